This design comes from an exercise in tuning for small area, a short achievable clock period and few clock cycles per item on the open sky130 flow, not from production work.
RTL that was checked went through simulation tests only; none was proved equivalent to the original.
Runs are listed by start time; runs that overlapped did not see each other's results, and the first one shown may already differ from the original design.
The series may have gaps, and a smaller design here may also do less where the tests do not look.
No functional check of the RTL was part of runs 3 to 5, 8 and 9.
No activity file was given, so power comes from the tool's default toggle rates.

<file path="design/flow/config.mk">
export PLATFORM = sky130hd
export DESIGN_NAME = timer_multiplexer_min_heap_core
export DESIGN_NICKNAME = timer_multiplexer_min_heap_core
export VERILOG_FILES = /design/flow/design.v
export SDC_FILE = /design/flow/constraint.sdc
export NUM_CORES = 4
export LEC_CHECK = 0
export CAP_MARGIN = 20
export CORE_MARGIN = 2
export CORE_UTILIZATION = 40
export SLEW_MARGIN = 20
</file>
<file path="design/flow/run.sh">
#!/bin/bash
# synth_recipe.tcl (not shown) runs the flow's synth.tcl, then flattens the netlist and writes it again
# the make line also repeats each setting of config.mk as NAME=value (left out here)
make -C /OpenROAD-flow-scripts/flow DESIGN_CONFIG=/design/flow/config.mk WORK_HOME=/design/flow/orfs CLKGATE_MAP_FILE= SYNTH_SCRIPT=/design/flow/synth_recipe.tcl finish
</file>
<file path="design/flow/design.v">
    localparam SLOTS  = 16;
    localparam IDX_W  = $clog2(SLOTS);
    localparam CNT_W  = $clog2(SLOTS + 1);
    localparam QDEPTH = 2;
    localparam QPTR_W = $clog2(QDEPTH);
    localparam QCNT_W = $clog2(QDEPTH + 1);
    localparam logic       OP_ARM    = 1'b0;
    localparam logic       OP_EXPIRE = 1'b1;
    localparam logic [2:0] KIND_FIRE     = 3'd0;
    localparam logic [2:0] KIND_PROGRAM  = 3'd1;
    localparam logic [2:0] KIND_ACCEPTED = 3'd2;
    localparam logic [2:0] KIND_REJECTED = 3'd3;
    localparam logic [2:0] KIND_IDLE     = 3'd4;
    typedef struct packed {
        logic        operation;
        logic [31:0] timeout;
        logic [7:0]  callback_handle;
    } req_t;
    typedef struct packed {
        logic [2:0]  kind;
        logic [7:0]  fired_handle;
        logic [31:0] delay_ms;
        logic        last;
    } rsp_t;
    typedef struct packed {
        logic        is_arm;
        logic [31:0] timeout;
        logic [7:0]  handle;
    } cmd_t;
    function automatic logic [47:0] sat_add48(input logic [47:0] a, input logic [47:0] b);
        logic [48:0] s;
        s = {1'b0, a} + {1'b0, b};
        sat_add48 = s[48] ? 48'hFFFF_FFFF_FFFF : s[47:0];
    endfunction
    function automatic logic [31:0] delay_to(input logic [47:0] expiry,
                                             input logic [47:0] now);
        logic [47:0] d;
        d = expiry - now;
        if (expiry <= now)
            delay_to = 32'd0;
        else if (|d[47:32])
            delay_to = 32'hFFFF_FFFF;
        else
            delay_to = d[31:0];
    endfunction
module tmmh_front (
    input  logic           clk,
    input  logic           rst_n,
    input  logic           req_valid,
    output logic           req_ready,
    input  logic [40:0]    req_bits,
    output logic           cmd_valid,
    output logic [40:0]    cmd_bits,
    input  logic           cmd_pop
);
    localparam SLOTS  = 16;
    localparam IDX_W  = $clog2(SLOTS);
    localparam CNT_W  = $clog2(SLOTS + 1);
    localparam QDEPTH = 2;
    localparam QPTR_W = $clog2(QDEPTH);
    localparam QCNT_W = $clog2(QDEPTH + 1);
    localparam logic       OP_ARM    = 1'b0;
    localparam logic       OP_EXPIRE = 1'b1;
    localparam logic [2:0] KIND_FIRE     = 3'd0;
    localparam logic [2:0] KIND_PROGRAM  = 3'd1;
    localparam logic [2:0] KIND_ACCEPTED = 3'd2;
    localparam logic [2:0] KIND_REJECTED = 3'd3;
    localparam logic [2:0] KIND_IDLE     = 3'd4;
    typedef struct packed {
        logic        operation;
        logic [31:0] timeout;
        logic [7:0]  callback_handle;
    } req_t;
    typedef struct packed {
        logic [2:0]  kind;
        logic [7:0]  fired_handle;
        logic [31:0] delay_ms;
        logic        last;
    } rsp_t;
    typedef struct packed {
        logic        is_arm;
        logic [31:0] timeout;
        logic [7:0]  handle;
    } cmd_t;
    function automatic logic [47:0] sat_add48(input logic [47:0] a, input logic [47:0] b);
        logic [48:0] s;
        s = {1'b0, a} + {1'b0, b};
        sat_add48 = s[48] ? 48'hFFFF_FFFF_FFFF : s[47:0];
    endfunction
    function automatic logic [31:0] delay_to(input logic [47:0] expiry,
                                             input logic [47:0] now);
        logic [47:0] d;
        d = expiry - now;
        if (expiry <= now)
            delay_to = 32'd0;
        else if (|d[47:32])
            delay_to = 32'hFFFF_FFFF;
        else
            delay_to = d[31:0];
    endfunction
    req_t              req;
    cmd_t              cmd;
    assign req      = req_bits;
    assign cmd_bits = cmd;
    logic [40:0]       q_mem [0:QDEPTH-1];
    logic [QPTR_W-1:0] wr_ptr_reg, wr_ptr_next;
    logic [QPTR_W-1:0] rd_ptr_reg, rd_ptr_next;
    logic [QCNT_W-1:0] cnt_reg, cnt_next;
    logic              push, pop;
    cmd_t              cls;
    assign req_ready = (cnt_reg != QCNT_W'(QDEPTH));
    assign push      = req_valid && req_ready;
    assign pop       = cmd_pop && cmd_valid;
    assign cmd_valid = (cnt_reg != '0);
    assign cmd       = q_mem[rd_ptr_reg];
    always_comb
    begin
        cls.is_arm  = (req.operation == OP_ARM);
        cls.timeout = req.timeout;
        cls.handle  = req.callback_handle;
    end
    always_comb
    begin
        wr_ptr_next = wr_ptr_reg;
        rd_ptr_next = rd_ptr_reg;
        cnt_next    = cnt_reg;
        if (push)
            wr_ptr_next = (wr_ptr_reg == QPTR_W'(QDEPTH - 1)) ? '0 : wr_ptr_reg + 1'b1;
        if (pop)
            rd_ptr_next = (rd_ptr_reg == QPTR_W'(QDEPTH - 1)) ? '0 : rd_ptr_reg + 1'b1;
        if (push && !pop)
            cnt_next = cnt_reg + 1'b1;
        else if (pop && !push)
            cnt_next = cnt_reg - 1'b1;
    end
    always_ff @(posedge clk or negedge rst_n)
    begin
        if (!rst_n)
        begin
            wr_ptr_reg <= '0;
            rd_ptr_reg <= '0;
            cnt_reg    <= '0;
        end
        else
        begin
            wr_ptr_reg <= wr_ptr_next;
            rd_ptr_reg <= rd_ptr_next;
            cnt_reg    <= cnt_next;
        end
    end
    always_ff @(posedge clk)
    begin
        if (push)
            q_mem[wr_ptr_reg] <= cls;
    end
endmodule
module tmmh_back (
    input  logic           clk,
    input  logic           rst_n,
    input  logic           cmd_valid,
    input  logic [40:0]    cmd_bits,
    output logic           cmd_pop,
    output logic           rsp_valid,
    input  logic           rsp_ready,
    output logic [43:0]    rsp_bits
);
    localparam SLOTS  = 16;
    localparam IDX_W  = $clog2(SLOTS);
    localparam CNT_W  = $clog2(SLOTS + 1);
    localparam QDEPTH = 2;
    localparam QPTR_W = $clog2(QDEPTH);
    localparam QCNT_W = $clog2(QDEPTH + 1);
    localparam logic       OP_ARM    = 1'b0;
    localparam logic       OP_EXPIRE = 1'b1;
    localparam logic [2:0] KIND_FIRE     = 3'd0;
    localparam logic [2:0] KIND_PROGRAM  = 3'd1;
    localparam logic [2:0] KIND_ACCEPTED = 3'd2;
    localparam logic [2:0] KIND_REJECTED = 3'd3;
    localparam logic [2:0] KIND_IDLE     = 3'd4;
    typedef struct packed {
        logic        operation;
        logic [31:0] timeout;
        logic [7:0]  callback_handle;
    } req_t;
    typedef struct packed {
        logic [2:0]  kind;
        logic [7:0]  fired_handle;
        logic [31:0] delay_ms;
        logic        last;
    } rsp_t;
    typedef struct packed {
        logic        is_arm;
        logic [31:0] timeout;
        logic [7:0]  handle;
    } cmd_t;
    function automatic logic [47:0] sat_add48(input logic [47:0] a, input logic [47:0] b);
        logic [48:0] s;
        s = {1'b0, a} + {1'b0, b};
        sat_add48 = s[48] ? 48'hFFFF_FFFF_FFFF : s[47:0];
    endfunction
    function automatic logic [31:0] delay_to(input logic [47:0] expiry,
                                             input logic [47:0] now);
        logic [47:0] d;
        d = expiry - now;
        if (expiry <= now)
            delay_to = 32'd0;
        else if (|d[47:32])
            delay_to = 32'hFFFF_FFFF;
        else
            delay_to = d[31:0];
    endfunction
    typedef enum logic [3:0] {
        ST_IDLE,
        ST_REJECT,
        ST_ARM_SCAN,
        ST_ARM_DONE,
        ST_EXP_START,
        ST_EXP_SCAN,
        ST_EXP_DECIDE,
        ST_FIRE
    } back_state_t;
    cmd_t cmd;
    rsp_t rsp;
    assign cmd      = cmd_bits;
    assign rsp_bits = rsp;
    logic [47:0] exp_mem  [0:SLOTS-1];
    logic [7:0]  hand_mem [0:SLOTS-1];
    logic [15:0] arr_mem  [0:SLOTS-1];
    back_state_t state_reg, state_next;
    logic [CNT_W-1:0] count_reg, count_next;
    logic [CNT_W-1:0] scan_reg, scan_next;
    logic [15:0] arrival_reg, arrival_next;
    logic [47:0] now_reg, now_next;
    logic [31:0] pd_reg, pd_next;
    logic [47:0] new_exp_reg, new_exp_next;
    logic [7:0]  new_hand_reg, new_hand_next;
    logic        early_reg, early_next;
    logic [IDX_W-1:0] best_idx_reg, best_idx_next;
    logic [47:0] best_exp_reg, best_exp_next;
    logic [15:0] best_arr_reg, best_arr_next;
    logic [7:0]  best_hand_reg, best_hand_next;
    logic        rsp_valid_reg, rsp_valid_next;
    rsp_t        rsp_reg, rsp_next;
    logic [IDX_W-1:0] rd_idx;
    logic [47:0] rd_exp;
    logic [15:0] rd_arr;
    logic [7:0]  rd_hand;
    logic [15:0] arr_diff;
    logic        rd_before;
    logic        can_emit;
    logic [CNT_W-1:0] last_cnt;
    logic             wr_en;
    logic [IDX_W-1:0] wr_idx;
    logic [47:0]      wr_exp;
    logic [7:0]       wr_hand;
    logic [15:0]      wr_arr;
    assign rsp_valid = rsp_valid_reg;
    assign rsp       = rsp_reg;
    assign can_emit  = !rsp_valid_reg || rsp_ready;
    assign last_cnt  = count_reg - 1'b1;
    always_comb
    begin
        unique case (state_reg)
            ST_ARM_SCAN,
            ST_EXP_SCAN:   rd_idx = scan_reg[IDX_W-1:0];
            ST_EXP_DECIDE: rd_idx = last_cnt[IDX_W-1:0];
            default:       rd_idx = '0;
        endcase
    end
    assign rd_exp    = exp_mem[rd_idx];
    assign rd_arr    = arr_mem[rd_idx];
    assign rd_hand   = hand_mem[rd_idx];
    assign arr_diff  = rd_arr - best_arr_reg;
    assign rd_before = (rd_exp < best_exp_reg) ||
                       ((rd_exp == best_exp_reg) && arr_diff[15]);
    always_comb
    begin
        state_next     = state_reg;
        count_next     = count_reg;
        scan_next      = scan_reg;
        arrival_next   = arrival_reg;
        now_next       = now_reg;
        pd_next        = pd_reg;
        new_exp_next   = new_exp_reg;
        new_hand_next  = new_hand_reg;
        early_next     = early_reg;
        best_idx_next  = best_idx_reg;
        best_exp_next  = best_exp_reg;
        best_arr_next  = best_arr_reg;
        best_hand_next = best_hand_reg;
        rsp_valid_next = rsp_valid_reg && !rsp_ready;
        rsp_next       = rsp_reg;
        cmd_pop        = 1'b0;
        wr_en          = 1'b0;
        wr_idx         = '0;
        wr_exp         = new_exp_reg;
        wr_hand        = new_hand_reg;
        wr_arr         = arrival_reg;
        unique case (state_reg)
            ST_IDLE:
            begin
                if (cmd_valid)
                begin
                    cmd_pop = 1'b1;
                    if (cmd.is_arm)
                    begin
                        new_exp_next  = sat_add48(now_reg, {16'd0, cmd.timeout});
                        new_hand_next = cmd.handle;
                        early_next    = 1'b1;
                        scan_next     = '0;
                        if (count_reg == CNT_W'(SLOTS))
                            state_next = ST_REJECT;
                        else
                            state_next = ST_ARM_SCAN;
                    end
                    else
                    begin
                        now_next   = sat_add48(now_reg, {16'd0, pd_reg});
                        state_next = ST_EXP_START;
                    end
                end
            end
            ST_REJECT:
            begin
                if (can_emit)
                begin
                    rsp_valid_next = 1'b1;
                    rsp_next       = {KIND_REJECTED, 8'd0, 32'd0, 1'b1};
                    state_next     = ST_IDLE;
                end
            end
            ST_ARM_SCAN:
            begin
                if (scan_reg == count_reg)
                    state_next = ST_ARM_DONE;
                else
                begin
                    if (rd_exp < new_exp_reg)
                        early_next = 1'b0;
                    scan_next = scan_reg + 1'b1;
                end
            end
            ST_ARM_DONE:
            begin
                if (can_emit)
                begin
                    wr_en          = 1'b1;
                    wr_idx         = count_reg[IDX_W-1:0];
                    count_next     = count_reg + 1'b1;
                    arrival_next   = arrival_reg + 1'b1;
                    rsp_valid_next = 1'b1;
                    if (early_reg)
                    begin
                        pd_next  = delay_to(new_exp_reg, now_reg);
                        rsp_next = {KIND_PROGRAM, 8'd0, delay_to(new_exp_reg, now_reg), 1'b1};
                    end
                    else
                        rsp_next = {KIND_ACCEPTED, 8'd0, 32'd0, 1'b1};
                    state_next = ST_IDLE;
                end
            end
            ST_EXP_START:
            begin
                if (count_reg == '0)
                begin
                    if (can_emit)
                    begin
                        rsp_valid_next = 1'b1;
                        rsp_next       = {KIND_IDLE, 8'd0, 32'd0, 1'b1};
                        state_next     = ST_IDLE;
                    end
                end
                else
                begin
                    best_idx_next  = '0;
                    best_exp_next  = rd_exp;
                    best_arr_next  = rd_arr;
                    best_hand_next = rd_hand;
                    scan_next      = CNT_W'(1);
                    state_next     = ST_EXP_SCAN;
                end
            end
            ST_EXP_SCAN:
            begin
                if (scan_reg == count_reg)
                    state_next = ST_EXP_DECIDE;
                else
                begin
                    if (rd_before)
                    begin
                        best_idx_next  = scan_reg[IDX_W-1:0];
                        best_exp_next  = rd_exp;
                        best_arr_next  = rd_arr;
                        best_hand_next = rd_hand;
                    end
                    scan_next = scan_reg + 1'b1;
                end
            end
            ST_EXP_DECIDE:
            begin
                if (best_exp_reg > now_reg)
                begin
                    if (can_emit)
                    begin
                        pd_next        = delay_to(best_exp_reg, now_reg);
                        rsp_valid_next = 1'b1;
                        rsp_next       = {KIND_PROGRAM, 8'd0,
                                           delay_to(best_exp_reg, now_reg), 1'b1};
                        state_next     = ST_IDLE;
                    end
                end
                else
                begin
                    wr_en      = 1'b1;
                    wr_idx     = best_idx_reg;
                    wr_exp     = rd_exp;
                    wr_hand    = rd_hand;
                    wr_arr     = rd_arr;
                    count_next = last_cnt;
                    state_next = (best_hand_reg != 8'd0) ? ST_FIRE : ST_EXP_START;
                end
            end
            ST_FIRE:
            begin
                if (can_emit)
                begin
                    rsp_valid_next = 1'b1;
                    rsp_next       = {KIND_FIRE, best_hand_reg, 32'd0, 1'b0};
                    state_next     = ST_EXP_START;
                end
            end
            default:
                state_next = ST_IDLE;
        endcase
    end
    always_ff @(posedge clk or negedge rst_n)
    begin
        if (!rst_n)
        begin
            state_reg     <= ST_IDLE;
            count_reg     <= '0;
            arrival_reg   <= '0;
            now_reg       <= '0;
            pd_reg        <= '0;
            rsp_valid_reg <= 1'b0;
        end
        else
        begin
            state_reg     <= state_next;
            count_reg     <= count_next;
            arrival_reg   <= arrival_next;
            now_reg       <= now_next;
            pd_reg        <= pd_next;
            rsp_valid_reg <= rsp_valid_next;
        end
    end
    always_ff @(posedge clk)
    begin
        scan_reg      <= scan_next;
        new_exp_reg   <= new_exp_next;
        new_hand_reg  <= new_hand_next;
        early_reg     <= early_next;
        best_idx_reg  <= best_idx_next;
        best_exp_reg  <= best_exp_next;
        best_arr_reg  <= best_arr_next;
        best_hand_reg <= best_hand_next;
        rsp_reg       <= rsp_next;
    end
    always_ff @(posedge clk)
    begin
        if (wr_en)
        begin
            exp_mem[wr_idx]  <= wr_exp;
            hand_mem[wr_idx] <= wr_hand;
            arr_mem[wr_idx]  <= wr_arr;
        end
    end
endmodule
module timer_multiplexer_min_heap_core (
    input  logic        clk,
    input  logic        rst_n,
    input  logic        req_valid,
    output logic        req_ready,
    input  logic        req_operation,
    input  logic [31:0] req_timeout,
    input  logic [7:0]  req_callback_handle,
    output logic        rsp_valid,
    input  logic        rsp_ready,
    output logic [2:0]  rsp_kind,
    output logic [7:0]  rsp_fired_handle,
    output logic [31:0] rsp_delay_ms,
    output logic        rsp_last
);
    logic        cmd_valid;
    logic        cmd_pop;
    logic [40:0] cmd;
    logic [40:0] req;
    logic [43:0] rsp;
    assign req = {req_operation, req_timeout, req_callback_handle};
    assign {rsp_kind, rsp_fired_handle, rsp_delay_ms, rsp_last} = rsp;
    tmmh_front u_front (
        .clk       (clk),
        .rst_n     (rst_n),
        .req_valid (req_valid),
        .req_ready (req_ready),
        .req_bits  (req),
        .cmd_valid (cmd_valid),
        .cmd_bits  (cmd),
        .cmd_pop   (cmd_pop)
    );
    tmmh_back u_back (
        .clk       (clk),
        .rst_n     (rst_n),
        .cmd_valid (cmd_valid),
        .cmd_bits  (cmd),
        .cmd_pop   (cmd_pop),
        .rsp_valid (rsp_valid),
        .rsp_ready (rsp_ready),
        .rsp_bits  (rsp)
    );
endmodule
</file>
<file path="design/flow/constraint.sdc">
create_clock -name core_clock -period 7.0 [get_ports {clk}]
set_input_delay 1.4000 -clock core_clock [delete_from_list [all_inputs] [get_ports {clk}]]
set_output_delay 1.4000 -clock core_clock [all_outputs]
set_load 0.01 [all_outputs]
</file>
==> results of run 1 <==
layout by cell type (no fill, tap or decap), types with 34 or more instances in the layout:
master | Yosys | layout
clkdlybuf4s50_1 | 0 | 89
xnor2_1 | 102 | 102
buf_4 | 14 | 147
nand4_1 | 66 | 66
o21ai_0 | 189 | 185
a21o_1 | 84 | 84
ha_1 | 275 | 275
and2_1 | 94 | 94
nor2b_1 | 39 | 39
a211oi_1 | 91 | 91
nor2_1 | 223 | 202
nor2_4 | 20 | 42
nand3_1 | 54 | 54
a22oi_1 | 34 | 34
a31oi_1 | 138 | 138
nand2_1 | 459 | 459
buf_12 | 0 | 49
nand2b_1 | 43 | 43
mux4_2 | 288 | 288
mux2_2 | 44 | 44
edfxtp_1 | 1416 | 1416
clkbuf_16 | 0 | 164
o22ai_1 | 42 | 42
nor3_1 | 50 | 50
dfrtp_1 | 110 | 109
xor2_1 | 69 | 69
a21oi_1 | 247 | 247
o211ai_1 | 56 | 56
inv_1 | 219 | 219
where the power goes:
group	switching, mW	internal (mW)
clock network	3.59	5.00
logic	7.03	4.20
registers	0.604	11.3
worst max-delay path, cell delays in order (launching register included):
cell	delay (ns)
dfrtp_1	0.52
nor2b_1	0.48
o2bb2ai_1	0.26
a32oi_1	0.15
nor2_4	0.36
buf_12	0.37
buf_12	0.40
buf_4	0.32
mux4_2	0.53
and2_1	0.17
a211oi_1	0.21
a31oi_1	0.12
ha_1	0.34
nor2b_1	0.13
o21ai_0	0.15
nand2b_1	0.07
a21oi_1	0.15
o31ai_1	0.13
xnor2_1	0.41
a31o_4	0.27
buf_4	0.36
Yosys cell counts (all sizes together), types with 21 or more instances:
library cell / instances
a22oi: 34
inv: 219
nand4: 67
xnor2: 102
a21oi: 247
a31oi: 138
xor2: 69
nor2b: 39
o21bai: 24
dfrtp: 110
nor3: 51
a21o: 84
a211oi: 91
nand2: 460
o211ai: 56
nor2: 245
and2: 95
nand3: 54
and3: 21
mux2: 44
o22ai: 42
mux4: 288
buf: 75
nand2b: 43
o21a: 33
edfxtp: 1416
clkbuf: 166
ha: 275
o21ai: 192
layer usage:
layer | global-route usage | up-vias | part of all wire
met3 | 0.02978 | 290 | 0.065
li1 | - | 19760 | -
met4 | 0.05651 | 0 | 0.023
met1 | 0.3056 | 22770 | 0.43
met5 | 0 | - | 0
met2 | 0.3587 | 1544 | 0.48
cells by family after synthesis:
family / Yosys count / share of synthesized area
adders and majority gates: 279 / 0.04921
xor gates and xnor gates: 171 / 0.02093
and+or+nand+nor: 1140 / 0.07679
other: 1 / 0.00005241
buffers and inverters: 460 / 0.02614
muxes: 347 / 0.09968
AOI/OAI and AO/OA: 1052 / 0.09443
DFF: 1526 / 0.6328
through the flow:
step / hold slack (ns) / std cells / instance area [um2] / utilization / setup WS (ns)
floorplan: 0.4453 / 4976 / 71550 / - / 0.5335
CTS: 0.4805 / 7664 / 81950 / 0.4603 / 0.5899
global route: 0.5052 / 7665 / 81980 / 0.4605 / 0.1495
detailed placement: 0.4726 / 7376 / 76680 / 0.4307 / 0.6018
global placement: 0.4657 / 7375 / 76660 / 0.4306 / 0.7029
finish: 0.4818 / 7665 / 81980 / 0.4605 / 0.5713
worst paths after layout:
kind,from,end,slack [ns],depth (start not counted)
hold / removal,u_back.arrival_reg[15],u_back.arrival_reg[15],0.48,1
max in group asynchronous,rst_n,u_front.rd_ptr_reg,5.00,2
min in group asynchronous,rst_n,u_back.now_reg[3],0.66,1
setup / recovery,u_back.state_reg[1],u_back.best_hand_reg[5],0.57,20
setup reg to reg,u_back.state_reg[1],u_back.best_hand_reg[5],0.57,20
hold reg to reg,u_back.arrival_reg[15],u_back.arrival_reg[15],0.48,1
cell type report:
type	count	share of cell area
clock inverter	90	0.01232
sequential	1526	0.5523
inverter	219	0.01003
timing repair buffer	287	0.03681
multi-input combinational	2990	0.3006
tap	2355	0.03594
clock buffer	198	0.05198
==> flow_summary.json, run 1 <==
{
  "status": "complete, no violations",
  "irDropWorstVdd_mv": 0.2345,
  "clock_path_buffers": 3,
  "cts_sinks": 1526,
  "critical_path_class": "reg -> reg",
  "cts_tree": "built",
  "slew_viol_final": 0,
  "drive_gt1_frac": 0.1576,
  "hp-class": "reg -> reg",
  "worstPathArrival_ns": 6.86,
  "path_max_fanout": 52,
  "area.growth.synth_to_final_pct": 14.58,
  "multi_input_area_um2": 24650,
  "die_h_um": 426.9,
  "rsz0062_at_grt": "false",
  "root_buffer": "clkbuf_16",
  "period_needed_ns": 6.429,
  "synth-seq-cells": 1526,
  "rows": 155,
  "wirelength_um": 200000,
  "ys_async_sr_fraction": 0.07208,
  "max_slew.worst_pin.slew_ns": 1.091,
  "layout.nets": 5507,
  "ys_warn_count": 2,
  "avgRoutedWirePerCell_um": 26.10,
  "grt_usage": 0.2182,
  "worstPathRequired_ns": 7.43,
  "syn_nets": 5300,
  "avgSynthCellArea_um2": 14.38,
  "grt_pass1_wl_um": 294500,
  "core-area_um2": 178000,
  "drtIter0Drc": 4322,
  "drt_drc_violations_left": 0,
  "grt_pass1_vias": 44240,
  "largest_register_ffs": 768,
  "critPathLaunchType": "register",
  "slew_headroom": 0.2699,
  "setup_violations": 0,
  "fin_crit_sh": 0.9184,
  "netlist_area_um2": 71550,
  "routabilityCongestion": 0.9349,
  "clkLatencyLatePin_ns": 0.79,
  "maxCapViolations": 0,
  "start_util": 0.4019,
  "synth_top_area_cell": "edfxtp_1",
  "dieArea_um2": 182300,
  "synthCells": 4976,
  "cts_made_buffers": 159,
  "viasPerCell": 5.787,
  "power_mw": 31.74,
  "hold_viol_final": 0,
  "drtAntennaViolNets": 0,
  "seq_area_um2": 45270,
  "cts_resized": 0,
  "h-tree-depth": 4,
  "synth_top_cell_area_share": 0.5943,
  "antenna_found_initial": 2,
  "pwr_density_cell_nw_per_um2": 387.2,
  "ctsHoldBuffers": 0,
  "antenna_cells": 0,
  "synthTopCellsByArea": "edfxtp_1, mux4_2, ha_1",
  "setup_tns_ns": 0,
  "end_kind": "register",
  "overflow": 0,
  "grt_max_degree": 125,
  "drt_pass1_iterations": 5,
  "p_leak_nw": 28.65,
  "numPortBuffers": 90,
  "die_w_um": 426.9,
  "post-dp-hpwl_um": 131200,
  "synth_flop_cell": "edfxtp_1",
  "ys_seq_area_frac": 0.6328,
  "cts.clk_slew.worst_paths_ns": 0.06,
  "synth_cell_types": 87,
  "pin_count": 91,
  "nFillCells": 15600,
  "cts_setup_buffers": 0,
  "fin_skew_ns": 0.04682,
  "fmax_ghz": 0.1556,
  "synth_edf_count": 1416,
  "vias": 44350
}
Testbench counts, summed over its fixed seeds: cycles 91,904, requests 4,800.
==> run 2, diff against run 1 <==
==> design/flow/design.v (replaced) <==
    localparam SLOTS  = 16;
    localparam EW     = 33;      
    localparam logic       OP_ARM    = 1'b0;
    localparam logic       OP_EXPIRE = 1'b1;
    localparam logic [2:0] KIND_FIRE     = 3'd0;
    localparam logic [2:0] KIND_PROGRAM  = 3'd1;
    localparam logic [2:0] KIND_ACCEPTED = 3'd2;
    localparam logic [2:0] KIND_REJECTED = 3'd3;
    localparam logic [2:0] KIND_IDLE     = 3'd4;
module tmmh_front (
    input  logic           clk,
    input  logic           rst_n,
    input  logic           req_valid,
    output logic           req_ready,
    input  logic [40:0]    req_bits,
    output logic           cmd_valid,
    output logic [40:0]    cmd_bits,
    input  logic           cmd_pop
);
    localparam SLOTS  = 16;
    localparam EW     = 33;      
    localparam logic       OP_ARM    = 1'b0;
    localparam logic       OP_EXPIRE = 1'b1;
    localparam logic [2:0] KIND_FIRE     = 3'd0;
    localparam logic [2:0] KIND_PROGRAM  = 3'd1;
    localparam logic [2:0] KIND_ACCEPTED = 3'd2;
    localparam logic [2:0] KIND_REJECTED = 3'd3;
    localparam logic [2:0] KIND_IDLE     = 3'd4;
    logic        valid_reg;
    logic [40:0] bits_reg;
    logic        push;
    assign req_ready = !valid_reg || cmd_pop;
    assign push      = req_valid && req_ready;
    assign cmd_valid = valid_reg;
    assign cmd_bits  = bits_reg;
    always_ff @(posedge clk or negedge rst_n)
    begin
        if (!rst_n)
            valid_reg <= 1'b0;
        else if (push)
            valid_reg <= 1'b1;
        else if (cmd_pop)
            valid_reg <= 1'b0;
    end
    always_ff @(posedge clk)
    begin
        if (push)
            bits_reg <= req_bits;
    end
endmodule
module tmmh_back (
    input  logic           clk,
    input  logic           rst_n,
    input  logic           cmd_valid,
    input  logic [40:0]    cmd_bits,
    output logic           cmd_pop,
    output logic           rsp_valid,
    input  logic           rsp_ready,
    output logic [43:0]    rsp_bits
);
    localparam SLOTS  = 16;
    localparam EW     = 33;      
    localparam logic       OP_ARM    = 1'b0;
    localparam logic       OP_EXPIRE = 1'b1;
    localparam logic [2:0] KIND_FIRE     = 3'd0;
    localparam logic [2:0] KIND_PROGRAM  = 3'd1;
    localparam logic [2:0] KIND_ACCEPTED = 3'd2;
    localparam logic [2:0] KIND_REJECTED = 3'd3;
    localparam logic [2:0] KIND_IDLE     = 3'd4;
    logic          cmd_arm;
    logic [31:0]   cmd_timeout;
    logic [7:0]    cmd_handle;
    assign cmd_arm     = (cmd_bits[40] == OP_ARM);
    assign cmd_timeout = cmd_bits[39:8];
    assign cmd_handle  = cmd_bits[7:0];
    logic [SLOTS-1:0] v_reg, v_next;
    logic [EW-1:0]    se_reg [0:SLOTS-1];
    logic [7:0]       sh_reg [0:SLOTS-1];
    logic [47:0]   now_reg, now_next;
    logic [31:0]   pd_reg, pd_next;
    logic          pop_reg, pop_next;      
    logic          fin_reg, fin_next;      
    logic          rsp_valid_reg, rsp_valid_next;
    logic [43:0]   rsp_reg, rsp_next;
    logic          can_emit, go;
    logic          do_arm, do_rej, exp_first, exp_empty, do_pop, do_fin;
    logic          pop_done;
    logic [48:0]   arm_sum;
    logic          arm_sat;
    logic [EW-1:0] arm_exp;
    logic [31:0]   arm_delay;
    logic [SLOTS-1:0] le;           
    logic          head_eq;
    logic          arm_first;
    logic [48:0]   exp_sum;
    logic          tie;
    logic [EW-1:0] next_diff;
    logic [31:0]   next_delay;
    assign can_emit  = !rsp_valid_reg || rsp_ready;
    assign go        = cmd_valid && can_emit;
    assign arm_sum   = {1'b0, now_reg} + {17'd0, cmd_timeout};
    assign arm_sat   = arm_sum[48];
    assign arm_exp   = arm_sat ? {EW{1'b1}} : arm_sum[EW-1:0];
    assign arm_delay = arm_sat ? ~now_reg[31:0] : cmd_timeout;
    genvar g;
    generate
        for (g = 0; g < SLOTS; g = g + 1)
        begin : g_cmp
            assign le[g] = v_reg[g] &&
                           !(arm_exp[EW-1] ^ se_reg[g][EW-1] ^
                             (arm_exp[EW-2:0] < se_reg[g][EW-2:0]));
        end
    endgenerate
    assign head_eq   = (se_reg[0] == arm_exp);
    assign arm_first = !le[0] || head_eq;
    assign exp_sum    = {1'b0, now_reg} + {17'd0, pd_reg};
    assign tie        = v_reg[1] && (se_reg[1] == se_reg[0]);
    assign next_diff  = se_reg[1] - se_reg[0];
    assign next_delay = next_diff[31:0];
    assign do_arm    = go &&  cmd_arm && !v_reg[SLOTS-1];
    assign do_rej    = go &&  cmd_arm &&  v_reg[SLOTS-1];
    assign exp_first = go && !cmd_arm && !pop_reg && !fin_reg;
    assign exp_empty = exp_first && !v_reg[0];
    assign do_pop    = go && !cmd_arm && !fin_reg && v_reg[0];
    assign do_fin    = go && !cmd_arm && fin_reg;
    assign pop_done  = do_pop && (sh_reg[0] == 8'd0) && !tie;
    assign cmd_pop   = do_arm || do_rej || exp_empty || do_fin || pop_done;
    always_comb
    begin
        now_next       = now_reg;
        pd_next        = pd_reg;
        pop_next       = pop_reg;
        fin_next       = fin_reg;
        rsp_valid_next = rsp_valid_reg && !rsp_ready;
        rsp_next       = rsp_reg;
        if (exp_first)
            now_next = exp_sum[48] ? 48'hFFFF_FFFF_FFFF : exp_sum[47:0];
        if (do_rej)
        begin
            rsp_valid_next = 1'b1;
            rsp_next       = {KIND_REJECTED, 8'd0, 32'd0, 1'b1};
        end
        if (do_arm)
        begin
            rsp_valid_next = 1'b1;
            if (arm_first)
            begin
                pd_next  = arm_delay;
                rsp_next = {KIND_PROGRAM, 8'd0, arm_delay, 1'b1};
            end
            else
                rsp_next = {KIND_ACCEPTED, 8'd0, 32'd0, 1'b1};
        end
        if (exp_empty)
        begin
            rsp_valid_next = 1'b1;
            rsp_next       = {KIND_IDLE, 8'd0, 32'd0, 1'b1};
        end
        if (do_pop)
        begin
            pop_next = tie;
            if (!tie && v_reg[1])
                pd_next = next_delay;
            if (sh_reg[0] != 8'd0)
            begin
                fin_next       = !tie;
                rsp_valid_next = 1'b1;
                rsp_next       = {KIND_FIRE, sh_reg[0], 32'd0, 1'b0};
            end
            else if (!tie)
            begin
                rsp_valid_next = 1'b1;
                if (v_reg[1])
                    rsp_next = {KIND_PROGRAM, 8'd0, next_delay, 1'b1};
                else
                    rsp_next = {KIND_IDLE, 8'd0, 32'd0, 1'b1};
            end
            else
                rsp_valid_next = 1'b0;
        end
        if (do_fin)
        begin
            fin_next       = 1'b0;
            rsp_valid_next = 1'b1;
            if (v_reg[0])
                rsp_next = {KIND_PROGRAM, 8'd0, pd_reg, 1'b1};
            else
                rsp_next = {KIND_IDLE, 8'd0, 32'd0, 1'b1};
        end
    end
    generate
        for (g = 0; g < SLOTS; g = g + 1)
        begin : g_slot
            logic          ins_here, from_below;
            logic          v_up, v_dn;
            logic [EW-1:0] se_up, se_dn;
            logic [7:0]    sh_up, sh_dn;
            if (g == 0)
            begin : g_first
                assign ins_here   = !le[0];
                assign from_below = 1'b0;
                assign v_up       = 1'b0;
                assign se_up      = '0;
                assign sh_up      = '0;
            end
            else
            begin : g_rest
                assign ins_here   = le[g-1] && !le[g];
                assign from_below = !le[g-1];
                assign v_up       = v_reg[g-1];
                assign se_up      = se_reg[g-1];
                assign sh_up      = sh_reg[g-1];
            end
            if (g == SLOTS - 1)
            begin : g_last
                assign v_dn  = 1'b0;
                assign se_dn = se_reg[g];
                assign sh_dn = sh_reg[g];
            end
            else
            begin : g_inner
                assign v_dn  = v_reg[g+1];
                assign se_dn = se_reg[g+1];
                assign sh_dn = sh_reg[g+1];
            end
            always_comb
            begin
                v_next[g] = v_reg[g];
                if (do_arm)
                begin
                    if (ins_here)
                        v_next[g] = 1'b1;
                    else if (from_below)
                        v_next[g] = v_up;
                end
                else if (do_pop)
                    v_next[g] = v_dn;
            end
            always_ff @(posedge clk)
            begin
                if (do_arm)
                begin
                    if (ins_here)
                    begin
                        se_reg[g] <= arm_exp;
                        sh_reg[g] <= cmd_handle;
                    end
                    else if (from_below)
                    begin
                        se_reg[g] <= se_up;
                        sh_reg[g] <= sh_up;
                    end
                end
                else if (do_pop)
                begin
                    se_reg[g] <= se_dn;
                    sh_reg[g] <= sh_dn;
                end
            end
        end
    endgenerate
    assign rsp_valid = rsp_valid_reg;
    assign rsp_bits  = rsp_reg;
    always_ff @(posedge clk or negedge rst_n)
    begin
        if (!rst_n)
        begin
            v_reg         <= '0;
            now_reg       <= '0;
            pd_reg        <= '0;
            pop_reg       <= 1'b0;
            fin_reg       <= 1'b0;
            rsp_valid_reg <= 1'b0;
        end
        else
        begin
            v_reg         <= v_next;
            now_reg       <= now_next;
            pd_reg        <= pd_next;
            pop_reg       <= pop_next;
            fin_reg       <= fin_next;
            rsp_valid_reg <= rsp_valid_next;
        end
    end
    always_ff @(posedge clk)
    begin
        rsp_reg <= rsp_next;
    end
endmodule
module timer_multiplexer_min_heap_core (
    input  logic        clk,
    input  logic        rst_n,
    input  logic        req_valid,
    output logic        req_ready,
    input  logic        req_operation,
    input  logic [31:0] req_timeout,
    input  logic [7:0]  req_callback_handle,
    output logic        rsp_valid,
    input  logic        rsp_ready,
    output logic [2:0]  rsp_kind,
    output logic [7:0]  rsp_fired_handle,
    output logic [31:0] rsp_delay_ms,
    output logic        rsp_last
);
    logic        cmd_valid;
    logic        cmd_pop;
    logic [40:0] cmd;
    logic [40:0] req;
    logic [43:0] rsp;
    assign req = {req_operation, req_timeout, req_callback_handle};
    assign {rsp_kind, rsp_fired_handle, rsp_delay_ms, rsp_last} = rsp;
    tmmh_front u_front (
        .clk       (clk),
        .rst_n     (rst_n),
        .req_valid (req_valid),
        .req_ready (req_ready),
        .req_bits  (req),
        .cmd_valid (cmd_valid),
        .cmd_bits  (cmd),
        .cmd_pop   (cmd_pop)
    );
    tmmh_back u_back (
        .clk       (clk),
        .rst_n     (rst_n),
        .cmd_valid (cmd_valid),
        .cmd_bits  (cmd),
        .cmd_pop   (cmd_pop),
        .rsp_valid (rsp_valid),
        .rsp_ready (rsp_ready),
        .rsp_bits  (rsp)
    );
endmodule
==> run 2 against run 1 <==
Compared with the run above: largest cell class is now multi-input combinational cells; critical path depth grew 5; core utilization shrank 0.37 points; register-to-register slack lost 0.37 ns; sequential share of layout area shrank 19 points; global-route usage grew 4.3 points.
==> flow_summary.json, run 2 <==
{
  "slowest_stage": "or4b_2",
  "layout.nets": 7037,
  "netlist_area_um2": 59270,
  "synthTopCellsByArea": "edfxtp_1, ha_1, nand2_1",
  "slowest_delay_ns": 0.61,
  "cts_sinks": 841,
  "critPathMostFrequentCell": "buf_4",
  "start_util": 0.4018,
  "h-tree-depth": 3,
  "rows": 141,
  "slew_viol_final": 0,
  "layout.cells.most_common_list": "nand2_1, edfxtp_1, ha_1, inv_1, nand3_1",
  "vias": 52110,
  "reg2reg_to": "u_back.sh_reg[7][6]",
  "dieArea_um2": 151300,
  "synth_flop_cell": "edfxtp_1",
  "die_h_um": 388.9,
  "max_slew.worst_pin.slew_ns": 1.093,
  "root_buffer": "clkbuf_16",
  "ctsHoldBuffers": 0,
  "core-area_um2": 147500,
  "avgRoutedWirePerCell_um": 24.12,
  "largest_register_ffs": 528,
  "synth_cell_types": 99,
  "synthCells": 6362,
  "post-dp-hpwl_um": 152000,
  "maxCapViolations": 0,
  "pin_count": 91,
  "overflow": 0,
  "reg2reg_depth": 25,
  "yosysMostFrequentCell": "nand2_1",
  "grt_max_degree": 190,
  "slew_headroom": 0.2697,
  "area.growth.synth_to_final_pct": 13.67,
  "clock_path_buffers": 3,
  "fmax_ghz": 0.1471,
  "path_max_fanout": 16,
  "synth_commonest_cells": "nand2_1, edfxtp_1, ha_1, inv_1, nand3_1",
  "worstPathRequired_ns": 7.47,
  "cts_made_buffers": 98,
  "status": "complete, no violations",
  "synth_top_cell_area_share": 0.3532,
  "worst_hold_slack_ns": 0.4964,
  "min_to": "u_back.rsp_reg[5]",
  "synth-seq-cells": 841,
  "wirelength_um": 202900,
  "critPathLaunchType": "register",
  "die_w_um": 388.9,
  "period_needed_ns": 6.798,
  "fin_crit_sh": 0.9711,
  "reg2reg_from": "u_back.now_reg[0]",
  "worstPathArrival_ns": 7.26,
  "viasPerCell": 6.196,
  "synth_edf_count": 697,
  "final_common_cell": "nand2_1",
  "fin_skew_ns": 0.03120,
  "cts.clk_slew.worst_paths_ns": 0.06,
  "drive_gt1_frac": 0.09616,
  "end_kind": "register",
  "numPortBuffers": 90,
  "antenna_found_initial": 0,
  "avgSynthCellArea_um2": 9.316,
  "grt_pass1_wl_um": 311000,
  "rsz0062_at_grt": "true",
  "ys_seq_area_frac": 0.4102,
  "cts_tree": "built",
  "synth_top_area_cell": "edfxtp_1",
  "syn_nets": 7002,
  "clkLatencyLatePin_ns": 0.74,
  "hold_viol_final": 0,
  "hold_depth": 2,
  "drt_pass1_iterations": 8,
  "routabilityCongestion": 0.9102,
  "min_from": "u_back.rsp_reg[5]",
  "critical_path_class": "reg -> reg",
  "ys_async_sr_fraction": 0.1189,
  "hp-class": "reg -> reg",
  "grt_pass1_vias": 51790,
  "drtAntennaViolNets": 0,
  "drtIter0Drc": 5271,
  "drt_drc_violations_left": 0,
  "setup_violations": 0,
  "ys_warn_count": 4,
  "crit_start": "u_back.now_reg[0]",
  "r2r_setup_slack_ns": 0.20,
  "grt_usage": 0.2616
}
run 2: changes by cell type after synthesis, sizes merged, moves of 56 or more:
| cell | delta |
|---|---|
| a21o | +120 |
| a31oi | -68 |
| and2 | -69 |
| clkbuf | +177 |
| edfxtp | -719 |
| ha | +317 |
| inv | +342 |
| mux4 | -288 |
| nand2 | +448 |
| nand3 | +466 |
| nand4 | +60 |
| o211ai | +81 |
| o311ai | +404 |
| xnor2 | -56 |
run 2: worst max path at each step:
stage / end / slack [ns] / depth (start not counted)
6_report: u_back.sh_reg[7][6] / 0.20 / 25
3_5_place_dp: u_back.sh_reg[11][6] / -0.35 / 23
5_1_grt: u_back.se_reg[14][26] / -0.01 / 26
4_1_cts: u_back.se_reg[12][19] / 0.04 / 22
3_3_place_gp: u_back.se_reg[12][25] / -0.26 / 23
2_1_floorplan: u_back.se_reg[10][0] / 0.01 / 21
run 2: logic make-up after synthesis:
kind of cell,share of synthesized area
XOR/XNOR,0.01191
AND/OR/NAND/NOR,0.1611
adder cells (fa/ha/maj),0.1260
AO/OA/AOI/OAI,0.2083
multiplexers,0.01659
flip-flops,0.4102
buffers and inverters,0.06578
run 2: stage by stage:
stage / std cells / util / setup TNS (ns) / worst slack (ns) / area [um2]
after CTS: 8402 / 0.4556 / 0 / 0.03951 / 67190
after floorplan: 6362 / - / 0 / 0.01207 / 59300
after global routing: 8409 / 0.4567 / -0.02685 / -0.01490 / 67360
final: 8411 / 0.4568 / 0 / 0.2024 / 67370
after global placement: 8216 / 0.4339 / -25.48 / -0.2551 / 63990
after detailed placement: 8216 / 0.4339 / -41.27 / -0.3460 / 63990
run 2: repair_timing:
item                       4_1_cts  5_1_grt
resized for setup                7       22
pin swaps                        1        4
cloned                           1        0
setup buffers                    3        7
setup endpoints to repair      367      856
run 2: per-layer routing:
layer / share of wire / track usage / up-vias
met4: 0.037 / 0.09972 / 0
met3: 0.064 / 0.03437 / 342
met1: 0.44 / 0.3582 / 25810
met2: 0.46 / 0.4207 / 1915
met5: 0 / 0 / -
li1: - / - / 24040
run 2: area by class of cell:
cell class	instances	area, um2
multi-input cells	4517	31560
clock buffers	120	2619
repair buffers	378	3852
fillers	14130	80120
well taps	1930	2415
diodes	2	5.005
clock inverters	62	491.7
inverters	561	2113
flip-flops and latches	841	24310
run 2: worst max-delay path: cells and delay by family (launching register included):
family          cells  cell delay, ns
fa+ha+maj           3            0.73
buf+inv             7            1.51
compound gates      9            1.81
flops               1            0.40
simple gates        6            2.05
Testbench counts for the RTL of run 2, summed over its fixed seeds: cycles 6,571, requests 4,800.
Power of run 2 is left out: the tool's default activity adds up to more than one toggle a clock period on the data nets, which glitch-free logic cannot reach.
==> run 3, diff against run 2 <==
--- a/design/flow/design.v
+++ b/design/flow/design.v
@@ -13,9 +13,14 @@
     input  logic           req_valid,
     output logic           req_ready,
     input  logic [40:0]    req_bits,
+    input  logic [47:0]    now,
+    input  logic           cmd_done,      
+    input  logic           hold,          
     output logic           cmd_valid,
-    output logic [40:0]    cmd_bits,
-    input  logic           cmd_pop
+    output logic           cmd_arm,
+    output logic [32:0]    cmd_exp,       
+    output logic           cmd_sat,       
+    output logic [7:0]     cmd_handle
 );
     localparam SLOTS  = 16;
     localparam EW     = 33;      
@@ -27,33 +32,51 @@
     localparam logic [2:0] KIND_REJECTED = 3'd3;
     localparam logic [2:0] KIND_IDLE     = 3'd4;
     logic        valid_reg;
-    logic [40:0] bits_reg;
+    logic        arm_reg;
+    logic [32:0] exp_reg;
+    logic        sat_reg;
+    logic [7:0]  handle_reg;
     logic        push;
-    assign req_ready = !valid_reg || cmd_pop;
+    logic [32:0] low_sum;
+    assign req_ready = !valid_reg || (cmd_done && !hold);
     assign push      = req_valid && req_ready;
-    assign cmd_valid = valid_reg;
-    assign cmd_bits  = bits_reg;
+    assign low_sum   = {1'b0, now[31:0]} + {1'b0, req_bits[39:8]};
     always_ff @(posedge clk or negedge rst_n)
     begin
         if (!rst_n)
             valid_reg <= 1'b0;
         else if (push)
             valid_reg <= 1'b1;
-        else if (cmd_pop)
+        else if (cmd_done)
             valid_reg <= 1'b0;
     end
     always_ff @(posedge clk)
     begin
         if (push)
-            bits_reg <= req_bits;
+        begin
+            arm_reg    <= (req_bits[40] == OP_ARM);
+            exp_reg    <= {now[32] ^ low_sum[32], low_sum[31:0]};
+            sat_reg    <= low_sum[32] && (&now[47:32]);
+            handle_reg <= req_bits[7:0];
+        end
     end
+    assign cmd_valid  = valid_reg;
+    assign cmd_arm    = arm_reg;
+    assign cmd_exp    = exp_reg;
+    assign cmd_sat    = sat_reg;
+    assign cmd_handle = handle_reg;
 endmodule
 module tmmh_back (
     input  logic           clk,
     input  logic           rst_n,
     input  logic           cmd_valid,
-    input  logic [40:0]    cmd_bits,
-    output logic           cmd_pop,
+    input  logic           cmd_arm,
+    input  logic [32:0]    cmd_exp,
+    input  logic           cmd_sat,
+    input  logic [7:0]     cmd_handle,
+    output logic           cmd_done,
+    output logic           hold,
+    output logic [47:0]    now,
     output logic           rsp_valid,
     input  logic           rsp_ready,
     output logic [43:0]    rsp_bits
@@ -67,12 +90,36 @@
     localparam logic [2:0] KIND_ACCEPTED = 3'd2;
     localparam logic [2:0] KIND_REJECTED = 3'd3;
     localparam logic [2:0] KIND_IDLE     = 3'd4;
-    logic          cmd_arm;
-    logic [31:0]   cmd_timeout;
-    logic [7:0]    cmd_handle;
-    assign cmd_arm     = (cmd_bits[40] == OP_ARM);
-    assign cmd_timeout = cmd_bits[39:8];
-    assign cmd_handle  = cmd_bits[7:0];
+    function automatic logic less32(input logic [31:0] a, input logic [31:0] b);
+        logic [31:0] lt1, eq1;
+        logic [15:0] lt2, eq2;
+        logic [7:0]  lt3, eq3;
+        logic [3:0]  lt4, eq4;
+        logic [1:0]  lt5, eq5;
+        lt1 = ~a & b;
+        eq1 = ~(a ^ b);
+        for (int i = 0; i < 16; i++)
+        begin
+            lt2[i] = lt1[2*i+1] | (eq1[2*i+1] & lt1[2*i]);
+            eq2[i] = eq1[2*i+1] & eq1[2*i];
+        end
+        for (int i = 0; i < 8; i++)
+        begin
+            lt3[i] = lt2[2*i+1] | (eq2[2*i+1] & lt2[2*i]);
+            eq3[i] = eq2[2*i+1] & eq2[2*i];
+        end
+        for (int i = 0; i < 4; i++)
+        begin
+            lt4[i] = lt3[2*i+1] | (eq3[2*i+1] & lt3[2*i]);
+            eq4[i] = eq3[2*i+1] & eq3[2*i];
+        end
+        for (int i = 0; i < 2; i++)
+        begin
+            lt5[i] = lt4[2*i+1] | (eq4[2*i+1] & lt4[2*i]);
+            eq5[i] = eq4[2*i+1] & eq4[2*i];
+        end
+        less32 = lt5[1] | (eq5[1] & lt5[0]);
+    endfunction
     logic [SLOTS-1:0] v_reg, v_next;
     logic [EW-1:0]    se_reg [0:SLOTS-1];
     logic [7:0]       sh_reg [0:SLOTS-1];
@@ -80,14 +127,17 @@
     logic [31:0]   pd_reg, pd_next;
     logic          pop_reg, pop_next;      
     logic          fin_reg, fin_next;      
-    logic          rsp_valid_reg, rsp_valid_next;
-    logic [43:0]   rsp_reg, rsp_next;
-    logic          can_emit, go;
+    logic          rsp_valid_reg;
+    logic [43:0]   rsp_reg;
+    logic          skid_valid_reg;
+    logic [43:0]   skid_reg;
+    logic          out_valid;              
+    logic [43:0]   out_bits;
+    logic          go;
     logic          do_arm, do_rej, exp_first, exp_empty, do_pop, do_fin;
     logic          pop_done;
-    logic [48:0]   arm_sum;
-    logic          arm_sat;
     logic [EW-1:0] arm_exp;
+    logic [31:0]   arm_diff;
     logic [31:0]   arm_delay;
     logic [SLOTS-1:0] le;           
     logic          head_eq;
@@ -96,19 +146,18 @@
     logic          tie;
     logic [EW-1:0] next_diff;
     logic [31:0]   next_delay;
-    assign can_emit  = !rsp_valid_reg || rsp_ready;
-    assign go        = cmd_valid && can_emit;
-    assign arm_sum   = {1'b0, now_reg} + {17'd0, cmd_timeout};
-    assign arm_sat   = arm_sum[48];
-    assign arm_exp   = arm_sat ? {EW{1'b1}} : arm_sum[EW-1:0];
-    assign arm_delay = arm_sat ? ~now_reg[31:0] : cmd_timeout;
+    assign go        = cmd_valid && !skid_valid_reg;
+    assign arm_exp   = cmd_sat ? {EW{1'b1}} : cmd_exp;
+    assign arm_diff  = cmd_exp[31:0] - now_reg[31:0];
+    assign arm_delay = cmd_sat ? ~now_reg[31:0] : arm_diff;
     genvar g;
     generate
         for (g = 0; g < SLOTS; g = g + 1)
         begin : g_cmp
             assign le[g] = v_reg[g] &&
-                           !(arm_exp[EW-1] ^ se_reg[g][EW-1] ^
-                             (arm_exp[EW-2:0] < se_reg[g][EW-2:0]));
+                           (cmd_sat ||
+                            !(cmd_exp[EW-1] ^ se_reg[g][EW-1] ^
+                              less32(cmd_exp[EW-2:0], se_reg[g][EW-2:0])));
         end
     endgenerate
     assign head_eq   = (se_reg[0] == arm_exp);
@@ -124,38 +173,37 @@
     assign do_pop    = go && !cmd_arm && !fin_reg && v_reg[0];
     assign do_fin    = go && !cmd_arm && fin_reg;
     assign pop_done  = do_pop && (sh_reg[0] == 8'd0) && !tie;
-    assign cmd_pop   = do_arm || do_rej || exp_empty || do_fin || pop_done;
+    assign cmd_done  = do_arm || do_rej || exp_empty || do_fin || pop_done;
+    assign hold      = exp_first;
+    assign now       = now_reg;
     always_comb
     begin
-        now_next       = now_reg;
-        pd_next        = pd_reg;
-        pop_next       = pop_reg;
-        fin_next       = fin_reg;
-        rsp_valid_next = rsp_valid_reg && !rsp_ready;
-        rsp_next       = rsp_reg;
+        now_next  = now_reg;
+        pd_next   = pd_reg;
+        pop_next  = pop_reg;
+        fin_next  = fin_reg;
+        out_valid = 1'b0;
+        out_bits  = {KIND_IDLE, 8'd0, 32'd0, 1'b1};
         if (exp_first)
             now_next = exp_sum[48] ? 48'hFFFF_FFFF_FFFF : exp_sum[47:0];
         if (do_rej)
         begin
-            rsp_valid_next = 1'b1;
-            rsp_next       = {KIND_REJECTED, 8'd0, 32'd0, 1'b1};
+            out_valid = 1'b1;
+            out_bits  = {KIND_REJECTED, 8'd0, 32'd0, 1'b1};
         end
         if (do_arm)
         begin
-            rsp_valid_next = 1'b1;
+            out_valid = 1'b1;
             if (arm_first)
             begin
                 pd_next  = arm_delay;
-                rsp_next = {KIND_PROGRAM, 8'd0, arm_delay, 1'b1};
+                out_bits = {KIND_PROGRAM, 8'd0, arm_delay, 1'b1};
             end
             else
-                rsp_next = {KIND_ACCEPTED, 8'd0, 32'd0, 1'b1};
+                out_bits = {KIND_ACCEPTED, 8'd0, 32'd0, 1'b1};
         end
         if (exp_empty)
-        begin
-            rsp_valid_next = 1'b1;
-            rsp_next       = {KIND_IDLE, 8'd0, 32'd0, 1'b1};
-        end
+            out_valid = 1'b1;
         if (do_pop)
         begin
             pop_next = tie;
@@ -163,29 +211,23 @@
                 pd_next = next_delay;
             if (sh_reg[0] != 8'd0)
             begin
-                fin_next       = !tie;
-                rsp_valid_next = 1'b1;
-                rsp_next       = {KIND_FIRE, sh_reg[0], 32'd0, 1'b0};
+                fin_next  = !tie;
+                out_valid = 1'b1;
+                out_bits  = {KIND_FIRE, sh_reg[0], 32'd0, 1'b0};
             end
             else if (!tie)
             begin
-                rsp_valid_next = 1'b1;
+                out_valid = 1'b1;
                 if (v_reg[1])
-                    rsp_next = {KIND_PROGRAM, 8'd0, next_delay, 1'b1};
-                else
-                    rsp_next = {KIND_IDLE, 8'd0, 32'd0, 1'b1};
+                    out_bits = {KIND_PROGRAM, 8'd0, next_delay, 1'b1};
             end
-            else
-                rsp_valid_next = 1'b0;
         end
         if (do_fin)
         begin
-            fin_next       = 1'b0;
-            rsp_valid_next = 1'b1;
+            fin_next  = 1'b0;
+            out_valid = 1'b1;
             if (v_reg[0])
-                rsp_next = {KIND_PROGRAM, 8'd0, pd_reg, 1'b1};
-            else
-                rsp_next = {KIND_IDLE, 8'd0, 32'd0, 1'b1};
+                out_bits = {KIND_PROGRAM, 8'd0, pd_reg, 1'b1};
         end
     end
     generate
@@ -265,26 +307,36 @@
     begin
         if (!rst_n)
         begin
-            v_reg         <= '0;
-            now_reg       <= '0;
-            pd_reg        <= '0;
-            pop_reg       <= 1'b0;
-            fin_reg       <= 1'b0;
-            rsp_valid_reg <= 1'b0;
+            v_reg          <= '0;
+            now_reg        <= '0;
+            pd_reg         <= '0;
+            pop_reg        <= 1'b0;
+            fin_reg        <= 1'b0;
+            rsp_valid_reg  <= 1'b0;
+            skid_valid_reg <= 1'b0;
         end
         else
         begin
-            v_reg         <= v_next;
-            now_reg       <= now_next;
-            pd_reg        <= pd_next;
-            pop_reg       <= pop_next;
-            fin_reg       <= fin_next;
-            rsp_valid_reg <= rsp_valid_next;
+            v_reg    <= v_next;
+            now_reg  <= now_next;
+            pd_reg   <= pd_next;
+            pop_reg  <= pop_next;
+            fin_reg  <= fin_next;
+            if (!rsp_valid_reg || rsp_ready)
+            begin
+                rsp_valid_reg  <= skid_valid_reg || out_valid;
+                skid_valid_reg <= 1'b0;
+            end
+            else if (out_valid)
+                skid_valid_reg <= 1'b1;
         end
     end
     always_ff @(posedge clk)
     begin
-        rsp_reg <= rsp_next;
+        if (!rsp_valid_reg || rsp_ready)
+            rsp_reg <= skid_valid_reg ? skid_reg : out_bits;
+        if (!skid_valid_reg)
+            skid_reg <= out_bits;
     end
 endmodule
 module timer_multiplexer_min_heap_core (
@@ -303,30 +355,45 @@
     output logic        rsp_last
 );
     logic        cmd_valid;
-    logic        cmd_pop;
-    logic [40:0] cmd;
+    logic        cmd_done;
+    logic        hold;
+    logic        cmd_arm;
+    logic [32:0] cmd_exp;
+    logic        cmd_sat;
+    logic [7:0]  cmd_handle;
+    logic [47:0] now;
     logic [40:0] req;
     logic [43:0] rsp;
     assign req = {req_operation, req_timeout, req_callback_handle};
     assign {rsp_kind, rsp_fired_handle, rsp_delay_ms, rsp_last} = rsp;
     tmmh_front u_front (
-        .clk       (clk),
-        .rst_n     (rst_n),
-        .req_valid (req_valid),
-        .req_ready (req_ready),
-        .req_bits  (req),
-        .cmd_valid (cmd_valid),
-        .cmd_bits  (cmd),
-        .cmd_pop   (cmd_pop)
+        .clk        (clk),
+        .rst_n      (rst_n),
+        .req_valid  (req_valid),
+        .req_ready  (req_ready),
+        .req_bits   (req),
+        .now        (now),
+        .cmd_done   (cmd_done),
+        .hold       (hold),
+        .cmd_valid  (cmd_valid),
+        .cmd_arm    (cmd_arm),
+        .cmd_exp    (cmd_exp),
+        .cmd_sat    (cmd_sat),
+        .cmd_handle (cmd_handle)
     );
     tmmh_back u_back (
-        .clk       (clk),
-        .rst_n     (rst_n),
-        .cmd_valid (cmd_valid),
-        .cmd_bits  (cmd),
-        .cmd_pop   (cmd_pop),
-        .rsp_valid (rsp_valid),
-        .rsp_ready (rsp_ready),
-        .rsp_bits  (rsp)
+        .clk        (clk),
+        .rst_n      (rst_n),
+        .cmd_valid  (cmd_valid),
+        .cmd_arm    (cmd_arm),
+        .cmd_exp    (cmd_exp),
+        .cmd_sat    (cmd_sat),
+        .cmd_handle (cmd_handle),
+        .cmd_done   (cmd_done),
+        .hold       (hold),
+        .now        (now),
+        .rsp_valid  (rsp_valid),
+        .rsp_ready  (rsp_ready),
+        .rsp_bits   (rsp)
     );
 endmodule
--- a/design/flow/config.mk
+++ b/design/flow/config.mk
@@ -5,7 +5,9 @@
 export SDC_FILE = /design/flow/constraint.sdc
 export NUM_CORES = 4
 export LEC_CHECK = 0
+export ABC_CLOCK_PERIOD_IN_PS = 4000
 export CAP_MARGIN = 20
 export CORE_MARGIN = 2
 export CORE_UTILIZATION = 40
+export SETUP_SLACK_MARGIN = 3.0
 export SLEW_MARGIN = 20
==> run 3 against run 2 <==
Compared with the run above: core utilization grew 6.6 points; first-iteration DRC count shrank 1.2%; synthesized area fell by 3.2%; final cell count fell by 5.4%; non-clock buffer count is 255 higher; via count fell by 2.7%; die area down 3.2%; synthesized cell count is 14% lower; register-to-register slack improved by 2.0 ns; wire length is 8.8% higher; highest routed layer is now met5.
==> flow_summary.json, run 3 <==
{
  "post-dp-hpwl_um": 132100,
  "synth_commonest_cells": "edfxtp_1, ha_1, nor2_1, nand2_1, a221o_1",
  "fin_crit_sh": 0.6902,
  "hold_viol_final": 0,
  "critical_path_class": "reg -> reg",
  "dieArea_um2": 146500,
  "synth_edf_count": 743,
  "netlist_area_um2": 57370,
  "reg2reg_depth": 27,
  "synth_cell_types": 94,
  "drt_drc_violations_left": 0,
  "antenna_found_initial": 6,
  "reg2reg_to": "u_back.se_reg[4][1]",
  "fin_skew_ns": 0.03952,
  "reg2reg_from": "u_front.exp_reg[25]",
  "final_common_cell": "edfxtp_1",
  "period_needed_ns": 4.831,
  "rsz0062_at_grt": "true",
  "root_buffer": "clkbuf_16",
  "critPathTopFamily": "buffers and inverters",
  "ctsHoldBuffers": 0,
  "largest_register_ffs": 528,
  "drt_pass1_iterations": 6,
  "numPortBuffers": 90,
  "die_w_um": 382.7,
  "synth-seq-cells": 888,
  "rows": 138,
  "cts_sinks": 888,
  "end_kind": "register",
  "hp-class": "reg -> reg",
  "worstPathRequired_ns": 7.42,
  "drtAntennaViolNets": 0,
  "wirelength_um": 220800,
  "synth_top_cell_area_share": 0.3889,
  "syn_nets": 6160,
  "routabilityCongestion": 0.9651,
  "die_h_um": 382.7,
  "setup_violations": 0,
  "layout.cells.most_common_list": "edfxtp_1, ha_1, nand2_1, a221o_1, nor2_1",
  "max_slew.worst_pin.slew_ns": 1.291,
  "slowest_delay_ns": 0.44,
  "grt_pass1_vias": 47280,
  "cts_tree": "built",
  "avgSynthCellArea_um2": 10.45,
  "min_from": "u_back.skid_reg[0]",
  "worstPathArrival_ns": 5.26,
  "synth_flop_cell": "edfxtp_1",
  "fmax_ghz": 0.2070,
  "cts.clk_slew.worst_paths_ns": 0.07,
  "worst-path-buf-inv": 15,
  "grt_pass1_wl_um": 300600,
  "h-tree-depth": 3,
  "clock_path_buffers": 3,
  "avgRoutedWirePerCell_um": 27.74,
  "drive_gt1_frac": 0.2215,
  "setup_tns_ns": 0,
  "pin_count": 91,
  "maxCapViolations": 0,
  "ys_seq_area_frac": 0.4484,
  "overflow": 0,
  "grt_max_degree": 232,
  "status": "complete, no violations",
  "synthCells": 5489,
  "ys_warn_count": 4,
  "critPathLaunchType": "register",
  "core-area_um2": 141900,
  "yosysMostFrequentCell": "edfxtp_1",
  "slew_headroom": 0.1392,
  "r2r_setup_slack_ns": 2.17,
  "path_max_fanout": 4,
  "area.growth.synth_to_final_pct": 29.33,
  "critPathMostFrequentCell": "buf_6",
  "hold_depth": 2,
  "synth_top_area_cell": "edfxtp_1",
  "slowest_stage": "edfxtp_1",
  "min_to": "u_back.skid_reg[0]",
  "clkLatencyLatePin_ns": 0.73,
  "ys_async_sr_fraction": 0.1137,
  "start_util": 0.4042,
  "slew_viol_final": 0,
  "synthTopCellsByArea": "edfxtp_1, ha_1, a221o_1",
  "grt_usage": 0.2698,
  "cts_made_buffers": 103,
  "vias": 50730,
  "layout.nets": 6652,
  "drtIter0Drc": 5206,
  "viasPerCell": 6.374
}
run 3: cell count changes after synthesis, moves of 46 or more:
cell      before  now
a21o_1       204  156
a221o_1       54  430
clkbuf_1     343  248
edfxtp_1     697  743
inv_1        561  144
nand2_1      908  540
nand3_1      520  144
nor2_1       219  561
o311ai_0     251    2
o311ai_1     136    0
xnor2_1       46  104
run 3: worst max-delay path by stage:
| stage | from | slack, ns | end | cells past startpoint |
|---|---|---|---|---|
| after detailed placement | u_front.exp_reg[21] | 1.48 | u_back.se_reg[11][11] | 14 |
| after floorplan | u_front.exp_reg[13] | 2.75 | u_back.se_reg[1][0] | 10 |
| after global routing | u_front.exp_reg[25] | 2.22 | u_back.se_reg[4][14] | 26 |
| after global placement | u_front.exp_reg[13] | 0.72 | u_back.se_reg[1][0] | 11 |
| final | u_front.exp_reg[25] | 2.17 | u_back.se_reg[4][1] | 27 |
| after CTS | u_back.se_reg[0][1] | 2.48 | req_ready | 11 |
run 3: layer usage:
metal,part of all wire,vias to the layer above,GRT usage
li1,-,22500,-
met1,0.38,24830,0.3441
met2,0.45,2628,0.4292
met3,0.076,769,0.03365
met4,0.090,4,0.1820
met5,0.00011,-,0
run 3: worst reg2reg max path: cells and delay by family, from the launching register on:
kind / cells / cell delay, ns
flops: 1 / 0.44
buf+inv: 15 / 2.05
compound gates: 5 / 0.86
fa+ha+maj: 1 / 0.23
simple gates: 5 / 0.71
xor+xnor: 1 / 0.23
run 3: cells by family after synthesis:
| logic type | after synthesis | synth area share |
|---|---|---|
| compound gates | 1631 | 0.2109 |
| simple gates | 1593 | 0.1237 |
| flops | 888 | 0.4484 |
| fa+ha+maj | 626 | 0.1371 |
| buf+inv | 467 | 0.03263 |
| xor+xnor | 151 | 0.02305 |
| mux | 133 | 0.02430 |
run 3: per-stage QoR:
step | instances | utilization | setup slack, ns | hold WS (ns) | area, um2
2_1_floorplan | 5489 | - | 2.747 | 0.4225 | 57410
3_3_place_gp | 7244 | 0.4244 | 0.7159 | 0.4453 | 60240
3_5_place_dp | 7246 | 0.4245 | 1.482 | 0.4534 | 60260
4_1_cts | 7781 | 0.4910 | 2.478 | 0.4618 | 69690
5_1_grt | 7957 | 0.5227 | 2.217 | 0.4871 | 74190
6_report | 7959 | 0.5227 | 2.169 | 0.4558 | 74190
run 3: layout make-up:
cell class	instances	area, um2
Fill cell	12140	67740
Multi-Input combinational cell	4209	34270
Sequential cell	888	25720
Timing Repair Buffer	633	7719
Clock buffer	142	2930
Tap cell	1890	2365
Inverter	146	663.1
Clock inverter	49	519.2
Antenna cell	2	5.005
run 3: timing repair:
action | in CTS | in global routing
pin swaps | 132 | 154
cloned | 85 | 52
setup buffers | 259 | 123
resized for setup | 548 | 603
endpoints found under the setup margin | 1344 | 1219
Power of run 3 is left out for the same reason.
==> run 4, diff against run 3 <==
--- a/design/flow/config.mk
+++ b/design/flow/config.mk
@@ -8,6 +8,7 @@
 export ABC_CLOCK_PERIOD_IN_PS = 4000
 export CAP_MARGIN = 20
 export CORE_MARGIN = 2
-export CORE_UTILIZATION = 40
-export SETUP_SLACK_MARGIN = 3.0
+export CORE_UTILIZATION = 65
+export PLACE_DENSITY = 0.8
+export SETUP_SLACK_MARGIN = 2.5
 export SLEW_MARGIN = 20
==> run 4 against run 3 <==
Compared with the run above: still clean; wire length down 22%; cell area down 14%; register-to-register slack better by 0.32 ns; sequential cell count unchanged; critical path depth down 18; first-iteration DRC count up 26%; global-route usage up 10 points; final cell count down 15%; critical path type is now reg -> out; largest cell class unchanged.
==> flow_summary.json, run 4 <==
{
  "slowest_delay_ns": 0.51,
  "worstPathRequired_ns": 5.60,
  "die_w_um": 301.1,
  "dieArea_um2": 90650,
  "hp-class": "reg -> reg",
  "clock_path_buffers": 3,
  "start_util": 0.6582,
  "syn_nets": 6160,
  "synth_flop_cell": "edfxtp_1",
  "status": "complete, no violations",
  "drtIter0Drc": 6561,
  "synthCells": 5489,
  "cts_made_buffers": 96,
  "rsz0062_at_grt": "true",
  "root_buffer": "clkbuf_16",
  "avgRoutedWirePerCell_um": 25.25,
  "yosysMostFrequentCell": "edfxtp_1",
  "cts_sinks": 888,
  "synth-seq-cells": 888,
  "vias": 48210,
  "routabilityCongestion": 0.9741,
  "slowest_stage": "edfxtp_1",
  "drt_pass1_iterations": 6,
  "clkLatencyLatePin_ns": 0.69,
  "setup_tns_ns": 0,
  "hold_viol_final": 0,
  "antenna_cells": 0,
  "path_max_fanout": 5,
  "layout.cells.most_common_list": "edfxtp_1, ha_1, nor2_1, nand2_1, a221o_1",
  "ys_warn_count": 4,
  "h-tree-depth": 3,
  "final_common_cell": "edfxtp_1",
  "path_cells": "ha_4 -> nand4_1 -> nor3_4 -> nand3b_1 -> inv_2 -> nand2_4 -> a221oi_4 -> nor2_1 -> buf_2",
  "grt_pass1_vias": 46350,
  "synth_top_cell_area_share": 0.3889,
  "fin_skew_ns": 0.02499,
  "synth_commonest_cells": "edfxtp_1, ha_1, nor2_1, nand2_1, a221o_1",
  "drive_gt1_frac": 0.09842,
  "ctsHoldBuffers": 0,
  "viasPerCell": 7.086,
  "pin_count": 91,
  "overflow": 0,
  "drtAntennaViolNets": 0,
  "maxCapViolations": 0,
  "layout_setup_ws_ns": 2.375,
  "end_kind": "output pin",
  "avgSynthCellArea_um2": 10.45,
  "critical_path_class": "reg -> out",
  "numPortBuffers": 90,
  "netlist_area_um2": 57370,
  "cts_tree": "built",
  "post-dp-hpwl_um": 122600,
  "synth_cell_types": 94,
  "die_h_um": 301.1,
  "synth_top_area_cell": "edfxtp_1",
  "core-area_um2": 87160,
  "antenna_found_initial": 0,
  "fin_crit_sh": 0.6607,
  "dp_worst_setup_slack_ns": 1.313,
  "worstPathArrival_ns": 3.22,
  "slew_headroom": 0.2467,
  "setup_violations": 0,
  "max_slew.worst_pin.slew_ns": 1.130,
  "wirelength_um": 171800,
  "synth_edf_count": 743,
  "fmax_ghz": 0.2162,
  "area.growth.synth_to_final_pct": 11.78,
  "slew_viol_final": 0,
  "grt_usage": 0.3703,
  "synthTopCellsByArea": "edfxtp_1, ha_1, a221o_1",
  "cts.clk_slew.worst_paths_ns": 0.06,
  "drt_drc_violations_left": 0,
  "grt_pass1_wl_um": 262400,
  "grt_max_degree": 203,
  "rows": 108,
  "period_needed_ns": 4.625,
  "ys_async_sr_fraction": 0.1137,
  "layout.nets": 6243,
  "ys_seq_area_frac": 0.4484,
  "critPathLaunchType": "register",
  "largest_register_ffs": 528
}
-- run 4: cell counts after synthesis --
Identical to the previous run, type by type.
-- run 4: per-stage QoR --
stage	util	instances	area, um2	hold WS, ns
after global routing	0.7357	6804	64120	0.5006
after floorplan	-	5489	57390	0.4225
after global placement	0.6788	6488	59160	0.4404
final	0.7357	6804	64120	0.4916
after detailed placement	0.6789	6488	59170	0.4482
after CTS	0.7252	6724	63210	0.4817
-- run 4: area by class of cell --
type / count / area [um2]
multi-input combinational: 4143 / 30570
clock inverter: 41 / 310.3
inverter: 146 / 641.9
tap: 1155 / 1445
fill: 6031 / 23040
sequential: 888 / 25720
timing repair buffer: 297 / 2684
clock buffer: 134 / 2749
-- run 4: timing repair --
item / 4_1_cts / 5_1_grt
gates cloned: 6 / 3
pin swaps: 9 / 12
setup endpoints to repair: 1294 / 1001
resized for setup: 95 / 66
setup buffers: 55 / 77
-- run 4: worst paths after layout --
kind                                              to  cells after the start                start  slack [ns]
worst max register to register  u_back.se_reg[2][13]                     14  u_front.exp_reg[19]        2.49
max in group asynchronous           u_back.pd_reg[0]                      2                rst_n        4.98
worst min-delay path             u_back.skid_reg[12]                      2  u_back.skid_reg[12]        0.49
worst max-delay path                       req_ready                      9  u_back.se_reg[1][9]        2.38
worst min register to register   u_back.skid_reg[12]                      2  u_back.skid_reg[12]        0.49
min in group asynchronous         u_back.now_reg[40]                      1                rst_n        0.81
-- run 4: logic make-up (layout without fill, tap and decap cells) --
group / count (synthesis) / after routing / synth area share
flip-flops: 888 / 888 / 0.4484
buffers and inverters: 467 / 618 / 0.03263
XOR/XNOR: 151 / 151 / 0.02305
AO/OA/AOI/OAI: 1631 / 1634 / 0.2109
adder cells (fa/ha/maj): 626 / 626 / 0.1371
multiplexers: 133 / 133 / 0.02430
AND/OR/NAND/NOR: 1593 / 1599 / 0.1237
-- run 4: per-layer routing --
layer / GRT usage / part of all wire / vias to the layer above
met5: 0 / 0 / -
met4: 0.2241 / 0.067 / 0
met3: 0.05338 / 0.092 / 531
met2: 0.5833 / 0.45 / 2860
met1: 0.4879 / 0.39 / 23260
li1: - / - / 21560
-- run 4: worst max-delay path: cells and delay by family, from the launching register on --
family / cells / cell delay (ns)
flip-flops: 1 / 0.51
AO/OA/AOI/OAI: 1 / 0.33
AND/OR/NAND/NOR: 5 / 1.01
buffers and inverters: 2 / 0.35
adder cells (fa/ha/maj): 1 / 0.35
Power of run 4 is not shown: the default activity estimate is doubtful for this run.
==> run 5, diff against run 4 <==
--- a/design/flow/config.mk
+++ b/design/flow/config.mk
@@ -5,10 +5,9 @@
 export SDC_FILE = /design/flow/constraint.sdc
 export NUM_CORES = 4
 export LEC_CHECK = 0
-export ABC_CLOCK_PERIOD_IN_PS = 4000
+export ABC_CLOCK_PERIOD_IN_PS = 4500
 export CAP_MARGIN = 20
 export CORE_MARGIN = 2
 export CORE_UTILIZATION = 65
-export PLACE_DENSITY = 0.8
-export SETUP_SLACK_MARGIN = 2.5
+export SETUP_SLACK_MARGIN = 1.5
 export SLEW_MARGIN = 20
==> run 5 against run 4 <==
Compared with the run above: sequential share of layout area rose by 1.1 points; critical path depth increased by 1; fmax down 15%; clock skew is 0.0013 ns lower; still clean on timing, DRC and antenna; non-clock buffer count shrank 118; final cell count fell by 1.8%.
==> flow_summary.json, run 5 <==
{
  "synth-simple-area-share": 0.1237,
  "drive_gt1_frac": 0.06209,
  "grt_usage": 0.3691,
  "fin_skew_ns": 0.02368,
  "status": "complete, no violations",
  "die_w_um": 301.1,
  "synth_flop_cell": "edfxtp_1",
  "area.growth.synth_to_final_pct": 8.807,
  "dieArea_um2": 90650,
  "ys_warn_count": 4,
  "grt_pass1_vias": 45030,
  "antenna_found_initial": 1,
  "hold_depth": 2,
  "grt_max_degree": 210,
  "final_common_cell": "edfxtp_1",
  "cts.clk_slew.worst_paths_ns": 0.06,
  "r2r_setup_slack_ns": 1.61,
  "max_slew.worst_pin.slew_ns": 1.132,
  "maxCapViolations": 0,
  "h-tree-depth": 3,
  "syn_nets": 6160,
  "grt_use_met3": 0.04899,
  "path_max_fanout": 5,
  "critPathMostFrequentCell": "inv_1",
  "viasPerCell": 6.979,
  "drt_drc_violations_left": 0,
  "rows": 108,
  "synthTopCellsByArea": "edfxtp_1, ha_1, a221o_1",
  "fin_crit_sh": 0.7734,
  "cts_made_buffers": 97,
  "critPathTopFamily": "simple AND/OR/NAND/NOR gates",
  "synth-seq-cells": 888,
  "synth_comb_area_leader": "compound AO/OA/AOI/OAI gates",
  "start_util": 0.6582,
  "synth_compound_area_frac": 0.2109,
  "fmax_ghz": 0.1847,
  "ys_seq_area_frac": 0.4484,
  "met1_usage": 0.4917,
  "min_from": "u_back.skid_reg[43]",
  "slew_viol_final": 0,
  "netlist_area_um2": 57370,
  "slowest_stage": "edfxtp_1",
  "synth_top_area_cell": "edfxtp_1",
  "root_buffer": "clkbuf_16",
  "drt_pass1_iterations": 6,
  "synth_cell_types": 94,
  "worstPathRequired_ns": 5.60,
  "die_h_um": 301.1,
  "yosysMostFrequentCell": "edfxtp_1",
  "numPortBuffers": 90,
  "layout.nets": 6117,
  "synth_top_cell_area_share": 0.3889,
  "ys_async_sr_fraction": 0.1137,
  "drtIter0Drc": 5061,
  "grt_pass1_wl_um": 259500,
  "reg2reg_to": "u_back.se_reg[2][12]",
  "clock_path_buffers": 3,
  "largest_register_ffs": 528,
  "drtAntennaViolNets": 0,
  "path_cells": "inv_1 -> ha_1 -> nand4_1 -> nor3_4 -> nand3b_1 -> inv_1 -> nand2_1 -> a221oi_2 -> nor2_1 -> clkdlybuf4s50_1",
  "hp-class": "reg -> reg",
  "setup_tns_ns": 0,
  "end_kind": "output pin",
  "routabilityCongestion": 0.9523,
  "hold_viol_final": 0,
  "cts_tree": "built",
  "antenna_cells": 0,
  "period_needed_ns": 5.414,
  "synth-xor-area-share": 0.02305,
  "post-dp-hpwl_um": 126700,
  "overflow": 0,
  "reg2reg_depth": 14,
  "synth_commonest_cells": "edfxtp_1, ha_1, nor2_1, nand2_1, a221o_1",
  "use_met2": 0.5979,
  "rsz0062_at_grt": "false",
  "grt_busiest_layer": "met2",
  "critPathLaunchType": "register",
  "reg2reg_from": "u_front.exp_reg[23]",
  "min_to": "u_back.skid_reg[43]",
  "avgSynthCellArea_um2": 10.45,
  "worst-path-buf-inv": 3,
  "slew_headroom": 0.2422,
  "muxShareOfSynthArea": 0.02430,
  "cts_sinks": 888,
  "pin_count": 91,
  "core-area_um2": 87160,
  "wirelength_um": 170300,
  "synthCells": 5489,
  "clkLatencyLatePin_ns": 0.69,
  "synth_fa_ha_area_frac": 0.1371,
  "setup_violations": 0,
  "layout.cells.most_common_list": "edfxtp_1, ha_1, nor2_1, nand2_1, a221o_1",
  "worstPathArrival_ns": 4.01,
  "vias": 46620,
  "slowest_delay_ns": 0.60,
  "avgRoutedWirePerCell_um": 25.50,
  "synth_edf_count": 743,
  "critical_path_class": "reg -> out"
}
==> run 5: cell type report <==
cell class / count / area (um2)
Sequential cell: 888 / 25720
Fill cell: 6366 / 24740
Clock inverter: 49 / 422.9
Inverter: 146 / 560.5
Multi-Input combinational cell: 4134 / 29980
Clock buffer: 128 / 2649
Timing Repair Buffer: 179 / 1637
Tap cell: 1155 / 1445
==> run 5: logic make-up after synthesis <==
logic type      count (synthesis)
compound gates               1631
buf+inv                       467
flops                         888
mux                           133
xor+xnor                      151
fa+ha+maj                     626
simple gates                 1593
==> run 5: worst min-delay path, stage by stage (launching register included) <==
cell	delay [ns]
dfxtp_1	0.31
nand2_1	0.05
o31ai_1	0.07
==> run 5: routing by layer <==
| layer | share of wire | vias to the layer above |
|---|---|---|
| li1 | - | 21260 |
| met1 | 0.40 | 22640 |
| met2 | 0.46 | 2320 |
| met3 | 0.081 | 402 |
| met4 | 0.053 | 0 |
| met5 | 0 | - |
==> run 5: worst max path at each step <==
stage                                from                   to  depth (start not counted)
floorplan           u_back.skid_valid_reg      u_front.arm_reg                          8
global placement      u_front.exp_reg[23]  u_back.se_reg[3][3]                         14
detailed placement    u_front.exp_reg[23]  u_back.se_reg[3][5]                         14
CTS                   u_front.exp_reg[23]  u_back.se_reg[3][5]                         14
global route          u_back.se_reg[0][2]            req_ready                         11
finish                u_back.se_reg[0][7]            req_ready                         10
==> run 5: through the flow <==
step	hold slack (ns)	setup slack, ns	util	instance area [um2]	std cells
2_1_floorplan	0.4225	1.564	-	57370	5489
3_3_place_gp	0.4437	0.1326	0.6798	59250	6499
3_5_place_dp	0.4406	0.9325	0.6802	59290	6501
4_1_cts	0.4566	1.533	0.7158	62390	6678
5_1_grt	0.4974	1.512	0.7161	62420	6679
6_report	0.4534	1.586	0.7161	62420	6679
==> run 5: what timing repair did <==
action                                  in CTS  in global routing
hold buffers                                 0                  0
setup buffers                                0                  1
resized for setup                            9                  1
endpoints found under the setup margin     107                 33
Power of run 5 is not shown: the default activity estimate is doubtful for this run.
==> run 6, diff against run 5 <==
--- a/design/flow/design.v
+++ b/design/flow/design.v
@@ -15,7 +15,8 @@
     input  logic [40:0]    req_bits,
     input  logic [47:0]    now,
     input  logic           cmd_done,      
-    input  logic           hold,          
+    input  logic           room_next,     
+    input  logic           fin_next,      
     output logic           cmd_valid,
     output logic           cmd_arm,
     output logic [32:0]    cmd_exp,       
@@ -31,24 +32,33 @@
     localparam logic [2:0] KIND_ACCEPTED = 3'd2;
     localparam logic [2:0] KIND_REJECTED = 3'd3;
     localparam logic [2:0] KIND_IDLE     = 3'd4;
-    logic        valid_reg;
+    logic        valid_reg, valid_next;
+    logic        ready_reg, ready_next;
+    logic        arm_next;
     logic        arm_reg;
     logic [32:0] exp_reg;
     logic        sat_reg;
     logic [7:0]  handle_reg;
     logic        push;
     logic [32:0] low_sum;
-    assign req_ready = !valid_reg || (cmd_done && !hold);
-    assign push      = req_valid && req_ready;
+    assign req_ready  = ready_reg;
+    assign push       = req_valid && ready_reg;
+    assign valid_next = push || (valid_reg && !cmd_done);
+    assign arm_next   = push ? (req_bits[40] == OP_ARM) : arm_reg;
+    assign ready_next = !valid_next || (room_next && (arm_next || fin_next));
     assign low_sum   = {1'b0, now[31:0]} + {1'b0, req_bits[39:8]};
     always_ff @(posedge clk or negedge rst_n)
     begin
         if (!rst_n)
+        begin
             valid_reg <= 1'b0;
-        else if (push)
-            valid_reg <= 1'b1;
-        else if (cmd_done)
-            valid_reg <= 1'b0;
+            ready_reg <= 1'b0;
+        end
+        else
+        begin
+            valid_reg <= valid_next;
+            ready_reg <= ready_next;
+        end
     end
     always_ff @(posedge clk)
     begin
@@ -75,7 +85,8 @@
     input  logic           cmd_sat,
     input  logic [7:0]     cmd_handle,
     output logic           cmd_done,
-    output logic           hold,
+    output logic           room_next,
+    output logic           fin_next,
     output logic [47:0]    now,
     output logic           rsp_valid,
     input  logic           rsp_ready,
@@ -126,10 +137,10 @@
     logic [47:0]   now_reg, now_next;
     logic [31:0]   pd_reg, pd_next;
     logic          pop_reg, pop_next;      
-    logic          fin_reg, fin_next;      
-    logic          rsp_valid_reg;
+    logic          fin_reg;                
+    logic          rsp_valid_reg, rsp_valid_next;
     logic [43:0]   rsp_reg;
-    logic          skid_valid_reg;
+    logic          skid_valid_reg, skid_valid_next;
     logic [43:0]   skid_reg;
     logic          out_valid;              
     logic [43:0]   out_bits;
@@ -174,7 +185,6 @@
     assign do_fin    = go && !cmd_arm && fin_reg;
     assign pop_done  = do_pop && (sh_reg[0] == 8'd0) && !tie;
     assign cmd_done  = do_arm || do_rej || exp_empty || do_fin || pop_done;
-    assign hold      = exp_first;
     assign now       = now_reg;
     always_comb
     begin
@@ -322,15 +332,23 @@
             pd_reg   <= pd_next;
             pop_reg  <= pop_next;
             fin_reg  <= fin_next;
-            if (!rsp_valid_reg || rsp_ready)
-            begin
-                rsp_valid_reg  <= skid_valid_reg || out_valid;
-                skid_valid_reg <= 1'b0;
-            end
-            else if (out_valid)
-                skid_valid_reg <= 1'b1;
+            rsp_valid_reg  <= rsp_valid_next;
+            skid_valid_reg <= skid_valid_next;
+        end
+    end
+    always_comb
+    begin
+        rsp_valid_next  = rsp_valid_reg;
+        skid_valid_next = skid_valid_reg;
+        if (!rsp_valid_reg || rsp_ready)
+        begin
+            rsp_valid_next  = skid_valid_reg || out_valid;
+            skid_valid_next = 1'b0;
         end
+        else if (out_valid)
+            skid_valid_next = 1'b1;
     end
+    assign room_next = !skid_valid_next;
     always_ff @(posedge clk)
     begin
         if (!rsp_valid_reg || rsp_ready)
@@ -356,7 +374,8 @@
 );
     logic        cmd_valid;
     logic        cmd_done;
-    logic        hold;
+    logic        room_next;
+    logic        fin_next;
     logic        cmd_arm;
     logic [32:0] cmd_exp;
     logic        cmd_sat;
@@ -374,7 +393,8 @@
         .req_bits   (req),
         .now        (now),
         .cmd_done   (cmd_done),
-        .hold       (hold),
+        .room_next  (room_next),
+        .fin_next   (fin_next),
         .cmd_valid  (cmd_valid),
         .cmd_arm    (cmd_arm),
         .cmd_exp    (cmd_exp),
@@ -390,7 +410,8 @@
         .cmd_sat    (cmd_sat),
         .cmd_handle (cmd_handle),
         .cmd_done   (cmd_done),
-        .hold       (hold),
+        .room_next  (room_next),
+        .fin_next   (fin_next),
         .now        (now),
         .rsp_valid  (rsp_valid),
         .rsp_ready  (rsp_ready),
--- a/design/flow/config.mk
+++ b/design/flow/config.mk
@@ -5,9 +5,10 @@
 export SDC_FILE = /design/flow/constraint.sdc
 export NUM_CORES = 4
 export LEC_CHECK = 0
-export ABC_CLOCK_PERIOD_IN_PS = 4500
+export ABC_CLOCK_PERIOD_IN_PS = 3500
 export CAP_MARGIN = 20
 export CORE_MARGIN = 2
 export CORE_UTILIZATION = 65
-export SETUP_SLACK_MARGIN = 1.5
+export PLACE_DENSITY = 0.8
+export SETUP_SLACK_MARGIN = 3.2
 export SLEW_MARGIN = 20
==> run 6 against run 5 <==
Compared with the run above: the run now fails in global routing (5_1_grt); synthesized cell count increased by 1.8%; synthesized area increased by 0.67%.
==> flow_summary.json, run 6 <==
{
  "synth-seq-cells": 889,
  "error": "[ERROR GRT-0232] Routing congestion too high. Check the congestion heatmap in the GUI.",
  "synth_flop_cell": "edfxtp_1",
  "synthTopCellsByArea": "edfxtp_1, ha_1, a221o_1",
  "cts_sinks": 889,
  "start_util": 0.6544,
  "status": "aborted with a tool error",
  "h-tree-depth": 3,
  "root_buffer": "clkbuf_16",
  "die_h_um": 302.1,
  "synth_top_cell_area_share": 0.3858,
  "synth_top_area_cell": "edfxtp_1",
  "clock_path_buffers": 3,
  "synth_commonest_cells": "edfxtp_1, ha_1, nand2_1, nor2_1, a221o_1",
  "overflow": 208,
  "grt_max_degree": 213,
  "die_w_um": 302.1,
  "synth_edf_count": 742,
  "crit_endpoint": "u_back.se_reg[11][23]$_DFFE_PP_/D",
  "synth_cell_types": 91,
  "yosysMostFrequentCell": "edfxtp_1",
  "post-dp-hpwl_um": 127200,
  "rows": 109,
  "pin_count": 91,
  "synthCells": 5586,
  "ys_warn_count": 4,
  "ctsHoldBuffers": 0,
  "ys_seq_area_frac": 0.4456,
  "netlist_area_um2": 57750,
  "ys_async_sr_fraction": 0.1147,
  "cts_made_buffers": 97,
  "grt_usage": 0.7097,
  "avgSynthCellArea_um2": 10.34,
  "numPortBuffers": 90,
  "stop_stage": "global routing (5_1_grt)",
  "syn_nets": 6257,
  "worst_path_end_type": "sequential cell input",
  "routabilityCongestion": 0.9993
}
run 6: changes by cell type after synthesis, sizes merged, moves of 12 or more:
| cell | delta |
|---|---|
| a221o | -49 |
| a21oi | -23 |
| buf | -29 |
| o211ai | -14 |
| xor2 | +13 |
| nand2 | +60 |
| a2111oi | -14 |
| clkbuf | +25 |
| inv | +39 |
| o31ai | +12 |
| a211o | +13 |
| o221ai | +63 |
run 6: repair_timing:
item | in CTS
setup buffers | 169
cloned | 40
pin swaps | 68
resized for setup | 345
setup endpoints to repair | 1390
run 6: metal layers:
metal  overflow  track usage
met5          1       0.2578
met4        121       0.6611
met3          6       0.5717
met2         75       0.8643
met1          5       0.7274
run 6: how the worst min path moves through the flow:
stage	cells past startpoint	end	start
after floorplan	2	u_back.skid_reg[43]	u_back.skid_reg[43]
after global placement	2	u_back.skid_reg[0]	u_back.skid_reg[0]
after detailed placement	2	u_back.skid_reg[43]	u_back.skid_reg[43]
after CTS	2	u_back.skid_reg[43]	u_back.skid_reg[43]
run 6: stage by stage:
step	hold WS, ns	worst slack, ns	cells	area [um2]
2_1_floorplan	0.4225	2.814	5586	57870
3_3_place_gp	0.4423	1.598	6610	59740
3_5_place_dp	0.4506	1.520	6610	59740
4_1_cts	0.4677	3.001	6994	66420
run 6: cell families after synthesis:
family,count (synthesis),synth area share
AO/OA/AOI/OAI,1630,0.2101
XOR/XNOR,153,0.02321
adder cells (fa/ha/maj),626,0.1362
buffers and inverters,503,0.03393
flip-flops,889,0.4456
multiplexers,124,0.02249
AND/OR/NAND/NOR,1661,0.1285
Testbench counts for the RTL of run 6, summed over its fixed seeds: cycles 6,709, requests 4,800.
==> run 7, diff against run 6 <==
--- a/design/flow/config.mk
+++ b/design/flow/config.mk
@@ -5,10 +5,10 @@
 export SDC_FILE = /design/flow/constraint.sdc
 export NUM_CORES = 4
 export LEC_CHECK = 0
-export ABC_CLOCK_PERIOD_IN_PS = 3500
+export ABC_CLOCK_PERIOD_IN_PS = 4000
 export CAP_MARGIN = 20
 export CORE_MARGIN = 2
 export CORE_UTILIZATION = 65
 export PLACE_DENSITY = 0.8
-export SETUP_SLACK_MARGIN = 3.2
+export SETUP_SLACK_MARGIN = 2.5
 export SLEW_MARGIN = 20
==> run 7 against run 6 <==
Compared with the run above: now clean on timing, DRC and antenna; synthesized area is the same; synthesized cell count is the same.
==> flow_summary.json, run 7 <==
{
  "status": "complete, no violations",
  "slew_headroom": 0.3152,
  "area.growth.synth_to_final_pct": 11.17,
  "ys_seq_area_frac": 0.4456,
  "place_inst": 6598,
  "antenna_found_initial": 3,
  "crit_start": "u_front.exp_reg[19]",
  "synthCells": 5586,
  "period_needed_ns": 4.551,
  "min_from": "u_back.skid_reg[41]",
  "maxCapViolations": 0,
  "drive_gt1_frac": 0.08416,
  "drtAntennaViolNets": 0,
  "clock_path_buffers": 3,
  "cts_made_buffers": 97,
  "start_util": 0.6544,
  "fin_skew_ns": 0.02956,
  "dieArea_um2": 91240,
  "core-area_um2": 88240,
  "fin_crit_sh": 0.6502,
  "synth_top_cell_area_share": 0.3858,
  "h-tree-depth": 3,
  "synth-seq-cells": 889,
  "synth_cell_types": 91,
  "wirelength_um": 175400,
  "grt_usage": 0.3714,
  "cts_tree": "built",
  "rsz0062_at_grt": "true",
  "place_area_um2": 59570,
  "yosysMostFrequentCell": "edfxtp_1",
  "synth_flop_cell": "edfxtp_1",
  "drtIter0Drc": 5706,
  "endpoint": "u_back.sh_reg[12][7]",
  "layout.cells.most_common_list": "edfxtp_1, ha_1, nand2_1, nor2_1, a221o_1",
  "slew_viol_final": 0,
  "rows": 109,
  "routabilityCongestion": 0.9844,
  "stdcell_area_um2": 64200,
  "overflow": 0,
  "critPathLaunchType": "register",
  "synth_commonest_cells": "edfxtp_1, ha_1, nand2_1, nor2_1, a221o_1",
  "ys_warn_count": 4,
  "synthTopCellsByArea": "edfxtp_1, ha_1, a221o_1",
  "post-dp-hpwl_um": 127200,
  "netlist_area_um2": 57750,
  "syn_nets": 6257,
  "grt_pass1_vias": 46070,
  "reg2reg_from": "u_front.exp_reg[19]",
  "reg2reg_to": "u_back.sh_reg[12][7]",
  "hp-class": "reg -> reg",
  "utilization": 0.7276,
  "viasPerCell": 7.112,
  "drt_drc_violations_left": 0,
  "root_buffer": "clkbuf_16",
  "numPortBuffers": 90,
  "cts_sinks": 889,
  "grt_max_degree": 158,
  "end_kind": "register",
  "hold_depth": 1,
  "clkLatencyLatePin_ns": 0.71,
  "avgRoutedWirePerCell_um": 25.50,
  "hold_viol_final": 0,
  "avgSynthCellArea_um2": 10.34,
  "die_h_um": 302.1,
  "final_common_cell": "edfxtp_1",
  "die_w_um": 302.1,
  "ctsHoldBuffers": 0,
  "worstPathRequired_ns": 7.42,
  "synth_edf_count": 742,
  "pin_count": 91,
  "final_cells": 6881,
  "drt_pass1_iterations": 7,
  "r2r_setup_slack_ns": 2.45,
  "nFillCells": 6137,
  "max_slew.worst_pin.slew_ns": 1.024,
  "cts.clk_slew.worst_paths_ns": 0.07,
  "grt_pass1_wl_um": 263400,
  "vias": 48940,
  "reg2reg_depth": 13,
  "worstPathArrival_ns": 4.97,
  "largest_register_ffs": 528,
  "ys_async_sr_fraction": 0.1147,
  "setup_tns_ns": 0,
  "synth_top_area_cell": "edfxtp_1",
  "setup_violations": 0,
  "layout.nets": 6303,
  "fmax_ghz": 0.2197,
  "critical_path_class": "reg -> reg",
  "path_max_fanout": 41
}
-- run 7: cell counts after synthesis --
No cell type changed its count.
-- run 7: critical path, stage by stage, from the launching register on --
cell and delay [ns]:
edfxtp_1 0.46, clkinvlp_4 0.32, ha_1 0.42, nand4_1 0.23, nor4_2 0.39, o21ai_0 0.20
a31oi_2 0.32, o21ai_1 0.18, a2111oi_1 0.62, a311oi_2 0.15, nand2b_2 0.21, buf_8 0.33
mux2i_1 0.27, o21ai_0 0.10
-- run 7: worst min path at each step --
stage	to	slack [ns]
6_report	u_back.skid_reg[41]	0.47
5_1_grt	u_back.skid_reg[41]	0.50
4_1_cts	u_back.skid_reg[41]	0.47
2_1_floorplan	u_back.skid_reg[43]	0.42
3_5_place_dp	u_back.skid_reg[41]	0.45
3_3_place_gp	u_back.skid_reg[0]	0.45
-- run 7: layer usage --
layer / vias to the layer above / track usage / share of wire
met4: 0 / 0.2003 / 0.060
met2: 2869 / 0.6011 / 0.46
li1: 21810 / - / -
met1: 23740 / 0.4899 / 0.39
met5: - / 0 / 0
met3: 522 / 0.04654 / 0.089
-- run 7: layout make-up --
cell class / count / area, um2 / share of cell area
Tap cell: 1165 / 1458 / 0.02271
Timing Repair Buffer: 257 / 2307 / 0.03594
Antenna cell: 1 / 2.502 / 0.00003898
Sequential cell: 889 / 25730 / 0.4009
Inverter: 186 / 767.0 / 0.01195
Multi-Input combinational cell: 4201 / 30590 / 0.4765
Clock inverter: 53 / 626.9 / 0.009764
Clock buffer: 129 / 2711 / 0.04223
-- run 7: logic make-up (layout without fill, tap and decap cells) --
logic type      count (synthesis)  in the layout  synth area share
mux                           124            124           0.02249
buf+inv                       503            625           0.03393
other cells                     0              1                 0
fa+ha+maj                     626            626            0.1362
simple gates                 1661           1665            0.1285
xor+xnor                      153            153           0.02321
flops                         889            889            0.4456
compound gates               1630           1633            0.2101
-- run 7: per-stage QoR --
step,hold slack [ns],setup WS [ns]
floorplan,0.4225,2.535
global placement,0.4481,1.845
detailed placement,0.4543,1.819
CTS,0.4692,2.399
global route,0.4994,2.437
finish,0.4697,2.449
-- run 7: timing repair --
| item | 4_1_cts | 5_1_grt |
|---|---|---|
| resized for setup | 52 | 49 |
| gates cloned | 2 | 5 |
| setup buffers | 36 | 57 |
| pin swaps | 3 | 9 |
| endpoints found under the setup margin | 1022 | 1111 |
Power of run 7 is left out: the tool's default activity adds up to more than one toggle a clock period on the data nets, which glitch-free logic cannot reach.
==> run 8, diff against run 7 <==
==> design/flow/design.v (replaced) <==
    localparam SLOTS  = 16;
    localparam EW     = 33;      
    localparam logic       OP_ARM    = 1'b0;
    localparam logic       OP_EXPIRE = 1'b1;
    localparam logic [2:0] KIND_FIRE     = 3'd0;
    localparam logic [2:0] KIND_PROGRAM  = 3'd1;
    localparam logic [2:0] KIND_ACCEPTED = 3'd2;
    localparam logic [2:0] KIND_REJECTED = 3'd3;
    localparam logic [2:0] KIND_IDLE     = 3'd4;
module tmmh_front (
    input  logic           clk,
    input  logic           rst_n,
    input  logic           req_valid,
    output logic           req_ready,
    input  logic [40:0]    req_bits,
    input  logic [47:0]    now,
    input  logic [31:0]    pd,
    input  logic           adv,           
    input  logic           take,          
    input  logic           ready_next,    
    output logic           f_valid,
    output logic           f_arm,
    output logic [32:0]    f_exp,         
    output logic           f_sat,         
    output logic [7:0]     f_handle
);
    localparam SLOTS  = 16;
    localparam EW     = 33;      
    localparam logic       OP_ARM    = 1'b0;
    localparam logic       OP_EXPIRE = 1'b1;
    localparam logic [2:0] KIND_FIRE     = 3'd0;
    localparam logic [2:0] KIND_PROGRAM  = 3'd1;
    localparam logic [2:0] KIND_ACCEPTED = 3'd2;
    localparam logic [2:0] KIND_REJECTED = 3'd3;
    localparam logic [2:0] KIND_IDLE     = 3'd4;
    logic        valid_reg;
    logic        ready_reg;
    logic        arm_reg;
    logic [47:0] exp_reg;
    logic        sat_reg;
    logic [7:0]  handle_reg;
    logic        push;
    logic [48:0] in_sum;
    logic [48:0] adv_sum;
    assign req_ready = ready_reg;
    assign push      = req_valid && ready_reg;
    assign in_sum    = {1'b0, now} + {17'd0, req_bits[39:8]};
    assign adv_sum   = {1'b0, exp_reg} + {17'd0, pd};
    always_ff @(posedge clk or negedge rst_n)
    begin
        if (!rst_n)
        begin
            valid_reg <= 1'b0;
            ready_reg <= 1'b0;
        end
        else
        begin
            if (push)
                valid_reg <= 1'b1;
            else if (take)
                valid_reg <= 1'b0;
            ready_reg <= ready_next;
        end
    end
    always_ff @(posedge clk)
    begin
        if (push)
        begin
            arm_reg    <= (req_bits[40] == OP_ARM);
            exp_reg    <= in_sum[47:0];
            sat_reg    <= in_sum[48];
            handle_reg <= req_bits[7:0];
        end
        else if (adv)
        begin
            exp_reg    <= adv_sum[47:0];
            sat_reg    <= sat_reg || adv_sum[48];
        end
    end
    assign f_valid  = valid_reg;
    assign f_arm    = arm_reg;
    assign f_exp    = exp_reg[32:0];
    assign f_sat    = sat_reg;
    assign f_handle = handle_reg;
endmodule
module tmmh_back (
    input  logic           clk,
    input  logic           rst_n,
    input  logic           f_valid,
    input  logic           f_arm,
    input  logic [32:0]    f_exp,
    input  logic           f_sat,
    input  logic [7:0]     f_handle,
    input  logic           push,
    output logic           take,
    output logic           adv,
    output logic           ready_next,
    output logic [47:0]    now,
    output logic [31:0]    pd,
    output logic           rsp_valid,
    input  logic           rsp_ready,
    output logic [43:0]    rsp_bits
);
    localparam SLOTS  = 16;
    localparam EW     = 33;      
    localparam logic       OP_ARM    = 1'b0;
    localparam logic       OP_EXPIRE = 1'b1;
    localparam logic [2:0] KIND_FIRE     = 3'd0;
    localparam logic [2:0] KIND_PROGRAM  = 3'd1;
    localparam logic [2:0] KIND_ACCEPTED = 3'd2;
    localparam logic [2:0] KIND_REJECTED = 3'd3;
    localparam logic [2:0] KIND_IDLE     = 3'd4;
    function automatic logic le33(input logic [32:0] se, input logic [32:0] e);
        logic [31:0] lt1, gt1;
        logic [15:0] lt2, gt2;
        logic [7:0]  lt3, gt3;
        logic [3:0]  lt4, gt4;
        logic [1:0]  lt5, gt5;
        logic        lt6;
        lt1 = ~e[31:0] & se[31:0];
        gt1 = e[31:0] & ~se[31:0];
        for (int i = 0; i < 16; i++)
        begin
            lt2[i] = lt1[2*i+1] | (~gt1[2*i+1] & lt1[2*i]);
            gt2[i] = gt1[2*i+1] | (~lt1[2*i+1] & gt1[2*i]);
        end
        for (int i = 0; i < 8; i++)
        begin
            lt3[i] = lt2[2*i+1] | (~gt2[2*i+1] & lt2[2*i]);
            gt3[i] = gt2[2*i+1] | (~lt2[2*i+1] & gt2[2*i]);
        end
        for (int i = 0; i < 4; i++)
        begin
            lt4[i] = lt3[2*i+1] | (~gt3[2*i+1] & lt3[2*i]);
            gt4[i] = gt3[2*i+1] | (~lt3[2*i+1] & gt3[2*i]);
        end
        for (int i = 0; i < 2; i++)
        begin
            lt5[i] = lt4[2*i+1] | (~gt4[2*i+1] & lt4[2*i]);
            gt5[i] = gt4[2*i+1] | (~lt4[2*i+1] & gt4[2*i]);
        end
        lt6  = lt5[1] | (~gt5[1] & lt5[0]);
        le33 = !(e[32] ^ se[32] ^ lt6);
    endfunction
    logic [SLOTS-1:0] v_reg, v_next;
    logic [EW-1:0]    se_reg [0:SLOTS-1];
    logic [7:0]       sh_reg [0:SLOTS-1];
    logic             c_valid_reg, c_valid_next;
    logic             c_arm_reg;
    logic [EW-1:0]    c_exp_reg;
    logic             c_sat_reg;
    logic [7:0]       c_handle_reg;
    logic [SLOTS-1:0] le_reg, le_next;    
    logic          [47:0] now_reg, now_next;
    logic          [31:0] pd_reg, pd_next;
    logic          pop_reg, pop_next;      
    logic          fin_reg, fin_next;      
    logic          rsp_valid_reg, rsp_valid_next;
    logic [43:0]   rsp_reg;
    logic          skid_valid_reg, skid_valid_next;
    logic [43:0]   skid_reg;
    logic          out_valid;              
    logic [43:0]   out_bits;
    logic          go;
    logic          do_arm, do_rej, exp_first, exp_empty, do_pop, do_fin;
    logic          pop_done, c_done;
    logic [EW-1:0] arm_exp;
    logic [31:0]   arm_diff;
    logic [31:0]   arm_delay;
    logic          head_eq;
    logic          arm_first;
    logic [48:0]   exp_sum;
    logic          tie;
    logic [EW-1:0] next_diff;
    logic [31:0]   next_delay;
    logic [SLOTS-1:0] f_le;
    logic             f_le_new;
    assign go        = c_valid_reg && !skid_valid_reg;
    assign arm_exp   = c_sat_reg ? {EW{1'b1}} : c_exp_reg;
    assign arm_diff  = c_exp_reg[31:0] - now_reg[31:0];
    assign arm_delay = c_sat_reg ? ~now_reg[31:0] : arm_diff;
    assign head_eq   = (se_reg[0] == arm_exp);
    assign arm_first = !le_reg[0] || head_eq;
    assign exp_sum    = {1'b0, now_reg} + {17'd0, pd_reg};
    assign tie        = v_reg[1] && (se_reg[1] == se_reg[0]);
    assign next_diff  = se_reg[1] - se_reg[0];
    assign next_delay = next_diff[31:0];
    assign do_arm    = go &&  c_arm_reg && !v_reg[SLOTS-1];
    assign do_rej    = go &&  c_arm_reg &&  v_reg[SLOTS-1];
    assign exp_first = go && !c_arm_reg && !pop_reg && !fin_reg;
    assign exp_empty = exp_first && !v_reg[0];
    assign do_pop    = go && !c_arm_reg && !fin_reg && v_reg[0];
    assign do_fin    = go && !c_arm_reg && fin_reg;
    assign pop_done  = do_pop && (sh_reg[0] == 8'd0) && !tie;
    assign c_done    = do_arm || do_rej || exp_empty || do_fin || pop_done;
    assign take      = f_valid && (!c_valid_reg || (c_done && !exp_first));
    assign adv       = exp_first;
    assign now       = now_reg;
    assign pd        = pd_reg;
    always_comb
    begin
        now_next  = now_reg;
        pd_next   = pd_reg;
        pop_next  = pop_reg;
        fin_next  = fin_reg;
        out_valid = 1'b0;
        out_bits  = {KIND_IDLE, 8'd0, 32'd0, 1'b1};
        if (exp_first)
            now_next = exp_sum[48] ? 48'hFFFF_FFFF_FFFF : exp_sum[47:0];
        if (do_rej)
        begin
            out_valid = 1'b1;
            out_bits  = {KIND_REJECTED, 8'd0, 32'd0, 1'b1};
        end
        if (do_arm)
        begin
            out_valid = 1'b1;
            if (arm_first)
            begin
                pd_next  = arm_delay;
                out_bits = {KIND_PROGRAM, 8'd0, arm_delay, 1'b1};
            end
            else
                out_bits = {KIND_ACCEPTED, 8'd0, 32'd0, 1'b1};
        end
        if (exp_empty)
            out_valid = 1'b1;
        if (do_pop)
        begin
            pop_next = tie;
            if (!tie && v_reg[1])
                pd_next = next_delay;
            if (sh_reg[0] != 8'd0)
            begin
                fin_next  = !tie;
                out_valid = 1'b1;
                out_bits  = {KIND_FIRE, sh_reg[0], 32'd0, 1'b0};
            end
            else if (!tie)
            begin
                out_valid = 1'b1;
                if (v_reg[1])
                    out_bits = {KIND_PROGRAM, 8'd0, next_delay, 1'b1};
            end
        end
        if (do_fin)
        begin
            fin_next  = 1'b0;
            out_valid = 1'b1;
            if (v_reg[0])
                out_bits = {KIND_PROGRAM, 8'd0, pd_reg, 1'b1};
        end
    end
    genvar g;
    generate
        for (g = 0; g < SLOTS; g = g + 1)
        begin : g_cmp
            assign f_le[g] = f_sat || le33(se_reg[g], f_exp);
        end
    endgenerate
    assign f_le_new = f_sat || le33(arm_exp, f_exp);
    generate
        for (g = 0; g < SLOTS; g = g + 1)
        begin : g_slot
            logic          ins_here, from_below;
            logic          v_up, v_dn;
            logic          le_up, le_dn;
            logic [EW-1:0] se_up, se_dn;
            logic [7:0]    sh_up, sh_dn;
            if (g == 0)
            begin : g_first
                assign ins_here   = !le_reg[0];
                assign from_below = 1'b0;
                assign v_up       = 1'b0;
                assign le_up      = 1'b0;
                assign se_up      = '0;
                assign sh_up      = '0;
            end
            else
            begin : g_rest
                assign ins_here   = le_reg[g-1] && !le_reg[g];
                assign from_below = !le_reg[g-1];
                assign v_up       = v_reg[g-1];
                assign le_up      = f_le[g-1];
                assign se_up      = se_reg[g-1];
                assign sh_up      = sh_reg[g-1];
            end
            if (g == SLOTS - 1)
            begin : g_last
                assign v_dn  = 1'b0;
                assign le_dn = 1'b0;
                assign se_dn = se_reg[g];
                assign sh_dn = sh_reg[g];
            end
            else
            begin : g_inner
                assign v_dn  = v_reg[g+1];
                assign le_dn = f_le[g+1];
                assign se_dn = se_reg[g+1];
                assign sh_dn = sh_reg[g+1];
            end
            always_comb
            begin
                v_next[g]  = v_reg[g];
                le_next[g] = f_le[g];
                if (do_arm)
                begin
                    if (ins_here)
                    begin
                        v_next[g]  = 1'b1;
                        le_next[g] = f_le_new;
                    end
                    else if (from_below)
                    begin
                        v_next[g]  = v_up;
                        le_next[g] = le_up;
                    end
                end
                else if (do_pop)
                begin
                    v_next[g]  = v_dn;
                    le_next[g] = le_dn;
                end
                le_next[g] = le_next[g] && v_next[g];
            end
            always_ff @(posedge clk)
            begin
                if (do_arm)
                begin
                    if (ins_here)
                    begin
                        se_reg[g] <= arm_exp;
                        sh_reg[g] <= c_handle_reg;
                    end
                    else if (from_below)
                    begin
                        se_reg[g] <= se_up;
                        sh_reg[g] <= sh_up;
                    end
                end
                else if (do_pop)
                begin
                    se_reg[g] <= se_dn;
                    sh_reg[g] <= sh_dn;
                end
            end
        end
    endgenerate
    always_comb
    begin
        rsp_valid_next  = rsp_valid_reg;
        skid_valid_next = skid_valid_reg;
        if (!rsp_valid_reg || rsp_ready)
        begin
            rsp_valid_next  = skid_valid_reg || out_valid;
            skid_valid_next = 1'b0;
        end
        else if (out_valid)
            skid_valid_next = 1'b1;
    end
    logic f_valid_next, c_arm_next, room_next, exp_first_next, c_ends_next;
    assign c_valid_next   = take || (c_valid_reg && !c_done);
    assign c_arm_next     = take ? f_arm : c_arm_reg;
    assign f_valid_next   = push || (f_valid && !take);
    assign room_next      = !skid_valid_next;
    assign exp_first_next = room_next && c_valid_next && !c_arm_next &&
                            !pop_next && !fin_next;
    assign c_ends_next    = !c_valid_next || (room_next && (c_arm_next || fin_next));
    assign ready_next     = !exp_first_next && (!f_valid_next || c_ends_next);
    assign rsp_valid = rsp_valid_reg;
    assign rsp_bits  = rsp_reg;
    always_ff @(posedge clk or negedge rst_n)
    begin
        if (!rst_n)
        begin
            v_reg          <= '0;
            c_valid_reg    <= 1'b0;
            now_reg        <= '0;
            pd_reg         <= '0;
            pop_reg        <= 1'b0;
            fin_reg        <= 1'b0;
            rsp_valid_reg  <= 1'b0;
            skid_valid_reg <= 1'b0;
        end
        else
        begin
            v_reg          <= v_next;
            c_valid_reg    <= c_valid_next;
            now_reg        <= now_next;
            pd_reg         <= pd_next;
            pop_reg        <= pop_next;
            fin_reg        <= fin_next;
            rsp_valid_reg  <= rsp_valid_next;
            skid_valid_reg <= skid_valid_next;
        end
    end
    always_ff @(posedge clk)
    begin
        if (take)
        begin
            c_arm_reg    <= f_arm;
            c_exp_reg    <= f_exp;
            c_sat_reg    <= f_sat;
            c_handle_reg <= f_handle;
            le_reg       <= le_next;
        end
        if (!rsp_valid_reg || rsp_ready)
            rsp_reg <= skid_valid_reg ? skid_reg : out_bits;
        if (!skid_valid_reg)
            skid_reg <= out_bits;
    end
endmodule
module timer_multiplexer_min_heap_core (
    input  logic        clk,
    input  logic        rst_n,
    input  logic        req_valid,
    output logic        req_ready,
    input  logic        req_operation,
    input  logic [31:0] req_timeout,
    input  logic [7:0]  req_callback_handle,
    output logic        rsp_valid,
    input  logic        rsp_ready,
    output logic [2:0]  rsp_kind,
    output logic [7:0]  rsp_fired_handle,
    output logic [31:0] rsp_delay_ms,
    output logic        rsp_last
);
    logic        f_valid;
    logic        f_arm;
    logic [32:0] f_exp;
    logic        f_sat;
    logic [7:0]  f_handle;
    logic        take;
    logic        adv;
    logic        ready_next;
    logic        push;
    logic [47:0] now;
    logic [31:0] pd;
    logic [40:0] req;
    logic [43:0] rsp;
    assign req  = {req_operation, req_timeout, req_callback_handle};
    assign push = req_valid && req_ready;
    assign {rsp_kind, rsp_fired_handle, rsp_delay_ms, rsp_last} = rsp;
    tmmh_front u_front (
        .clk        (clk),
        .rst_n      (rst_n),
        .req_valid  (req_valid),
        .req_ready  (req_ready),
        .req_bits   (req),
        .now        (now),
        .pd         (pd),
        .adv        (adv),
        .take       (take),
        .ready_next (ready_next),
        .f_valid    (f_valid),
        .f_arm      (f_arm),
        .f_exp      (f_exp),
        .f_sat      (f_sat),
        .f_handle   (f_handle)
    );
    tmmh_back u_back (
        .clk        (clk),
        .rst_n      (rst_n),
        .f_valid    (f_valid),
        .f_arm      (f_arm),
        .f_exp      (f_exp),
        .f_sat      (f_sat),
        .f_handle   (f_handle),
        .push       (push),
        .take       (take),
        .adv        (adv),
        .ready_next (ready_next),
        .now        (now),
        .pd         (pd),
        .rsp_valid  (rsp_valid),
        .rsp_ready  (rsp_ready),
        .rsp_bits   (rsp)
    );
endmodule
==> run 8 against run 7 <==
Compared with the run above: register-to-register slack improved by 0.12 ns; critical path depth is 1 lower; via count is 23% higher; critical path type unchanged; critical endpoint is now u_back.le_reg[13].
==> flow_summary.json, run 8 <==
{
  "grt_max_degree": 194,
  "fin_crit_sh": 0.6327,
  "clock_path_buffers": 3,
  "slew_headroom": 0.2255,
  "min_from": "u_front.handle_reg[2]",
  "met1_usage": 0.5060,
  "netlist_area_um2": 64730,
  "synth-xor-area-share": 0.02950,
  "cts.clk_slew.worst_paths_ns": 0.06,
  "ys_warn_count": 4,
  "rows": 115,
  "reg2reg_depth": 12,
  "grt_pass1_vias": 56170,
  "multi_input_area_um2": 34220,
  "synthCells": 7553,
  "crit_start": "u_front.exp_reg[0]",
  "critPathLaunchType": "register",
  "h-tree-depth": 3,
  "fin_skew_ns": 0.02443,
  "rsz0062_at_grt": "false",
  "hold_depth": 0,
  "reg2reg_to": "u_back.le_reg[13]",
  "cts_made_buffers": 105,
  "synth_compound_area_frac": 0.2478,
  "reg2reg_from": "u_front.exp_reg[0]",
  "yosysMostFrequentCell": "nand2_1",
  "grt_busiest_layer": "met2",
  "critPathMostFrequentCell": "maj3_1",
  "area.growth.synth_to_final_pct": 8.888,
  "grt_pass1_wl_um": 312000,
  "worstPathArrival_ns": 4.96,
  "slew_viol_final": 0,
  "grt_use_met3": 0.06491,
  "seq_area_um2": 27980,
  "antenna_found_initial": 3,
  "final_common_cell": "o21ai_0",
  "synth_top_cell_area_share": 0.3785,
  "die_h_um": 319.6,
  "synth_fa_ha_area_frac": 0.05747,
  "synth-seq-cells": 964,
  "slowest_delay_ns": 0.58,
  "maxCapViolations": 0,
  "r2r_setup_slack_ns": 2.57,
  "end_kind": "register",
  "critPathTopFamily": "compound AO/OA/AOI/OAI gates",
  "numPortBuffers": 90,
  "setup_violations": 0,
  "fmax_ghz": 0.2258,
  "largest_register_ffs": 528,
  "max_slew.worst_pin.slew_ns": 1.162,
  "start_util": 0.6567,
  "syn_nets": 7762,
  "path_cells": "buf_4 -> nor2b_1 -> maj3_1 -> maj3_1 -> maj3_1 -> o2111ai_1 -> a2111oi_0 -> a211oi_1 -> o21ai_0 -> xnor2_1 -> a211o_1 -> a221oi_1",
  "dieArea_um2": 102100,
  "core-area_um2": 98560,
  "die_w_um": 319.6,
  "synth_edf_count": 816,
  "root_buffer": "clkbuf_16",
  "pin_count": 91,
  "period_needed_ns": 4.429,
  "synth_top_area_cell": "edfxtp_1",
  "ys_seq_area_frac": 0.4323,
  "synth-simple-area-share": 0.1603,
  "synth_flop_cell": "edfxtp_1",
  "min_to": "u_back.c_handle_reg[2]",
  "hold_viol_final": 0,
  "drtAntennaViolNets": 0,
  "overflow": 0,
  "vias": 59960,
  "drive_gt1_frac": 0.05874,
  "layout.nets": 7612,
  "cts_tree": "built",
  "viasPerCell": 6.830,
  "drt_pass1_iterations": 8,
  "clkLatencyLatePin_ns": 0.73,
  "grt_usage": 0.3834,
  "slowest_stage": "a211oi_1",
  "drtIter0Drc": 8251,
  "hp-class": "reg -> reg",
  "synth_commonest_cells": "nand2_1, o21ai_0, edfxtp_1, a21oi_1, nor2_1",
  "synth_comb_area_leader": "compound AO/OA/AOI/OAI gates",
  "drt_drc_violations_left": 0,
  "routabilityCongestion": 0.9876,
  "status": "complete, no violations",
  "ys_async_sr_fraction": 0.1068,
  "synth_cell_types": 93,
  "critical_path_class": "reg -> reg",
  "avgRoutedWirePerCell_um": 23.05,
  "wirelength_um": 202300,
  "worstPathRequired_ns": 7.53,
  "avgSynthCellArea_um2": 8.570,
  "synthTopCellsByArea": "edfxtp_1, o21ai_0, nand2_1",
  "setup_tns_ns": 0,
  "post-dp-hpwl_um": 141400,
  "cts_sinks": 964,
  "worst-path-buf-inv": 1,
  "muxShareOfSynthArea": 0.02752,
  "layout.cells.most_common_list": "o21ai_0, nand2_1, edfxtp_1, a21oi_1, nor2_1",
  "path_max_fanout": 18,
  "use_met2": 0.6201,
  "nFillCells": 7557
}
## run 8: stage by stage
step,util,cells,setup WS (ns),cell area [um2],hold WS [ns]
after CTS,0.7128,8770,2.503,70260,0.4178
after global placement,0.6763,8569,1.524,66650,0.4012
after global routing,0.7151,8778,2.503,70480,0.4263
final,0.7151,8779,2.571,70480,0.4173
after floorplan,-,7553,2.525,64740,0.4003
after detailed placement,0.6764,8569,1.484,66660,0.4045
## run 8: cell families (layout without fill, tap and decap cells)
group | count (synthesis) | after routing
AOI/OAI and AO/OA | 2706 | 2706
xor gates and xnor gates | 218 | 218
adders and majority gates | 326 | 326
buffers and inverters | 771 | 708
DFF | 964 | 964
muxes | 176 | 176
other | 0 | 1
and+or+nand+nor | 2392 | 2393
## run 8: worst max-delay path by stage
| stage | slack (ns) | endpoint | cells past startpoint |
|---|---|---|---|
| 2_1_floorplan | 2.53 | u_back.le_reg[9] | 12 |
| 3_3_place_gp | 1.52 | u_front.exp_reg[38] | 15 |
| 3_5_place_dp | 1.48 | u_front.exp_reg[38] | 15 |
| 4_1_cts | 2.50 | u_back.le_reg[15] | 12 |
| 5_1_grt | 2.50 | u_back.le_reg[13] | 12 |
| 6_report | 2.57 | u_back.le_reg[13] | 12 |
## run 8: what timing repair did
item / in CTS / in global routing
resized for setup: 8 / 29
pin swaps: 1 / 3
setup buffers: 4 / 7
setup endpoints to repair: 27 / 220
gates cloned: 2 / 1
hold buffers: 0 / 0
## run 8: cell type report
| class | instances | area share |
|---|---|---|
| clock buffer | 135 | 0.04021 |
| multi-input combinational | 5819 | 0.4855 |
| sequential | 964 | 0.3970 |
| timing repair buffer | 239 | 0.03064 |
| tap | 1287 | 0.02285 |
| inverter | 273 | 0.01477 |
| timing repair inverter | 1 | 0.00007101 |
| antenna | 1 | 0.00003550 |
| clock inverter | 60 | 0.008965 |
## run 8: worst reg2reg max path, stage by stage (launching register included)
cell and delay, ns:
edfxtp_1 0.39, buf_4 0.27, nor2b_1 0.10, maj3_1 0.36, maj3_1 0.36, maj3_1 0.39
o2111ai_1 0.32, a2111oi_0 0.21, a211oi_1 0.58, o21ai_0 0.41, xnor2_1 0.30, a211o_1 0.31
a221oi_1 0.24
## run 8: per-layer routing
metal  part of all wire  vias up  routed length (um)
li1                   -    27150                   -
met3              0.094      628               19090
met2               0.47     3619               94370
met4              0.047        0                9502
met1               0.39    28560               79360
met5                  0        -                   0
Power of run 8 is not shown: the default activity estimate is doubtful for this run.
==> run 9, diff against run 8 <==
==> design/flow/design.v (replaced) <==
    localparam SLOTS  = 16;
    localparam EW     = 33;      
    localparam logic       OP_ARM    = 1'b0;
    localparam logic       OP_EXPIRE = 1'b1;
    localparam logic [2:0] KIND_FIRE     = 3'd0;
    localparam logic [2:0] KIND_PROGRAM  = 3'd1;
    localparam logic [2:0] KIND_ACCEPTED = 3'd2;
    localparam logic [2:0] KIND_REJECTED = 3'd3;
    localparam logic [2:0] KIND_IDLE     = 3'd4;
module tmmh_front (
    input  logic           clk,
    input  logic           rst_n,
    input  logic           req_valid,
    output logic           req_ready,
    input  logic [40:0]    req_bits,
    input  logic [47:0]    now,
    input  logic           cmd_done,      
    input  logic           can_take,      
    output logic           cmd_valid,
    output logic           cmd_arm,
    output logic [32:0]    cmd_exp,       
    output logic [32:0]    cmd_exp_n,     
    output logic           cmd_sat,       
    output logic [7:0]     cmd_handle
);
    localparam SLOTS  = 16;
    localparam EW     = 33;      
    localparam logic       OP_ARM    = 1'b0;
    localparam logic       OP_EXPIRE = 1'b1;
    localparam logic [2:0] KIND_FIRE     = 3'd0;
    localparam logic [2:0] KIND_PROGRAM  = 3'd1;
    localparam logic [2:0] KIND_ACCEPTED = 3'd2;
    localparam logic [2:0] KIND_REJECTED = 3'd3;
    localparam logic [2:0] KIND_IDLE     = 3'd4;
    logic        valid_reg;
    logic        arm_reg;
    logic [32:0] exp_reg;
    logic [32:0] exp_n_reg;
    logic        sat_reg;
    logic [7:0]  handle_reg;
    logic        push;
    logic [32:0] low_sum;
    assign req_ready  = !valid_reg || can_take;
    assign push       = req_valid && req_ready;
    assign low_sum   = {1'b0, now[31:0]} + {1'b0, req_bits[39:8]};
    always_ff @(posedge clk or negedge rst_n)
    begin
        if (!rst_n)
            valid_reg <= 1'b0;
        else if (push)
            valid_reg <= 1'b1;
        else if (cmd_done)
            valid_reg <= 1'b0;
    end
    always_ff @(posedge clk)
    begin
        if (push)
        begin
            arm_reg    <= (req_bits[40] == OP_ARM);
            exp_reg    <= {now[32] ^ low_sum[32], low_sum[31:0]};
            exp_n_reg  <= ~{now[32] ^ low_sum[32], low_sum[31:0]};
            sat_reg    <= low_sum[32] && (&now[47:32]);
            handle_reg <= req_bits[7:0];
        end
    end
    assign cmd_valid  = valid_reg;
    assign cmd_arm    = arm_reg;
    assign cmd_exp    = exp_reg;
    assign cmd_exp_n  = exp_n_reg;
    assign cmd_sat    = sat_reg;
    assign cmd_handle = handle_reg;
endmodule
module tmmh_back (
    input  logic           clk,
    input  logic           rst_n,
    input  logic           cmd_valid,
    input  logic           cmd_arm,
    input  logic [32:0]    cmd_exp,
    input  logic [32:0]    cmd_exp_n,
    input  logic           cmd_sat,
    input  logic [7:0]     cmd_handle,
    output logic           cmd_done,
    output logic           can_take,
    output logic [47:0]    now,
    output logic           rsp_valid,
    input  logic           rsp_ready,
    output logic [43:0]    rsp_bits
);
    localparam SLOTS  = 16;
    localparam EW     = 33;      
    localparam logic       OP_ARM    = 1'b0;
    localparam logic       OP_EXPIRE = 1'b1;
    localparam logic [2:0] KIND_FIRE     = 3'd0;
    localparam logic [2:0] KIND_PROGRAM  = 3'd1;
    localparam logic [2:0] KIND_ACCEPTED = 3'd2;
    localparam logic [2:0] KIND_REJECTED = 3'd3;
    localparam logic [2:0] KIND_IDLE     = 3'd4;
    function automatic logic less32(input logic [31:0] a, input logic [31:0] b);
        logic [31:0] lt1, eq1;
        logic [15:0] lt2, eq2;
        logic [7:0]  lt3, eq3;
        logic [3:0]  lt4, eq4;
        logic [1:0]  lt5, eq5;
        lt1 = ~a & b;
        eq1 = ~(a ^ b);
        for (int i = 0; i < 16; i++)
        begin
            lt2[i] = lt1[2*i+1] | (eq1[2*i+1] & lt1[2*i]);
            eq2[i] = eq1[2*i+1] & eq1[2*i];
        end
        for (int i = 0; i < 8; i++)
        begin
            lt3[i] = lt2[2*i+1] | (eq2[2*i+1] & lt2[2*i]);
            eq3[i] = eq2[2*i+1] & eq2[2*i];
        end
        for (int i = 0; i < 4; i++)
        begin
            lt4[i] = lt3[2*i+1] | (eq3[2*i+1] & lt3[2*i]);
            eq4[i] = eq3[2*i+1] & eq3[2*i];
        end
        for (int i = 0; i < 2; i++)
        begin
            lt5[i] = lt4[2*i+1] | (eq4[2*i+1] & lt4[2*i]);
            eq5[i] = eq4[2*i+1] & eq4[2*i];
        end
        less32 = lt5[1] | (eq5[1] & lt5[0]);
    endfunction
    logic [SLOTS-1:0] v_reg, v_next;
    logic [EW-1:0]    se_reg [0:SLOTS-1];
    logic [7:0]       sh_reg [0:SLOTS-1];
    logic             p_valid_reg;
    logic [EW-1:0]    p_exp_reg;
    logic [7:0]       p_handle_reg;
    logic [SLOTS-1:0] p_le_reg;        
    logic [SLOTS-1:0] p_ins;           
    logic [SLOTS-1:0] p_up;            
    logic [47:0]   now_reg, now_next;
    logic [31:0]   pd_reg, pd_next;
    logic          pop_reg, pop_next;      
    logic          fin_reg, fin_next;      
    logic          rsp_valid_reg;
    logic [35:0]   rsp_reg;                
    logic          out_valid;              
    logic [35:0]   out_bits;
    logic          can_emit, go;
    logic          do_arm, do_rej, exp_first, exp_empty, do_pop, do_fin;
    logic          pop_done;
    logic [SLOTS-1:0] ev;
    logic [EW-1:0]    e0_exp, e1_exp;
    logic [7:0]       e0_handle;
    logic [EW-1:0]    arm_exp;
    logic [31:0]      arm_diff;
    logic [31:0]      arm_delay;
    logic [SLOTS-1:0] c;           
    logic             c_p;         
    logic [SLOTS-1:0] le;          
    logic             head_eq;
    logic             arm_first;
    logic [48:0]   exp_sum;
    logic          tie;
    logic [EW-1:0] next_diff;
    logic [31:0]   next_delay;
    assign can_emit  = !rsp_valid_reg || rsp_ready;
    assign go        = cmd_valid && can_emit;
    assign can_take  = go && (cmd_arm || fin_reg);
    genvar g;
    generate
        for (g = 0; g < SLOTS; g = g + 1)
        begin : g_pend
            if (g == 0)
            begin : g_first
                assign p_ins[g] = p_valid_reg && !p_le_reg[0];
                assign p_up[g]  = 1'b0;
                assign ev[g]    = v_reg[0] || p_valid_reg;
            end
            else
            begin : g_rest
                assign p_ins[g] = p_valid_reg && p_le_reg[g-1] && !p_le_reg[g];
                assign p_up[g]  = p_valid_reg && !p_le_reg[g-1];
                assign ev[g]    = p_ins[g] || (p_up[g] ? v_reg[g-1] : v_reg[g]);
            end
        end
    endgenerate
    assign e0_exp    = p_ins[0] ? p_exp_reg    : se_reg[0];
    assign e0_handle = p_ins[0] ? p_handle_reg : sh_reg[0];
    assign e1_exp    = p_ins[1] ? p_exp_reg : (p_up[1] ? se_reg[0] : se_reg[1]);
    assign arm_exp   = cmd_sat ? {EW{1'b1}} : cmd_exp;
    assign arm_diff  = cmd_exp[31:0] - now_reg[31:0];
    assign arm_delay = cmd_sat ? ~now_reg[31:0] : arm_diff;
    generate
        for (g = 0; g < SLOTS; g = g + 1)
        begin : g_cmp
            assign c[g] = cmd_sat ||
                          (cmd_exp_n[EW-1] ^ se_reg[g][EW-1] ^
                           less32(~cmd_exp_n[EW-2:0], se_reg[g][EW-2:0]));
        end
    endgenerate
    assign c_p = cmd_sat ||
                 (cmd_exp_n[EW-1] ^ p_exp_reg[EW-1] ^
                  less32(~cmd_exp_n[EW-2:0], p_exp_reg[EW-2:0]));
    generate
        for (g = 0; g < SLOTS; g = g + 1)
        begin : g_le
            if (g == 0)
            begin : g_first
                assign le[g] = ev[g] && (p_ins[g] ? c_p : c[g]);
            end
            else
            begin : g_rest
                assign le[g] = ev[g] && (p_ins[g] ? c_p : (p_up[g] ? c[g-1] : c[g]));
            end
        end
    endgenerate
    assign head_eq   = (e0_exp == arm_exp);
    assign arm_first = !le[0] || head_eq;
    assign exp_sum    = {1'b0, now_reg} + {17'd0, pd_reg};
    assign tie        = ev[1] && (e1_exp == e0_exp);
    assign next_diff  = e1_exp - e0_exp;
    assign next_delay = next_diff[31:0];
    assign do_arm    = go &&  cmd_arm && !ev[SLOTS-1];
    assign do_rej    = go &&  cmd_arm &&  ev[SLOTS-1];
    assign exp_first = go && !cmd_arm && !pop_reg && !fin_reg;
    assign exp_empty = exp_first && !ev[0];
    assign do_pop    = go && !cmd_arm && !fin_reg && ev[0];
    assign do_fin    = go && !cmd_arm && fin_reg;
    assign pop_done  = do_pop && (e0_handle == 8'd0) && !tie;
    assign cmd_done  = do_arm || do_rej || exp_empty || do_fin || pop_done;
    assign now       = now_reg;
    always_comb
    begin
        now_next  = now_reg;
        pd_next   = pd_reg;
        pop_next  = pop_reg;
        fin_next  = fin_reg;
        out_valid = 1'b0;
        out_bits  = {1'b0, KIND_IDLE, 32'd0};
        if (exp_first)
            now_next = exp_sum[48] ? 48'hFFFF_FFFF_FFFF : exp_sum[47:0];
        if (do_rej)
        begin
            out_valid = 1'b1;
            out_bits  = {1'b0, KIND_REJECTED, 32'd0};
        end
        if (do_arm)
        begin
            out_valid = 1'b1;
            if (arm_first)
            begin
                pd_next  = arm_delay;
                out_bits = {1'b0, KIND_PROGRAM, arm_delay};
            end
            else
                out_bits = {1'b0, KIND_ACCEPTED, 32'd0};
        end
        if (exp_empty)
            out_valid = 1'b1;
        if (do_pop)
        begin
            pop_next = tie;
            if (!tie && ev[1])
                pd_next = next_delay;
            if (e0_handle != 8'd0)
            begin
                fin_next  = !tie;
                out_valid = 1'b1;
                out_bits  = {1'b1, KIND_FIRE, 24'd0, e0_handle};
            end
            else if (!tie)
            begin
                out_valid = 1'b1;
                if (ev[1])
                    out_bits = {1'b0, KIND_PROGRAM, next_delay};
            end
        end
        if (do_fin)
        begin
            fin_next  = 1'b0;
            out_valid = 1'b1;
            if (ev[0])
                out_bits = {1'b0, KIND_PROGRAM, pd_reg};
        end
    end
    generate
        for (g = 0; g < SLOTS; g = g + 1)
        begin : g_slot
            logic          take_p, take_up, take_dn, hold;
            logic          v_up, v_dn;
            logic [EW-1:0] se_up, se_dn;
            logic [7:0]    sh_up, sh_dn;
            if (g == 0)
            begin : g_first
                assign v_up  = 1'b0;
                assign se_up = '0;
                assign sh_up = '0;
            end
            else
            begin : g_rest
                assign v_up  = v_reg[g-1];
                assign se_up = se_reg[g-1];
                assign sh_up = sh_reg[g-1];
            end
            if (g == SLOTS - 1)
            begin : g_last
                assign v_dn    = 1'b0;
                assign se_dn   = se_reg[g];
                assign sh_dn   = sh_reg[g];
                assign take_p  = do_pop ? 1'b0 : p_ins[g];
                assign take_up = do_pop ? 1'b0 : p_up[g];
                assign take_dn = do_pop && !p_valid_reg;
                assign hold    = !(take_p || take_up || take_dn);
            end
            else
            begin : g_inner
                assign v_dn    = v_reg[g+1];
                assign se_dn   = se_reg[g+1];
                assign sh_dn   = sh_reg[g+1];
                assign take_p  = do_pop ? p_ins[g+1] : p_ins[g];
                assign take_up = do_pop ? 1'b0 : p_up[g];
                assign take_dn = do_pop && !p_ins[g+1] && !p_up[g+1];
                assign hold    = !(take_p || take_up || take_dn);
            end
            always_comb
            begin
                if (g == SLOTS - 1 && do_pop)
                    v_next[g] = 1'b0;
                else if (take_p)
                    v_next[g] = 1'b1;
                else if (take_up)
                    v_next[g] = v_up;
                else if (take_dn)
                    v_next[g] = v_dn;
                else
                    v_next[g] = v_reg[g];
            end
            always_ff @(posedge clk)
            begin
                if (take_p)
                begin
                    se_reg[g] <= p_exp_reg;
                    sh_reg[g] <= p_handle_reg;
                end
                else if (take_up)
                begin
                    se_reg[g] <= se_up;
                    sh_reg[g] <= sh_up;
                end
                else if (take_dn)
                begin
                    se_reg[g] <= se_dn;
                    sh_reg[g] <= sh_dn;
                end
            end
        end
    endgenerate
    assign rsp_valid = rsp_valid_reg;
    assign rsp_bits  = {rsp_reg[34:32],
                        rsp_reg[7:0] & {8{rsp_reg[35]}},
                        rsp_reg[31:8],
                        rsp_reg[7:0] & {8{!rsp_reg[35]}},
                        !rsp_reg[35]};
    always_ff @(posedge clk or negedge rst_n)
    begin
        if (!rst_n)
        begin
            v_reg         <= '0;
            p_valid_reg   <= 1'b0;
            now_reg       <= '0;
            pd_reg        <= '0;
            pop_reg       <= 1'b0;
            fin_reg       <= 1'b0;
            rsp_valid_reg <= 1'b0;
        end
        else
        begin
            v_reg       <= v_next;
            p_valid_reg <= do_arm;
            now_reg     <= now_next;
            pd_reg      <= pd_next;
            pop_reg     <= pop_next;
            fin_reg     <= fin_next;
            if (can_emit)
                rsp_valid_reg <= out_valid;
        end
    end
    always_ff @(posedge clk)
    begin
        if (do_arm)
        begin
            p_exp_reg    <= arm_exp;
            p_handle_reg <= cmd_handle;
            p_le_reg     <= le;
        end
        if (can_emit)
            rsp_reg <= out_bits;
    end
endmodule
module timer_multiplexer_min_heap_core (
    input  logic        clk,
    input  logic        rst_n,
    input  logic        req_valid,
    output logic        req_ready,
    input  logic        req_operation,
    input  logic [31:0] req_timeout,
    input  logic [7:0]  req_callback_handle,
    output logic        rsp_valid,
    input  logic        rsp_ready,
    output logic [2:0]  rsp_kind,
    output logic [7:0]  rsp_fired_handle,
    output logic [31:0] rsp_delay_ms,
    output logic        rsp_last
);
    logic        cmd_valid;
    logic        cmd_done;
    logic        can_take;
    logic        cmd_arm;
    logic [32:0] cmd_exp;
    logic [32:0] cmd_exp_n;
    logic        cmd_sat;
    logic [7:0]  cmd_handle;
    logic [47:0] now;
    logic [40:0] req;
    logic [43:0] rsp;
    assign req = {req_operation, req_timeout, req_callback_handle};
    assign {rsp_kind, rsp_fired_handle, rsp_delay_ms, rsp_last} = rsp;
    tmmh_front u_front (
        .clk        (clk),
        .rst_n      (rst_n),
        .req_valid  (req_valid),
        .req_ready  (req_ready),
        .req_bits   (req),
        .now        (now),
        .cmd_done   (cmd_done),
        .can_take   (can_take),
        .cmd_valid  (cmd_valid),
        .cmd_arm    (cmd_arm),
        .cmd_exp    (cmd_exp),
        .cmd_exp_n  (cmd_exp_n),
        .cmd_sat    (cmd_sat),
        .cmd_handle (cmd_handle)
    );
    tmmh_back u_back (
        .clk        (clk),
        .rst_n      (rst_n),
        .cmd_valid  (cmd_valid),
        .cmd_arm    (cmd_arm),
        .cmd_exp    (cmd_exp),
        .cmd_exp_n  (cmd_exp_n),
        .cmd_sat    (cmd_sat),
        .cmd_handle (cmd_handle),
        .cmd_done   (cmd_done),
        .can_take   (can_take),
        .now        (now),
        .rsp_valid  (rsp_valid),
        .rsp_ready  (rsp_ready),
        .rsp_bits   (rsp)
    );
endmodule
--- a/design/flow/config.mk
+++ b/design/flow/config.mk
@@ -10,5 +10,6 @@
 export CORE_MARGIN = 2
 export CORE_UTILIZATION = 65
 export PLACE_DENSITY = 0.8
-export SETUP_SLACK_MARGIN = 2.5
+export SETUP_SLACK_MARGIN = 2.8
 export SLEW_MARGIN = 20
+export TNS_END_PERCENT = 10
==> run 9 against run 8 <==
Compared with the run above: first-iteration DRC count shrank 28%; still clean on timing, DRC and antenna; synthesized area shrank 0.70%; via count shrank 14%.
==> flow_summary.json, run 9 <==
{
  "largest_register_ffs": 528,
  "dp_worst_setup_slack_ns": 1.687,
  "critical_path_class": "reg -> reg",
  "ctsHoldBuffers": 0,
  "nFillCells": 6982,
  "crit_start": "u_front.exp_n_reg[29]",
  "synth-simple-area-share": 0.1064,
  "reg2reg_depth": 12,
  "die_w_um": 318.5,
  "hp-class": "reg -> reg",
  "rows": 115,
  "grt_pass1_vias": 49780,
  "wirelength_um": 190100,
  "synth_top_cell_area_share": 0.3854,
  "p_leak_nw": 27.65,
  "drtIter0Drc": 5917,
  "syn_nets": 7004,
  "synthTopCellsByArea": "edfxtp_1, ha_1, mux2i_1",
  "overflow": 0,
  "routabilityCongestion": 0.9774,
  "worst_hold_slack_ns": 0.4199,
  "max_slew.worst_pin.slew_ns": 1.349,
  "drive_gt1_frac": 0.09535,
  "min_from": "u_front.handle_reg[0]",
  "yosysMostFrequentCell": "edfxtp_1",
  "synthCells": 6302,
  "critPathTopFamily": "compound AO/OA/AOI/OAI gates",
  "slew_viol_final": 0,
  "area.growth.synth_to_final_pct": 10.12,
  "pin_count": 91,
  "r2r_setup_slack_ns": 2.67,
  "rsz0062_at_grt": "true",
  "synth_edf_count": 825,
  "worst-path-buf-inv": 1,
  "dieArea_um2": 101400,
  "status": "complete, no violations",
  "cts.clk_slew.worst_paths_ns": 0.06,
  "synth-seq-cells": 926,
  "numPortBuffers": 90,
  "core-area_um2": 98130,
  "end_kind": "register",
  "clkLatencyLatePin_ns": 0.72,
  "utilization": 0.7213,
  "synth-xor-area-share": 0.02303,
  "worstPathArrival_ns": 4.76,
  "worstPathRequired_ns": 7.43,
  "start_util": 0.6550,
  "period_needed_ns": 4.335,
  "final_common_cell": "edfxtp_1",
  "avgRoutedWirePerCell_um": 24.85,
  "ys_warn_count": 4,
  "synth_top_area_cell": "edfxtp_1",
  "drt_pass1_iterations": 6,
  "fin_crit_sh": 0.6193,
  "ys_seq_area_frac": 0.4247,
  "hold_depth": 0,
  "clock_path_buffers": 3,
  "synth_comb_area_leader": "compound AO/OA/AOI/OAI gates",
  "path_cells": "buf_4 -> ha_1 -> a21o_1 -> a21o_1 -> a21oi_1 -> o21ai_0 -> a2111oi_0 -> o31ai_1 -> o21ai_0 -> mux2_2 -> nand4b_1 -> or3b_2",
  "critPathLaunchType": "register",
  "layout.cells.most_common_list": "edfxtp_1, a21oi_1, nor2_1, mux2i_1, ha_1",
  "antenna_cells": 0,
  "slowest_delay_ns": 0.64,
  "reg2reg_from": "u_front.exp_n_reg[29]",
  "cts_tree": "built",
  "root_buffer": "clkbuf_16",
  "maxCapViolations": 0,
  "grt_usage": 0.3660,
  "vias": 51640,
  "cts_made_buffers": 103,
  "viasPerCell": 6.748,
  "path_max_fanout": 17,
  "reg2reg_to": "u_back.p_le_reg[3]",
  "hold_viol_final": 0,
  "synth_compound_area_frac": 0.1615,
  "layout_setup_ws_ns": 2.665,
  "drtAntennaViolNets": 0,
  "drt_drc_violations_left": 0,
  "h-tree-depth": 3,
  "slowest_stage": "a21oi_1",
  "layout.nets": 6988,
  "cts_sinks": 926,
  "irDropWorstVdd_mv": 0.3645,
  "slew_headroom": 0.09266,
  "synth_fa_ha_area_frac": 0.1284,
  "ys_async_sr_fraction": 0.1091,
  "muxShareOfSynthArea": 0.1218,
  "setup_tns_ns": 0,
  "antenna_found_initial": 0,
  "setup_violations": 0,
  "synth_commonest_cells": "edfxtp_1, a21oi_1, nor2_1, mux2i_1, ha_1",
  "fmax_ghz": 0.2307,
  "grt_max_degree": 84,
  "place_inst": 7376,
  "min_to": "u_back.p_handle_reg[0]",
  "fin_skew_ns": 0.03366,
  "pwr_density_cell_nw_per_um2": 490.8,
  "die_h_um": 318.5,
  "synth_cell_types": 83,
  "final_cells": 7653,
  "grt_pass1_wl_um": 290100,
  "netlist_area_um2": 64280,
  "post-dp-hpwl_um": 140200,
  "avgSynthCellArea_um2": 10.20,
  "synth_flop_cell": "edfxtp_1"
}
## run 9: final cells by class
class	instances	area, um2	area share
tap	1287	1610	0.02275
clock buffer	140	2882	0.04071
timing repair buffer	270	2421	0.03420
inverter	147	560.5	0.007919
clock inverter	45	260.3	0.003677
multi-input combinational	4838	35740	0.5050
sequential	926	27300	0.3858
## run 9: cells by family after synthesis
| logic type | count (synthesis) |
|---|---|
| muxes | 771 |
| AOI/OAI and AO/OA | 1713 |
| buffers and inverters | 547 |
| xor gates and xnor gates | 169 |
| adders and majority gates | 657 |
| and+or+nand+nor | 1519 |
| DFF | 926 |
## run 9: worst reg2reg max path: cells and delay by family, from the launching register on
family          cells  cell delay [ns]
compound gates      7             2.16
mux                 1             0.39
fa+ha+maj           1             0.36
simple gates        2             0.54
flops               1             0.39
buf+inv             1             0.24
## run 9: repair_timing
| item | in CTS | in global routing |
|---|---|---|
| resized for setup | 24 | 78 |
| cloned | 6 | 5 |
| pin swaps | 4 | 31 |
| setup endpoints to repair | 96 | 224 |
| setup buffers | 32 | 47 |
## run 9: how the worst max path moves through the flow
stage / end / slack [ns] / cells after the start
6_report: u_back.p_le_reg[3] / 2.67 / 12
5_1_grt: u_back.now_reg[36] / 2.58 / 12
4_1_cts: u_front.exp_reg[31] / 2.58 / 12
3_5_place_dp: u_back.pd_reg[17] / 1.69 / 12
3_3_place_gp: u_back.pd_reg[0] / 1.25 / 11
2_1_floorplan: u_back.rsp_reg[30] / 2.52 / 20
## run 9: where the power goes
| group | switching [mW] | internal (mW) |
|---|---|---|
| Sequential | 2.19 | 8.89 |
| Combinational | 10.9 | 7.52 |
| Clock | 2.32 | 2.87 |
## run 9: per-stage QoR
step / power (mW) / instance area, um2
6_report: 34.74 / 70780
2_1_floorplan: 22.70 / 64460
3_3_place_gp: 27.56 / 66340
3_5_place_dp: 28.31 / 66360
5_1_grt: 36.79 / 70780
4_1_cts: 33.76 / 69950
## run 9: metal layers
metal	wire, um	vias up	global-route usage	share of wire
li1	-	23560	-	-
met1	73140	24720	0.4702	0.38
met2	85860	2758	0.5821	0.45
met3	16060	603	0.04693	0.084
met4	15070	0	0.2478	0.079
met5	0	-	0	0
==> run 10, diff against run 9 <==
==> design/flow/design.v (replaced) <==
    localparam SLOTS  = 16;
    localparam EW     = 33;      
    localparam logic       OP_ARM    = 1'b0;
    localparam logic       OP_EXPIRE = 1'b1;
    localparam logic [2:0] KIND_FIRE     = 3'd0;
    localparam logic [2:0] KIND_PROGRAM  = 3'd1;
    localparam logic [2:0] KIND_ACCEPTED = 3'd2;
    localparam logic [2:0] KIND_REJECTED = 3'd3;
    localparam logic [2:0] KIND_IDLE     = 3'd4;
module tmmh_front (
    input  logic           clk,
    input  logic           rst_n,
    input  logic           req_valid,
    output logic           req_ready,
    input  logic [40:0]    req_bits,
    input  logic [47:0]    now,
    input  logic           cmd_done,      
    input  logic           can_take,      
    output logic           cmd_valid,
    output logic           cmd_arm,
    output logic [32:0]    cmd_exp,       
    output logic           cmd_sat,       
    output logic [7:0]     cmd_handle
);
    localparam SLOTS  = 16;
    localparam EW     = 33;      
    localparam logic       OP_ARM    = 1'b0;
    localparam logic       OP_EXPIRE = 1'b1;
    localparam logic [2:0] KIND_FIRE     = 3'd0;
    localparam logic [2:0] KIND_PROGRAM  = 3'd1;
    localparam logic [2:0] KIND_ACCEPTED = 3'd2;
    localparam logic [2:0] KIND_REJECTED = 3'd3;
    localparam logic [2:0] KIND_IDLE     = 3'd4;
    logic        valid_reg;
    logic        arm_reg;
    logic [32:0] exp_reg;
    logic        sat_reg;
    logic [7:0]  handle_reg;
    logic        push;
    logic [32:0] low_sum;
    assign req_ready  = !valid_reg || can_take;
    assign push       = req_valid && req_ready;
    assign low_sum   = {1'b0, now[31:0]} + {1'b0, req_bits[39:8]};
    always_ff @(posedge clk or negedge rst_n)
    begin
        if (!rst_n)
            valid_reg <= 1'b0;
        else if (push)
            valid_reg <= 1'b1;
        else if (cmd_done)
            valid_reg <= 1'b0;
    end
    always_ff @(posedge clk)
    begin
        if (push)
        begin
            arm_reg    <= (req_bits[40] == OP_ARM);
            exp_reg    <= {now[32] ^ low_sum[32], low_sum[31:0]};
            sat_reg    <= low_sum[32] && (&now[47:32]);
            handle_reg <= req_bits[7:0];
        end
    end
    assign cmd_valid  = valid_reg;
    assign cmd_arm    = arm_reg;
    assign cmd_exp    = exp_reg;
    assign cmd_sat    = sat_reg;
    assign cmd_handle = handle_reg;
endmodule
module tmmh_back (
    input  logic           clk,
    input  logic           rst_n,
    input  logic           cmd_valid,
    input  logic           cmd_arm,
    input  logic [32:0]    cmd_exp,
    input  logic           cmd_sat,
    input  logic [7:0]     cmd_handle,
    output logic           cmd_done,
    output logic           can_take,
    output logic [47:0]    now,
    output logic           rsp_valid,
    input  logic           rsp_ready,
    output logic [43:0]    rsp_bits
);
    localparam SLOTS  = 16;
    localparam EW     = 33;      
    localparam logic       OP_ARM    = 1'b0;
    localparam logic       OP_EXPIRE = 1'b1;
    localparam logic [2:0] KIND_FIRE     = 3'd0;
    localparam logic [2:0] KIND_PROGRAM  = 3'd1;
    localparam logic [2:0] KIND_ACCEPTED = 3'd2;
    localparam logic [2:0] KIND_REJECTED = 3'd3;
    localparam logic [2:0] KIND_IDLE     = 3'd4;
    function automatic logic less32(input logic [31:0] a, input logic [31:0] b);
        logic [31:0] lt1, eq1;
        logic [15:0] lt2, eq2;
        logic [7:0]  lt3, eq3;
        logic [3:0]  lt4, eq4;
        logic [1:0]  lt5, eq5;
        lt1 = ~a & b;
        eq1 = ~(a ^ b);
        for (int i = 0; i < 16; i++)
        begin
            lt2[i] = lt1[2*i+1] | (eq1[2*i+1] & lt1[2*i]);
            eq2[i] = eq1[2*i+1] & eq1[2*i];
        end
        for (int i = 0; i < 8; i++)
        begin
            lt3[i] = lt2[2*i+1] | (eq2[2*i+1] & lt2[2*i]);
            eq3[i] = eq2[2*i+1] & eq2[2*i];
        end
        for (int i = 0; i < 4; i++)
        begin
            lt4[i] = lt3[2*i+1] | (eq3[2*i+1] & lt3[2*i]);
            eq4[i] = eq3[2*i+1] & eq3[2*i];
        end
        for (int i = 0; i < 2; i++)
        begin
            lt5[i] = lt4[2*i+1] | (eq4[2*i+1] & lt4[2*i]);
            eq5[i] = eq4[2*i+1] & eq4[2*i];
        end
        less32 = lt5[1] | (eq5[1] & lt5[0]);
    endfunction
    logic [SLOTS-1:0] v_reg, v_next;
    logic [EW-1:0]    se_reg [0:SLOTS-1];
    logic [7:0]       sh_reg [0:SLOTS-1];
    logic [47:0]   now_reg, now_next;
    logic [31:0]   pd_reg, pd_next;
    logic          pop_reg, pop_next;      
    logic          fin_reg, fin_next;      
    logic          rsp_valid_reg, rsp_valid_next;
    logic [35:0]   rsp_reg;                
    logic          out_valid;              
    logic [35:0]   out_bits;
    logic          can_emit, go;
    logic          do_arm, do_rej, exp_first, exp_empty, do_pop, do_fin;
    logic          pop_done;
    logic [EW-1:0] arm_exp;
    logic [31:0]   arm_diff;
    logic [31:0]   arm_delay;
    logic [SLOTS-1:0] le;           
    logic          head_eq;
    logic          arm_first;
    logic [48:0]   exp_sum;
    logic          tie;
    logic [EW-1:0] next_diff;
    logic [31:0]   next_delay;
    assign can_emit  = !rsp_valid_reg || rsp_ready;
    assign go        = cmd_valid && can_emit;
    assign can_take  = go && (cmd_arm || fin_reg);
    assign arm_exp   = cmd_sat ? {EW{1'b1}} : cmd_exp;
    assign arm_diff  = cmd_exp[31:0] - now_reg[31:0];
    assign arm_delay = cmd_sat ? ~now_reg[31:0] : arm_diff;
    genvar g;
    generate
        for (g = 0; g < SLOTS; g = g + 1)
        begin : g_cmp
            assign le[g] = v_reg[g] &&
                           (cmd_sat ||
                            !(cmd_exp[EW-1] ^ se_reg[g][EW-1] ^
                              less32(cmd_exp[EW-2:0], se_reg[g][EW-2:0])));
        end
    endgenerate
    assign head_eq   = (se_reg[0] == arm_exp);
    assign arm_first = !le[0] || head_eq;
    assign exp_sum    = {1'b0, now_reg} + {17'd0, pd_reg};
    assign tie        = v_reg[1] && (se_reg[1] == se_reg[0]);
    assign next_diff  = se_reg[1] - se_reg[0];
    assign next_delay = next_diff[31:0];
    assign do_arm    = go &&  cmd_arm && !v_reg[SLOTS-1];
    assign do_rej    = go &&  cmd_arm &&  v_reg[SLOTS-1];
    assign exp_first = go && !cmd_arm && !pop_reg && !fin_reg;
    assign exp_empty = exp_first && !v_reg[0];
    assign do_pop    = go && !cmd_arm && !fin_reg && v_reg[0];
    assign do_fin    = go && !cmd_arm && fin_reg;
    assign pop_done  = do_pop && (sh_reg[0] == 8'd0) && !tie;
    assign cmd_done  = do_arm || do_rej || exp_empty || do_fin || pop_done;
    assign now       = now_reg;
    always_comb
    begin
        now_next  = now_reg;
        pd_next   = pd_reg;
        pop_next  = pop_reg;
        fin_next  = fin_reg;
        out_valid = 1'b0;
        out_bits  = {1'b0, KIND_IDLE, 32'd0};
        if (exp_first)
            now_next = exp_sum[48] ? 48'hFFFF_FFFF_FFFF : exp_sum[47:0];
        if (do_rej)
        begin
            out_valid = 1'b1;
            out_bits  = {1'b0, KIND_REJECTED, 32'd0};
        end
        if (do_arm)
        begin
            out_valid = 1'b1;
            if (arm_first)
            begin
                pd_next  = arm_delay;
                out_bits = {1'b0, KIND_PROGRAM, arm_delay};
            end
            else
                out_bits = {1'b0, KIND_ACCEPTED, 32'd0};
        end
        if (exp_empty)
            out_valid = 1'b1;
        if (do_pop)
        begin
            pop_next = tie;
            if (!tie && v_reg[1])
                pd_next = next_delay;
            if (sh_reg[0] != 8'd0)
            begin
                fin_next  = !tie;
                out_valid = 1'b1;
                out_bits  = {1'b1, KIND_FIRE, 24'd0, sh_reg[0]};
            end
            else if (!tie)
            begin
                out_valid = 1'b1;
                if (v_reg[1])
                    out_bits = {1'b0, KIND_PROGRAM, next_delay};
            end
        end
        if (do_fin)
        begin
            fin_next  = 1'b0;
            out_valid = 1'b1;
            if (v_reg[0])
                out_bits = {1'b0, KIND_PROGRAM, pd_reg};
        end
    end
    generate
        for (g = 0; g < SLOTS; g = g + 1)
        begin : g_slot
            logic          ins_here, from_below;
            logic          v_up, v_dn;
            logic [EW-1:0] se_up, se_dn;
            logic [7:0]    sh_up, sh_dn;
            if (g == 0)
            begin : g_first
                assign ins_here   = !le[0];
                assign from_below = 1'b0;
                assign v_up       = 1'b0;
                assign se_up      = '0;
                assign sh_up      = '0;
            end
            else
            begin : g_rest
                assign ins_here   = le[g-1] && !le[g];
                assign from_below = !le[g-1];
                assign v_up       = v_reg[g-1];
                assign se_up      = se_reg[g-1];
                assign sh_up      = sh_reg[g-1];
            end
            if (g == SLOTS - 1)
            begin : g_last
                assign v_dn  = 1'b0;
                assign se_dn = se_reg[g];
                assign sh_dn = sh_reg[g];
            end
            else
            begin : g_inner
                assign v_dn  = v_reg[g+1];
                assign se_dn = se_reg[g+1];
                assign sh_dn = sh_reg[g+1];
            end
            always_comb
            begin
                v_next[g] = v_reg[g];
                if (do_arm)
                begin
                    if (ins_here)
                        v_next[g] = 1'b1;
                    else if (from_below)
                        v_next[g] = v_up;
                end
                else if (do_pop)
                    v_next[g] = v_dn;
            end
            always_ff @(posedge clk)
            begin
                if (do_arm)
                begin
                    if (ins_here)
                    begin
                        se_reg[g] <= arm_exp;
                        sh_reg[g] <= cmd_handle;
                    end
                    else if (from_below)
                    begin
                        se_reg[g] <= se_up;
                        sh_reg[g] <= sh_up;
                    end
                end
                else if (do_pop)
                begin
                    se_reg[g] <= se_dn;
                    sh_reg[g] <= sh_dn;
                end
            end
        end
    endgenerate
    assign rsp_valid = rsp_valid_reg;
    assign rsp_bits  = {rsp_reg[34:32],
                        rsp_reg[7:0] & {8{rsp_reg[35]}},
                        rsp_reg[31:8],
                        rsp_reg[7:0] & {8{!rsp_reg[35]}},
                        !rsp_reg[35]};
    always_ff @(posedge clk or negedge rst_n)
    begin
        if (!rst_n)
        begin
            v_reg         <= '0;
            now_reg       <= '0;
            pd_reg        <= '0;
            pop_reg       <= 1'b0;
            fin_reg       <= 1'b0;
            rsp_valid_reg <= 1'b0;
        end
        else
        begin
            v_reg    <= v_next;
            now_reg  <= now_next;
            pd_reg   <= pd_next;
            pop_reg  <= pop_next;
            fin_reg  <= fin_next;
            if (can_emit)
                rsp_valid_reg <= out_valid;
        end
    end
    always_ff @(posedge clk)
    begin
        if (can_emit)
            rsp_reg <= out_bits;
    end
endmodule
module timer_multiplexer_min_heap_core (
    input  logic        clk,
    input  logic        rst_n,
    input  logic        req_valid,
    output logic        req_ready,
    input  logic        req_operation,
    input  logic [31:0] req_timeout,
    input  logic [7:0]  req_callback_handle,
    output logic        rsp_valid,
    input  logic        rsp_ready,
    output logic [2:0]  rsp_kind,
    output logic [7:0]  rsp_fired_handle,
    output logic [31:0] rsp_delay_ms,
    output logic        rsp_last
);
    logic        cmd_valid;
    logic        cmd_done;
    logic        can_take;
    logic        cmd_arm;
    logic [32:0] cmd_exp;
    logic        cmd_sat;
    logic [7:0]  cmd_handle;
    logic [47:0] now;
    logic [40:0] req;
    logic [43:0] rsp;
    assign req = {req_operation, req_timeout, req_callback_handle};
    assign {rsp_kind, rsp_fired_handle, rsp_delay_ms, rsp_last} = rsp;
    tmmh_front u_front (
        .clk        (clk),
        .rst_n      (rst_n),
        .req_valid  (req_valid),
        .req_ready  (req_ready),
        .req_bits   (req),
        .now        (now),
        .cmd_done   (cmd_done),
        .can_take   (can_take),
        .cmd_valid  (cmd_valid),
        .cmd_arm    (cmd_arm),
        .cmd_exp    (cmd_exp),
        .cmd_sat    (cmd_sat),
        .cmd_handle (cmd_handle)
    );
    tmmh_back u_back (
        .clk        (clk),
        .rst_n      (rst_n),
        .cmd_valid  (cmd_valid),
        .cmd_arm    (cmd_arm),
        .cmd_exp    (cmd_exp),
        .cmd_sat    (cmd_sat),
        .cmd_handle (cmd_handle),
        .cmd_done   (cmd_done),
        .can_take   (can_take),
        .now        (now),
        .rsp_valid  (rsp_valid),
        .rsp_ready  (rsp_ready),
        .rsp_bits   (rsp)
    );
endmodule
==> run 10 against run 9 <==
Compared with the run above: setup slack worse by 0.036 ns; non-clock buffer count up 13; fmax down 0.83%; sequential cell count down 91; final cell count down 10%; wire length down 3.6%; cell area down 9.7%; die area down 11%; clock skew up 0.0056 ns; largest cell class unchanged.
==> flow_summary.json, run 10 <==
{
  "antenna_found_initial": 6,
  "max_slew.worst_pin.slew_ns": 1.105,
  "drt_drc_violations_left": 0,
  "critPathLaunchType": "register",
  "root_buffer": "clkbuf_16",
  "avgSynthCellArea_um2": 10.19,
  "synth-seq-cells": 835,
  "cts_sinks": 835,
  "maxCapViolations": 0,
  "rows": 108,
  "syn_nets": 6283,
  "routabilityCongestion": 0.9974,
  "grt_pass1_vias": 46370,
  "synth_cell_types": 87,
  "fin_skew_ns": 0.03930,
  "cts_tree": "built",
  "path_max_fanout": 33,
  "fin_crit_sh": 0.6245,
  "netlist_area_um2": 57200,
  "overflow": 0,
  "slew_headroom": 0.2636,
  "ys_async_sr_fraction": 0.1198,
  "end_kind": "register",
  "area.growth.synth_to_final_pct": 11.75,
  "fmax_ghz": 0.2288,
  "cts_made_buffers": 91,
  "post-dp-hpwl_um": 129800,
  "nFillCells": 6056,
  "hold_viol_final": 0,
  "ys_warn_count": 4,
  "die_w_um": 300.6,
  "grt_pass1_wl_um": 266000,
  "drive_gt1_frac": 0.09866,
  "cts.clk_slew.worst_paths_ns": 0.06,
  "synth_commonest_cells": "edfxtp_1, nor2_1, ha_1, a221o_1, nand2_1",
  "grt_usage": 0.3803,
  "setup_violations": 0,
  "worstPathArrival_ns": 4.90,
  "setup_tns_ns": 0,
  "worstPathRequired_ns": 7.53,
  "synth_edf_count": 735,
  "drtIter0Drc": 6651,
  "hp-class": "reg -> reg",
  "viasPerCell": 7.165,
  "clkLatencyLatePin_ns": 0.68,
  "drtAntennaViolNets": 0,
  "vias": 49330,
  "wirelength_um": 183400,
  "h-tree-depth": 3,
  "final_common_cell": "edfxtp_1",
  "pin_count": 91,
  "slew_viol_final": 0,
  "synthCells": 5612,
  "synthTopCellsByArea": "edfxtp_1, ha_1, a221o_1",
  "rsz0062_at_grt": "true",
  "ys_seq_area_frac": 0.4296,
  "period_needed_ns": 4.371,
  "synth_top_area_cell": "edfxtp_1",
  "yosysMostFrequentCell": "edfxtp_1",
  "numPortBuffers": 90,
  "synth_top_cell_area_share": 0.3859,
  "largest_register_ffs": 528,
  "layout.cells.most_common_list": "edfxtp_1, nor2_1, ha_1, a221o_1, nand2_1",
  "synth_flop_cell": "edfxtp_1",
  "ctsHoldBuffers": 0,
  "core-area_um2": 87020,
  "status": "complete, no violations",
  "grt_max_degree": 239,
  "avgRoutedWirePerCell_um": 26.64,
  "layout.nets": 6325,
  "die_h_um": 300.6,
  "critical_path_class": "reg -> reg",
  "drt_pass1_iterations": 8,
  "dieArea_um2": 90390,
  "clock_path_buffers": 3,
  "start_util": 0.6573
}
run 10: logic make-up (layout without fill, tap and decap cells):
group | after synthesis | after routing | synth area share
multiplexers | 113 | 113 | 0.02078
other | 0 | 3 | 0
flip-flops | 835 | 835 | 0.4296
buffers and inverters | 521 | 612 | 0.03905
adder cells (fa/ha/maj) | 626 | 626 | 0.1375
AND/OR/NAND/NOR | 1705 | 1725 | 0.1336
XOR/XNOR | 145 | 145 | 0.02247
AO/OA/AOI/OAI | 1667 | 1671 | 0.2170
run 10: path summary, 6_finish.rpt:
path,startpoint,to,slack [ns],cells after the start
setup / recovery,u_front.exp_reg[21],u_back.se_reg[12][24],2.63,13
setup reg to reg,u_front.exp_reg[21],u_back.se_reg[12][24],2.63,13
hold reg to reg,u_back.now_reg[44],u_back.now_reg[44],0.49,1
min in group asynchronous,rst_n,u_back.v_reg[8],0.77,1
hold / removal,u_back.now_reg[44],u_back.now_reg[44],0.49,1
max in group asynchronous,rst_n,u_back.pd_reg[14],4.84,2
run 10: final cells by class:
cell class                 count  area [um2]  share of cell area
timing repair inverter         1       7.507           0.0001174
clock buffer                 122        2486             0.03890
sequential                   835       24570              0.3845
timing repair buffer         283        2703             0.04228
clock inverter                44       445.4            0.006969
multi-input combinational   4280       31550              0.4936
antenna                        3       7.507           0.0001174
tap                         1155        1445             0.02261
inverter                     162       703.2             0.01100
run 10: what timing repair did:
action                     4_1_cts  5_1_grt
setup endpoints to repair     1346     1294
cloned                          12       15
resized for setup              100      105
pin swaps                       14       27
setup buffers                   85       42
run 10: routing by layer:
layer | share of wire | track usage | wire length (um) | vias to the layer above
met3 | 0.11 | 0.06140 | 20140 | 633
met4 | 0.071 | 0.2213 | 13050 | 8
met1 | 0.36 | 0.4985 | 66930 | 23570
met2 | 0.45 | 0.6007 | 83210 | 3260
li1 | - | - | - | 21870
met5 | 0.00027 | 0 | 49 | -
run 10: critical path, stage by stage, from the launching register on:
cell and delay, ns:
edfxtp_1 0.49, clkinvlp_4 0.26, buf_4 0.23, buf_4 0.16
ha_1 0.30, nand4_1 0.15, nor4_1 0.51, nand2_1 0.15
o211a_1 0.26, o311ai_4 0.55, nand2b_4 0.40, and2_1 0.16
buf_4 0.34, a221o_1 0.25
run 10: stage by stage:
stage                     utilization  worst slack [ns]  hold slack, ns  std cells  cell area (um2)
after floorplan                     -             2.666          0.4330       5612            57310
after global placement         0.6738             1.303          0.4563       6560            58640
after detailed placement       0.6738             1.246          0.4712       6560            58640
after CTS                      0.7223             2.468          0.4791       6823            62860
after global routing           0.7344             2.584          0.5077       6882            63910
final                          0.7345             2.629          0.4900       6885            63920
Testbench counts for the RTL of run 10, summed over its fixed seeds: cycles 6,709, requests 4,800.
Power of run 10 is not shown: the default activity estimate is doubtful for this run.
==> run 11, diff against run 10 <==
--- a/design/flow/config.mk
+++ b/design/flow/config.mk
@@ -9,6 +9,7 @@
 export CAP_MARGIN = 20
 export CORE_MARGIN = 2
 export CORE_UTILIZATION = 65
+export CTS_BUF_LIST = sky130_fd_sc_hd__clkbuf_4 sky130_fd_sc_hd__clkbuf_8
 export PLACE_DENSITY = 0.8
 export SETUP_SLACK_MARGIN = 2.8
 export SLEW_MARGIN = 20
==> run 11 against run 10 <==
Compared with the run above: count of clock-buffer cells in the layout rose by 78; critical endpoint is now u_back.se_reg[14][32]; critical path depth increased by 1; cell area is 0.47% lower.
==> flow_summary.json, run 11 <==
{
  "status": "complete, no violations",
  "synth_commonest_cells": "edfxtp_1, nor2_1, ha_1, a221o_1, nand2_1",
  "layout.nets": 6371,
  "start_util": 0.6573,
  "nFillCells": 6184,
  "clkLatencyLatePin_ns": 0.85,
  "synth_top_cell_area_share": 0.3859,
  "cts_sinks": 835,
  "routabilityCongestion": 0.9974,
  "maxCapViolations": 0,
  "numPortBuffers": 90,
  "ys_async_sr_fraction": 0.1198,
  "rsz0062_at_grt": "true",
  "wirelength_um": 181700,
  "slowest_delay_ns": 0.48,
  "path_max_fanout": 20,
  "die_h_um": 300.6,
  "grt_usage": 0.3793,
  "avgRoutedWirePerCell_um": 26.04,
  "drtIter0Drc": 6374,
  "largest_register_ffs": 528,
  "synth_edf_count": 735,
  "critPathMostFrequentCell": "buf_4",
  "ctsHoldBuffers": 0,
  "slew_headroom": 0.1478,
  "avgSynthCellArea_um2": 10.19,
  "synth_flop_cell": "edfxtp_1",
  "layout.cells.most_common_list": "edfxtp_1, nor2_1, ha_1, a221o_1, nand2_1",
  "vias": 49440,
  "ys_seq_area_frac": 0.4296,
  "worstPathRequired_ns": 7.60,
  "syn_nets": 6283,
  "netlist_area_um2": 57200,
  "hold_viol_final": 0,
  "die_w_um": 300.6,
  "hp-class": "reg -> reg",
  "synth_top_area_cell": "edfxtp_1",
  "period_needed_ns": 4.381,
  "drt_drc_violations_left": 0,
  "critical_path_class": "reg -> reg",
  "critPathLaunchType": "register",
  "drtAntennaViolNets": 0,
  "synth_cell_types": 87,
  "antenna_found_initial": 6,
  "overflow": 0,
  "setup_violations": 0,
  "rows": 108,
  "drt_pass1_iterations": 9,
  "grt_pass1_vias": 46620,
  "synthCells": 5612,
  "max_slew.worst_pin.slew_ns": 1.278,
  "h-tree-depth": 4,
  "slowest_stage": "edfxtp_1",
  "grt_pass1_wl_um": 264400,
  "yosysMostFrequentCell": "edfxtp_1",
  "worstPathArrival_ns": 4.98,
  "clock_path_buffers": 3,
  "cts.clk_slew.worst_paths_ns": 0.06,
  "fmax_ghz": 0.2283,
  "cts_made_buffers": 147,
  "synth-seq-cells": 835,
  "end_kind": "register",
  "hold_depth": 1,
  "synthTopCellsByArea": "edfxtp_1, ha_1, a221o_1",
  "setup_tns_ns": 0,
  "grt_max_degree": 239,
  "viasPerCell": 7.086,
  "final_common_cell": "edfxtp_1",
  "fin_crit_sh": 0.6258,
  "area.growth.synth_to_final_pct": 11.22,
  "pin_count": 91,
  "fin_skew_ns": 0.03458,
  "cts_tree": "built",
  "path_cells": "clkinvlp_4 -> buf_4 -> ha_1 -> a21o_1 -> a211o_1 -> a211oi_1 -> o211ai_1 -> a221oi_2 -> xnor2_2 -> o21ai_2 -> buf_4 -> a41o_4 -> nor2_1 -> a221o_1",
  "reg2reg_depth": 14,
  "drive_gt1_frac": 0.1119,
  "root_buffer": "clkbuf_8",
  "core-area_um2": 87020,
  "slew_viol_final": 0,
  "ys_warn_count": 4,
  "post-dp-hpwl_um": 129800,
  "dieArea_um2": 90390
}
-- run 11: final timing paths --
kind | from | end | slack, ns
worst max-delay path | u_front.exp_reg[13] | u_back.se_reg[14][32] | 2.62
worst min-delay path | u_back.now_reg[44] | u_back.now_reg[44] | 0.48
worst max register to register | u_front.exp_reg[13] | u_back.se_reg[14][32] | 2.62
worst min register to register | u_back.now_reg[44] | u_back.now_reg[44] | 0.48
max in group asynchronous | rst_n | u_back.pd_reg[8] | 5.04
min in group asynchronous | rst_n | u_back.v_reg[8] | 0.62
-- run 11: cell families (layout without fill, tap and decap cells) --
group,Yosys count,count (layout),share of synthesized area
mux,113,113,0.02078
flops,835,835,0.4296
compound gates,1667,1672,0.2170
buf+inv,521,702,0.03905
simple gates,1705,1727,0.1336
fa+ha+maj,626,626,0.1375
xor+xnor,145,145,0.02247
other cells,0,3,0
-- run 11: layer usage --
layer | vias to the layer above | wire length [um] | global-route usage
met4 | 4 | 13130 | 0.2303
met1 | 23550 | 67250 | 0.4945
li1 | 22010 | - | -
met5 | - | 14 | 0
met2 | 3226 | 82200 | 0.5947
met3 | 660 | 19110 | 0.06537
-- run 11: per-stage QoR --
stage	setup WS, ns	area, um2	hold WS [ns]	cells	util
final	2.619	63620	0.4850	6978	0.7310
after global placement	1.303	58640	0.4563	6560	0.6738
after floorplan	2.666	57310	0.4330	5612	-
after CTS	2.423	62870	0.4793	6936	0.7225
after global routing	2.577	63610	0.5085	6976	0.7310
after detailed placement	1.246	58640	0.4712	6560	0.6738
-- run 11: cell type report --
type	instances	area (um2)	area share
Multi-Input combinational cell	4283	31530	0.4956
Sequential cell	835	24570	0.3863
Timing Repair Buffer	270	2486	0.03908
Clock buffer	200	2465	0.03875
Tap cell	1155	1445	0.02272
Inverter	162	698.2	0.01097
Clock inverter	69	402.9	0.006333
Timing Repair inverter	1	7.507	0.0001180
Antenna cell	3	7.507	0.0001180
-- run 11: timing repair --
item / CTS / global route
setup buffers: 97 / 21
gates resized for setup: 101 / 91
setup endpoints to repair: 1313 / 1319
cloned: 10 / 18
pin swaps: 16 / 28
-- run 11: critical path: cells and delay by family, from the launching register on --
family | cells | cell delay [ns]
flip-flops | 1 | 0.48
adder cells (fa/ha/maj) | 1 | 0.31
XOR/XNOR | 1 | 0.17
AO/OA/AOI/OAI | 8 | 2.25
buffers and inverters | 3 | 0.80
AND/OR/NAND/NOR | 1 | 0.11
Power of run 11 is not shown: the default activity estimate is doubtful for this run.
==> run 12, diff against run 11 <==
--- a/design/flow/config.mk
+++ b/design/flow/config.mk
@@ -9,7 +9,8 @@
 export CAP_MARGIN = 20
 export CORE_MARGIN = 2
 export CORE_UTILIZATION = 65
-export CTS_BUF_LIST = sky130_fd_sc_hd__clkbuf_4 sky130_fd_sc_hd__clkbuf_8
+export CTS_CLUSTER_DIAMETER = 90
+export CTS_CLUSTER_SIZE = 22
 export PLACE_DENSITY = 0.8
 export SETUP_SLACK_MARGIN = 2.8
 export SLEW_MARGIN = 20
==> run 12 against run 11 <==
Compared with the run above: still clean on timing, DRC and antenna; setup slack gained 0.046 ns; synthesized area is the same; core utilization shrank 1.7 points; largest cell class unchanged.
==> flow_summary.json, run 12 <==
{
  "status": "complete, no violations",
  "ctsHoldBuffers": 0,
  "area.growth.synth_to_final_pct": 8.678,
  "setup_tns_ns": 0,
  "final_cells": 6777,
  "critPathTopFamily": "compound AO/OA/AOI/OAI gates",
  "path_max_fanout": 33,
  "numPortBuffers": 90,
  "synth_top_area_cell": "edfxtp_1",
  "die_w_um": 300.6,
  "grt_pass1_wl_um": 267200,
  "netlist_area_um2": 57200,
  "dp_worst_setup_slack_ns": 1.246,
  "routabilityCongestion": 0.9974,
  "dieArea_um2": 90390,
  "critical_path_class": "reg -> reg",
  "slew_headroom": 0.1304,
  "wirelength_um": 179900,
  "reg2reg_to": "u_back.se_reg[12][24]",
  "clkLatencyLatePin_ns": 0.66,
  "cts_made_buffers": 46,
  "avgRoutedWirePerCell_um": 26.54,
  "cts.clk_slew.worst_paths_ns": 0.10,
  "synth_flop_cell": "edfxtp_1",
  "hold_viol_final": 0,
  "hp-class": "reg -> reg",
  "grt_pass1_vias": 46020,
  "hold_depth": 1,
  "largest_register_ffs": 528,
  "rsz0062_at_grt": "true",
  "antenna_found_initial": 5,
  "overflow": 0,
  "layout.nets": 6266,
  "setup_violations": 0,
  "drt_pass1_iterations": 5,
  "h-tree-depth": 2,
  "final_common_cell": "edfxtp_1",
  "fin_crit_sh": 0.6193,
  "core-area_um2": 87020,
  "multi_input_area_um2": 31540,
  "ys_async_sr_fraction": 0.1198,
  "root_buffer": "clkbuf_16",
  "min_from": "u_back.now_reg[44]",
  "post-dp-hpwl_um": 129800,
  "die_h_um": 300.6,
  "slew_viol_final": 0,
  "drtIter0Drc": 6051,
  "place_inst": 6560,
  "synth_top_cell_area_share": 0.3859,
  "synth_commonest_cells": "edfxtp_1, nor2_1, ha_1, a221o_1, nand2_1",
  "critPathMostFrequentCell": "a21o_1",
  "critPathLaunchType": "register",
  "avgSynthCellArea_um2": 10.19,
  "seq_area_um2": 24570,
  "synth_edf_count": 735,
  "synth-seq-cells": 835,
  "cts_sinks": 835,
  "grt_usage": 0.3839,
  "period_needed_ns": 4.335,
  "slowest_delay_ns": 0.49,
  "rows": 108,
  "drtAntennaViolNets": 0,
  "maxCapViolations": 0,
  "vias": 48630,
  "clock_path_buffers": 3,
  "drt_drc_violations_left": 0,
  "layout.cells.most_common_list": "edfxtp_1, nor2_1, ha_1, a221o_1, nand2_1",
  "synthTopCellsByArea": "edfxtp_1, ha_1, a221o_1",
  "min_to": "u_back.now_reg[44]",
  "worstPathRequired_ns": 7.39,
  "end_kind": "register",
  "nFillCells": 6360,
  "worst-path-buf-inv": 3,
  "yosysMostFrequentCell": "edfxtp_1",
  "fmax_ghz": 0.2307,
  "path_cells": "clkinvlp_4 -> buf_12 -> ha_1 -> a21o_1 -> a21o_1 -> a211oi_1 -> o21ai_0 -> a31oi_1 -> xnor2_1 -> o21ai_4 -> nand2b_4 -> and2_1 -> buf_4 -> a221o_1",
  "syn_nets": 6283,
  "grt_max_degree": 239,
  "cts_tree": "built",
  "ys_seq_area_frac": 0.4296,
  "start_util": 0.6573,
  "ys_warn_count": 4,
  "reg2reg_depth": 14,
  "synth_cell_types": 87,
  "max_slew.worst_pin.slew_ns": 1.304,
  "synthCells": 5612,
  "worstPathArrival_ns": 4.73,
  "slowest_stage": "edfxtp_1",
  "drive_gt1_frac": 0.08628,
  "worst_hold_slack_ns": 0.4869,
  "fin_skew_ns": 0.03062,
  "layout_setup_ws_ns": 2.665,
  "viasPerCell": 7.175,
  "r2r_setup_slack_ns": 2.66,
  "reg2reg_from": "u_front.exp_reg[5]",
  "pin_count": 91
}
-- run 12: worst reg2reg max path, delay by kind of cell (launching register included) --
family	cells	cell delay [ns]
xor+xnor	1	0.18
simple gates	2	0.43
fa+ha+maj	1	0.34
flops	1	0.49
compound gates	7	2.02
buf+inv	3	0.63
-- run 12: what timing repair did --
item                                   in CTS  in global routing
pin swaps                                  23                 15
cloned                                     19                  6
setup buffers                             104                 13
endpoints found under the hold margin       0                  0
gates resized for setup                   131                 62
setup endpoints to repair                1352               1202
-- run 12: through the flow --
stage               instance area (um2)    util
global route                      62160  0.7143
finish                            62160  0.7143
global placement                  58640  0.6738
detailed placement                58640  0.6738
floorplan                         57310       -
CTS                               61710  0.7092
-- run 12: logic make-up (layout without fill, tap and decap cells) --
logic type,after synthesis,after routing,share of synthesized area
AO/OA/AOI/OAI,1667,1673,0.2170
XOR/XNOR,145,145,0.02247
adder cells (fa/ha/maj),626,626,0.1375
buffers and inverters,521,506,0.03905
flip-flops,835,835,0.4296
multiplexers,113,113,0.02078
other,0,1,0
AND/OR/NAND/NOR,1705,1723,0.1336
-- run 12: worst max path at each step --
stage | startpoint | end | slack [ns] | depth (start not counted)
finish | u_front.exp_reg[5] | u_back.se_reg[12][24] | 2.66 | 14
global route | u_front.exp_reg[5] | u_back.se_reg[6][28] | 2.61 | 14
CTS | u_front.sat_reg | u_back.se_reg[8][1] | 2.55 | 9
detailed placement | rsp_ready | u_back.pd_reg[31] | 1.25 | 13
global placement | rsp_ready | u_back.se_reg[4][6] | 1.30 | 9
floorplan | rsp_ready | u_back.se_reg[12][0] | 2.67 | 10
-- run 12: cell type report --
| cell class | count | share of cell area |
|---|---|---|
| multi-input cells | 4280 | 0.5073 |
| flip-flops and latches | 835 | 0.3953 |
| repair buffers | 269 | 0.04086 |
| well taps | 1155 | 0.02325 |
| clock buffers | 64 | 0.01995 |
| inverters | 162 | 0.01123 |
| clock inverters | 10 | 0.001952 |
| repair inverters | 1 | 0.0001006 |
| diodes | 1 | 0.00004026 |
-- run 12: metal layers --
metal / GRT usage / up-vias / part of all wire
li1: - / 21710 / -
met4: 0.2358 / 4 / 0.071
met5: 0 / - / 0.00017
met1: 0.4988 / 23340 / 0.37
met3: 0.05801 / 561 / 0.10
met2: 0.6087 / 3016 / 0.46
Power of run 12 is not shown: the default activity estimate is doubtful for this run.
==> run 13, diff against run 12 <==
--- a/design/flow/config.mk
+++ b/design/flow/config.mk
@@ -9,8 +9,8 @@
 export CAP_MARGIN = 20
 export CORE_MARGIN = 2
 export CORE_UTILIZATION = 65
-export CTS_CLUSTER_DIAMETER = 90
-export CTS_CLUSTER_SIZE = 22
+export CTS_CLUSTER_DIAMETER = 100
+export CTS_CLUSTER_SIZE = 25
 export PLACE_DENSITY = 0.8
 export SETUP_SLACK_MARGIN = 2.8
 export SLEW_MARGIN = 20
==> run 13 against run 12 <==
Compared with the run above: cell area decreased by 0.55%; sequential cell count unchanged; register-to-register slack about the same; synthesized area unchanged; core utilization decreased by 0.39 points; final cell count about the same; sequential share of layout area increased by 0.22 points; wire length decreased by 1.2%; critical path type unchanged.
==> flow_summary.json, run 13 <==
{
  "status": "complete, no violations",
  "synth-seq-cells": 835,
  "seq_area_um2": 24570,
  "routabilityCongestion": 0.9974,
  "fmax_ghz": 0.2305,
  "ys_warn_count": 4,
  "grt_pass1_vias": 45800,
  "drtIter0Drc": 6064,
  "avgSynthCellArea_um2": 10.19,
  "max_slew.worst_pin.slew_ns": 1.296,
  "die_w_um": 300.6,
  "synth_edf_count": 735,
  "period_needed_ns": 4.338,
  "wirelength_um": 177600,
  "largest_register_ffs": 528,
  "critical_path_class": "reg -> reg",
  "clkLatencyLatePin_ns": 0.65,
  "layout_setup_ws_ns": 2.662,
  "setup_violations": 0,
  "viasPerCell": 7.152,
  "path_max_fanout": 30,
  "clock_path_buffers": 3,
  "syn_nets": 6283,
  "worstPathArrival_ns": 4.70,
  "multi_input_area_um2": 31400,
  "yosysMostFrequentCell": "edfxtp_1",
  "path_cells": "clkinvlp_4 -> buf_4 -> ha_1 -> nand4_1 -> nor4_2 -> nand2_1 -> a21oi_2 -> nor3_2 -> a41oi_1 -> nand2_4 -> buf_12 -> nor2_1 -> a21oi_1",
  "hold_viol_final": 0,
  "hold_depth": 1,
  "vias": 48460,
  "cts_tree": "built",
  "synth_cell_types": 87,
  "layout.cells.most_common_list": "edfxtp_1, nor2_1, ha_1, a221o_1, nand2_1",
  "rsz0062_at_grt": "true",
  "muxShareOfSynthArea": 0.02078,
  "grt_usage": 0.3784,
  "reg2reg_depth": 13,
  "area.growth.synth_to_final_pct": 8.083,
  "hp-class": "reg -> reg",
  "synth_fa_ha_area_frac": 0.1375,
  "synth-simple-area-share": 0.1336,
  "synth_compound_area_frac": 0.2170,
  "stdcell_area_um2": 61820,
  "layout.nets": 6260,
  "final_common_cell": "edfxtp_1",
  "critPathLaunchType": "register",
  "slowest_stage": "a41oi_1",
  "dp_worst_setup_slack_ns": 1.246,
  "die_h_um": 300.6,
  "drtAntennaViolNets": 0,
  "synth_comb_area_leader": "compound AO/OA/AOI/OAI gates",
  "overflow": 0,
  "numPortBuffers": 90,
  "cts_made_buffers": 41,
  "dieArea_um2": 90390,
  "slew_viol_final": 0,
  "synth_top_area_cell": "edfxtp_1",
  "nFillCells": 6367,
  "ys_async_sr_fraction": 0.1198,
  "synth-xor-area-share": 0.02247,
  "core-area_um2": 87020,
  "place_area_um2": 58640,
  "drt_drc_violations_left": 0,
  "synthCells": 5612,
  "slowest_delay_ns": 0.60,
  "maxCapViolations": 0,
  "post-dp-hpwl_um": 129800,
  "start_util": 0.6573,
  "synth_commonest_cells": "edfxtp_1, nor2_1, ha_1, a221o_1, nand2_1",
  "avgRoutedWirePerCell_um": 26.22,
  "ys_seq_area_frac": 0.4296,
  "slew_headroom": 0.1363,
  "grt_pass1_wl_um": 264500,
  "fin_skew_ns": 0.04274,
  "cts_sinks": 835,
  "rows": 108,
  "worstPathRequired_ns": 7.36,
  "synth_top_cell_area_share": 0.3859,
  "end_kind": "register",
  "cts.clk_slew.worst_paths_ns": 0.10,
  "antenna_found_initial": 7,
  "drive_gt1_frac": 0.08387,
  "netlist_area_um2": 57200,
  "drt_pass1_iterations": 8,
  "synth_flop_cell": "edfxtp_1",
  "grt_max_degree": 239,
  "h-tree-depth": 2,
  "fin_crit_sh": 0.6198,
  "pin_count": 91,
  "synthTopCellsByArea": "edfxtp_1, ha_1, a221o_1",
  "setup_tns_ns": 0,
  "root_buffer": "clkbuf_16"
}
run 13: area by class of cell:
cell class / instances / share of cell area
diodes: 4 / 0.0001619
clock buffers: 62 / 0.01856
clock inverters: 8 / 0.001437
inverters: 162 / 0.01125
multi-input cells: 4276 / 0.5079
flip-flops and latches: 835 / 0.3975
well taps: 1155 / 0.02338
repair buffers: 272 / 0.03977
repair inverters: 1 / 0.0001012
run 13: routing by layer:
layer,track usage,up-vias,part of all wire
met5,0,-,0.00046
met4,0.2120,12,0.066
met3,0.05685,543,0.097
met2,0.6055,2848,0.46
met1,0.4952,23350,0.38
li1,-,21700,-
run 13: logic make-up (layout without fill, tap and decap cells):
group / after synthesis / after routing
simple gates: 1705 / 1721
compound gates: 1667 / 1671
flops: 835 / 835
fa+ha+maj: 626 / 626
buf+inv: 521 / 505
xor+xnor: 145 / 145
mux: 113 / 113
other cells: 0 / 4
run 13: repair_timing:
action                      CTS  global route
resized for setup           115            60
gates cloned                 17             4
pin swaps                    19            17
setup endpoints to repair  1352          1291
hold buffers                  0             0
setup buffers               105            15
run 13: critical path, delay by kind of cell (launching register included):
family	cells	cell delay, ns
buffers and inverters	3	0.69
adders and majority gates	1	0.30
DFF	1	0.48
AOI/OAI and AO/OA	3	1.03
and+or+nand+nor	6	1.54
run 13: final timing paths:
path                                startpoint                 end  slack (ns)
max in group asynchronous                rst_n   u_back.now_reg[2]        4.81
setup reg to reg           u_front.exp_reg[20]  u_back.rsp_reg[32]        2.66
setup / recovery           u_front.exp_reg[20]  u_back.rsp_reg[32]        2.66
min in group asynchronous                rst_n    u_back.v_reg[14]        0.81
hold / removal              u_back.now_reg[44]  u_back.now_reg[44]        0.49
hold reg to reg             u_back.now_reg[44]  u_back.now_reg[44]        0.49
run 13: metrics by stage:
| stage | hold slack [ns] | utilization | cells |
|---|---|---|---|
| after global placement | 0.4563 | 0.6738 | 6560 |
| after detailed placement | 0.4712 | 0.6738 | 6560 |
| after global routing | 0.5143 | 0.7103 | 6772 |
| after floorplan | 0.4330 | - | 5612 |
| final | 0.4870 | 0.7104 | 6775 |
| after CTS | 0.4851 | 0.7055 | 6752 |
Power of run 13 is not shown: the default activity estimate is doubtful for this run.

## separate check: timing with driven ports
How much do the figures lean on ideal ports? The routed layouts below were timed once more, with nothing changed but the port constraints. Step 1, drivers: a clkbuf_16 drives clk and a buf_2 each remaining input, both assumed. Step 2 adds t to the input delays and takes it off the output delays; t is the mean of the earliest and latest rising clock arrival at the registers after step 1. Input paths then give back, and output paths get back, about the clock's delay inside the block. Slacks: ideal ports / drivers / drivers and shift; pairs: ideal ports / drivers.
run | t (ns) | slack for setup (ns) | worst hold slack (ns) | worst setup path after step 2 | latest minus earliest clock arrival (ns)
run 1 | 0.855 | 0.571 / 0.571 / 0.571 | 0.482 / 0.482 / 0.482 | register to register | 0.047 / 0.047
run 2 | 0.800 | 0.202 / 0.202 / 0.202 | 0.496 / 0.496 / 0.496 | register to register | 0.031 / 0.032
run 3 | 0.793 | 2.169 / 2.169 / 2.169 | 0.456 / 0.456 / 0.456 | register to register | 0.040 / 0.040
run 4 | 0.751 | 2.375 / 2.298 / 1.989 | 0.492 / 0.492 / 0.492 | input to register | 0.025 / 0.026
run 5 | 0.752 | 1.586 / 1.515 / 1.609 | 0.453 / 0.453 / 0.453 | register to register | 0.024 / 0.024
run 7 | 0.764 | 2.449 / 2.449 / 1.998 | 0.470 / 0.470 / 0.470 | input to register | 0.031 / 0.031
run 8 | 0.794 | 2.571 / 2.571 / 1.897 | 0.417 / 0.417 / 0.417 | input to register | 0.025 / 0.025
run 9 | 0.773 | 2.665 / 2.665 / 2.068 | 0.420 / 0.420 / 0.420 | input to register | 0.034 / 0.034
run 10 | 0.733 | 2.629 / 2.629 / 2.146 | 0.490 / 0.490 / 0.490 | input to register | 0.042 / 0.042
run 11 | 0.899 | 2.619 / 2.619 / 2.091 | 0.485 / 0.485 / 0.485 | input to register | 0.034 / 0.035
run 12 | 0.722 | 2.665 / 2.665 / 2.072 | 0.487 / 0.487 / 0.487 | input to register | 0.032 / 0.033
run 13 | 0.700 | 2.662 / 2.662 / 2.125 | 0.487 / 0.487 / 0.487 | input to register | 0.042 / 0.043
After both steps setup and hold are still met in every run listed. For run 8, which loses most, drivers alone change the setup slack by 0.000 ns; drivers and shift together by -0.674 ns.
